This is an optimization exercise on Yosys and OpenROAD, whose aim is a short achievable clock period and few clock cycles per item, not a production implementation. RTL that was checked went through simulation tests only; none was proved equivalent to the original. The runs stand in the order in which they began. Some may have run side by side, so a run need not build on the results above it, and the first need not be the original design. Some runs may be left out. An edit can pass the tests and still lose a function that they never use. Only the layout flow was run in runs 1 and 3; the RTL was not checked for function there. Power is estimated from default activity; no workload was simulated.

<file path="design/flow/config.mk">
export PLATFORM = sky130hd
export DESIGN_NAME = lc4_core
export DESIGN_NICKNAME = lc4_core
export VERILOG_FILES = /design/flow/design.v
export SDC_FILE = /design/flow/constraint.sdc
export NUM_CORES = 4
export LEC_CHECK = 0
export CAP_MARGIN = 20
export CORE_MARGIN = 2
export CORE_UTILIZATION = 40
export PLACE_DENSITY = 0.6
export SLEW_MARGIN = 20
</file>
<file path="design/flow/constraint.sdc">
create_clock -name core_clock -period 8.2 [get_ports {gwe}]
set_input_delay 1.6400 -clock core_clock [delete_from_list [all_inputs] [get_ports {gwe}]]
set_output_delay 1.6400 -clock core_clock [all_outputs]
set_load 0.01 [all_outputs]
</file>
<file path="design/flow/design.v">
`timescale 1ns/1ps
package lc4_pkg;
    parameter int XLEN = 16;
    typedef logic [XLEN-1:0] word_t;
    typedef logic [2:0]      reg_idx_t;
    typedef logic [2:0]      nzp_t;
    typedef word_t           imm_t;
    localparam nzp_t NZP_NEG  = 3'b100;
    localparam nzp_t NZP_ZERO = 3'b010;
    localparam nzp_t NZP_POS  = 3'b001;
    typedef enum logic [3:0] {
        OPC_ARITH   = 4'b0001,
        OPC_LOGIC   = 4'b0101,
        OPC_CONST   = 4'b1001,
        OPC_HICONST = 4'b1101
    } opcode_e;
    typedef enum logic [3:0] {
        ALU_ADD,
        ALU_SUB,
        ALU_MUL,
        ALU_ADDI,
        ALU_AND,
        ALU_OR,
        ALU_XOR,
        ALU_NOT,
        ALU_ANDI,
        ALU_CONST,
        ALU_HICONST,
        ALU_NOP
    } alu_op_e;
endpackage
`timescale 1ns/1ps
module lc4_regfile
(
    input  logic     gwe,
    input  logic     i_arst_n,
    input  lc4_pkg::reg_idx_t i_rs,
    input  lc4_pkg::reg_idx_t i_rt,
    output lc4_pkg::word_t    o_rs_data,
    output lc4_pkg::word_t    o_rt_data,
    input  logic     i_we,
    input  lc4_pkg::reg_idx_t i_wsel,
    input  lc4_pkg::word_t    i_wdata
);
    lc4_pkg::word_t regs [8];
    assign o_rs_data = regs[i_rs];
    assign o_rt_data = regs[i_rt];
    always_ff @(posedge gwe or negedge i_arst_n) begin
        if (!i_arst_n) begin
            for (int i = 0; i < 8; i++) begin
                regs[i] <= '0;
            end
        end else if (i_we) begin
            regs[i_wsel] <= i_wdata;
        end
    end
endmodule
`timescale 1ns/1ps
module lc4_decode
(
    input  lc4_pkg::word_t    i_insn,
    output lc4_pkg::reg_idx_t o_rd,
    output lc4_pkg::reg_idx_t o_rs,
    output lc4_pkg::reg_idx_t o_rt,
    output logic     o_we,
    output logic     o_use_s,
    output logic     o_use_t,
    output logic     o_is_mul,
    output logic     o_is_add,
    output logic     o_sub,
    output logic     o_imm_b,
    output logic [7:0] o_lut,
    output lc4_pkg::word_t    o_imm
);
    logic [3:0] opc;
    logic [2:0] sub_op;
    assign opc    = i_insn[15:12];
    assign sub_op = i_insn[5:3];
    always_comb begin
        o_rd     = i_insn[11:9];
        o_rs     = i_insn[8:6];
        o_rt     = i_insn[2:0];
        o_we     = 1'b0;
        o_use_s  = 1'b0;
        o_use_t  = 1'b0;
        o_is_mul = 1'b0;
        o_is_add = 1'b0;
        o_sub    = 1'b0;
        o_imm_b  = 1'b0;
        o_lut    = 8'h00;
        o_imm    = {{11{i_insn[4]}}, i_insn[4:0]};
        case (opc)
            4'b0001: begin
                o_use_s = 1'b1;
                if (sub_op[2]) begin
                    o_we     = 1'b1;
                    o_is_add = 1'b1;
                    o_imm_b  = 1'b1;
                end else begin
                    case (sub_op[1:0])
                        2'b00: begin o_we = 1'b1; o_is_add = 1'b1; o_use_t = 1'b1; end
                        2'b01: begin o_we = 1'b1; o_is_mul = 1'b1; o_use_t = 1'b1; end
                        2'b10: begin o_we = 1'b1; o_is_add = 1'b1; o_use_t = 1'b1; o_sub = 1'b1; end
                        default: o_use_s = 1'b0;
                    endcase
                end
            end
            4'b0101: begin
                o_we    = 1'b1;
                o_use_s = 1'b1;
                if (sub_op[2]) begin
                    o_imm_b = 1'b1;
                    o_lut   = 8'h88;
                end else begin
                    case (sub_op[1:0])
                        2'b00: begin o_use_t = 1'b1; o_lut = 8'h88; end
                        2'b01: begin o_lut = 8'h33; end
                        2'b10: begin o_use_t = 1'b1; o_lut = 8'hEE; end
                        default: begin o_use_t = 1'b1; o_lut = 8'h66; end
                    endcase
                end
            end
            4'b1001: begin
                o_we    = 1'b1;
                o_imm_b = 1'b1;
                o_lut   = 8'hAA;
                o_imm   = {{7{i_insn[8]}}, i_insn[8:0]};
            end
            4'b1101: begin
                o_we    = 1'b1;
                o_use_s = 1'b1;
                o_rs    = i_insn[11:9];
                o_imm_b = 1'b1;
                o_lut   = 8'hAC;
                o_imm   = {i_insn[7:0], 8'h00};
            end
            default: ;
        endcase
    end
endmodule
`timescale 1ns/1ps
module insn_queue
#(
    parameter int DEPTH = 8,
    parameter int W     = 16
) (
    input  logic         gwe,
    input  logic         i_arst_n,
    input  logic         i_push,
    input  logic [W-1:0] i_data,
    input  logic         i_pop,
    output logic         o_empty,
    output logic [W-1:0] o_head
);
    localparam int PTR_W = $clog2(DEPTH);
    logic [W-1:0] mem [DEPTH];
    logic [PTR_W:0] wr_ptr;
    logic [PTR_W:0] rd_ptr;
    assign o_empty = (wr_ptr == rd_ptr);
    assign o_head  = mem[rd_ptr[PTR_W-1:0]];
    always_ff @(posedge gwe) begin
        if (i_push) begin
            mem[wr_ptr[PTR_W-1:0]] <= i_data;
        end
    end
    always_ff @(posedge gwe or negedge i_arst_n) begin
        if (!i_arst_n) begin
            wr_ptr <= '0;
            rd_ptr <= '0;
        end else begin
            if (i_push) begin
                wr_ptr <= wr_ptr + 1'b1;
            end
            if (i_pop) begin
                rd_ptr <= rd_ptr + 1'b1;
            end
        end
    end
endmodule
`timescale 1ns/1ps
module lc4_mul_s1 (
    input  logic [15:0] a,
    input  logic [15:0] b,
    output logic [33:0] cs
);
    wire s1 = (a[2] & b[0]) ^ (a[1] & b[1]) ^ (a[0] & b[2]);
    wire k2 = ((a[2] & b[0]) & (a[1] & b[1])) | ((a[2] & b[0]) & (a[0] & b[2])) | ((a[1] & b[1]) & (a[0] & b[2]));
    wire s3 = (a[3] & b[0]) ^ (a[2] & b[1]) ^ (a[1] & b[2]);
    wire k4 = ((a[3] & b[0]) & (a[2] & b[1])) | ((a[3] & b[0]) & (a[1] & b[2])) | ((a[2] & b[1]) & (a[1] & b[2]));
    wire s5 = (a[4] & b[0]) ^ (a[3] & b[1]) ^ (a[2] & b[2]);
    wire k6 = ((a[4] & b[0]) & (a[3] & b[1])) | ((a[4] & b[0]) & (a[2] & b[2])) | ((a[3] & b[1]) & (a[2] & b[2]));
    wire s7 = (a[5] & b[0]) ^ (a[4] & b[1]) ^ (a[3] & b[2]);
    wire k8 = ((a[5] & b[0]) & (a[4] & b[1])) | ((a[5] & b[0]) & (a[3] & b[2])) | ((a[4] & b[1]) & (a[3] & b[2]));
    wire s9 = (a[2] & b[3]) ^ (a[1] & b[4]) ^ (a[0] & b[5]);
    wire k10 = ((a[2] & b[3]) & (a[1] & b[4])) | ((a[2] & b[3]) & (a[0] & b[5])) | ((a[1] & b[4]) & (a[0] & b[5]));
    wire s11 = (a[6] & b[0]) ^ (a[5] & b[1]) ^ (a[4] & b[2]);
    wire k12 = ((a[6] & b[0]) & (a[5] & b[1])) | ((a[6] & b[0]) & (a[4] & b[2])) | ((a[5] & b[1]) & (a[4] & b[2]));
    wire s13 = (a[3] & b[3]) ^ (a[2] & b[4]) ^ (a[1] & b[5]);
    wire k14 = ((a[3] & b[3]) & (a[2] & b[4])) | ((a[3] & b[3]) & (a[1] & b[5])) | ((a[2] & b[4]) & (a[1] & b[5]));
    wire s15 = (a[7] & b[0]) ^ (a[6] & b[1]) ^ (a[5] & b[2]);
    wire k16 = ((a[7] & b[0]) & (a[6] & b[1])) | ((a[7] & b[0]) & (a[5] & b[2])) | ((a[6] & b[1]) & (a[5] & b[2]));
    wire s17 = (a[4] & b[3]) ^ (a[3] & b[4]) ^ (a[2] & b[5]);
    wire k18 = ((a[4] & b[3]) & (a[3] & b[4])) | ((a[4] & b[3]) & (a[2] & b[5])) | ((a[3] & b[4]) & (a[2] & b[5]));
    wire s19 = (a[8] & b[0]) ^ (a[7] & b[1]) ^ (a[6] & b[2]);
    wire k20 = ((a[8] & b[0]) & (a[7] & b[1])) | ((a[8] & b[0]) & (a[6] & b[2])) | ((a[7] & b[1]) & (a[6] & b[2]));
    wire s21 = (a[5] & b[3]) ^ (a[4] & b[4]) ^ (a[3] & b[5]);
    wire k22 = ((a[5] & b[3]) & (a[4] & b[4])) | ((a[5] & b[3]) & (a[3] & b[5])) | ((a[4] & b[4]) & (a[3] & b[5]));
    wire s23 = (a[2] & b[6]) ^ (a[1] & b[7]) ^ (a[0] & b[8]);
    wire k24 = ((a[2] & b[6]) & (a[1] & b[7])) | ((a[2] & b[6]) & (a[0] & b[8])) | ((a[1] & b[7]) & (a[0] & b[8]));
    wire s25 = (a[9] & b[0]) ^ (a[8] & b[1]) ^ (a[7] & b[2]);
    wire k26 = ((a[9] & b[0]) & (a[8] & b[1])) | ((a[9] & b[0]) & (a[7] & b[2])) | ((a[8] & b[1]) & (a[7] & b[2]));
    wire s27 = (a[6] & b[3]) ^ (a[5] & b[4]) ^ (a[4] & b[5]);
    wire k28 = ((a[6] & b[3]) & (a[5] & b[4])) | ((a[6] & b[3]) & (a[4] & b[5])) | ((a[5] & b[4]) & (a[4] & b[5]));
    wire s29 = (a[3] & b[6]) ^ (a[2] & b[7]) ^ (a[1] & b[8]);
    wire k30 = ((a[3] & b[6]) & (a[2] & b[7])) | ((a[3] & b[6]) & (a[1] & b[8])) | ((a[2] & b[7]) & (a[1] & b[8]));
    wire s31 = (a[10] & b[0]) ^ (a[9] & b[1]) ^ (a[8] & b[2]);
    wire k32 = ((a[10] & b[0]) & (a[9] & b[1])) | ((a[10] & b[0]) & (a[8] & b[2])) | ((a[9] & b[1]) & (a[8] & b[2]));
    wire s33 = (a[7] & b[3]) ^ (a[6] & b[4]) ^ (a[5] & b[5]);
    wire k34 = ((a[7] & b[3]) & (a[6] & b[4])) | ((a[7] & b[3]) & (a[5] & b[5])) | ((a[6] & b[4]) & (a[5] & b[5]));
    wire s35 = (a[4] & b[6]) ^ (a[3] & b[7]) ^ (a[2] & b[8]);
    wire k36 = ((a[4] & b[6]) & (a[3] & b[7])) | ((a[4] & b[6]) & (a[2] & b[8])) | ((a[3] & b[7]) & (a[2] & b[8]));
    wire s37 = (a[11] & b[0]) ^ (a[10] & b[1]) ^ (a[9] & b[2]);
    wire k38 = ((a[11] & b[0]) & (a[10] & b[1])) | ((a[11] & b[0]) & (a[9] & b[2])) | ((a[10] & b[1]) & (a[9] & b[2]));
    wire s39 = (a[8] & b[3]) ^ (a[7] & b[4]) ^ (a[6] & b[5]);
    wire k40 = ((a[8] & b[3]) & (a[7] & b[4])) | ((a[8] & b[3]) & (a[6] & b[5])) | ((a[7] & b[4]) & (a[6] & b[5]));
    wire s41 = (a[5] & b[6]) ^ (a[4] & b[7]) ^ (a[3] & b[8]);
    wire k42 = ((a[5] & b[6]) & (a[4] & b[7])) | ((a[5] & b[6]) & (a[3] & b[8])) | ((a[4] & b[7]) & (a[3] & b[8]));
    wire s43 = (a[2] & b[9]) ^ (a[1] & b[10]) ^ (a[0] & b[11]);
    wire k44 = ((a[2] & b[9]) & (a[1] & b[10])) | ((a[2] & b[9]) & (a[0] & b[11])) | ((a[1] & b[10]) & (a[0] & b[11]));
    wire s45 = (a[12] & b[0]) ^ (a[11] & b[1]) ^ (a[10] & b[2]);
    wire k46 = ((a[12] & b[0]) & (a[11] & b[1])) | ((a[12] & b[0]) & (a[10] & b[2])) | ((a[11] & b[1]) & (a[10] & b[2]));
    wire s47 = (a[9] & b[3]) ^ (a[8] & b[4]) ^ (a[7] & b[5]);
    wire k48 = ((a[9] & b[3]) & (a[8] & b[4])) | ((a[9] & b[3]) & (a[7] & b[5])) | ((a[8] & b[4]) & (a[7] & b[5]));
    wire s49 = (a[6] & b[6]) ^ (a[5] & b[7]) ^ (a[4] & b[8]);
    wire k50 = ((a[6] & b[6]) & (a[5] & b[7])) | ((a[6] & b[6]) & (a[4] & b[8])) | ((a[5] & b[7]) & (a[4] & b[8]));
    wire s51 = (a[3] & b[9]) ^ (a[2] & b[10]) ^ (a[1] & b[11]);
    wire k52 = ((a[3] & b[9]) & (a[2] & b[10])) | ((a[3] & b[9]) & (a[1] & b[11])) | ((a[2] & b[10]) & (a[1] & b[11]));
    wire s53 = (a[13] & b[0]) ^ (a[12] & b[1]) ^ (a[11] & b[2]);
    wire k54 = ((a[13] & b[0]) & (a[12] & b[1])) | ((a[13] & b[0]) & (a[11] & b[2])) | ((a[12] & b[1]) & (a[11] & b[2]));
    wire s55 = (a[10] & b[3]) ^ (a[9] & b[4]) ^ (a[8] & b[5]);
    wire k56 = ((a[10] & b[3]) & (a[9] & b[4])) | ((a[10] & b[3]) & (a[8] & b[5])) | ((a[9] & b[4]) & (a[8] & b[5]));
    wire s57 = (a[7] & b[6]) ^ (a[6] & b[7]) ^ (a[5] & b[8]);
    wire k58 = ((a[7] & b[6]) & (a[6] & b[7])) | ((a[7] & b[6]) & (a[5] & b[8])) | ((a[6] & b[7]) & (a[5] & b[8]));
    wire s59 = (a[4] & b[9]) ^ (a[3] & b[10]) ^ (a[2] & b[11]);
    wire k60 = ((a[4] & b[9]) & (a[3] & b[10])) | ((a[4] & b[9]) & (a[2] & b[11])) | ((a[3] & b[10]) & (a[2] & b[11]));
    wire s61 = (a[14] & b[0]) ^ (a[13] & b[1]) ^ (a[12] & b[2]);
    wire k62 = ((a[14] & b[0]) & (a[13] & b[1])) | ((a[14] & b[0]) & (a[12] & b[2])) | ((a[13] & b[1]) & (a[12] & b[2]));
    wire s63 = (a[11] & b[3]) ^ (a[10] & b[4]) ^ (a[9] & b[5]);
    wire k64 = ((a[11] & b[3]) & (a[10] & b[4])) | ((a[11] & b[3]) & (a[9] & b[5])) | ((a[10] & b[4]) & (a[9] & b[5]));
    wire s65 = (a[8] & b[6]) ^ (a[7] & b[7]) ^ (a[6] & b[8]);
    wire k66 = ((a[8] & b[6]) & (a[7] & b[7])) | ((a[8] & b[6]) & (a[6] & b[8])) | ((a[7] & b[7]) & (a[6] & b[8]));
    wire s67 = (a[5] & b[9]) ^ (a[4] & b[10]) ^ (a[3] & b[11]);
    wire k68 = ((a[5] & b[9]) & (a[4] & b[10])) | ((a[5] & b[9]) & (a[3] & b[11])) | ((a[4] & b[10]) & (a[3] & b[11]));
    wire s69 = (a[2] & b[12]) ^ (a[1] & b[13]) ^ (a[0] & b[14]);
    wire k70 = ((a[2] & b[12]) & (a[1] & b[13])) | ((a[2] & b[12]) & (a[0] & b[14])) | ((a[1] & b[13]) & (a[0] & b[14]));
    wire s71 = (a[15] & b[0]) ^ (a[14] & b[1]) ^ (a[13] & b[2]);
    wire s72 = (a[12] & b[3]) ^ (a[11] & b[4]) ^ (a[10] & b[5]);
    wire s73 = (a[9] & b[6]) ^ (a[8] & b[7]) ^ (a[7] & b[8]);
    wire s74 = (a[6] & b[9]) ^ (a[5] & b[10]) ^ (a[4] & b[11]);
    wire s75 = (a[3] & b[12]) ^ (a[2] & b[13]) ^ (a[1] & b[14]);
    wire s76 = k2 ^ s3 ^ (a[0] & b[3]);
    wire k77 = (k2 & s3) | (k2 & (a[0] & b[3])) | (s3 & (a[0] & b[3]));
    wire s78 = k4 ^ s5 ^ (a[1] & b[3]);
    wire k79 = (k4 & s5) | (k4 & (a[1] & b[3])) | (s5 & (a[1] & b[3]));
    wire s80 = k6 ^ s7 ^ s9;
    wire k81 = (k6 & s7) | (k6 & s9) | (s7 & s9);
    wire s82 = k8 ^ k10 ^ s11;
    wire k83 = (k8 & k10) | (k8 & s11) | (k10 & s11);
    wire s84 = k12 ^ k14 ^ s15;
    wire k85 = (k12 & k14) | (k12 & s15) | (k14 & s15);
    wire s86 = s17 ^ (a[1] & b[6]) ^ (a[0] & b[7]);
    wire k87 = (s17 & (a[1] & b[6])) | (s17 & (a[0] & b[7])) | ((a[1] & b[6]) & (a[0] & b[7]));
    wire s88 = k16 ^ k18 ^ s19;
    wire k89 = (k16 & k18) | (k16 & s19) | (k18 & s19);
    wire s90 = k20 ^ k22 ^ k24;
    wire k91 = (k20 & k22) | (k20 & k24) | (k22 & k24);
    wire s92 = s25 ^ s27 ^ s29;
    wire k93 = (s25 & s27) | (s25 & s29) | (s27 & s29);
    wire s94 = k26 ^ k28 ^ k30;
    wire k95 = (k26 & k28) | (k26 & k30) | (k28 & k30);
    wire s96 = s31 ^ s33 ^ s35;
    wire k97 = (s31 & s33) | (s31 & s35) | (s33 & s35);
    wire s98 = k32 ^ k34 ^ k36;
    wire k99 = (k32 & k34) | (k32 & k36) | (k34 & k36);
    wire s100 = s37 ^ s39 ^ s41;
    wire k101 = (s37 & s39) | (s37 & s41) | (s39 & s41);
    wire s102 = k38 ^ k40 ^ k42;
    wire k103 = (k38 & k40) | (k38 & k42) | (k40 & k42);
    wire s104 = k44 ^ s45 ^ s47;
    wire k105 = (k44 & s45) | (k44 & s47) | (s45 & s47);
    wire s106 = s49 ^ s51 ^ (a[0] & b[12]);
    wire k107 = (s49 & s51) | (s49 & (a[0] & b[12])) | (s51 & (a[0] & b[12]));
    wire s108 = k46 ^ k48 ^ k50;
    wire k109 = (k46 & k48) | (k46 & k50) | (k48 & k50);
    wire s110 = k52 ^ s53 ^ s55;
    wire k111 = (k52 & s53) | (k52 & s55) | (s53 & s55);
    wire s112 = s57 ^ s59 ^ (a[1] & b[12]);
    wire k113 = (s57 & s59) | (s57 & (a[1] & b[12])) | (s59 & (a[1] & b[12]));
    wire s114 = k54 ^ k56 ^ k58;
    wire k115 = (k54 & k56) | (k54 & k58) | (k56 & k58);
    wire s116 = k60 ^ s61 ^ s63;
    wire k117 = (k60 & s61) | (k60 & s63) | (s61 & s63);
    wire s118 = s65 ^ s67 ^ s69;
    wire k119 = (s65 & s67) | (s65 & s69) | (s67 & s69);
    wire s120 = k62 ^ k64 ^ k66;
    wire s121 = k68 ^ k70 ^ s71;
    wire s122 = s72 ^ s73 ^ s74;
    wire s123 = k77 ^ s78 ^ (a[0] & b[4]);
    wire k124 = (k77 & s78) | (k77 & (a[0] & b[4])) | (s78 & (a[0] & b[4]));
    wire s125 = k81 ^ s82 ^ s13;
    wire k126 = (k81 & s82) | (k81 & s13) | (s82 & s13);
    wire s127 = k83 ^ s84 ^ s86;
    wire k128 = (k83 & s84) | (k83 & s86) | (s84 & s86);
    wire s129 = k85 ^ k87 ^ s88;
    wire k130 = (k85 & k87) | (k85 & s88) | (k87 & s88);
    wire s131 = k89 ^ s90 ^ s92;
    wire k132 = (k89 & s90) | (k89 & s92) | (s90 & s92);
    wire s133 = k91 ^ k93 ^ s94;
    wire k134 = (k91 & k93) | (k91 & s94) | (k93 & s94);
    wire s135 = s96 ^ (a[1] & b[9]) ^ (a[0] & b[10]);
    wire k136 = (s96 & (a[1] & b[9])) | (s96 & (a[0] & b[10])) | ((a[1] & b[9]) & (a[0] & b[10]));
    wire s137 = k95 ^ k97 ^ s98;
    wire k138 = (k95 & k97) | (k95 & s98) | (k97 & s98);
    wire s139 = k99 ^ k101 ^ s102;
    wire k140 = (k99 & k101) | (k99 & s102) | (k101 & s102);
    wire s141 = k103 ^ k105 ^ k107;
    wire k142 = (k103 & k105) | (k103 & k107) | (k105 & k107);
    wire s143 = s108 ^ s110 ^ s112;
    wire k144 = (s108 & s110) | (s108 & s112) | (s110 & s112);
    wire s145 = k109 ^ k111 ^ k113;
    wire k146 = (k109 & k111) | (k109 & k113) | (k111 & k113);
    wire s147 = s114 ^ s116 ^ s118;
    wire k148 = (s114 & s116) | (s114 & s118) | (s116 & s118);
    wire s149 = k115 ^ k117 ^ k119;
    wire s150 = s120 ^ s121 ^ s122;
    wire s151 = k124 ^ k79 ^ s80;
    wire k152 = (k124 & k79) | (k124 & s80) | (k79 & s80);
    wire s153 = k128 ^ s129 ^ s21;
    wire k154 = (k128 & s129) | (k128 & s21) | (s129 & s21);
    wire s155 = k130 ^ s131 ^ (a[0] & b[9]);
    wire k156 = (k130 & s131) | (k130 & (a[0] & b[9])) | (s131 & (a[0] & b[9]));
    wire s157 = k132 ^ s133 ^ s135;
    wire k158 = (k132 & s133) | (k132 & s135) | (s133 & s135);
    wire s159 = k134 ^ k136 ^ s137;
    wire k160 = (k134 & k136) | (k134 & s137) | (k136 & s137);
    wire s161 = k138 ^ s139 ^ s104;
    wire k162 = (k138 & s139) | (k138 & s104) | (s139 & s104);
    wire s163 = k140 ^ s141 ^ s143;
    wire k164 = (k140 & s141) | (k140 & s143) | (s141 & s143);
    wire s165 = k142 ^ k144 ^ s145;
    wire k166 = (k142 & k144) | (k142 & s145) | (k144 & s145);
    wire s167 = k146 ^ k148 ^ s149;
    wire s168 = s150 ^ s75 ^ (a[0] & b[15]);
    assign cs[0] = (a[0] & b[0]);
    assign cs[1] = (a[1] & b[0]);
    assign cs[2] = (a[0] & b[1]);
    assign cs[3] = s1;
    assign cs[4] = s76;
    assign cs[5] = s123;
    assign cs[6] = s151;
    assign cs[7] = k152;
    assign cs[8] = s125;
    assign cs[9] = (a[0] & b[6]);
    assign cs[10] = k126;
    assign cs[11] = s127;
    assign cs[12] = s153;
    assign cs[13] = s23;
    assign cs[14] = k154;
    assign cs[15] = s155;
    assign cs[16] = k156;
    assign cs[17] = s157;
    assign cs[18] = k158;
    assign cs[19] = s159;
    assign cs[20] = s100;
    assign cs[21] = s43;
    assign cs[22] = k160;
    assign cs[23] = s161;
    assign cs[24] = s106;
    assign cs[25] = k162;
    assign cs[26] = s163;
    assign cs[27] = (a[0] & b[13]);
    assign cs[28] = k164;
    assign cs[29] = s165;
    assign cs[30] = s147;
    assign cs[31] = k166;
    assign cs[32] = s167;
    assign cs[33] = s168;
endmodule
module lc4_mul_s2 (
    input  logic [33:0] cs,
    output logic [15:0] p
);
    wire s1 = cs[7] ^ cs[8] ^ cs[9];
    wire k2 = (cs[7] & cs[8]) | (cs[7] & cs[9]) | (cs[8] & cs[9]);
    wire s3 = cs[18] ^ cs[19] ^ cs[20];
    wire k4 = (cs[18] & cs[19]) | (cs[18] & cs[20]) | (cs[19] & cs[20]);
    wire s5 = cs[22] ^ cs[23] ^ cs[24];
    wire k6 = (cs[22] & cs[23]) | (cs[22] & cs[24]) | (cs[23] & cs[24]);
    wire s7 = cs[25] ^ cs[26] ^ cs[27];
    wire k8 = (cs[25] & cs[26]) | (cs[25] & cs[27]) | (cs[26] & cs[27]);
    wire s9 = cs[28] ^ cs[29] ^ cs[30];
    wire k10 = (cs[28] & cs[29]) | (cs[28] & cs[30]) | (cs[29] & cs[30]);
    wire s11 = cs[31] ^ cs[32] ^ cs[33];
    wire s12 = k2 ^ cs[10] ^ cs[11];
    wire k13 = (k2 & cs[10]) | (k2 & cs[11]) | (cs[10] & cs[11]);
    wire s14 = k13 ^ cs[12] ^ cs[13];
    wire k15 = (k13 & cs[12]) | (k13 & cs[13]) | (cs[12] & cs[13]);
    wire s16 = k15 ^ cs[14] ^ cs[15];
    wire k17 = (k15 & cs[14]) | (k15 & cs[15]) | (cs[14] & cs[15]);
    wire s18 = k17 ^ cs[16] ^ cs[17];
    wire k19 = (k17 & cs[16]) | (k17 & cs[17]) | (cs[16] & cs[17]);
    wire s20 = k19 ^ s3 ^ cs[21];
    wire k21 = (k19 & s3) | (k19 & cs[21]) | (s3 & cs[21]);
    wire s22 = k21 ^ k4 ^ s5;
    wire k23 = (k21 & k4) | (k21 & s5) | (k4 & s5);
    wire s24 = k23 ^ k6 ^ s7;
    wire k25 = (k23 & k6) | (k23 & s7) | (k6 & s7);
    wire s26 = k25 ^ k8 ^ s9;
    wire k27 = (k25 & k8) | (k25 & s9) | (k8 & s9);
    wire s28 = k27 ^ k10 ^ s11;
    wire [15:0] r0 = {s28, s26, s24, s22, s20, s18, s16, s14, s12, s1, cs[6], cs[5], cs[4], cs[3], cs[1], cs[0]};
    wire [15:0] r1 = {1'b0, 1'b0, 1'b0, 1'b0, 1'b0, 1'b0, 1'b0, 1'b0, 1'b0, 1'b0, 1'b0, 1'b0, 1'b0, 1'b0, cs[2], 1'b0};
    assign p = r0 + r1;
endmodule
`timescale 1ns/1ps
module lc4_core
#(
    parameter int CAP = 8
) (
    input  logic     gwe,
    input  logic     i_arst_n,
    input  logic     i_insn_valid,
    input  lc4_pkg::word_t    i_insn,
    output logic     o_insn_ready,
    output logic     o_ret_valid,
    input  logic     i_ret_ready,
    output lc4_pkg::word_t    o_ret_insn,
    output logic     o_ret_we,
    output lc4_pkg::reg_idx_t o_ret_wsel,
    output lc4_pkg::word_t    o_ret_data,
    output lc4_pkg::nzp_t     o_ret_nzp
);
    localparam int CNT_W = $clog2(CAP) + 1;
    localparam int CS_W  = 34;
    logic             acc;
    logic             ret;
    logic [CNT_W-1:0] n_fl;
    logic [CNT_W-1:0] n_nx;
    logic             rdy_q;
    assign acc  = i_insn_valid & rdy_q;
    assign ret  = o_ret_valid & i_ret_ready;
    assign n_nx = n_fl + {{(CNT_W-1){1'b0}}, acc} - {{(CNT_W-1){1'b0}}, ret};
    assign o_insn_ready = rdy_q;
    always_ff @(posedge gwe or negedge i_arst_n) begin
        if (!i_arst_n) begin
            n_fl  <= '0;
            rdy_q <= 1'b1;
        end else begin
            n_fl  <= n_nx;
            rdy_q <= (n_nx < CNT_W'(CAP));
        end
    end
    logic           iq_empty;
    lc4_pkg::word_t iq_head;
    logic           iq_pop;
    insn_queue #(.DEPTH(CAP), .W(16)) u_iq (
        .gwe      (gwe),
        .i_arst_n (i_arst_n),
        .i_push   (acc),
        .i_data   (i_insn),
        .i_pop    (iq_pop),
        .o_empty  (iq_empty),
        .o_head   (iq_head)
    );
    logic              d_v;
    lc4_pkg::word_t    d_insn;
    lc4_pkg::reg_idx_t d_rd, d_rs, d_rt;
    logic              d_we, d_use_s, d_use_t, d_is_mul, d_is_add, d_sub, d_imm_b;
    logic [7:0]        d_lut;
    lc4_pkg::word_t    d_imm;
    lc4_pkg::reg_idx_t q_rd, q_rs, q_rt;
    logic              q_we, q_use_s, q_use_t, q_is_mul, q_is_add, q_sub, q_imm_b;
    logic [7:0]        q_lut;
    lc4_pkg::word_t    q_imm;
    lc4_decode u_decode (
        .i_insn   (iq_head),
        .o_rd     (q_rd),
        .o_rs     (q_rs),
        .o_rt     (q_rt),
        .o_we     (q_we),
        .o_use_s  (q_use_s),
        .o_use_t  (q_use_t),
        .o_is_mul (q_is_mul),
        .o_is_add (q_is_add),
        .o_sub    (q_sub),
        .o_imm_b  (q_imm_b),
        .o_lut    (q_lut),
        .o_imm    (q_imm)
    );
    logic              x_v;
    lc4_pkg::word_t    x_insn;
    lc4_pkg::reg_idx_t x_rd;
    logic              x_we;       
    logic              x_mulw;     
    logic              x_is_add, x_sub;
    logic [7:0]        x_lut;
    logic              x_fa1, x_fa2, x_fa0, x_fb1, x_fb2, x_fb0;
    lc4_pkg::word_t    x_a, x_b;
    logic              m_v;
    lc4_pkg::word_t    m_insn;
    lc4_pkg::reg_idx_t m_rd;
    logic              m_we;
    logic              m_is_mul;
    lc4_pkg::word_t    r1;
    logic [CS_W-1:0]   m_cs;
    logic              w_v;
    lc4_pkg::word_t    w_insn;
    lc4_pkg::reg_idx_t w_rd;
    logic              w_we;
    logic              w_wr;       
    lc4_pkg::word_t    r2;
    logic stall;
    logic d_load;
    assign stall  = d_v & x_mulw & ((d_use_s & (d_rs == x_rd)) | (d_use_t & (d_rt == x_rd)));
    assign d_load = ~d_v | ~stall;
    assign iq_pop = d_load & ~iq_empty;
    always_ff @(posedge gwe or negedge i_arst_n) begin
        if (!i_arst_n) begin
            d_v <= 1'b0;
        end else if (d_load) begin
            d_v <= ~iq_empty;
        end
    end
    always_ff @(posedge gwe) begin
        if (d_load) begin
            d_insn   <= iq_head;
            d_rd     <= q_rd;
            d_rs     <= q_rs;
            d_rt     <= q_rt;
            d_we     <= q_we;
            d_use_s  <= q_use_s;
            d_use_t  <= q_use_t;
            d_is_mul <= q_is_mul;
            d_is_add <= q_is_add;
            d_sub    <= q_sub;
            d_imm_b  <= q_imm_b;
            d_lut    <= q_lut;
            d_imm    <= q_imm;
        end
    end
    lc4_pkg::word_t rf_s, rf_t;
    lc4_regfile u_regfile (
        .gwe       (gwe),
        .i_arst_n  (i_arst_n),
        .i_rs      (d_rs),
        .i_rt      (d_rt),
        .o_rs_data (rf_s),
        .o_rt_data (rf_t),
        .i_we      (w_we),
        .i_wsel    (w_rd),
        .i_wdata   (r2)
    );
    logic hx_s, hm_s, hw_s, hx_t, hm_t, hw_t;
    assign hx_s = x_we & (x_rd == d_rs);
    assign hm_s = m_we & (m_rd == d_rs);
    assign hw_s = w_we & (w_rd == d_rs);
    assign hx_t = x_we & (x_rd == d_rt);
    assign hm_t = m_we & (m_rd == d_rt);
    assign hw_t = w_we & (w_rd == d_rt);
    logic issue;
    assign issue = d_v & ~stall;
    always_ff @(posedge gwe or negedge i_arst_n) begin
        if (!i_arst_n) begin
            x_v    <= 1'b0;
            x_we   <= 1'b0;
            x_mulw <= 1'b0;
            m_v    <= 1'b0;
            m_we   <= 1'b0;
            w_v    <= 1'b0;
            w_we   <= 1'b0;
        end else begin
            x_v    <= issue;
            x_we   <= issue & d_we;
            x_mulw <= issue & d_is_mul;
            m_v    <= x_v;
            m_we   <= x_we;
            w_v    <= m_v;
            w_we   <= m_we;
        end
    end
    always_ff @(posedge gwe) begin
        x_insn   <= d_insn;
        x_rd     <= d_rd;
        x_is_add <= d_is_add;
        x_sub    <= d_sub;
        x_lut    <= d_lut;
        x_fa1    <= hx_s;
        x_fa2    <= ~hx_s & hm_s;
        x_fa0    <= ~hx_s & ~hm_s;
        x_a      <= hw_s ? r2 : rf_s;
        if (d_imm_b) begin
            x_fb1 <= 1'b0;
            x_fb2 <= 1'b0;
            x_fb0 <= 1'b1;
            x_b   <= d_imm;
        end else begin
            x_fb1 <= hx_t;
            x_fb2 <= ~hx_t & hm_t;
            x_fb0 <= ~hx_t & ~hm_t;
            x_b   <= hw_t ? r2 : rf_t;
        end
    end
    lc4_pkg::word_t a, b, bb, sum, lres, alu;
    logic [CS_W-1:0] cs;
    assign a  = ({16{x_fa1}} & r1) | ({16{x_fa2}} & r2) | ({16{x_fa0}} & x_a);
    assign b  = ({16{x_fb1}} & r1) | ({16{x_fb2}} & r2) | ({16{x_fb0}} & x_b);
    assign bb = b ^ {16{x_sub}};
    assign sum = a + bb + {15'd0, x_sub};
    always_comb begin
        for (int i = 0; i < 16; i++) begin
            logic [3:0] l;
            l = (i < 8) ? x_lut[3:0] : x_lut[7:4];
            lres[i] = (a[i] & b[i] & l[3]) | (a[i] & ~b[i] & l[2]) |
                      (~a[i] & b[i] & l[1]) | (~a[i] & ~b[i] & l[0]);
        end
    end
    assign alu = x_is_add ? sum : lres;
    lc4_mul_s1 u_mul1 (
        .a  (a),
        .b  (b),
        .cs (cs)
    );
    always_ff @(posedge gwe) begin
        m_insn   <= x_insn;
        m_rd     <= x_rd;
        m_is_mul <= x_mulw;
        r1       <= alu;
        m_cs     <= cs;
    end
    lc4_pkg::word_t prod;
    lc4_mul_s2 u_mul2 (
        .cs (m_cs),
        .p  (prod)
    );
    always_ff @(posedge gwe) begin
        w_insn <= m_insn;
        w_rd   <= m_rd;
        w_wr   <= m_we;
        r2     <= m_is_mul ? prod : r1;
    end
    lc4_pkg::nzp_t w_nzp;
    assign w_nzp = r2[15] ? lc4_pkg::NZP_NEG : (r2 == '0) ? lc4_pkg::NZP_ZERO : lc4_pkg::NZP_POS;
    localparam int RW = 16 + 1 + 3 + 16 + 3;
    logic [RW-1:0] w_rec;
    assign w_rec = {w_insn, w_wr, w_rd, r2, w_nzp};
    logic          oq_empty;
    logic [RW-1:0] oq_head;
    logic          out_free;
    logic          oq_pop;
    logic          oq_push;
    assign out_free = ~o_ret_valid | i_ret_ready;
    assign oq_pop   = out_free & ~oq_empty;
    assign oq_push  = w_v & ~(out_free & oq_empty);
    insn_queue #(.DEPTH(CAP), .W(RW)) u_oq (
        .gwe      (gwe),
        .i_arst_n (i_arst_n),
        .i_push   (oq_push),
        .i_data   (w_rec),
        .i_pop    (oq_pop),
        .o_empty  (oq_empty),
        .o_head   (oq_head)
    );
    always_ff @(posedge gwe or negedge i_arst_n) begin
        if (!i_arst_n) begin
            o_ret_valid <= 1'b0;
        end else if (out_free) begin
            o_ret_valid <= ~oq_empty | w_v;
        end
    end
    always_ff @(posedge gwe) begin
        if (out_free) begin
            {o_ret_insn, o_ret_we, o_ret_wsel, o_ret_data, o_ret_nzp} <= oq_empty ? w_rec : oq_head;
        end
    end
endmodule
</file>
<file path="design/flow/run.sh">
#!/bin/bash
# synth_recipe.tcl (not shown) runs the flow's synth.tcl, then flattens the netlist and writes it again
# the make line also repeats each setting of config.mk as NAME=value (left out here)
make -C /OpenROAD-flow-scripts/flow DESIGN_CONFIG=/design/flow/config.mk WORK_HOME=/design/flow/orfs CLKGATE_MAP_FILE= SYNTH_SCRIPT=/design/flow/synth_recipe.tcl finish
</file>
==> key figures, run 1 <==
Run status
  – Outcome: timing/DRC/antenna clean

Hold path
  – WHS Path Cells: 0
  – Worst Hold Class: reg2reg
  – Worst hold start: x_insn[8]
  – Hold EP: m_insn[8]

Flow run
  – Max-Cap Viols: 0

Yosys
  – Synth Instances: 2547
  – Post-synth top area share: 40.9%
  – Post-synthesis mux area share: 15.3%
  – Cell types occupying the most area after synthesis: edfxtp_1 41%, dfrtp_1 11%, dfxtp_1 9.0%, mux4_2 6.8%, fa_1 5.2%
  – Post-synthesis xor/xnor area fraction: 2.65%
  – Sequential fraction of the synthesis area: 60.9%
  – Async S/R FF share, synth: 19.5%
  – Syn avg cell area: 14.1 sq um
  – Synth Flop Type: edfxtp_1
  – Post-synth EDFFs: 491
  – Synth Register Bits: 811
  – Synth cell types: 67
  – Adder-cell share of the synthesized area: 6.00%
  – Largest family of logic cells by synthesized area: multiplexers
  – Synth Net Count: 2684
  – Yosys Warn Count: 6
  – Post-synthesis compound-gate area fraction: 5.84%
  – Synth Cell Area: 0.0360 sq mm
  – Post-synthesis simple-gate area fraction: 6.05%
  – Yosys top cell by area: edfxtp_1

Layout
  – Antenna diode count: 0
  – Core Util, Final: 46.0%
  – Share of layout cells above drive strength 1: 20.2%
  – # fillers: 7785
  – Most frequent cells in the layout: 491 x edfxtp_1, 189 x nand2_1, 179 x o21ai_0
  – Area grow syn2layout: 14.4%
  – Most common cell after layout, fill and taps aside: edfxtp_1
  – Nets: 2754
  – Final Non-Filler Cells: 3866

Setup path
  – CP dominant cell by count: fa_1
  – CP arrival: 4.80 ns
  – Critical-path top delay cell: fa_1
  – WP depth: 17
  – Top fanout value on the critical path: 1
  – CP Cell Sequence: fa_1 -> inv_1 -> fa_1 -> fa_1 -> fa_1 -> inv_1 -> fa_1 -> fa_1 -> inv_1 -> fa_1 -> fa_1 -> fa_1 -> xnor2_1 -> xnor2_1 -> xnor2_1 -> xnor2_1 -> mux2_2
  – Largest stage delay on the critical path: 0.39 ns
  – R2r setup slk: 3.94 ns
  – Required time of the worst setup path: 8.74 ns
  – Reg2Reg Capture Point: r2[15]
  – Reg2reg path depth: 17
  – Crit-path leading delay family: adder cells
  – CP bufs+invs: 3
  – CP startpoint kind: flop
  – Crit. End Element: flop
  – R2r startpoint: m_cs[7]
  – Worst Path Class, Setup: reg2reg

Clock network
  – CTS H-tree depth: 3
  – Post-CTS setup buffer count: 0
  – CTS resizes: 0
  – Worst-Skew Late Latency: 0.67 ns
  – CTS clk-pin slew, worst paths: 0.06 ns
  – Total CTS buffers: 85
  – Cts hold-fix bufs: 0
  – Clk buf depth: 3
  – CTS Root Cell: clkbuf_16
  – TritonCTS clock tree: built
  – Clock Sinks: 811

Route
  – Drt first-iter violations: 1942
  – DR vias/cell: 5.48
  – Drt total wl: 88.2 mm
  – Via count: 21167
  – Wire per inst: 22.8 um
  – Antenna-violating nets left: 0
  – DRC: 0
  – 1st-pass router iterations: 10

Global route
  – GRT Residual Overflow: 0
  – Initial antenna violation count: 2
  – GRT Total Usage: 19.2%
  – Global-route wire length before repair: 135 mm
  – Vias in the first global route: 21806
  – Pin count of the biggest net entering global routing: 82

Floorplanning
  – Core footprint: 0.0896 sq mm
  – Ports: 61
  – Die X: 304 um
  – Cell Rows: 110
  – Die Y: 304 um
  – Initial Util: 40.2%
  – Area of the die: 0.0925 sq mm

STA
  – Tmin final: 4.26 ns
  – Final WS setup: 3.94 ns
  – Fin. Hold Viols: 0
  – Worst-margin pin slew: 1.09 ns
  – Max-slew violation count: 0
  – Setup_tns: 0 ns
  – RSZ-0062 raised after global routing: false
  – Fin crit share: 51.9%
  – Post-Route Skew: 0.0399 ns
  – Setup violators final: 0
  – Top achievable clock speed: 235 MHz
  – Worst slew margin: 27.0%

Pwr
  – Lkg Pwr: 15.6 nW
  – Pwr Density: 429 mW/mm^2
  – Peak supply drop: 0.211 mV

Placement
  – PortBufs: 60
  – Placer congestion estimate: 0.857
  – Place WS: 3.88 ns
  – Detailed Place HPWL: 54.5 mm
  – Placed cell count: 3705
==> synth_stat cells (all sizes together) (76+ instances only) <==
| master | number |
|---|---|
| nand2 | 190 |
| mux4 | 123 |
| nor2 | 177 |
| clkbuf | 123 |
| dfxtp | 162 |
| xnor2 | 76 |
| dfrtp | 157 |
| o21ai | 180 |
| mux2 | 156 |
| edfxtp | 491 |
| fa | 93 |
| inv | 143 |
| mux2i | 91 |
==> kinds of logic after synthesis <==
| group | count (synthesis) |
|---|---|
| simple gates | 497 |
| buf+inv | 302 |
| fa+ha+maj | 117 |
| mux | 370 |
| xor+xnor | 109 |
| compound gates | 341 |
| flops | 811 |
==> worst reg2reg max path: stages, from the launching register on <==
cell and delay [ns]:
dfxtp_1 0.33, fa_1 0.17, inv_1 0.05, fa_1 0.37
fa_1 0.39, fa_1 0.37, inv_1 0.07, fa_1 0.18
fa_1 0.17, inv_1 0.05, fa_1 0.37, fa_1 0.39
fa_1 0.39, xnor2_1 0.20, xnor2_1 0.16, xnor2_1 0.16
xnor2_1 0.09, mux2_2 0.26
==> registers in the layout, indices dropped and copies added (netlist names), 6 cells and up <==
signal / count
o_ret_insn: 16
m_insn: 14
x_b: 16
d_lut: 6
x_insn: 14
r1: 16
o_ret_data: 16
w_insn: 14
x_lut: 6
d_imm: 16
r2: 16
m_cs: 34
u_oq.mem: 280
u_regfile.regs: 128
d_insn: 16
x_a: 16
u_iq.mem: 128
==> per-stage QoR <==
stage / power (mW) / hold slack, ns / area, sq um
CTS: 17.8 / 0.321 / 41200
global route: 18.7 / 0.331 / 41200
finish: 17.7 / 0.323 / 41200
floorplan: 11.2 / 0.310 / 36000
global placement: 13.5 / 0.312 / 38200
detailed placement: 13.7 / 0.312 / 38200
==> metal layers <==
layer | vias to the layer above | track usage (%) | part of all wire (%)
met5 | - | 0 | 0.015
met4 | 2 | 5.77 | 2.7
met3 | 167 | 3.09 | 5.7
met2 | 673 | 32.2 | 49
met1 | 10920 | 25.7 | 42
li1 | 9405 | - | -
==> power by group <==
part	internal [mW]	leakage, nW	switching (mW)
clock network	2.39	1.47	1.65
registers	6.12	8.01	0.951
logic	2.68	6.08	3.86
==> final cells by class <==
class	instances	area (sq um)	area share, %
multi-input combinational	1434	13000	31.6
tap	1176	1470	3.57
clock buffer	114	2390	5.80
inverter	144	541	1.31
timing repair buffer	141	1220	2.96
sequential	811	21900	53.3
clock inverter	46	604	1.47
==> worst max path at each step <==
stage | startpoint | end | slack (ns)
after floorplan | i_ret_ready | u_oq.mem[0][0] | 2.18
after global placement | m_cs[7] | r2[15] | 3.90
after detailed placement | i_ret_ready | u_oq.mem[0][16] | 3.88
after CTS | m_cs[7] | r2[15] | 3.90
after global routing | m_cs[7] | r2[15] | 3.70
final | m_cs[7] | r2[15] | 3.94
==> run 2: changes to the inputs <==
==> design/flow/design.v (replaced) <==
`timescale 1ns/1ps
package lc4_pkg;
    parameter int XLEN = 16;
    typedef logic [XLEN-1:0] word_t;
    typedef logic [2:0]      reg_idx_t;
    typedef logic [2:0]      nzp_t;
    typedef word_t           imm_t;
    localparam nzp_t NZP_NEG  = 3'b100;
    localparam nzp_t NZP_ZERO = 3'b010;
    localparam nzp_t NZP_POS  = 3'b001;
    typedef enum logic [3:0] {
        OPC_ARITH   = 4'b0001,
        OPC_LOGIC   = 4'b0101,
        OPC_CONST   = 4'b1001,
        OPC_HICONST = 4'b1101
    } opcode_e;
    typedef enum logic [3:0] {
        ALU_ADD,
        ALU_SUB,
        ALU_MUL,
        ALU_ADDI,
        ALU_AND,
        ALU_OR,
        ALU_XOR,
        ALU_NOT,
        ALU_ANDI,
        ALU_CONST,
        ALU_HICONST,
        ALU_NOP
    } alu_op_e;
endpackage
`timescale 1ns/1ps
module lc4_regfile
(
    input  logic     gwe,
    input  logic     i_arst_n,
    input  lc4_pkg::reg_idx_t i_rs,
    input  lc4_pkg::reg_idx_t i_rt,
    output lc4_pkg::word_t    o_rs_data,
    output lc4_pkg::word_t    o_rt_data,
    input  logic     i_we,
    input  lc4_pkg::reg_idx_t i_wsel,
    input  lc4_pkg::word_t    i_wdata
);
    lc4_pkg::word_t regs [8];
    assign o_rs_data = regs[i_rs];
    assign o_rt_data = regs[i_rt];
    always_ff @(posedge gwe or negedge i_arst_n) begin
        if (!i_arst_n) begin
            for (int i = 0; i < 8; i++) begin
                regs[i] <= '0;
            end
        end else if (i_we) begin
            regs[i_wsel] <= i_wdata;
        end
    end
endmodule
`timescale 1ns/1ps
module lc4_decode
(
    input  lc4_pkg::word_t    i_insn,
    output lc4_pkg::reg_idx_t o_rd,
    output lc4_pkg::reg_idx_t o_rs,
    output lc4_pkg::reg_idx_t o_rt,
    output logic     o_we,
    output logic     o_use_s,
    output logic     o_use_t,
    output logic     o_is_mul,
    output logic     o_is_add,
    output logic     o_sub,
    output logic     o_imm_b,
    output logic [7:0] o_lut,
    output lc4_pkg::word_t    o_imm
);
    logic [3:0] opc;
    logic [2:0] sub_op;
    assign opc    = i_insn[15:12];
    assign sub_op = i_insn[5:3];
    always_comb begin
        o_rd     = i_insn[11:9];
        o_rs     = i_insn[8:6];
        o_rt     = i_insn[2:0];
        o_we     = 1'b0;
        o_use_s  = 1'b0;
        o_use_t  = 1'b0;
        o_is_mul = 1'b0;
        o_is_add = 1'b0;
        o_sub    = 1'b0;
        o_imm_b  = 1'b0;
        o_lut    = 8'h00;
        o_imm    = {{11{i_insn[4]}}, i_insn[4:0]};
        case (opc)
            4'b0001: begin
                o_use_s = 1'b1;
                if (sub_op[2]) begin
                    o_we     = 1'b1;
                    o_is_add = 1'b1;
                    o_imm_b  = 1'b1;
                end else begin
                    case (sub_op[1:0])
                        2'b00: begin o_we = 1'b1; o_is_add = 1'b1; o_use_t = 1'b1; end
                        2'b01: begin o_we = 1'b1; o_is_mul = 1'b1; o_use_t = 1'b1; end
                        2'b10: begin o_we = 1'b1; o_is_add = 1'b1; o_use_t = 1'b1; o_sub = 1'b1; end
                        default: o_use_s = 1'b0;
                    endcase
                end
            end
            4'b0101: begin
                o_we    = 1'b1;
                o_use_s = 1'b1;
                if (sub_op[2]) begin
                    o_imm_b = 1'b1;
                    o_lut   = 8'h88;
                end else begin
                    case (sub_op[1:0])
                        2'b00: begin o_use_t = 1'b1; o_lut = 8'h88; end
                        2'b01: begin o_lut = 8'h33; end
                        2'b10: begin o_use_t = 1'b1; o_lut = 8'hEE; end
                        default: begin o_use_t = 1'b1; o_lut = 8'h66; end
                    endcase
                end
            end
            4'b1001: begin
                o_we    = 1'b1;
                o_imm_b = 1'b1;
                o_lut   = 8'hAA;
                o_imm   = {{7{i_insn[8]}}, i_insn[8:0]};
            end
            4'b1101: begin
                o_we    = 1'b1;
                o_use_s = 1'b1;
                o_rs    = i_insn[11:9];
                o_imm_b = 1'b1;
                o_lut   = 8'hAC;
                o_imm   = {i_insn[7:0], 8'h00};
            end
            default: ;
        endcase
    end
endmodule
`timescale 1ns/1ps
module insn_queue
#(
    parameter int DEPTH = 8,
    parameter int W     = 16
) (
    input  logic         gwe,
    input  logic         i_arst_n,
    input  logic         i_push,
    input  logic [W-1:0] i_data,
    input  logic         i_pop,
    output logic         o_empty,
    output logic [W-1:0] o_head
);
    localparam int PTR_W = $clog2(DEPTH);
    logic [W-1:0] mem [DEPTH];
    logic [PTR_W-1:0] wr_ptr;
    logic [PTR_W-1:0] rd_ptr;
    logic             wr_lap;
    logic             rd_lap;
    assign o_empty = (wr_ptr == rd_ptr) & (wr_lap == rd_lap);
    assign o_head  = mem[rd_ptr];
    always_ff @(posedge gwe) begin
        if (i_push) begin
            mem[wr_ptr] <= i_data;
        end
    end
    always_ff @(posedge gwe or negedge i_arst_n) begin
        if (!i_arst_n) begin
            wr_ptr <= '0;
            rd_ptr <= '0;
            wr_lap <= 1'b0;
            rd_lap <= 1'b0;
        end else begin
            if (i_push) begin
                if (wr_ptr == PTR_W'(DEPTH - 1)) begin
                    wr_ptr <= '0;
                    wr_lap <= ~wr_lap;
                end else begin
                    wr_ptr <= wr_ptr + 1'b1;
                end
            end
            if (i_pop) begin
                if (rd_ptr == PTR_W'(DEPTH - 1)) begin
                    rd_ptr <= '0;
                    rd_lap <= ~rd_lap;
                end else begin
                    rd_ptr <= rd_ptr + 1'b1;
                end
            end
        end
    end
endmodule
`timescale 1ns/1ps
module lc4_mul_s1 (
    input  logic [15:0] a,
    input  logic [15:0] b,
    output logic [54:0] cs
);
    wire one0 = b[0] ^ 1'b0;
    wire two0 = (b[1] & ~b[0] & ~1'b0) | (~b[1] & b[0] & 1'b0);
    wire neg0 = b[1];
    wire pp0_0 = ((one0 & a[0]) | (two0 & 1'b0)) ^ neg0;
    wire pp0_1 = ((one0 & a[1]) | (two0 & a[0])) ^ neg0;
    wire pp0_2 = ((one0 & a[2]) | (two0 & a[1])) ^ neg0;
    wire pp0_3 = ((one0 & a[3]) | (two0 & a[2])) ^ neg0;
    wire pp0_4 = ((one0 & a[4]) | (two0 & a[3])) ^ neg0;
    wire pp0_5 = ((one0 & a[5]) | (two0 & a[4])) ^ neg0;
    wire pp0_6 = ((one0 & a[6]) | (two0 & a[5])) ^ neg0;
    wire pp0_7 = ((one0 & a[7]) | (two0 & a[6])) ^ neg0;
    wire pp0_8 = ((one0 & a[8]) | (two0 & a[7])) ^ neg0;
    wire pp0_9 = ((one0 & a[9]) | (two0 & a[8])) ^ neg0;
    wire pp0_10 = ((one0 & a[10]) | (two0 & a[9])) ^ neg0;
    wire pp0_11 = ((one0 & a[11]) | (two0 & a[10])) ^ neg0;
    wire pp0_12 = ((one0 & a[12]) | (two0 & a[11])) ^ neg0;
    wire pp0_13 = ((one0 & a[13]) | (two0 & a[12])) ^ neg0;
    wire pp0_14 = ((one0 & a[14]) | (two0 & a[13])) ^ neg0;
    wire pp0_15 = ((one0 & a[15]) | (two0 & a[14])) ^ neg0;
    wire one1 = b[2] ^ b[1];
    wire two1 = (b[3] & ~b[2] & ~b[1]) | (~b[3] & b[2] & b[1]);
    wire neg1 = b[3];
    wire pp1_0 = ((one1 & a[0]) | (two1 & 1'b0)) ^ neg1;
    wire pp1_1 = ((one1 & a[1]) | (two1 & a[0])) ^ neg1;
    wire pp1_2 = ((one1 & a[2]) | (two1 & a[1])) ^ neg1;
    wire pp1_3 = ((one1 & a[3]) | (two1 & a[2])) ^ neg1;
    wire pp1_4 = ((one1 & a[4]) | (two1 & a[3])) ^ neg1;
    wire pp1_5 = ((one1 & a[5]) | (two1 & a[4])) ^ neg1;
    wire pp1_6 = ((one1 & a[6]) | (two1 & a[5])) ^ neg1;
    wire pp1_7 = ((one1 & a[7]) | (two1 & a[6])) ^ neg1;
    wire pp1_8 = ((one1 & a[8]) | (two1 & a[7])) ^ neg1;
    wire pp1_9 = ((one1 & a[9]) | (two1 & a[8])) ^ neg1;
    wire pp1_10 = ((one1 & a[10]) | (two1 & a[9])) ^ neg1;
    wire pp1_11 = ((one1 & a[11]) | (two1 & a[10])) ^ neg1;
    wire pp1_12 = ((one1 & a[12]) | (two1 & a[11])) ^ neg1;
    wire pp1_13 = ((one1 & a[13]) | (two1 & a[12])) ^ neg1;
    wire one2 = b[4] ^ b[3];
    wire two2 = (b[5] & ~b[4] & ~b[3]) | (~b[5] & b[4] & b[3]);
    wire neg2 = b[5];
    wire pp2_0 = ((one2 & a[0]) | (two2 & 1'b0)) ^ neg2;
    wire pp2_1 = ((one2 & a[1]) | (two2 & a[0])) ^ neg2;
    wire pp2_2 = ((one2 & a[2]) | (two2 & a[1])) ^ neg2;
    wire pp2_3 = ((one2 & a[3]) | (two2 & a[2])) ^ neg2;
    wire pp2_4 = ((one2 & a[4]) | (two2 & a[3])) ^ neg2;
    wire pp2_5 = ((one2 & a[5]) | (two2 & a[4])) ^ neg2;
    wire pp2_6 = ((one2 & a[6]) | (two2 & a[5])) ^ neg2;
    wire pp2_7 = ((one2 & a[7]) | (two2 & a[6])) ^ neg2;
    wire pp2_8 = ((one2 & a[8]) | (two2 & a[7])) ^ neg2;
    wire pp2_9 = ((one2 & a[9]) | (two2 & a[8])) ^ neg2;
    wire pp2_10 = ((one2 & a[10]) | (two2 & a[9])) ^ neg2;
    wire pp2_11 = ((one2 & a[11]) | (two2 & a[10])) ^ neg2;
    wire one3 = b[6] ^ b[5];
    wire two3 = (b[7] & ~b[6] & ~b[5]) | (~b[7] & b[6] & b[5]);
    wire neg3 = b[7];
    wire pp3_0 = ((one3 & a[0]) | (two3 & 1'b0)) ^ neg3;
    wire pp3_1 = ((one3 & a[1]) | (two3 & a[0])) ^ neg3;
    wire pp3_2 = ((one3 & a[2]) | (two3 & a[1])) ^ neg3;
    wire pp3_3 = ((one3 & a[3]) | (two3 & a[2])) ^ neg3;
    wire pp3_4 = ((one3 & a[4]) | (two3 & a[3])) ^ neg3;
    wire pp3_5 = ((one3 & a[5]) | (two3 & a[4])) ^ neg3;
    wire pp3_6 = ((one3 & a[6]) | (two3 & a[5])) ^ neg3;
    wire pp3_7 = ((one3 & a[7]) | (two3 & a[6])) ^ neg3;
    wire pp3_8 = ((one3 & a[8]) | (two3 & a[7])) ^ neg3;
    wire pp3_9 = ((one3 & a[9]) | (two3 & a[8])) ^ neg3;
    wire one4 = b[8] ^ b[7];
    wire two4 = (b[9] & ~b[8] & ~b[7]) | (~b[9] & b[8] & b[7]);
    wire neg4 = b[9];
    wire pp4_0 = ((one4 & a[0]) | (two4 & 1'b0)) ^ neg4;
    wire pp4_1 = ((one4 & a[1]) | (two4 & a[0])) ^ neg4;
    wire pp4_2 = ((one4 & a[2]) | (two4 & a[1])) ^ neg4;
    wire pp4_3 = ((one4 & a[3]) | (two4 & a[2])) ^ neg4;
    wire pp4_4 = ((one4 & a[4]) | (two4 & a[3])) ^ neg4;
    wire pp4_5 = ((one4 & a[5]) | (two4 & a[4])) ^ neg4;
    wire pp4_6 = ((one4 & a[6]) | (two4 & a[5])) ^ neg4;
    wire pp4_7 = ((one4 & a[7]) | (two4 & a[6])) ^ neg4;
    wire one5 = b[10] ^ b[9];
    wire two5 = (b[11] & ~b[10] & ~b[9]) | (~b[11] & b[10] & b[9]);
    wire neg5 = b[11];
    wire pp5_0 = ((one5 & a[0]) | (two5 & 1'b0)) ^ neg5;
    wire pp5_1 = ((one5 & a[1]) | (two5 & a[0])) ^ neg5;
    wire pp5_2 = ((one5 & a[2]) | (two5 & a[1])) ^ neg5;
    wire pp5_3 = ((one5 & a[3]) | (two5 & a[2])) ^ neg5;
    wire pp5_4 = ((one5 & a[4]) | (two5 & a[3])) ^ neg5;
    wire pp5_5 = ((one5 & a[5]) | (two5 & a[4])) ^ neg5;
    wire one6 = b[12] ^ b[11];
    wire two6 = (b[13] & ~b[12] & ~b[11]) | (~b[13] & b[12] & b[11]);
    wire neg6 = b[13];
    wire pp6_0 = ((one6 & a[0]) | (two6 & 1'b0)) ^ neg6;
    wire pp6_1 = ((one6 & a[1]) | (two6 & a[0])) ^ neg6;
    wire pp6_2 = ((one6 & a[2]) | (two6 & a[1])) ^ neg6;
    wire pp6_3 = ((one6 & a[3]) | (two6 & a[2])) ^ neg6;
    wire one7 = b[14] ^ b[13];
    wire two7 = (b[15] & ~b[14] & ~b[13]) | (~b[15] & b[14] & b[13]);
    wire neg7 = b[15];
    wire pp7_0 = ((one7 & a[0]) | (two7 & 1'b0)) ^ neg7;
    wire pp7_1 = ((one7 & a[1]) | (two7 & a[0])) ^ neg7;
    wire s1 = pp0_10 ^ pp1_8;
    wire k2 = pp0_10 & pp1_8;
    wire s3 = pp0_11 ^ pp1_9;
    wire k4 = pp0_11 & pp1_9;
    wire s5 = pp0_12 ^ pp1_10 ^ pp2_8;
    wire k6 = (pp0_12 & pp1_10) | (pp0_12 & pp2_8) | (pp1_10 & pp2_8);
    wire s7 = pp3_6 ^ pp4_4;
    wire k8 = pp3_6 & pp4_4;
    wire s9 = pp0_13 ^ pp1_11 ^ pp2_9;
    wire k10 = (pp0_13 & pp1_11) | (pp0_13 & pp2_9) | (pp1_11 & pp2_9);
    wire s11 = pp3_7 ^ pp4_5;
    wire k12 = pp3_7 & pp4_5;
    wire s13 = pp0_14 ^ pp1_12 ^ pp2_10;
    wire k14 = (pp0_14 & pp1_12) | (pp0_14 & pp2_10) | (pp1_12 & pp2_10);
    wire s15 = pp3_8 ^ pp4_6 ^ pp5_4;
    wire k16 = (pp3_8 & pp4_6) | (pp3_8 & pp5_4) | (pp4_6 & pp5_4);
    wire s17 = pp6_2 ^ pp7_0;
    wire k18 = pp6_2 & pp7_0;
    wire s19 = pp0_15 ^ pp1_13 ^ pp2_11;
    wire s20 = pp3_9 ^ pp4_7 ^ pp5_5;
    wire s21 = pp6_3 ^ pp7_1;
    wire s22 = pp0_6 ^ pp1_4;
    wire k23 = pp0_6 & pp1_4;
    wire s24 = pp0_7 ^ pp1_5;
    wire k25 = pp0_7 & pp1_5;
    wire s26 = pp0_8 ^ pp1_6 ^ pp2_4;
    wire k27 = (pp0_8 & pp1_6) | (pp0_8 & pp2_4) | (pp1_6 & pp2_4);
    wire s28 = pp3_2 ^ pp4_0;
    wire k29 = pp3_2 & pp4_0;
    wire s30 = pp0_9 ^ pp1_7 ^ pp2_5;
    wire k31 = (pp0_9 & pp1_7) | (pp0_9 & pp2_5) | (pp1_7 & pp2_5);
    wire s32 = pp3_3 ^ pp4_1;
    wire k33 = pp3_3 & pp4_1;
    wire s34 = s1 ^ pp2_6 ^ pp3_4;
    wire k35 = (s1 & pp2_6) | (s1 & pp3_4) | (pp2_6 & pp3_4);
    wire s36 = pp4_2 ^ pp5_0 ^ neg5;
    wire k37 = (pp4_2 & pp5_0) | (pp4_2 & neg5) | (pp5_0 & neg5);
    wire s38 = s3 ^ pp2_7 ^ pp3_5;
    wire k39 = (s3 & pp2_7) | (s3 & pp3_5) | (pp2_7 & pp3_5);
    wire s40 = pp4_3 ^ pp5_1 ^ k2;
    wire k41 = (pp4_3 & pp5_1) | (pp4_3 & k2) | (pp5_1 & k2);
    wire s42 = s5 ^ s7 ^ pp5_2;
    wire k43 = (s5 & s7) | (s5 & pp5_2) | (s7 & pp5_2);
    wire s44 = pp6_0 ^ neg6 ^ k4;
    wire k45 = (pp6_0 & neg6) | (pp6_0 & k4) | (neg6 & k4);
    wire s46 = s9 ^ s11 ^ pp5_3;
    wire k47 = (s9 & s11) | (s9 & pp5_3) | (s11 & pp5_3);
    wire s48 = pp6_1 ^ k6 ^ k8;
    wire k49 = (pp6_1 & k6) | (pp6_1 & k8) | (k6 & k8);
    wire s50 = s13 ^ s15 ^ s17;
    wire k51 = (s13 & s15) | (s13 & s17) | (s15 & s17);
    wire s52 = neg7 ^ k10 ^ k12;
    wire k53 = (neg7 & k10) | (neg7 & k12) | (k10 & k12);
    wire s54 = s19 ^ s20 ^ s21;
    wire s55 = k14 ^ k16 ^ k18;
    assign cs[0] = pp0_0;
    assign cs[1] = neg0;
    assign cs[2] = pp0_1;
    assign cs[3] = pp0_2;
    assign cs[4] = pp1_0;
    assign cs[5] = neg1;
    assign cs[6] = pp0_3;
    assign cs[7] = pp1_1;
    assign cs[8] = pp0_4;
    assign cs[9] = pp1_2;
    assign cs[10] = pp2_0;
    assign cs[11] = neg2;
    assign cs[12] = pp0_5;
    assign cs[13] = pp1_3;
    assign cs[14] = pp2_1;
    assign cs[15] = s22;
    assign cs[16] = pp2_2;
    assign cs[17] = pp3_0;
    assign cs[18] = neg3;
    assign cs[19] = s24;
    assign cs[20] = pp2_3;
    assign cs[21] = pp3_1;
    assign cs[22] = k23;
    assign cs[23] = s26;
    assign cs[24] = s28;
    assign cs[25] = neg4;
    assign cs[26] = k25;
    assign cs[27] = s30;
    assign cs[28] = s32;
    assign cs[29] = k27;
    assign cs[30] = k29;
    assign cs[31] = s34;
    assign cs[32] = s36;
    assign cs[33] = k31;
    assign cs[34] = k33;
    assign cs[35] = s38;
    assign cs[36] = s40;
    assign cs[37] = k35;
    assign cs[38] = k37;
    assign cs[39] = s42;
    assign cs[40] = s44;
    assign cs[41] = k39;
    assign cs[42] = k41;
    assign cs[43] = s46;
    assign cs[44] = s48;
    assign cs[45] = k43;
    assign cs[46] = k45;
    assign cs[47] = s50;
    assign cs[48] = s52;
    assign cs[49] = k47;
    assign cs[50] = k49;
    assign cs[51] = s54;
    assign cs[52] = s55;
    assign cs[53] = k51;
    assign cs[54] = k53;
endmodule
module lc4_mul_s2 (
    input  logic [54:0] cs,
    output logic [15:0] p
);
    wire s1 = cs[8] ^ cs[9];
    wire k2 = cs[8] & cs[9];
    wire s3 = cs[12] ^ cs[13];
    wire k4 = cs[12] & cs[13];
    wire s5 = cs[15] ^ cs[16] ^ cs[17];
    wire k6 = (cs[15] & cs[16]) | (cs[15] & cs[17]) | (cs[16] & cs[17]);
    wire s7 = cs[19] ^ cs[20] ^ cs[21];
    wire k8 = (cs[19] & cs[20]) | (cs[19] & cs[21]) | (cs[20] & cs[21]);
    wire s9 = cs[23] ^ cs[24] ^ cs[25];
    wire k10 = (cs[23] & cs[24]) | (cs[23] & cs[25]) | (cs[24] & cs[25]);
    wire s11 = cs[27] ^ cs[28] ^ cs[29];
    wire k12 = (cs[27] & cs[28]) | (cs[27] & cs[29]) | (cs[28] & cs[29]);
    wire s13 = cs[31] ^ cs[32] ^ cs[33];
    wire k14 = (cs[31] & cs[32]) | (cs[31] & cs[33]) | (cs[32] & cs[33]);
    wire s15 = cs[35] ^ cs[36] ^ cs[37];
    wire k16 = (cs[35] & cs[36]) | (cs[35] & cs[37]) | (cs[36] & cs[37]);
    wire s17 = cs[39] ^ cs[40] ^ cs[41];
    wire k18 = (cs[39] & cs[40]) | (cs[39] & cs[41]) | (cs[40] & cs[41]);
    wire s19 = cs[43] ^ cs[44] ^ cs[45];
    wire k20 = (cs[43] & cs[44]) | (cs[43] & cs[45]) | (cs[44] & cs[45]);
    wire s21 = cs[47] ^ cs[48] ^ cs[49];
    wire k22 = (cs[47] & cs[48]) | (cs[47] & cs[49]) | (cs[48] & cs[49]);
    wire s23 = cs[51] ^ cs[52] ^ cs[53];
    wire s24 = cs[3] ^ cs[4];
    wire k25 = cs[3] & cs[4];
    wire s26 = cs[6] ^ cs[7];
    wire k27 = cs[6] & cs[7];
    wire s28 = s1 ^ cs[10] ^ cs[11];
    wire k29 = (s1 & cs[10]) | (s1 & cs[11]) | (cs[10] & cs[11]);
    wire s30 = s3 ^ cs[14] ^ k2;
    wire k31 = (s3 & cs[14]) | (s3 & k2) | (cs[14] & k2);
    wire s32 = s5 ^ cs[18] ^ k4;
    wire k33 = (s5 & cs[18]) | (s5 & k4) | (cs[18] & k4);
    wire s34 = s7 ^ cs[22] ^ k6;
    wire k35 = (s7 & cs[22]) | (s7 & k6) | (cs[22] & k6);
    wire s36 = s9 ^ cs[26] ^ k8;
    wire k37 = (s9 & cs[26]) | (s9 & k8) | (cs[26] & k8);
    wire s38 = s11 ^ cs[30] ^ k10;
    wire k39 = (s11 & cs[30]) | (s11 & k10) | (cs[30] & k10);
    wire s40 = s13 ^ cs[34] ^ k12;
    wire k41 = (s13 & cs[34]) | (s13 & k12) | (cs[34] & k12);
    wire s42 = s15 ^ cs[38] ^ k14;
    wire k43 = (s15 & cs[38]) | (s15 & k14) | (cs[38] & k14);
    wire s44 = s17 ^ cs[42] ^ k16;
    wire k45 = (s17 & cs[42]) | (s17 & k16) | (cs[42] & k16);
    wire s46 = s19 ^ cs[46] ^ k18;
    wire k47 = (s19 & cs[46]) | (s19 & k18) | (cs[46] & k18);
    wire s48 = s21 ^ cs[50] ^ k20;
    wire k49 = (s21 & cs[50]) | (s21 & k20) | (cs[50] & k20);
    wire s50 = s23 ^ cs[54] ^ k22;
    wire [15:0] r0 = {s50, s48, s46, s44, s42, s40, s38, s36, s34, s32, s30, s28, s26, s24, cs[2], cs[0]};
    wire [15:0] r1 = {k49, k47, k45, k43, k41, k39, k37, k35, k33, k31, k29, k27, k25, cs[5], 1'b0, cs[1]};
    assign p = r0 + r1;
endmodule
`timescale 1ns/1ps
module lc4_core
#(
    parameter int CAP = 7
) (
    input  logic     gwe,
    input  logic     i_arst_n,
    input  logic     i_insn_valid,
    input  lc4_pkg::word_t    i_insn,
    output logic     o_insn_ready,
    output logic     o_ret_valid,
    input  logic     i_ret_ready,
    output lc4_pkg::word_t    o_ret_insn,
    output logic     o_ret_we,
    output lc4_pkg::reg_idx_t o_ret_wsel,
    output lc4_pkg::word_t    o_ret_data,
    output lc4_pkg::nzp_t     o_ret_nzp
);
    localparam int CNT_W = $clog2(CAP) + 1;
    localparam int CS_W  = 55;
    logic             acc;
    logic             ret;
    logic [CNT_W-1:0] n_fl;
    logic [CNT_W-1:0] n_nx;
    logic             rdy_q;
    assign acc  = i_insn_valid & rdy_q;
    assign ret  = o_ret_valid & i_ret_ready;
    assign n_nx = n_fl + {{(CNT_W-1){1'b0}}, acc} - {{(CNT_W-1){1'b0}}, ret};
    assign o_insn_ready = rdy_q;
    always_ff @(posedge gwe or negedge i_arst_n) begin
        if (!i_arst_n) begin
            n_fl  <= '0;
            rdy_q <= 1'b1;
        end else begin
            n_fl  <= n_nx;
            rdy_q <= (n_nx < CNT_W'(CAP));
        end
    end
    logic           iq_empty;
    lc4_pkg::word_t iq_head;
    logic           iq_pop;
    insn_queue #(.DEPTH(CAP), .W(16)) u_iq (
        .gwe      (gwe),
        .i_arst_n (i_arst_n),
        .i_push   (acc),
        .i_data   (i_insn),
        .i_pop    (iq_pop),
        .o_empty  (iq_empty),
        .o_head   (iq_head)
    );
    logic              d_v;
    lc4_pkg::word_t    d_insn;
    lc4_pkg::reg_idx_t d_rs, d_rt;
    logic              d_we, d_use_s, d_use_t, d_is_mul, d_is_add, d_sub, d_imm_b;
    logic [7:0]        d_lut;
    lc4_pkg::word_t    d_imm;
    lc4_pkg::reg_idx_t q_rd, q_rs, q_rt;
    logic              q_we, q_use_s, q_use_t, q_is_mul, q_is_add, q_sub, q_imm_b;
    logic [7:0]        q_lut;
    lc4_pkg::word_t    q_imm;
    lc4_decode u_decode (
        .i_insn   (iq_head),
        .o_rd     (q_rd),
        .o_rs     (q_rs),
        .o_rt     (q_rt),
        .o_we     (q_we),
        .o_use_s  (q_use_s),
        .o_use_t  (q_use_t),
        .o_is_mul (q_is_mul),
        .o_is_add (q_is_add),
        .o_sub    (q_sub),
        .o_imm_b  (q_imm_b),
        .o_lut    (q_lut),
        .o_imm    (q_imm)
    );
    logic              x_v;
    lc4_pkg::word_t    x_insn;
    logic              x_we;       
    logic              x_mulw;     
    logic              x_sub;
    logic [7:0]        x_lut;
    logic              x_fa, x_fb;           
    logic              x_s00, x_s10, x_s01p, x_s01n, x_s11, x_slog;
    lc4_pkg::word_t    x_a, x_b;
    logic              m_v;
    lc4_pkg::word_t    m_insn;
    logic              m_we;
    logic              m_is_mul;
    lc4_pkg::word_t    r1;
    logic [CS_W-1:0]   m_cs;
    logic              w_v;
    lc4_pkg::word_t    w_insn;
    logic              w_we;
    lc4_pkg::word_t    r2;
    lc4_pkg::word_t    prod;
    logic stall;
    logic d_load;
    assign stall  = d_v & x_mulw & ((d_use_s & (d_rs == x_insn[11:9])) | (d_use_t & (d_rt == x_insn[11:9])));
    assign d_load = ~d_v | ~stall;
    assign iq_pop = d_load & ~iq_empty;
    always_ff @(posedge gwe or negedge i_arst_n) begin
        if (!i_arst_n) begin
            d_v <= 1'b0;
        end else if (d_load) begin
            d_v <= ~iq_empty;
        end
    end
    always_ff @(posedge gwe) begin
        if (d_load) begin
            d_insn   <= iq_head;
            d_rs     <= q_rs;
            d_rt     <= q_rt;
            d_we     <= q_we;
            d_use_s  <= q_use_s;
            d_use_t  <= q_use_t;
            d_is_mul <= q_is_mul;
            d_is_add <= q_is_add;
            d_sub    <= q_sub;
            d_imm_b  <= q_imm_b;
            d_lut    <= q_lut;
            d_imm    <= q_imm;
        end
    end
    lc4_pkg::word_t rf_s, rf_t;
    lc4_regfile u_regfile (
        .gwe       (gwe),
        .i_arst_n  (i_arst_n),
        .i_rs      (d_rs),
        .i_rt      (d_rt),
        .o_rs_data (rf_s),
        .o_rt_data (rf_t),
        .i_we      (w_we),
        .i_wsel    (w_insn[11:9]),
        .i_wdata   (r2)
    );
    logic hx_s, hm_s, hw_s, hx_t, hm_t, hw_t;
    assign hx_s = x_we & (x_insn[11:9] == d_rs);
    assign hm_s = m_we & (m_insn[11:9] == d_rs);
    assign hw_s = w_we & (w_insn[11:9] == d_rs);
    assign hx_t = x_we & (x_insn[11:9] == d_rt);
    assign hm_t = m_we & (m_insn[11:9] == d_rt);
    assign hw_t = w_we & (w_insn[11:9] == d_rt);
    logic issue;
    assign issue = d_v & ~stall;
    logic fa_n, fb_n;
    assign fa_n = hx_s;
    assign fb_n = hx_t & ~d_imm_b;
    always_ff @(posedge gwe or negedge i_arst_n) begin
        if (!i_arst_n) begin
            x_v    <= 1'b0;
            x_we   <= 1'b0;
            x_mulw <= 1'b0;
            m_v    <= 1'b0;
            m_we   <= 1'b0;
            w_v    <= 1'b0;
            w_we   <= 1'b0;
        end else begin
            x_v    <= issue;
            x_we   <= issue & d_we;
            x_mulw <= issue & d_is_mul;
            m_v    <= x_v;
            m_we   <= x_we;
            w_v    <= m_v;
            w_we   <= m_we;
        end
    end
    logic inv_a, inv_b;
    assign inv_a = d_sub & fb_n;
    assign inv_b = d_sub & ~fb_n;
    logic pm_s, pm_t;        
    assign pm_s = hm_s & m_is_mul;
    assign pm_t = hm_t & m_is_mul;
    lc4_pkg::word_t oth_a, oth_b, nx_a, nx_b;
    assign oth_a = ({16{hm_s & ~m_is_mul}} & r1) |
                   ({16{~hm_s & hw_s}} & r2) |
                   ({16{~hm_s & ~hw_s}} & rf_s);
    assign oth_b = ({16{hm_t & ~m_is_mul}} & r1) |
                   ({16{~hm_t & hw_t}} & r2) |
                   ({16{~hm_t & ~hw_t}} & rf_t);
    assign nx_a = ({16{pm_s & ~inv_a}} & prod) | ({16{pm_s & inv_a}} & ~prod) |
                  ({16{~pm_s}} & (oth_a ^ {16{inv_a}}));
    assign nx_b = d_imm_b ? d_imm :
                  (({16{pm_t & ~inv_b}} & prod) | ({16{pm_t & inv_b}} & ~prod) |
                   ({16{~pm_t}} & (oth_b ^ {16{inv_b}})));
    always_ff @(posedge gwe) begin
        x_insn <= d_insn;
        x_sub  <= d_sub;
        x_lut  <= d_lut;
        x_fa   <= fa_n;
        x_fb   <= fb_n;
        x_s00  <= d_is_add & ~fa_n & ~fb_n;
        x_s10  <= d_is_add &  fa_n & ~fb_n;
        x_s01p <= d_is_add & ~fa_n &  fb_n & ~d_sub;
        x_s01n <= d_is_add & ~fa_n &  fb_n &  d_sub;
        x_s11  <= d_is_add &  fa_n &  fb_n;
        x_slog <= ~d_is_add;
        x_a    <= nx_a;
        x_b    <= nx_b;
    end
    lc4_pkg::word_t a, b, s00, s10, s01, s11, lres, alu;
    logic [CS_W-1:0] cs;
    assign s00  = x_a + x_b + {15'd0, x_sub};
    assign s10  = r1 + x_b + {15'd0, x_sub};
    assign s01  = x_a + r1;
    assign s11  = x_sub ? 16'd0 : {r1[14:0], 1'b0};
    assign a = x_fa ? r1 : x_a;
    assign b = x_fb ? r1 : x_b;
    always_comb begin
        for (int i = 0; i < 16; i++) begin
            if (i < 8) begin
                lres[i] = (a[i] & b[i] & x_lut[3]) | (a[i] & ~b[i] & x_lut[2]) |
                          (~a[i] & b[i] & x_lut[1]) | (~a[i] & ~b[i] & x_lut[0]);
            end else begin
                lres[i] = (a[i] & b[i] & x_lut[7]) | (a[i] & ~b[i] & x_lut[6]) |
                          (~a[i] & b[i] & x_lut[5]) | (~a[i] & ~b[i] & x_lut[4]);
            end
        end
    end
    assign alu = ({16{x_s00}} & s00) | ({16{x_s10}} & s10) | ({16{x_s01p}} & s01) |
                 ({16{x_s01n}} & ~s01) | ({16{x_s11}} & s11) | ({16{x_slog}} & lres);
    lc4_mul_s1 u_mul1 (
        .a  (a),
        .b  (b),
        .cs (cs)
    );
    always_ff @(posedge gwe) begin
        m_insn   <= x_insn;
        m_is_mul <= x_mulw;
        r1       <= alu;
        m_cs     <= cs;
    end
    lc4_mul_s2 u_mul2 (
        .cs (m_cs),
        .p  (prod)
    );
    always_ff @(posedge gwe) begin
        w_insn <= m_insn;
        r2     <= m_is_mul ? prod : r1;
    end
    localparam int QW = 16 + 1 + 16;
    logic [QW-1:0] w_rec;
    assign w_rec = {w_insn, w_we, r2};
    logic          oq_empty;
    logic [QW-1:0] oq_head;
    logic [QW-1:0] nx_rec;
    logic          out_free;
    logic          oq_pop;
    logic          oq_push;
    assign out_free = ~o_ret_valid | i_ret_ready;
    assign oq_pop   = out_free & ~oq_empty;
    assign oq_push  = w_v & ~(out_free & oq_empty);
    insn_queue #(.DEPTH(CAP - 1), .W(QW)) u_oq (
        .gwe      (gwe),
        .i_arst_n (i_arst_n),
        .i_push   (oq_push),
        .i_data   (w_rec),
        .i_pop    (oq_pop),
        .o_empty  (oq_empty),
        .o_head   (oq_head)
    );
    assign nx_rec = oq_empty ? w_rec : oq_head;
    always_ff @(posedge gwe or negedge i_arst_n) begin
        if (!i_arst_n) begin
            o_ret_valid <= 1'b0;
        end else if (out_free) begin
            o_ret_valid <= ~oq_empty | w_v;
        end
    end
    always_ff @(posedge gwe) begin
        if (out_free) begin
            {o_ret_insn, o_ret_we, o_ret_data} <= nx_rec;
            o_ret_nzp <= nx_rec[15] ? lc4_pkg::NZP_NEG :
                         (nx_rec[15:0] == 16'd0) ? lc4_pkg::NZP_ZERO : lc4_pkg::NZP_POS;
        end
    end
    assign o_ret_wsel = o_ret_insn[11:9];
endmodule
--- a/design/flow/config.mk
+++ b/design/flow/config.mk
@@ -9,4 +9,6 @@
 export CORE_MARGIN = 2
 export CORE_UTILIZATION = 40
 export PLACE_DENSITY = 0.6
+export SETUP_SLACK_MARGIN = 5
 export SLEW_MARGIN = 20
+export TNS_END_PERCENT = 100
==> key figures, run 2 <==
Yosys
  – Top post-synthesis cells by count: 394 x edfxtp_1, 243 x o21ai_0, 215 x nand2_1 (was 491 x edfxtp_1, 190 x nand2_1, 179 x o21ai_0)
  – Cell types occupying the most area after synthesis: edfxtp_1 33%, dfrtp_1 11%, dfxtp_1 10%, mux4_2 5.2%, mux2_2 4.7% (was edfxtp_1 41%, dfrtp_1 11%, dfxtp_1 9.0%, mux4_2 6.8%, fa_1 5.2%)
  – Synth Flop Type: edfxtp_1 (unchanged)
  – Yosys Warn Count: 6 (unchanged)
  – Sequential fraction of the synthesis area: 54.5% (was 60.9%)
  – Post-synth EDFFs: 394 (was 491)
  – Syn avg cell area: 12.1 sq um (was 14.1 sq um)
  – Top-count cell post-synth: edfxtp_1 (unchanged)
  – Post-synth top area share: 33.1% (was 40.9%)
  – Async S/R FF share, synth: 21.5% (was 19.5%)
  – Synth Instances: 2956 (was 2547)
  – Synth Register Bits: 735 (was 811)
  – Yosys top cell by area: edfxtp_1 (unchanged)
  – Synth cell types: 78 (was 67)
  – Synth Cell Area: 0.0357 sq mm (was 0.0360 sq mm)
  – Synth Net Count: 3091 (was 2684)

Hold path
  – Worst Hold Class: reg2reg (unchanged)

Global route
  – Pin count of the biggest net entering global routing: 71 (was 82)
  – GRT Residual Overflow: 0 (unchanged)
  – Global-route wire length before repair: 151 mm (was 135 mm)
  – Initial antenna violation count: 1 (was 2)
  – Vias in the first global route: 24626 (was 21806)
  – GRT Total Usage: 21.5% (was 19.2%)

Route
  – DRC: 0 (unchanged)
  – WL met2: 46.5 mm (was 43.5 mm)
  – Drt first-iter violations: 2208 (was 1942)
  – Top layer in use: met4 (was met5)
  – Wire per inst: 23.5 um (was 22.8 um)
  – DRT met1 WL: 43.7 mm (was 37.3 mm)
  – 1st-pass router iterations: 5 (was 10)
  – Antenna-violating nets left: 0 (unchanged)
  – Met3 wire length: 6.83 mm (was 4.99 mm)
  – DR vias/cell: 5.84 (was 5.48)
  – Via count: 24771 (was 21167)
  – Drt total wl: 99.8 mm (was 88.2 mm)

Layout
  – Design area: 0.0412 sq mm (about the same)
  – Most common cell after layout, fill and taps aside: edfxtp_1 (unchanged)
  – Largest register FFs: 198 (was 280)
  – Share of layout cells above drive strength 1: 19.3% (was 20.2%)
  – Nets: 3147 (was 2754)
  – Area grow syn2layout: 15.4% (was 14.4%)
  – Most frequent cells in the layout: 394 x edfxtp_1, 235 x o21ai_0, 210 x nand2_1 (was 491 x edfxtp_1, 189 x nand2_1, 179 x o21ai_0)

Pwr
  – Pwr Density: 461 mW/mm^2 (was 429 mW/mm^2)
  – Peak supply drop: 0.234 mV (was 0.211 mV)
  – Lkg Pwr: 15.8 nW (was 15.6 nW)

Placement
  – Placement Cell Area: 0.0377 sq mm (was 0.0382 sq mm)
  – PortBufs: 60 (unchanged)
  – Placer congestion estimate: 0.905 (was 0.857)
  – Detailed Place HPWL: 64.9 mm (was 54.5 mm)

Floorplanning
  – Initial Util: 40.4% (was 40.2%)
  – Cell Rows: 109 (was 110)
  – Die X: 303 um (was 304 um)
  – Ports: 61 (unchanged)
  – Die Y: 303 um (was 304 um)
  – Area of the die: 0.0917 sq mm (was 0.0925 sq mm)
  – Core footprint: 0.0884 sq mm (was 0.0896 sq mm)

Setup path
  – CP arrival: 4.13 ns (was 4.80 ns)
  – Crit. End Element: flop (unchanged)
  – CP startpoint kind: flop (unchanged)
  – R2r setup slk: 4.61 ns (was 3.94 ns)
  – Required time of the worst setup path: 8.74 ns (about the same)
  – Worst Path Class, Setup: reg2reg (unchanged)
  – Top fanout value on the critical path: 5 (was 1)

Clock network
  – Worst-Skew Late Latency: 0.64 ns (was 0.67 ns)
  – CTS H-tree depth: 3 (unchanged)
  – Clock Sinks: 735 (was 811)
  – CTS Root Cell: clkbuf_16 (unchanged)
  – CTS clk-pin slew, worst paths: 0.06 ns (about the same)
  – Clk buf depth: 3 (unchanged)
  – Total CTS buffers: 79 (was 85)
  – TritonCTS clock tree: built (unchanged)

STA
  – Setup violators final: 0 (unchanged)
  – Fin crit share: 43.8% (was 51.9%)
  – Max-slew violation count: 0 (unchanged)
  – Tmin final: 3.59 ns (was 4.26 ns)
  – Worst slew margin: 33.3% (was 27.0%)
  – Top achievable clock speed: 278 MHz (was 235 MHz)
  – RSZ-0062 raised after global routing: true (was false)
  – Worst-margin pin slew: 0.992 ns (was 1.09 ns)
  – Post-Route Skew: 0.0368 ns (was 0.0399 ns)
  – Setup_tns: 0 ns (unchanged)
  – Fin. Hold Viols: 0 (unchanged)

Flow run
  – Max-Cap Viols: 0 (unchanged)

Run status
  – Outcome: timing/DRC/antenna clean (unchanged)
[run 2: path summary, 6_finish.rpt]
kind,from,to,depth (start not counted)
hold / removal,m_insn[3],w_insn[3],0
max in group asynchronous,i_arst_n,u_regfile.regs[7][5],3
min in group asynchronous,i_arst_n,u_iq.wr_ptr[0],1
hold reg to reg,m_insn[3],w_insn[3],0
setup / recovery,m_cs[29],x_b[13],10
setup reg to reg,m_cs[29],x_b[13],10
[run 2: what timing repair did]
item	CTS	global route
endpoints found under the setup margin	245	164
pin swaps	34	22
hold buffers	0	0
setup buffers	25	8
gates cloned	2	2
gates resized for setup	80	62
[run 2: metal layers]
| metal | track usage, % | vias to the layer above |
|---|---|---|
| met5 | 0 | - |
| met4 | 6.35 | 0 |
| met3 | 4.12 | 192 |
| met2 | 34.6 | 927 |
| met1 | 29.7 | 12420 |
| li1 | - | 11232 |
[run 2: cell type report]
cell class | instances | area (sq um)
fillers | 7853 | 47200
flip-flops and latches | 735 | 19500
multi-input cells | 1958 | 15900
clock buffers | 105 | 2160
repair buffers | 165 | 1480
well taps | 1165 | 1460
clock inverters | 43 | 502
inverters | 73 | 282
diodes | 1 | 2.50
[run 2: cell families (layout without fill, tap and decap cells)]
| family | Yosys count | in the layout | synth area share (%) |
|---|---|---|---|
| xor gates and xnor gates | 134 | 134 | 3.29 |
| buffers and inverters | 267 | 386 | 2.92 |
| other | 0 | 1 | 0 |
| muxes | 372 | 372 | 13.9 |
| DFF | 735 | 735 | 54.5 |
| AOI/OAI and AO/OA | 741 | 741 | 13.1 |
| and+or+nand+nor | 592 | 596 | 7.56 |
| adders and majority gates | 115 | 115 | 4.87 |
[run 2: power by group]
group,internal [mW],leakage [nW],total [mW],switching (mW)
clock,2.11,1.30,3.63,1.52
sequential,5.45,7.38,6.48,1.03
combinational,3.67,7.10,8.91,5.24
[run 2: metrics by stage]
step                      setup WS (ns)  std cells  hold slack (ns)  power, mW  utilization [%]
final                              4.61       4245            0.316       19.0             46.6
after global routing               4.53       4244            0.328       20.1             46.6
after CTS                          4.62       4234            0.316       18.8             46.3
after detailed placement           3.79       4059            0.312       14.6             42.7
after global placement             3.84       4059            0.312       14.4             42.7
after floorplan                    4.45       2956            0.310       11.8                -
[run 2: critical path, cell delays in order (launching register included)]
cell and delay (ns):
dfxtp_2 0.32, fa_1 0.57, fa_1 0.47, ha_4 0.21, or3_1 0.36, a211o_1 0.28, and2_4 0.17, a2111oi_4 0.39
xnor2_2 0.20, a21o_1 0.23, a2111oi_4 0.28
Testbench counts for the RTL of run 2, summed over its fixed seeds: cycles 16,357, items 16,000.
==> run 3: changes to the inputs <==
--- a/design/flow/design.v
+++ b/design/flow/design.v
@@ -195,7 +195,7 @@
 module lc4_mul_s1 (
     input  logic [15:0] a,
     input  logic [15:0] b,
-    output logic [54:0] cs
+    output logic [43:0] cs
 );
     wire one0 = b[0] ^ 1'b0;
     wire two0 = (b[1] & ~b[0] & ~1'b0) | (~b[1] & b[0] & 1'b0);
@@ -348,6 +348,29 @@
     wire k53 = (neg7 & k10) | (neg7 & k12) | (k10 & k12);
     wire s54 = s19 ^ s20 ^ s21;
     wire s55 = k14 ^ k16 ^ k18;
+    wire s56 = pp0_4 ^ pp1_2;
+    wire k57 = pp0_4 & pp1_2;
+    wire s58 = pp0_5 ^ pp1_3;
+    wire k59 = pp0_5 & pp1_3;
+    wire s60 = s22 ^ pp2_2 ^ pp3_0;
+    wire k61 = (s22 & pp2_2) | (s22 & pp3_0) | (pp2_2 & pp3_0);
+    wire s62 = s24 ^ pp2_3 ^ pp3_1;
+    wire k63 = (s24 & pp2_3) | (s24 & pp3_1) | (pp2_3 & pp3_1);
+    wire s64 = s26 ^ s28 ^ neg4;
+    wire k65 = (s26 & s28) | (s26 & neg4) | (s28 & neg4);
+    wire s66 = s30 ^ s32 ^ k27;
+    wire k67 = (s30 & s32) | (s30 & k27) | (s32 & k27);
+    wire s68 = s34 ^ s36 ^ k31;
+    wire k69 = (s34 & s36) | (s34 & k31) | (s36 & k31);
+    wire s70 = s38 ^ s40 ^ k35;
+    wire k71 = (s38 & s40) | (s38 & k35) | (s40 & k35);
+    wire s72 = s42 ^ s44 ^ k39;
+    wire k73 = (s42 & s44) | (s42 & k39) | (s44 & k39);
+    wire s74 = s46 ^ s48 ^ k43;
+    wire k75 = (s46 & s48) | (s46 & k43) | (s48 & k43);
+    wire s76 = s50 ^ s52 ^ k47;
+    wire k77 = (s50 & s52) | (s50 & k47) | (s52 & k47);
+    wire s78 = s54 ^ s55 ^ k51;
     assign cs[0] = pp0_0;
     assign cs[1] = neg0;
     assign cs[2] = pp0_1;
@@ -356,110 +379,76 @@
     assign cs[5] = neg1;
     assign cs[6] = pp0_3;
     assign cs[7] = pp1_1;
-    assign cs[8] = pp0_4;
-    assign cs[9] = pp1_2;
-    assign cs[10] = pp2_0;
-    assign cs[11] = neg2;
-    assign cs[12] = pp0_5;
-    assign cs[13] = pp1_3;
-    assign cs[14] = pp2_1;
-    assign cs[15] = s22;
-    assign cs[16] = pp2_2;
-    assign cs[17] = pp3_0;
-    assign cs[18] = neg3;
-    assign cs[19] = s24;
-    assign cs[20] = pp2_3;
-    assign cs[21] = pp3_1;
-    assign cs[22] = k23;
-    assign cs[23] = s26;
-    assign cs[24] = s28;
-    assign cs[25] = neg4;
-    assign cs[26] = k25;
-    assign cs[27] = s30;
-    assign cs[28] = s32;
-    assign cs[29] = k27;
-    assign cs[30] = k29;
-    assign cs[31] = s34;
-    assign cs[32] = s36;
-    assign cs[33] = k31;
-    assign cs[34] = k33;
-    assign cs[35] = s38;
-    assign cs[36] = s40;
-    assign cs[37] = k35;
-    assign cs[38] = k37;
-    assign cs[39] = s42;
-    assign cs[40] = s44;
-    assign cs[41] = k39;
-    assign cs[42] = k41;
-    assign cs[43] = s46;
-    assign cs[44] = s48;
-    assign cs[45] = k43;
-    assign cs[46] = k45;
-    assign cs[47] = s50;
-    assign cs[48] = s52;
-    assign cs[49] = k47;
-    assign cs[50] = k49;
-    assign cs[51] = s54;
-    assign cs[52] = s55;
-    assign cs[53] = k51;
-    assign cs[54] = k53;
+    assign cs[8] = s56;
+    assign cs[9] = pp2_0;
+    assign cs[10] = neg2;
+    assign cs[11] = s58;
+    assign cs[12] = pp2_1;
+    assign cs[13] = k57;
+    assign cs[14] = s60;
+    assign cs[15] = neg3;
+    assign cs[16] = k59;
+    assign cs[17] = s62;
+    assign cs[18] = k23;
+    assign cs[19] = k61;
+    assign cs[20] = s64;
+    assign cs[21] = k25;
+    assign cs[22] = k63;
+    assign cs[23] = s66;
+    assign cs[24] = k29;
+    assign cs[25] = k65;
+    assign cs[26] = s68;
+    assign cs[27] = k33;
+    assign cs[28] = k67;
+    assign cs[29] = s70;
+    assign cs[30] = k37;
+    assign cs[31] = k69;
+    assign cs[32] = s72;
+    assign cs[33] = k41;
+    assign cs[34] = k71;
+    assign cs[35] = s74;
+    assign cs[36] = k45;
+    assign cs[37] = k73;
+    assign cs[38] = s76;
+    assign cs[39] = k49;
+    assign cs[40] = k75;
+    assign cs[41] = s78;
+    assign cs[42] = k53;
+    assign cs[43] = k77;
 endmodule
 module lc4_mul_s2 (
-    input  logic [54:0] cs,
+    input  logic [43:0] cs,
     output logic [15:0] p
 );
-    wire s1 = cs[8] ^ cs[9];
-    wire k2 = cs[8] & cs[9];
-    wire s3 = cs[12] ^ cs[13];
-    wire k4 = cs[12] & cs[13];
-    wire s5 = cs[15] ^ cs[16] ^ cs[17];
-    wire k6 = (cs[15] & cs[16]) | (cs[15] & cs[17]) | (cs[16] & cs[17]);
-    wire s7 = cs[19] ^ cs[20] ^ cs[21];
-    wire k8 = (cs[19] & cs[20]) | (cs[19] & cs[21]) | (cs[20] & cs[21]);
-    wire s9 = cs[23] ^ cs[24] ^ cs[25];
-    wire k10 = (cs[23] & cs[24]) | (cs[23] & cs[25]) | (cs[24] & cs[25]);
-    wire s11 = cs[27] ^ cs[28] ^ cs[29];
-    wire k12 = (cs[27] & cs[28]) | (cs[27] & cs[29]) | (cs[28] & cs[29]);
-    wire s13 = cs[31] ^ cs[32] ^ cs[33];
-    wire k14 = (cs[31] & cs[32]) | (cs[31] & cs[33]) | (cs[32] & cs[33]);
-    wire s15 = cs[35] ^ cs[36] ^ cs[37];
-    wire k16 = (cs[35] & cs[36]) | (cs[35] & cs[37]) | (cs[36] & cs[37]);
-    wire s17 = cs[39] ^ cs[40] ^ cs[41];
-    wire k18 = (cs[39] & cs[40]) | (cs[39] & cs[41]) | (cs[40] & cs[41]);
-    wire s19 = cs[43] ^ cs[44] ^ cs[45];
-    wire k20 = (cs[43] & cs[44]) | (cs[43] & cs[45]) | (cs[44] & cs[45]);
-    wire s21 = cs[47] ^ cs[48] ^ cs[49];
-    wire k22 = (cs[47] & cs[48]) | (cs[47] & cs[49]) | (cs[48] & cs[49]);
-    wire s23 = cs[51] ^ cs[52] ^ cs[53];
-    wire s24 = cs[3] ^ cs[4];
-    wire k25 = cs[3] & cs[4];
-    wire s26 = cs[6] ^ cs[7];
-    wire k27 = cs[6] & cs[7];
-    wire s28 = s1 ^ cs[10] ^ cs[11];
-    wire k29 = (s1 & cs[10]) | (s1 & cs[11]) | (cs[10] & cs[11]);
-    wire s30 = s3 ^ cs[14] ^ k2;
-    wire k31 = (s3 & cs[14]) | (s3 & k2) | (cs[14] & k2);
-    wire s32 = s5 ^ cs[18] ^ k4;
-    wire k33 = (s5 & cs[18]) | (s5 & k4) | (cs[18] & k4);
-    wire s34 = s7 ^ cs[22] ^ k6;
-    wire k35 = (s7 & cs[22]) | (s7 & k6) | (cs[22] & k6);
-    wire s36 = s9 ^ cs[26] ^ k8;
-    wire k37 = (s9 & cs[26]) | (s9 & k8) | (cs[26] & k8);
-    wire s38 = s11 ^ cs[30] ^ k10;
-    wire k39 = (s11 & cs[30]) | (s11 & k10) | (cs[30] & k10);
-    wire s40 = s13 ^ cs[34] ^ k12;
-    wire k41 = (s13 & cs[34]) | (s13 & k12) | (cs[34] & k12);
-    wire s42 = s15 ^ cs[38] ^ k14;
-    wire k43 = (s15 & cs[38]) | (s15 & k14) | (cs[38] & k14);
-    wire s44 = s17 ^ cs[42] ^ k16;
-    wire k45 = (s17 & cs[42]) | (s17 & k16) | (cs[42] & k16);
-    wire s46 = s19 ^ cs[46] ^ k18;
-    wire k47 = (s19 & cs[46]) | (s19 & k18) | (cs[46] & k18);
-    wire s48 = s21 ^ cs[50] ^ k20;
-    wire k49 = (s21 & cs[50]) | (s21 & k20) | (cs[50] & k20);
-    wire s50 = s23 ^ cs[54] ^ k22;
-    wire [15:0] r0 = {s50, s48, s46, s44, s42, s40, s38, s36, s34, s32, s30, s28, s26, s24, cs[2], cs[0]};
-    wire [15:0] r1 = {k49, k47, k45, k43, k41, k39, k37, k35, k33, k31, k29, k27, k25, cs[5], 1'b0, cs[1]};
+    wire s1 = cs[3] ^ cs[4];
+    wire k2 = cs[3] & cs[4];
+    wire s3 = cs[6] ^ cs[7];
+    wire k4 = cs[6] & cs[7];
+    wire s5 = cs[8] ^ cs[9] ^ cs[10];
+    wire k6 = (cs[8] & cs[9]) | (cs[8] & cs[10]) | (cs[9] & cs[10]);
+    wire s7 = cs[11] ^ cs[12] ^ cs[13];
+    wire k8 = (cs[11] & cs[12]) | (cs[11] & cs[13]) | (cs[12] & cs[13]);
+    wire s9 = cs[14] ^ cs[15] ^ cs[16];
+    wire k10 = (cs[14] & cs[15]) | (cs[14] & cs[16]) | (cs[15] & cs[16]);
+    wire s11 = cs[17] ^ cs[18] ^ cs[19];
+    wire k12 = (cs[17] & cs[18]) | (cs[17] & cs[19]) | (cs[18] & cs[19]);
+    wire s13 = cs[20] ^ cs[21] ^ cs[22];
+    wire k14 = (cs[20] & cs[21]) | (cs[20] & cs[22]) | (cs[21] & cs[22]);
+    wire s15 = cs[23] ^ cs[24] ^ cs[25];
+    wire k16 = (cs[23] & cs[24]) | (cs[23] & cs[25]) | (cs[24] & cs[25]);
+    wire s17 = cs[26] ^ cs[27] ^ cs[28];
+    wire k18 = (cs[26] & cs[27]) | (cs[26] & cs[28]) | (cs[27] & cs[28]);
+    wire s19 = cs[29] ^ cs[30] ^ cs[31];
+    wire k20 = (cs[29] & cs[30]) | (cs[29] & cs[31]) | (cs[30] & cs[31]);
+    wire s21 = cs[32] ^ cs[33] ^ cs[34];
+    wire k22 = (cs[32] & cs[33]) | (cs[32] & cs[34]) | (cs[33] & cs[34]);
+    wire s23 = cs[35] ^ cs[36] ^ cs[37];
+    wire k24 = (cs[35] & cs[36]) | (cs[35] & cs[37]) | (cs[36] & cs[37]);
+    wire s25 = cs[38] ^ cs[39] ^ cs[40];
+    wire k26 = (cs[38] & cs[39]) | (cs[38] & cs[40]) | (cs[39] & cs[40]);
+    wire s27 = cs[41] ^ cs[42] ^ cs[43];
+    wire [15:0] r0 = {s27, s25, s23, s21, s19, s17, s15, s13, s11, s9, s7, s5, s3, s1, cs[2], cs[0]};
+    wire [15:0] r1 = {k26, k24, k22, k20, k18, k16, k14, k12, k10, k8, k6, k4, k2, cs[5], 1'b0, cs[1]};
     assign p = r0 + r1;
 endmodule
 `timescale 1ns/1ps
@@ -481,7 +470,7 @@
     output lc4_pkg::nzp_t     o_ret_nzp
 );
     localparam int CNT_W = $clog2(CAP) + 1;
-    localparam int CS_W  = 55;
+    localparam int CS_W  = 44;
     logic             acc;
     logic             ret;
     logic [CNT_W-1:0] n_fl;
@@ -543,8 +532,9 @@
     logic              x_mulw;     
     logic              x_sub;
     logic [7:0]        x_lut;
-    logic              x_fa, x_fb;           
-    logic              x_s00, x_s10, x_s01p, x_s01n, x_s11, x_slog;
+    logic              x_fa1, x_fa2, x_fa0, x_fb1, x_fb2, x_fb0;
+    logic              x_s00, x_s10, x_s01p, x_s01n, x_s20, x_s02p, x_s02n;
+    logic              x_sd1, x_sd2, x_slog;
     lc4_pkg::word_t    x_a, x_b;
     logic              m_v;
     lc4_pkg::word_t    m_insn;
@@ -557,9 +547,22 @@
     logic              w_we;
     lc4_pkg::word_t    r2;
     lc4_pkg::word_t    prod;
+    logic hx_s, hm_s, hw_s, hx_t, hm_t, hw_t;
+    assign hx_s = x_we & (x_insn[11:9] == d_rs);
+    assign hm_s = m_we & (m_insn[11:9] == d_rs);
+    assign hw_s = w_we & (w_insn[11:9] == d_rs);
+    assign hx_t = x_we & (x_insn[11:9] == d_rt);
+    assign hm_t = m_we & (m_insn[11:9] == d_rt);
+    assign hw_t = w_we & (w_insn[11:9] == d_rt);
+    logic fa1, fa2, fb1, fb2;
+    assign fa1 = hx_s;
+    assign fa2 = ~hx_s & hm_s & m_is_mul;
+    assign fb1 = ~d_imm_b & hx_t;
+    assign fb2 = ~d_imm_b & ~hx_t & hm_t & m_is_mul;
     logic stall;
     logic d_load;
-    assign stall  = d_v & x_mulw & ((d_use_s & (d_rs == x_insn[11:9])) | (d_use_t & (d_rt == x_insn[11:9])));
+    assign stall  = d_v & ((x_mulw & ((d_use_s & hx_s) | (d_use_t & hx_t))) |
+                           (d_use_s & d_use_t & ((fa1 & fb2) | (fa2 & fb1))));
     assign d_load = ~d_v | ~stall;
     assign iq_pop = d_load & ~iq_empty;
     always_ff @(posedge gwe or negedge i_arst_n) begin
@@ -597,18 +600,8 @@
         .i_wsel    (w_insn[11:9]),
         .i_wdata   (r2)
     );
-    logic hx_s, hm_s, hw_s, hx_t, hm_t, hw_t;
-    assign hx_s = x_we & (x_insn[11:9] == d_rs);
-    assign hm_s = m_we & (m_insn[11:9] == d_rs);
-    assign hw_s = w_we & (w_insn[11:9] == d_rs);
-    assign hx_t = x_we & (x_insn[11:9] == d_rt);
-    assign hm_t = m_we & (m_insn[11:9] == d_rt);
-    assign hw_t = w_we & (w_insn[11:9] == d_rt);
     logic issue;
     assign issue = d_v & ~stall;
-    logic fa_n, fb_n;
-    assign fa_n = hx_s;
-    assign fb_n = hx_t & ~d_imm_b;
     always_ff @(posedge gwe or negedge i_arst_n) begin
         if (!i_arst_n) begin
             x_v    <= 1'b0;
@@ -629,46 +622,43 @@
         end
     end
     logic inv_a, inv_b;
-    assign inv_a = d_sub & fb_n;
-    assign inv_b = d_sub & ~fb_n;
-    logic pm_s, pm_t;        
-    assign pm_s = hm_s & m_is_mul;
-    assign pm_t = hm_t & m_is_mul;
-    lc4_pkg::word_t oth_a, oth_b, nx_a, nx_b;
-    assign oth_a = ({16{hm_s & ~m_is_mul}} & r1) |
-                   ({16{~hm_s & hw_s}} & r2) |
-                   ({16{~hm_s & ~hw_s}} & rf_s);
-    assign oth_b = ({16{hm_t & ~m_is_mul}} & r1) |
-                   ({16{~hm_t & hw_t}} & r2) |
-                   ({16{~hm_t & ~hw_t}} & rf_t);
-    assign nx_a = ({16{pm_s & ~inv_a}} & prod) | ({16{pm_s & inv_a}} & ~prod) |
-                  ({16{~pm_s}} & (oth_a ^ {16{inv_a}}));
-    assign nx_b = d_imm_b ? d_imm :
-                  (({16{pm_t & ~inv_b}} & prod) | ({16{pm_t & inv_b}} & ~prod) |
-                   ({16{~pm_t}} & (oth_b ^ {16{inv_b}})));
+    assign inv_a = d_sub & (fb1 | fb2);
+    assign inv_b = d_sub & ~(fb1 | fb2);
+    lc4_pkg::word_t rd_a, rd_b;
+    assign rd_a = hm_s ? r1 : hw_s ? r2 : rf_s;
+    assign rd_b = hm_t ? r1 : hw_t ? r2 : rf_t;
     always_ff @(posedge gwe) begin
         x_insn <= d_insn;
         x_sub  <= d_sub;
         x_lut  <= d_lut;
-        x_fa   <= fa_n;
-        x_fb   <= fb_n;
-        x_s00  <= d_is_add & ~fa_n & ~fb_n;
-        x_s10  <= d_is_add &  fa_n & ~fb_n;
-        x_s01p <= d_is_add & ~fa_n &  fb_n & ~d_sub;
-        x_s01n <= d_is_add & ~fa_n &  fb_n &  d_sub;
-        x_s11  <= d_is_add &  fa_n &  fb_n;
+        x_fa1  <= fa1;
+        x_fa2  <= fa2;
+        x_fa0  <= ~fa1 & ~fa2;
+        x_fb1  <= fb1;
+        x_fb2  <= fb2;
+        x_fb0  <= ~fb1 & ~fb2;
+        x_s00  <= d_is_add & ~fa1 & ~fa2 & ~fb1 & ~fb2;
+        x_s10  <= d_is_add &  fa1 & ~fb1 & ~fb2;
+        x_s20  <= d_is_add &  fa2 & ~fb1 & ~fb2;
+        x_s01p <= d_is_add & ~fa1 & ~fa2 & fb1 & ~d_sub;
+        x_s01n <= d_is_add & ~fa1 & ~fa2 & fb1 &  d_sub;
+        x_s02p <= d_is_add & ~fa1 & ~fa2 & fb2 & ~d_sub;
+        x_s02n <= d_is_add & ~fa1 & ~fa2 & fb2 &  d_sub;
+        x_sd1  <= d_is_add & fa1 & fb1 & ~d_sub;
+        x_sd2  <= d_is_add & fa2 & fb2 & ~d_sub;
         x_slog <= ~d_is_add;
-        x_a    <= nx_a;
-        x_b    <= nx_b;
+        x_a    <= rd_a ^ {16{inv_a}};
+        x_b    <= d_imm_b ? d_imm : (rd_b ^ {16{inv_b}});
     end
-    lc4_pkg::word_t a, b, s00, s10, s01, s11, lres, alu;
+    lc4_pkg::word_t a, b, s00, s10, s01, s20, s02, lres, alu;
     logic [CS_W-1:0] cs;
-    assign s00  = x_a + x_b + {15'd0, x_sub};
-    assign s10  = r1 + x_b + {15'd0, x_sub};
-    assign s01  = x_a + r1;
-    assign s11  = x_sub ? 16'd0 : {r1[14:0], 1'b0};
-    assign a = x_fa ? r1 : x_a;
-    assign b = x_fb ? r1 : x_b;
+    assign s00 = x_a + x_b + {15'd0, x_sub};
+    assign s10 = r1 + x_b + {15'd0, x_sub};
+    assign s20 = r2 + x_b + {15'd0, x_sub};
+    assign s01 = x_a + r1;
+    assign s02 = x_a + r2;
+    assign a = ({16{x_fa1}} & r1) | ({16{x_fa2}} & r2) | ({16{x_fa0}} & x_a);
+    assign b = ({16{x_fb1}} & r1) | ({16{x_fb2}} & r2) | ({16{x_fb0}} & x_b);
     always_comb begin
         for (int i = 0; i < 16; i++) begin
             if (i < 8) begin
@@ -680,8 +670,11 @@
             end
         end
     end
-    assign alu = ({16{x_s00}} & s00) | ({16{x_s10}} & s10) | ({16{x_s01p}} & s01) |
-                 ({16{x_s01n}} & ~s01) | ({16{x_s11}} & s11) | ({16{x_slog}} & lres);
+    assign alu = ({16{x_s00}} & s00) | ({16{x_s10}} & s10) | ({16{x_s20}} & s20) |
+                 ({16{x_s01p}} & s01) | ({16{x_s01n}} & ~s01) |
+                 ({16{x_s02p}} & s02) | ({16{x_s02n}} & ~s02) |
+                 ({16{x_sd1}} & {r1[14:0], 1'b0}) | ({16{x_sd2}} & {r2[14:0], 1'b0}) |
+                 ({16{x_slog}} & lres);
     lc4_mul_s1 u_mul1 (
         .a  (a),
         .b  (b),
==> design/flow/flow/run.sh (new file) <==
#!/bin/bash
set -euo pipefail
cd "$(dirname "$0")/.."
bash standard.sh SETUP_SLACK_MARGIN=7 finish > flow_make.log 2>&1
==> design/flow/standard.sh (new file) <==
#!/bin/bash
# synth_recipe.tcl (not shown) runs the flow's synth.tcl, then flattens the netlist and writes it again
# the make line also repeats each setting of config.mk as NAME=value (left out here)
make -C /OpenROAD-flow-scripts/flow DESIGN_CONFIG=/design/flow/config.mk WORK_HOME=/design/flow/orfs CLKGATE_MAP_FILE= SYNTH_SCRIPT=/design/flow/synth_recipe.tcl "${@:-finish}"
--- a/design/flow/config.mk
+++ b/design/flow/config.mk
@@ -9,6 +9,5 @@
 export CORE_MARGIN = 2
 export CORE_UTILIZATION = 40
 export PLACE_DENSITY = 0.6
-export SETUP_SLACK_MARGIN = 5
 export SLEW_MARGIN = 20
 export TNS_END_PERCENT = 100
removed: design/flow/run.sh
==> key figures, run 3 <==
Run status
  – Outcome: timing/DRC/antenna clean (unchanged)

Flow run
  – Max-Cap Viols: 0 (unchanged)

STA
  – Setup violators final: 0 (unchanged)
  – Worst slew margin: 33.2% (was 33.3%)
  – Setup_tns: 0 ns (unchanged)
  – Fin crit share: 44.2% (was 43.8%)
  – Worst-margin pin slew: 1.00 ns (was 0.992 ns)
  – Tmin final: 3.62 ns (was 3.59 ns)
  – Max-slew violation count: 0 (unchanged)
  – Fin. Hold Viols: 0 (unchanged)
  – Post-Route Skew: 0.0449 ns (was 0.0368 ns)
  – Hold_ws: 0.326 ns (was 0.316 ns)
  – RSZ-0062 raised after global routing: true (unchanged)
  – Top achievable clock speed: 276 MHz (was 278 MHz)

Route
  – 1st-pass router iterations: 7 (was 5)
  – DR vias/cell: 5.96 (was 5.84)
  – Via count: 30374 (was 24771)
  – DRC: 0 (unchanged)
  – Wire per inst: 26.1 um (was 23.5 um)
  – Drt first-iter violations: 3751 (was 2208)
  – Drt total wl: 133 mm (was 99.8 mm)
  – Antenna-violating nets left: 0 (unchanged)

Global route
  – GRT Total Usage: 25.9% (was 21.5%)
  – Vias in the first global route: 28948 (was 24626)
  – GRT Residual Overflow: 0 (unchanged)
  – Initial antenna violation count: 7 (was 1)
  – Pin count of the biggest net entering global routing: 53 (was 71)
  – Global-route wire length before repair: 187 mm (was 151 mm)

Placement
  – Placer congestion estimate: 0.895 (was 0.905)
  – Detailed Place HPWL: 68.5 mm (was 64.9 mm)
  – Placement Cell Area: 0.0406 sq mm (was 0.0377 sq mm)
  – PortBufs: 60 (unchanged)

Layout
  – Most frequent cells in the layout: 394 x edfxtp_1, 260 x buf_4, 232 x nand2_1 (was 394 x edfxtp_1, 235 x o21ai_0, 210 x nand2_1)
  – Area grow syn2layout: 42.0% (was 15.4%)
  – Most common cell after layout, fill and taps aside: edfxtp_1 (unchanged)
  – Largest register FFs: 198 (unchanged)
  – Design area: 0.0532 sq mm (was 0.0412 sq mm)
  – Core Util, Final: 57.2% (was 46.6%)
  – Nets: 3938 (was 3147)
  – Share of layout cells above drive strength 1: 42.3% (was 19.3%)

Clock network
  – CTS H-tree depth: 3 (unchanged)
  – Clock Sinks: 732 (was 735)
  – CTS clk-pin slew, worst paths: 0.06 ns (about the same)
  – Total CTS buffers: 82 (was 79)
  – Clk buf depth: 3 (unchanged)
  – Worst-Skew Late Latency: 0.69 ns (was 0.64 ns)
  – CTS Root Cell: clkbuf_16 (unchanged)
  – TritonCTS clock tree: built (unchanged)

Yosys
  – Synth Register Bits: 732 (was 735)
  – Yosys Warn Count: 6 (unchanged)
  – Cell types occupying the most area after synthesis: edfxtp_1 32%, dfrtp_1 10%, dfxtp_1 9.6%, mux2_2 4.7%, mux4_2 4.2% (was edfxtp_1 33%, dfrtp_1 11%, dfxtp_1 10%, mux4_2 5.2%, mux2_2 4.7%)
  – Synth Cell Area: 0.0375 sq mm (was 0.0357 sq mm)
  – Post-synth EDFFs: 394 (unchanged)
  – Sequential fraction of the synthesis area: 51.7% (was 54.5%)
  – Synth Instances: 3260 (was 2956)
  – Synth Flop Type: edfxtp_1 (unchanged)
  – Post-synth top area share: 31.6% (was 33.1%)
  – Top-count cell post-synth: edfxtp_1 (unchanged)
  – Yosys top cell by area: edfxtp_1 (unchanged)
  – Synth cell types: 87 (was 78)
  – Synth Net Count: 3427 (was 3091)
  – Syn avg cell area: 11.5 sq um (was 12.1 sq um)
  – Async S/R FF share, synth: 21.6% (was 21.5%)
  – Top post-synthesis cells by count: 394 x edfxtp_1, 304 x nand2_1, 245 x o21ai_0 (was 394 x edfxtp_1, 243 x o21ai_0, 215 x nand2_1)

Floorplanning
  – Die Y: 310 um (was 303 um)
  – Initial Util: 40.3% (was 40.4%)
  – Die X: 310 um (was 303 um)
  – Area of the die: 0.0962 sq mm (was 0.0917 sq mm)
  – Core footprint: 0.0930 sq mm (was 0.0884 sq mm)
  – Ports: 61 (unchanged)
  – Cell Rows: 112 (was 109)

Pwr
  – Lkg Pwr: 21.2 nW (was 15.8 nW)
  – Peak supply drop: 0.264 mV (was 0.234 mV)
  – Comb power frac: 60.8% (was 46.8%)
  – Pwr Density: 509 mW/mm^2 (was 461 mW/mm^2)
  – Clock group share of total power: 13.9% (was 19.1%)
  – Sequential share of power: 25.3% (was 34.1%)
  – P_sw: 11.3 mW (was 7.80 mW)
  – Switching Share: 41.6% (was 41.0%)
  – Internal power: 15.8 mW (was 11.2 mW)

Hold path
  – Worst Hold Class: reg2reg (unchanged)

Setup path
  – Top fanout value on the critical path: 6 (was 5)
  – Crit. End Element: flop (unchanged)
  – CP startpoint kind: flop (unchanged)
  – Worst Path Class, Setup: reg2reg (unchanged)
  – CP arrival: 4.19 ns (was 4.13 ns)
  – Required time of the worst setup path: 8.77 ns (was 8.74 ns)
==> run 3: kinds of logic (layout without fill, tap and decap cells) <==
group | after synthesis | in the layout | share of synthesized area (%)
muxes | 366 | 366 | 12.6
and+or+nand+nor | 747 | 762 | 9.06
adders and majority gates | 159 | 159 | 6.09
other | 0 | 1 | 0
DFF | 732 | 732 | 51.7
xor gates and xnor gates | 171 | 171 | 4.02
AOI/OAI and AO/OA | 766 | 766 | 13.1
buffers and inverters | 319 | 885 | 3.40
==> run 3: timing repair <==
action                                   CTS  global route
setup buffers                            321           136
endpoints found under the setup margin  1067           962
gates cloned                              63            23
pin swaps                                151           161
resized for setup                       1011           365
hold buffers                               0             0
==> run 3: critical path, cell delays in order, from the launching register on <==
cell and delay (ns):
dfxtp_4 0.38, buf_6 0.15, buf_4 0.14, a22oi_2 0.24
and2_4 0.28, nor2_4 0.08, a22oi_2 0.16, a21oi_1 0.11
a211oi_2 0.22, fa_1 0.49, fa_2 0.39, xnor2_2 0.14
xnor2_1 0.18, xnor2_1 0.15, xnor2_1 0.16, xnor2_1 0.16
xnor2_1 0.09
==> run 3: path summary, 6_finish.rpt <==
kind                                         to  slack [ns]  depth (start not counted)  startpoint
setup / recovery                       m_cs[41]        4.58                         16       x_fb0
hold / removal                       w_insn[13]        0.33                          0  m_insn[13]
setup reg to reg                       m_cs[41]        4.58                         16       x_fb0
hold reg to reg                      w_insn[13]        0.33                          0  m_insn[13]
max in group asynchronous                 rdy_q        7.05                          1    i_arst_n
min in group asynchronous  u_regfile.regs[0][1]        0.81                          1    i_arst_n
==> run 3: metrics by stage <==
stage | total power, mW | std cells | setup WS (ns)
finish | 27.1 | 5096 | 4.58
global route | 28.4 | 5095 | 4.51
CTS | 25.0 | 4936 | 4.67
detailed placement | 17.6 | 4398 | 3.80
global placement | 17.4 | 4398 | 3.83
floorplan | 14.6 | 3260 | 4.30
==> run 3: area by class of cell <==
type / count / area (sq um)
timing repair buffer: 648 / 8030
sequential: 732 / 19500
tap: 1254 / 1570
clock inverter: 49 / 562
fill: 7259 / 39800
antenna: 1 / 2.50
inverter: 83 / 395
clock buffer: 105 / 2170
multi-input combinational: 2224 / 20900
==> run 3: layer usage <==
metal	track usage (%)	part of all wire (%)	wire, um
met5	0	0.025	33
met4	11.4	5.2	6890
met3	4.89	8.7	11600
met2	41.4	47	62400
met1	34.5	39	51900
==> run 3: power groups by stage <==
stage	combinational, mW	clock, mW	sequential [mW]
2_1_floorplan	8.36	0	6.24
3_3_place_gp	10.4	0	6.98
3_5_place_dp	10.5	0	7.01
4_1_cts	14.4	3.81	6.75
5_1_grt	17.5	3.97	6.93
6_report	16.5	3.78	6.84
==> run 4: changes to the inputs <==
--- a/design/flow/design.v
+++ b/design/flow/design.v
@@ -195,104 +195,112 @@
 module lc4_mul_s1 (
     input  logic [15:0] a,
     input  logic [15:0] b,
-    output logic [43:0] cs
+    output logic [54:0] cs
 );
     wire one0 = b[0] ^ 1'b0;
     wire two0 = (b[1] & ~b[0] & ~1'b0) | (~b[1] & b[0] & 1'b0);
     wire neg0 = b[1];
-    wire pp0_0 = ((one0 & a[0]) | (two0 & 1'b0)) ^ neg0;
-    wire pp0_1 = ((one0 & a[1]) | (two0 & a[0])) ^ neg0;
-    wire pp0_2 = ((one0 & a[2]) | (two0 & a[1])) ^ neg0;
-    wire pp0_3 = ((one0 & a[3]) | (two0 & a[2])) ^ neg0;
-    wire pp0_4 = ((one0 & a[4]) | (two0 & a[3])) ^ neg0;
-    wire pp0_5 = ((one0 & a[5]) | (two0 & a[4])) ^ neg0;
-    wire pp0_6 = ((one0 & a[6]) | (two0 & a[5])) ^ neg0;
-    wire pp0_7 = ((one0 & a[7]) | (two0 & a[6])) ^ neg0;
-    wire pp0_8 = ((one0 & a[8]) | (two0 & a[7])) ^ neg0;
-    wire pp0_9 = ((one0 & a[9]) | (two0 & a[8])) ^ neg0;
-    wire pp0_10 = ((one0 & a[10]) | (two0 & a[9])) ^ neg0;
-    wire pp0_11 = ((one0 & a[11]) | (two0 & a[10])) ^ neg0;
-    wire pp0_12 = ((one0 & a[12]) | (two0 & a[11])) ^ neg0;
-    wire pp0_13 = ((one0 & a[13]) | (two0 & a[12])) ^ neg0;
-    wire pp0_14 = ((one0 & a[14]) | (two0 & a[13])) ^ neg0;
-    wire pp0_15 = ((one0 & a[15]) | (two0 & a[14])) ^ neg0;
+    wire [15:0] an0 = a ^ {16{neg0}};
+    wire pp0_0 = (one0 & an0[0]) | (two0 & neg0) | (~one0 & ~two0 & neg0);
+    wire pp0_1 = (one0 & an0[1]) | (two0 & an0[0]) | (~one0 & ~two0 & neg0);
+    wire pp0_2 = (one0 & an0[2]) | (two0 & an0[1]) | (~one0 & ~two0 & neg0);
+    wire pp0_3 = (one0 & an0[3]) | (two0 & an0[2]) | (~one0 & ~two0 & neg0);
+    wire pp0_4 = (one0 & an0[4]) | (two0 & an0[3]) | (~one0 & ~two0 & neg0);
+    wire pp0_5 = (one0 & an0[5]) | (two0 & an0[4]) | (~one0 & ~two0 & neg0);
+    wire pp0_6 = (one0 & an0[6]) | (two0 & an0[5]) | (~one0 & ~two0 & neg0);
+    wire pp0_7 = (one0 & an0[7]) | (two0 & an0[6]) | (~one0 & ~two0 & neg0);
+    wire pp0_8 = (one0 & an0[8]) | (two0 & an0[7]) | (~one0 & ~two0 & neg0);
+    wire pp0_9 = (one0 & an0[9]) | (two0 & an0[8]) | (~one0 & ~two0 & neg0);
+    wire pp0_10 = (one0 & an0[10]) | (two0 & an0[9]) | (~one0 & ~two0 & neg0);
+    wire pp0_11 = (one0 & an0[11]) | (two0 & an0[10]) | (~one0 & ~two0 & neg0);
+    wire pp0_12 = (one0 & an0[12]) | (two0 & an0[11]) | (~one0 & ~two0 & neg0);
+    wire pp0_13 = (one0 & an0[13]) | (two0 & an0[12]) | (~one0 & ~two0 & neg0);
+    wire pp0_14 = (one0 & an0[14]) | (two0 & an0[13]) | (~one0 & ~two0 & neg0);
+    wire pp0_15 = (one0 & an0[15]) | (two0 & an0[14]) | (~one0 & ~two0 & neg0);
     wire one1 = b[2] ^ b[1];
     wire two1 = (b[3] & ~b[2] & ~b[1]) | (~b[3] & b[2] & b[1]);
     wire neg1 = b[3];
-    wire pp1_0 = ((one1 & a[0]) | (two1 & 1'b0)) ^ neg1;
-    wire pp1_1 = ((one1 & a[1]) | (two1 & a[0])) ^ neg1;
-    wire pp1_2 = ((one1 & a[2]) | (two1 & a[1])) ^ neg1;
-    wire pp1_3 = ((one1 & a[3]) | (two1 & a[2])) ^ neg1;
-    wire pp1_4 = ((one1 & a[4]) | (two1 & a[3])) ^ neg1;
-    wire pp1_5 = ((one1 & a[5]) | (two1 & a[4])) ^ neg1;
-    wire pp1_6 = ((one1 & a[6]) | (two1 & a[5])) ^ neg1;
-    wire pp1_7 = ((one1 & a[7]) | (two1 & a[6])) ^ neg1;
-    wire pp1_8 = ((one1 & a[8]) | (two1 & a[7])) ^ neg1;
-    wire pp1_9 = ((one1 & a[9]) | (two1 & a[8])) ^ neg1;
-    wire pp1_10 = ((one1 & a[10]) | (two1 & a[9])) ^ neg1;
-    wire pp1_11 = ((one1 & a[11]) | (two1 & a[10])) ^ neg1;
-    wire pp1_12 = ((one1 & a[12]) | (two1 & a[11])) ^ neg1;
-    wire pp1_13 = ((one1 & a[13]) | (two1 & a[12])) ^ neg1;
+    wire [15:0] an1 = a ^ {16{neg1}};
+    wire pp1_0 = (one1 & an1[0]) | (two1 & neg1) | (~one1 & ~two1 & neg1);
+    wire pp1_1 = (one1 & an1[1]) | (two1 & an1[0]) | (~one1 & ~two1 & neg1);
+    wire pp1_2 = (one1 & an1[2]) | (two1 & an1[1]) | (~one1 & ~two1 & neg1);
+    wire pp1_3 = (one1 & an1[3]) | (two1 & an1[2]) | (~one1 & ~two1 & neg1);
+    wire pp1_4 = (one1 & an1[4]) | (two1 & an1[3]) | (~one1 & ~two1 & neg1);
+    wire pp1_5 = (one1 & an1[5]) | (two1 & an1[4]) | (~one1 & ~two1 & neg1);
+    wire pp1_6 = (one1 & an1[6]) | (two1 & an1[5]) | (~one1 & ~two1 & neg1);
+    wire pp1_7 = (one1 & an1[7]) | (two1 & an1[6]) | (~one1 & ~two1 & neg1);
+    wire pp1_8 = (one1 & an1[8]) | (two1 & an1[7]) | (~one1 & ~two1 & neg1);
+    wire pp1_9 = (one1 & an1[9]) | (two1 & an1[8]) | (~one1 & ~two1 & neg1);
+    wire pp1_10 = (one1 & an1[10]) | (two1 & an1[9]) | (~one1 & ~two1 & neg1);
+    wire pp1_11 = (one1 & an1[11]) | (two1 & an1[10]) | (~one1 & ~two1 & neg1);
+    wire pp1_12 = (one1 & an1[12]) | (two1 & an1[11]) | (~one1 & ~two1 & neg1);
+    wire pp1_13 = (one1 & an1[13]) | (two1 & an1[12]) | (~one1 & ~two1 & neg1);
     wire one2 = b[4] ^ b[3];
     wire two2 = (b[5] & ~b[4] & ~b[3]) | (~b[5] & b[4] & b[3]);
     wire neg2 = b[5];
-    wire pp2_0 = ((one2 & a[0]) | (two2 & 1'b0)) ^ neg2;
-    wire pp2_1 = ((one2 & a[1]) | (two2 & a[0])) ^ neg2;
-    wire pp2_2 = ((one2 & a[2]) | (two2 & a[1])) ^ neg2;
-    wire pp2_3 = ((one2 & a[3]) | (two2 & a[2])) ^ neg2;
-    wire pp2_4 = ((one2 & a[4]) | (two2 & a[3])) ^ neg2;
-    wire pp2_5 = ((one2 & a[5]) | (two2 & a[4])) ^ neg2;
-    wire pp2_6 = ((one2 & a[6]) | (two2 & a[5])) ^ neg2;
-    wire pp2_7 = ((one2 & a[7]) | (two2 & a[6])) ^ neg2;
-    wire pp2_8 = ((one2 & a[8]) | (two2 & a[7])) ^ neg2;
-    wire pp2_9 = ((one2 & a[9]) | (two2 & a[8])) ^ neg2;
-    wire pp2_10 = ((one2 & a[10]) | (two2 & a[9])) ^ neg2;
-    wire pp2_11 = ((one2 & a[11]) | (two2 & a[10])) ^ neg2;
+    wire [15:0] an2 = a ^ {16{neg2}};
+    wire pp2_0 = (one2 & an2[0]) | (two2 & neg2) | (~one2 & ~two2 & neg2);
+    wire pp2_1 = (one2 & an2[1]) | (two2 & an2[0]) | (~one2 & ~two2 & neg2);
+    wire pp2_2 = (one2 & an2[2]) | (two2 & an2[1]) | (~one2 & ~two2 & neg2);
+    wire pp2_3 = (one2 & an2[3]) | (two2 & an2[2]) | (~one2 & ~two2 & neg2);
+    wire pp2_4 = (one2 & an2[4]) | (two2 & an2[3]) | (~one2 & ~two2 & neg2);
+    wire pp2_5 = (one2 & an2[5]) | (two2 & an2[4]) | (~one2 & ~two2 & neg2);
+    wire pp2_6 = (one2 & an2[6]) | (two2 & an2[5]) | (~one2 & ~two2 & neg2);
+    wire pp2_7 = (one2 & an2[7]) | (two2 & an2[6]) | (~one2 & ~two2 & neg2);
+    wire pp2_8 = (one2 & an2[8]) | (two2 & an2[7]) | (~one2 & ~two2 & neg2);
+    wire pp2_9 = (one2 & an2[9]) | (two2 & an2[8]) | (~one2 & ~two2 & neg2);
+    wire pp2_10 = (one2 & an2[10]) | (two2 & an2[9]) | (~one2 & ~two2 & neg2);
+    wire pp2_11 = (one2 & an2[11]) | (two2 & an2[10]) | (~one2 & ~two2 & neg2);
     wire one3 = b[6] ^ b[5];
     wire two3 = (b[7] & ~b[6] & ~b[5]) | (~b[7] & b[6] & b[5]);
     wire neg3 = b[7];
-    wire pp3_0 = ((one3 & a[0]) | (two3 & 1'b0)) ^ neg3;
-    wire pp3_1 = ((one3 & a[1]) | (two3 & a[0])) ^ neg3;
-    wire pp3_2 = ((one3 & a[2]) | (two3 & a[1])) ^ neg3;
-    wire pp3_3 = ((one3 & a[3]) | (two3 & a[2])) ^ neg3;
-    wire pp3_4 = ((one3 & a[4]) | (two3 & a[3])) ^ neg3;
-    wire pp3_5 = ((one3 & a[5]) | (two3 & a[4])) ^ neg3;
-    wire pp3_6 = ((one3 & a[6]) | (two3 & a[5])) ^ neg3;
-    wire pp3_7 = ((one3 & a[7]) | (two3 & a[6])) ^ neg3;
-    wire pp3_8 = ((one3 & a[8]) | (two3 & a[7])) ^ neg3;
-    wire pp3_9 = ((one3 & a[9]) | (two3 & a[8])) ^ neg3;
+    wire [15:0] an3 = a ^ {16{neg3}};
+    wire pp3_0 = (one3 & an3[0]) | (two3 & neg3) | (~one3 & ~two3 & neg3);
+    wire pp3_1 = (one3 & an3[1]) | (two3 & an3[0]) | (~one3 & ~two3 & neg3);
+    wire pp3_2 = (one3 & an3[2]) | (two3 & an3[1]) | (~one3 & ~two3 & neg3);
+    wire pp3_3 = (one3 & an3[3]) | (two3 & an3[2]) | (~one3 & ~two3 & neg3);
+    wire pp3_4 = (one3 & an3[4]) | (two3 & an3[3]) | (~one3 & ~two3 & neg3);
+    wire pp3_5 = (one3 & an3[5]) | (two3 & an3[4]) | (~one3 & ~two3 & neg3);
+    wire pp3_6 = (one3 & an3[6]) | (two3 & an3[5]) | (~one3 & ~two3 & neg3);
+    wire pp3_7 = (one3 & an3[7]) | (two3 & an3[6]) | (~one3 & ~two3 & neg3);
+    wire pp3_8 = (one3 & an3[8]) | (two3 & an3[7]) | (~one3 & ~two3 & neg3);
+    wire pp3_9 = (one3 & an3[9]) | (two3 & an3[8]) | (~one3 & ~two3 & neg3);
     wire one4 = b[8] ^ b[7];
     wire two4 = (b[9] & ~b[8] & ~b[7]) | (~b[9] & b[8] & b[7]);
     wire neg4 = b[9];
-    wire pp4_0 = ((one4 & a[0]) | (two4 & 1'b0)) ^ neg4;
-    wire pp4_1 = ((one4 & a[1]) | (two4 & a[0])) ^ neg4;
-    wire pp4_2 = ((one4 & a[2]) | (two4 & a[1])) ^ neg4;
-    wire pp4_3 = ((one4 & a[3]) | (two4 & a[2])) ^ neg4;
-    wire pp4_4 = ((one4 & a[4]) | (two4 & a[3])) ^ neg4;
-    wire pp4_5 = ((one4 & a[5]) | (two4 & a[4])) ^ neg4;
-    wire pp4_6 = ((one4 & a[6]) | (two4 & a[5])) ^ neg4;
-    wire pp4_7 = ((one4 & a[7]) | (two4 & a[6])) ^ neg4;
+    wire [15:0] an4 = a ^ {16{neg4}};
+    wire pp4_0 = (one4 & an4[0]) | (two4 & neg4) | (~one4 & ~two4 & neg4);
+    wire pp4_1 = (one4 & an4[1]) | (two4 & an4[0]) | (~one4 & ~two4 & neg4);
+    wire pp4_2 = (one4 & an4[2]) | (two4 & an4[1]) | (~one4 & ~two4 & neg4);
+    wire pp4_3 = (one4 & an4[3]) | (two4 & an4[2]) | (~one4 & ~two4 & neg4);
+    wire pp4_4 = (one4 & an4[4]) | (two4 & an4[3]) | (~one4 & ~two4 & neg4);
+    wire pp4_5 = (one4 & an4[5]) | (two4 & an4[4]) | (~one4 & ~two4 & neg4);
+    wire pp4_6 = (one4 & an4[6]) | (two4 & an4[5]) | (~one4 & ~two4 & neg4);
+    wire pp4_7 = (one4 & an4[7]) | (two4 & an4[6]) | (~one4 & ~two4 & neg4);
     wire one5 = b[10] ^ b[9];
     wire two5 = (b[11] & ~b[10] & ~b[9]) | (~b[11] & b[10] & b[9]);
     wire neg5 = b[11];
-    wire pp5_0 = ((one5 & a[0]) | (two5 & 1'b0)) ^ neg5;
-    wire pp5_1 = ((one5 & a[1]) | (two5 & a[0])) ^ neg5;
-    wire pp5_2 = ((one5 & a[2]) | (two5 & a[1])) ^ neg5;
-    wire pp5_3 = ((one5 & a[3]) | (two5 & a[2])) ^ neg5;
-    wire pp5_4 = ((one5 & a[4]) | (two5 & a[3])) ^ neg5;
-    wire pp5_5 = ((one5 & a[5]) | (two5 & a[4])) ^ neg5;
+    wire [15:0] an5 = a ^ {16{neg5}};
+    wire pp5_0 = (one5 & an5[0]) | (two5 & neg5) | (~one5 & ~two5 & neg5);
+    wire pp5_1 = (one5 & an5[1]) | (two5 & an5[0]) | (~one5 & ~two5 & neg5);
+    wire pp5_2 = (one5 & an5[2]) | (two5 & an5[1]) | (~one5 & ~two5 & neg5);
+    wire pp5_3 = (one5 & an5[3]) | (two5 & an5[2]) | (~one5 & ~two5 & neg5);
+    wire pp5_4 = (one5 & an5[4]) | (two5 & an5[3]) | (~one5 & ~two5 & neg5);
+    wire pp5_5 = (one5 & an5[5]) | (two5 & an5[4]) | (~one5 & ~two5 & neg5);
     wire one6 = b[12] ^ b[11];
     wire two6 = (b[13] & ~b[12] & ~b[11]) | (~b[13] & b[12] & b[11]);
     wire neg6 = b[13];
-    wire pp6_0 = ((one6 & a[0]) | (two6 & 1'b0)) ^ neg6;
-    wire pp6_1 = ((one6 & a[1]) | (two6 & a[0])) ^ neg6;
-    wire pp6_2 = ((one6 & a[2]) | (two6 & a[1])) ^ neg6;
-    wire pp6_3 = ((one6 & a[3]) | (two6 & a[2])) ^ neg6;
+    wire [15:0] an6 = a ^ {16{neg6}};
+    wire pp6_0 = (one6 & an6[0]) | (two6 & neg6) | (~one6 & ~two6 & neg6);
+    wire pp6_1 = (one6 & an6[1]) | (two6 & an6[0]) | (~one6 & ~two6 & neg6);
+    wire pp6_2 = (one6 & an6[2]) | (two6 & an6[1]) | (~one6 & ~two6 & neg6);
+    wire pp6_3 = (one6 & an6[3]) | (two6 & an6[2]) | (~one6 & ~two6 & neg6);
     wire one7 = b[14] ^ b[13];
     wire two7 = (b[15] & ~b[14] & ~b[13]) | (~b[15] & b[14] & b[13]);
     wire neg7 = b[15];
-    wire pp7_0 = ((one7 & a[0]) | (two7 & 1'b0)) ^ neg7;
-    wire pp7_1 = ((one7 & a[1]) | (two7 & a[0])) ^ neg7;
+    wire [15:0] an7 = a ^ {16{neg7}};
+    wire pp7_0 = (one7 & an7[0]) | (two7 & neg7) | (~one7 & ~two7 & neg7);
+    wire pp7_1 = (one7 & an7[1]) | (two7 & an7[0]) | (~one7 & ~two7 & neg7);
     wire s1 = pp0_10 ^ pp1_8;
     wire k2 = pp0_10 & pp1_8;
     wire s3 = pp0_11 ^ pp1_9;
@@ -348,29 +356,6 @@
     wire k53 = (neg7 & k10) | (neg7 & k12) | (k10 & k12);
     wire s54 = s19 ^ s20 ^ s21;
     wire s55 = k14 ^ k16 ^ k18;
-    wire s56 = pp0_4 ^ pp1_2;
-    wire k57 = pp0_4 & pp1_2;
-    wire s58 = pp0_5 ^ pp1_3;
-    wire k59 = pp0_5 & pp1_3;
-    wire s60 = s22 ^ pp2_2 ^ pp3_0;
-    wire k61 = (s22 & pp2_2) | (s22 & pp3_0) | (pp2_2 & pp3_0);
-    wire s62 = s24 ^ pp2_3 ^ pp3_1;
-    wire k63 = (s24 & pp2_3) | (s24 & pp3_1) | (pp2_3 & pp3_1);
-    wire s64 = s26 ^ s28 ^ neg4;
-    wire k65 = (s26 & s28) | (s26 & neg4) | (s28 & neg4);
-    wire s66 = s30 ^ s32 ^ k27;
-    wire k67 = (s30 & s32) | (s30 & k27) | (s32 & k27);
-    wire s68 = s34 ^ s36 ^ k31;
-    wire k69 = (s34 & s36) | (s34 & k31) | (s36 & k31);
-    wire s70 = s38 ^ s40 ^ k35;
-    wire k71 = (s38 & s40) | (s38 & k35) | (s40 & k35);
-    wire s72 = s42 ^ s44 ^ k39;
-    wire k73 = (s42 & s44) | (s42 & k39) | (s44 & k39);
-    wire s74 = s46 ^ s48 ^ k43;
-    wire k75 = (s46 & s48) | (s46 & k43) | (s48 & k43);
-    wire s76 = s50 ^ s52 ^ k47;
-    wire k77 = (s50 & s52) | (s50 & k47) | (s52 & k47);
-    wire s78 = s54 ^ s55 ^ k51;
     assign cs[0] = pp0_0;
     assign cs[1] = neg0;
     assign cs[2] = pp0_1;
@@ -379,76 +364,110 @@
     assign cs[5] = neg1;
     assign cs[6] = pp0_3;
     assign cs[7] = pp1_1;
-    assign cs[8] = s56;
-    assign cs[9] = pp2_0;
-    assign cs[10] = neg2;
-    assign cs[11] = s58;
-    assign cs[12] = pp2_1;
-    assign cs[13] = k57;
-    assign cs[14] = s60;
-    assign cs[15] = neg3;
-    assign cs[16] = k59;
-    assign cs[17] = s62;
-    assign cs[18] = k23;
-    assign cs[19] = k61;
-    assign cs[20] = s64;
-    assign cs[21] = k25;
-    assign cs[22] = k63;
-    assign cs[23] = s66;
-    assign cs[24] = k29;
-    assign cs[25] = k65;
-    assign cs[26] = s68;
-    assign cs[27] = k33;
-    assign cs[28] = k67;
-    assign cs[29] = s70;
-    assign cs[30] = k37;
-    assign cs[31] = k69;
-    assign cs[32] = s72;
-    assign cs[33] = k41;
-    assign cs[34] = k71;
-    assign cs[35] = s74;
-    assign cs[36] = k45;
-    assign cs[37] = k73;
-    assign cs[38] = s76;
-    assign cs[39] = k49;
-    assign cs[40] = k75;
-    assign cs[41] = s78;
-    assign cs[42] = k53;
-    assign cs[43] = k77;
+    assign cs[8] = pp0_4;
+    assign cs[9] = pp1_2;
+    assign cs[10] = pp2_0;
+    assign cs[11] = neg2;
+    assign cs[12] = pp0_5;
+    assign cs[13] = pp1_3;
+    assign cs[14] = pp2_1;
+    assign cs[15] = s22;
+    assign cs[16] = pp2_2;
+    assign cs[17] = pp3_0;
+    assign cs[18] = neg3;
+    assign cs[19] = s24;
+    assign cs[20] = pp2_3;
+    assign cs[21] = pp3_1;
+    assign cs[22] = k23;
+    assign cs[23] = s26;
+    assign cs[24] = s28;
+    assign cs[25] = neg4;
+    assign cs[26] = k25;
+    assign cs[27] = s30;
+    assign cs[28] = s32;
+    assign cs[29] = k27;
+    assign cs[30] = k29;
+    assign cs[31] = s34;
+    assign cs[32] = s36;
+    assign cs[33] = k31;
+    assign cs[34] = k33;
+    assign cs[35] = s38;
+    assign cs[36] = s40;
+    assign cs[37] = k35;
+    assign cs[38] = k37;
+    assign cs[39] = s42;
+    assign cs[40] = s44;
+    assign cs[41] = k39;
+    assign cs[42] = k41;
+    assign cs[43] = s46;
+    assign cs[44] = s48;
+    assign cs[45] = k43;
+    assign cs[46] = k45;
+    assign cs[47] = s50;
+    assign cs[48] = s52;
+    assign cs[49] = k47;
+    assign cs[50] = k49;
+    assign cs[51] = s54;
+    assign cs[52] = s55;
+    assign cs[53] = k51;
+    assign cs[54] = k53;
 endmodule
 module lc4_mul_s2 (
-    input  logic [43:0] cs,
+    input  logic [54:0] cs,
     output logic [15:0] p
 );
-    wire s1 = cs[3] ^ cs[4];
-    wire k2 = cs[3] & cs[4];
-    wire s3 = cs[6] ^ cs[7];
-    wire k4 = cs[6] & cs[7];
-    wire s5 = cs[8] ^ cs[9] ^ cs[10];
-    wire k6 = (cs[8] & cs[9]) | (cs[8] & cs[10]) | (cs[9] & cs[10]);
-    wire s7 = cs[11] ^ cs[12] ^ cs[13];
-    wire k8 = (cs[11] & cs[12]) | (cs[11] & cs[13]) | (cs[12] & cs[13]);
-    wire s9 = cs[14] ^ cs[15] ^ cs[16];
-    wire k10 = (cs[14] & cs[15]) | (cs[14] & cs[16]) | (cs[15] & cs[16]);
-    wire s11 = cs[17] ^ cs[18] ^ cs[19];
-    wire k12 = (cs[17] & cs[18]) | (cs[17] & cs[19]) | (cs[18] & cs[19]);
-    wire s13 = cs[20] ^ cs[21] ^ cs[22];
-    wire k14 = (cs[20] & cs[21]) | (cs[20] & cs[22]) | (cs[21] & cs[22]);
-    wire s15 = cs[23] ^ cs[24] ^ cs[25];
-    wire k16 = (cs[23] & cs[24]) | (cs[23] & cs[25]) | (cs[24] & cs[25]);
-    wire s17 = cs[26] ^ cs[27] ^ cs[28];
-    wire k18 = (cs[26] & cs[27]) | (cs[26] & cs[28]) | (cs[27] & cs[28]);
-    wire s19 = cs[29] ^ cs[30] ^ cs[31];
-    wire k20 = (cs[29] & cs[30]) | (cs[29] & cs[31]) | (cs[30] & cs[31]);
-    wire s21 = cs[32] ^ cs[33] ^ cs[34];
-    wire k22 = (cs[32] & cs[33]) | (cs[32] & cs[34]) | (cs[33] & cs[34]);
-    wire s23 = cs[35] ^ cs[36] ^ cs[37];
-    wire k24 = (cs[35] & cs[36]) | (cs[35] & cs[37]) | (cs[36] & cs[37]);
-    wire s25 = cs[38] ^ cs[39] ^ cs[40];
-    wire k26 = (cs[38] & cs[39]) | (cs[38] & cs[40]) | (cs[39] & cs[40]);
-    wire s27 = cs[41] ^ cs[42] ^ cs[43];
-    wire [15:0] r0 = {s27, s25, s23, s21, s19, s17, s15, s13, s11, s9, s7, s5, s3, s1, cs[2], cs[0]};
-    wire [15:0] r1 = {k26, k24, k22, k20, k18, k16, k14, k12, k10, k8, k6, k4, k2, cs[5], 1'b0, cs[1]};
+    wire s1 = cs[8] ^ cs[9];
+    wire k2 = cs[8] & cs[9];
+    wire s3 = cs[12] ^ cs[13];
+    wire k4 = cs[12] & cs[13];
+    wire s5 = cs[15] ^ cs[16] ^ cs[17];
+    wire k6 = (cs[15] & cs[16]) | (cs[15] & cs[17]) | (cs[16] & cs[17]);
+    wire s7 = cs[19] ^ cs[20] ^ cs[21];
+    wire k8 = (cs[19] & cs[20]) | (cs[19] & cs[21]) | (cs[20] & cs[21]);
+    wire s9 = cs[23] ^ cs[24] ^ cs[25];
+    wire k10 = (cs[23] & cs[24]) | (cs[23] & cs[25]) | (cs[24] & cs[25]);
+    wire s11 = cs[27] ^ cs[28] ^ cs[29];
+    wire k12 = (cs[27] & cs[28]) | (cs[27] & cs[29]) | (cs[28] & cs[29]);
+    wire s13 = cs[31] ^ cs[32] ^ cs[33];
+    wire k14 = (cs[31] & cs[32]) | (cs[31] & cs[33]) | (cs[32] & cs[33]);
+    wire s15 = cs[35] ^ cs[36] ^ cs[37];
+    wire k16 = (cs[35] & cs[36]) | (cs[35] & cs[37]) | (cs[36] & cs[37]);
+    wire s17 = cs[39] ^ cs[40] ^ cs[41];
+    wire k18 = (cs[39] & cs[40]) | (cs[39] & cs[41]) | (cs[40] & cs[41]);
+    wire s19 = cs[43] ^ cs[44] ^ cs[45];
+    wire k20 = (cs[43] & cs[44]) | (cs[43] & cs[45]) | (cs[44] & cs[45]);
+    wire s21 = cs[47] ^ cs[48] ^ cs[49];
+    wire k22 = (cs[47] & cs[48]) | (cs[47] & cs[49]) | (cs[48] & cs[49]);
+    wire s23 = cs[51] ^ cs[52] ^ cs[53];
+    wire s24 = cs[3] ^ cs[4];
+    wire k25 = cs[3] & cs[4];
+    wire s26 = cs[6] ^ cs[7];
+    wire k27 = cs[6] & cs[7];
+    wire s28 = s1 ^ cs[10] ^ cs[11];
+    wire k29 = (s1 & cs[10]) | (s1 & cs[11]) | (cs[10] & cs[11]);
+    wire s30 = s3 ^ cs[14] ^ k2;
+    wire k31 = (s3 & cs[14]) | (s3 & k2) | (cs[14] & k2);
+    wire s32 = s5 ^ cs[18] ^ k4;
+    wire k33 = (s5 & cs[18]) | (s5 & k4) | (cs[18] & k4);
+    wire s34 = s7 ^ cs[22] ^ k6;
+    wire k35 = (s7 & cs[22]) | (s7 & k6) | (cs[22] & k6);
+    wire s36 = s9 ^ cs[26] ^ k8;
+    wire k37 = (s9 & cs[26]) | (s9 & k8) | (cs[26] & k8);
+    wire s38 = s11 ^ cs[30] ^ k10;
+    wire k39 = (s11 & cs[30]) | (s11 & k10) | (cs[30] & k10);
+    wire s40 = s13 ^ cs[34] ^ k12;
+    wire k41 = (s13 & cs[34]) | (s13 & k12) | (cs[34] & k12);
+    wire s42 = s15 ^ cs[38] ^ k14;
+    wire k43 = (s15 & cs[38]) | (s15 & k14) | (cs[38] & k14);
+    wire s44 = s17 ^ cs[42] ^ k16;
+    wire k45 = (s17 & cs[42]) | (s17 & k16) | (cs[42] & k16);
+    wire s46 = s19 ^ cs[46] ^ k18;
+    wire k47 = (s19 & cs[46]) | (s19 & k18) | (cs[46] & k18);
+    wire s48 = s21 ^ cs[50] ^ k20;
+    wire k49 = (s21 & cs[50]) | (s21 & k20) | (cs[50] & k20);
+    wire s50 = s23 ^ cs[54] ^ k22;
+    wire [15:0] r0 = {s50, s48, s46, s44, s42, s40, s38, s36, s34, s32, s30, s28, s26, s24, cs[2], cs[0]};
+    wire [15:0] r1 = {k49, k47, k45, k43, k41, k39, k37, k35, k33, k31, k29, k27, k25, cs[5], 1'b0, cs[1]};
     assign p = r0 + r1;
 endmodule
 `timescale 1ns/1ps
@@ -470,7 +489,7 @@
     output lc4_pkg::nzp_t     o_ret_nzp
 );
     localparam int CNT_W = $clog2(CAP) + 1;
-    localparam int CS_W  = 44;
+    localparam int CS_W  = 55;
     logic             acc;
     logic             ret;
     logic [CNT_W-1:0] n_fl;
@@ -533,6 +552,7 @@
     logic              x_sub;
     logic [7:0]        x_lut;
     logic              x_fa1, x_fa2, x_fa0, x_fb1, x_fb2, x_fb0;
+    logic              x_ma1, x_ma2, x_ma0, x_mb1, x_mb2, x_mb0;
     logic              x_s00, x_s10, x_s01p, x_s01n, x_s20, x_s02p, x_s02n;
     logic              x_sd1, x_sd2, x_slog;
     lc4_pkg::word_t    x_a, x_b;
@@ -545,7 +565,10 @@
     logic              w_v;
     lc4_pkg::word_t    w_insn;
     logic              w_we;
-    lc4_pkg::word_t    r2;
+    logic              w_mul;
+    lc4_pkg::word_t    r2m;        
+    lc4_pkg::word_t    r2a;        
+    lc4_pkg::word_t    r2;         
     lc4_pkg::word_t    prod;
     logic hx_s, hm_s, hw_s, hx_t, hm_t, hw_t;
     assign hx_s = x_we & (x_insn[11:9] == d_rs);
@@ -637,6 +660,12 @@
         x_fb1  <= fb1;
         x_fb2  <= fb2;
         x_fb0  <= ~fb1 & ~fb2;
+        x_ma1  <= d_is_mul & fa1;
+        x_ma2  <= d_is_mul & fa2;
+        x_ma0  <= d_is_mul & ~fa1 & ~fa2;
+        x_mb1  <= d_is_mul & fb1;
+        x_mb2  <= d_is_mul & fb2;
+        x_mb0  <= d_is_mul & ~fb1 & ~fb2;
         x_s00  <= d_is_add & ~fa1 & ~fa2 & ~fb1 & ~fb2;
         x_s10  <= d_is_add &  fa1 & ~fb1 & ~fb2;
         x_s20  <= d_is_add &  fa2 & ~fb1 & ~fb2;
@@ -650,15 +679,18 @@
         x_a    <= rd_a ^ {16{inv_a}};
         x_b    <= d_imm_b ? d_imm : (rd_b ^ {16{inv_b}});
     end
+    lc4_pkg::word_t ma, mb;
     lc4_pkg::word_t a, b, s00, s10, s01, s20, s02, lres, alu;
     logic [CS_W-1:0] cs;
     assign s00 = x_a + x_b + {15'd0, x_sub};
     assign s10 = r1 + x_b + {15'd0, x_sub};
-    assign s20 = r2 + x_b + {15'd0, x_sub};
+    assign s20 = r2m + x_b + {15'd0, x_sub};
     assign s01 = x_a + r1;
-    assign s02 = x_a + r2;
-    assign a = ({16{x_fa1}} & r1) | ({16{x_fa2}} & r2) | ({16{x_fa0}} & x_a);
-    assign b = ({16{x_fb1}} & r1) | ({16{x_fb2}} & r2) | ({16{x_fb0}} & x_b);
+    assign s02 = x_a + r2m;
+    assign a = ({16{x_fa1}} & r1) | ({16{x_fa2}} & r2m) | ({16{x_fa0}} & x_a);
+    assign b = ({16{x_fb1}} & r1) | ({16{x_fb2}} & r2m) | ({16{x_fb0}} & x_b);
+    assign ma = ({16{x_ma1}} & r1) | ({16{x_ma2}} & r2m) | ({16{x_ma0}} & x_a);
+    assign mb = ({16{x_mb1}} & r1) | ({16{x_mb2}} & r2m) | ({16{x_mb0}} & x_b);
     always_comb begin
         for (int i = 0; i < 16; i++) begin
             if (i < 8) begin
@@ -673,11 +705,11 @@
     assign alu = ({16{x_s00}} & s00) | ({16{x_s10}} & s10) | ({16{x_s20}} & s20) |
                  ({16{x_s01p}} & s01) | ({16{x_s01n}} & ~s01) |
                  ({16{x_s02p}} & s02) | ({16{x_s02n}} & ~s02) |
-                 ({16{x_sd1}} & {r1[14:0], 1'b0}) | ({16{x_sd2}} & {r2[14:0], 1'b0}) |
+                 ({16{x_sd1}} & {r1[14:0], 1'b0}) | ({16{x_sd2}} & {r2m[14:0], 1'b0}) |
                  ({16{x_slog}} & lres);
     lc4_mul_s1 u_mul1 (
-        .a  (a),
-        .b  (b),
+        .a  (ma),
+        .b  (mb),
         .cs (cs)
     );
     always_ff @(posedge gwe) begin
@@ -692,8 +724,11 @@
     );
     always_ff @(posedge gwe) begin
         w_insn <= m_insn;
-        r2     <= m_is_mul ? prod : r1;
+        w_mul  <= m_is_mul;
+        r2m    <= prod;
+        r2a    <= r1;
     end
+    assign r2 = w_mul ? r2m : r2a;
     localparam int QW = 16 + 1 + 16;
     logic [QW-1:0] w_rec;
     assign w_rec = {w_insn, w_we, r2};
==> key figures, run 4 <==
Yosys
  – Synth Cell Area: 0.0385 sq mm (was 0.0375 sq mm)
  – Post-synthesis mux area share: 8.65% (was 12.6%)
  – Synth cell types: 79 (was 87)
  – Post-synthesis xor/xnor area fraction: 3.64% (was 4.02%)
  – Synth Instances: 3496 (was 3260)
  – Yosys Warn Count: 6 (unchanged)
  – Post-synthesis simple-gate area fraction: 10.1% (was 9.06%)
  – Adder-cell share of the synthesized area: 6.08% (was 6.09%)
  – Post-synth EDFFs: 394 (unchanged)
  – Post-synth top area share: 30.7% (was 31.6%)
  – Synth Net Count: 3665 (was 3427)
  – Cell types occupying the most area after synthesis: edfxtp_1 31%, dfxtp_1 11%, dfrtp_1 10%, mux2i_1 4.2%, mux4_2 3.6% (was edfxtp_1 32%, dfrtp_1 10%, dfxtp_1 9.6%, mux2_2 4.7%, mux4_2 4.2%)
  – Top post-synthesis cells by count: 394 x edfxtp_1, 320 x nand2_1, 270 x nor2_1 (was 394 x edfxtp_1, 304 x nand2_1, 245 x o21ai_0)
  – Synth Register Bits: 766 (was 732)
  – Sequential fraction of the synthesis area: 52.1% (was 51.7%)
  – Syn avg cell area: 11.0 sq um (was 11.5 sq um)
  – Post-synthesis compound-gate area fraction: 16.0% (was 13.1%)
  – Yosys top cell by area: edfxtp_1 (unchanged)
  – Top-count cell post-synth: edfxtp_1 (unchanged)
  – Largest family of logic cells by synthesized area: compound AO/OA/AOI/OAI gates (unchanged)
  – Async S/R FF share, synth: 20.6% (was 21.6%)
  – Synth Flop Type: edfxtp_1 (unchanged)

Floorplanning
  – Core footprint: 0.0952 sq mm (was 0.0930 sq mm)
  – Initial Util: 40.5% (was 40.3%)
  – Area of the die: 0.0988 sq mm (was 0.0962 sq mm)
  – Die Y: 314 um (was 310 um)
  – Cell Rows: 113 (was 112)
  – Die X: 314 um (was 310 um)
  – Ports: 61 (unchanged)

STA
  – Worst-margin pin slew: 0.964 ns (was 1.00 ns)
  – Top achievable clock speed: 328 MHz (was 276 MHz)
  – Final WS setup: 5.15 ns (was 4.58 ns)
  – Fin. Hold Viols: 0 (unchanged)
  – Fin crit share: 37.2% (was 44.2%)
  – Worst slew margin: 35.1% (was 33.2%)
  – Max-slew violation count: 0 (unchanged)
  – Setup violators final: 0 (unchanged)
  – RSZ-0062 raised after global routing: true (unchanged)
  – Tmin final: 3.05 ns (was 3.62 ns)
  – Hold_ws: 0.324 ns (was 0.326 ns)
  – Post-Route Skew: 0.0318 ns (was 0.0449 ns)
  – Setup_tns: 0 ns (unchanged)

Clock network
  – CTS H-tree depth: 3 (unchanged)
  – Total CTS buffers: 85 (was 82)
  – CTS clk-pin slew, worst paths: 0.06 ns (about the same)
  – Clock Sinks: 766 (was 732)
  – CTS Root Cell: clkbuf_16 (unchanged)
  – TritonCTS clock tree: built (unchanged)
  – Worst-Skew Late Latency: 0.68 ns (was 0.69 ns)
  – Clk buf depth: 3 (unchanged)

Global route
  – Met2 Use GR: 44.3% (was 41.4%)
  – Met3 usage: 6.75% (was 4.89%)
  – Met1 usage: 35.7% (was 34.5%)
  – GRT Total Usage: 27.9% (was 25.9%)
  – Initial antenna violation count: 5 (was 7)
  – GRT busiest layer: met2 (unchanged)
  – Vias in the first global route: 31698 (was 28948)
  – GRT Residual Overflow: 0 (unchanged)
  – Global-route wire length before repair: 207 mm (was 187 mm)
  – Pin count of the biggest net entering global routing: 71 (was 53)

Route
  – Drt total wl: 157 mm (was 133 mm)
  – Wire per inst: 28.8 um (was 26.1 um)
  – 1st-pass router iterations: 12 (was 7)
  – DR vias/cell: 6.29 (was 5.96)
  – DRC: 0 (unchanged)
  – Antenna-violating nets left: 0 (unchanged)
  – Drt first-iter violations: 5037 (was 3751)
  – Via count: 34341 (was 30374)

Layout
  – Register area: 0.0203 sq mm (was 0.0195 sq mm)
  – Most frequent cells in the layout: 394 x edfxtp_1, 282 x buf_4, 256 x nand2_1 (was 394 x edfxtp_1, 260 x buf_4, 232 x nand2_1)
  – Largest register FFs: 198 (unchanged)
  – Share of layout cells above drive strength 1: 42.9% (was 42.3%)
  – Design area: 0.0570 sq mm (was 0.0532 sq mm)
  – Area grow syn2layout: 47.9% (was 42.0%)
  – # fillers: 6882 (was 7259)
  – Most common cell after layout, fill and taps aside: edfxtp_1 (unchanged)
  – Final Non-Filler Cells: 5456 (was 5096)
  – Core Util, Final: 59.9% (was 57.2%)
  – Area taken by multi-input logic gates: 0.0218 sq mm (was 0.0209 sq mm)
  – Nets: 4285 (was 3938)

Placement
  – Placement Cell Area: 0.0418 sq mm (was 0.0406 sq mm)
  – Placer congestion estimate: 0.900 (was 0.895)
  – Placed cell count: 4644 (was 4398)
  – Place WS: 3.73 ns (was 3.80 ns)
  – Detailed Place HPWL: 75.0 mm (was 68.5 mm)
  – PortBufs: 60 (unchanged)

Pwr
  – Lkg Pwr: 22.3 nW (was 21.2 nW)
  – Pwr Density: 436 mW/mm^2 (was 509 mW/mm^2)
  – Total power: 24.8 mW (was 27.1 mW)
  – Peak supply drop: 0.260 mV (was 0.264 mV)

Flow run
  – Max-Cap Viols: 0 (unchanged)

Setup path
  – R2r setup slk: 5.15 ns (was 4.58 ns)
  – Required time of the worst setup path: 8.72 ns (was 8.77 ns)
  – Top fanout value on the critical path: 4 (was 6)
  – CP startpoint kind: flop (unchanged)
  – Worst Path Class, Setup: reg2reg (unchanged)
  – Crit. End Element: flop (unchanged)
  – CP arrival: 3.57 ns (was 4.19 ns)

Run status
  – Outcome: timing/DRC/antenna clean (unchanged)

Hold path
  – Worst Hold Class: reg2reg (unchanged)
run 4: area by class of cell:
| type | count | share of cell area [%] |
|---|---|---|
| Tap cell | 1265 | 2.78 |
| Antenna cell | 2 | 0.00879 |
| Timing Repair Buffer | 756 | 17.3 |
| Timing Repair inverter | 1 | 0.0132 |
| Clock buffer | 117 | 4.24 |
| Sequential cell | 766 | 35.6 |
| Clock inverter | 43 | 0.894 |
| Multi-Input combinational cell | 2408 | 38.3 |
| Inverter | 98 | 0.846 |
run 4: critical path, cell delays in order (launching register included):
cell	delay, ns
dfxtp_2	0.32
fa_1	0.52
inv_1	0.05
fa_1	0.48
inv_2	0.04
ha_4	0.23
nand3_2	0.07
nand2_1	0.05
a41o_1	0.26
o41ai_4	0.29
nor2_2	0.08
a2111oi_4	0.27
a21oi_2	0.11
xnor2_1	0.15
run 4: worst paths after layout:
path	start	endpoint	cells after the start
worst max-delay path	m_cs[15]	r2m[15]	13
worst min-delay path	x_insn[6]	m_insn[6]	0
worst max register to register	m_cs[15]	r2m[15]	13
worst min register to register	x_insn[6]	m_insn[6]	0
max in group asynchronous	i_arst_n	u_regfile.regs[4][6]	2
min in group asynchronous	i_arst_n	u_oq.wr_ptr[2]	1
run 4: metal layers:
layer  wire, um  vias to the layer above
met5        266                        -
met4      11200                       10
met3      17400                      753
met2      70800                     2342
met1      57200                    16826
li1           -                    14410
run 4: what timing repair did:
action                      CTS  global route
resized for setup          1152           451
hold buffers                  0             0
pin swaps                   218           214
setup buffers               359           173
gates cloned                 86            32
setup endpoints to repair  1177          1029
run 4: power breakdown:
| group | internal (mW) | switching [mW] |
|---|---|---|
| clock network | 2.34 | 1.72 |
| logic | 6.45 | 7.15 |
| registers | 5.70 | 1.48 |
| total | 14.5 | 10.3 |
run 4: cell families (layout without fill, tap and decap cells):
logic type	count (synthesis)	after routing
xor+xnor	160	160
fa+ha+maj	163	163
mux	253	253
flops	766	766
simple gates	862	881
compound gates	951	951
other cells	0	2
buf+inv	341	1015
Testbench counts for the RTL of run 4, summed over its fixed seeds: cycles 16,379, items 16,000.
==> run 5: changes to the inputs <==
--- a/design/flow/design.v
+++ b/design/flow/design.v
@@ -494,18 +494,18 @@
     logic             ret;
     logic [CNT_W-1:0] n_fl;
     logic [CNT_W-1:0] n_nx;
-    logic             rdy_q;
-    assign acc  = i_insn_valid & rdy_q;
+    logic             full_q;     
+    assign acc  = i_insn_valid & ~full_q;
     assign ret  = o_ret_valid & i_ret_ready;
     assign n_nx = n_fl + {{(CNT_W-1){1'b0}}, acc} - {{(CNT_W-1){1'b0}}, ret};
-    assign o_insn_ready = rdy_q;
+    assign o_insn_ready = ~full_q;
     always_ff @(posedge gwe or negedge i_arst_n) begin
         if (!i_arst_n) begin
-            n_fl  <= '0;
-            rdy_q <= 1'b1;
+            n_fl   <= '0;
+            full_q <= 1'b0;
         end else begin
-            n_fl  <= n_nx;
-            rdy_q <= (n_nx < CNT_W'(CAP));
+            n_fl   <= n_nx;
+            full_q <= (n_nx >= CNT_W'(CAP));
         end
     end
     logic           iq_empty;
@@ -552,7 +552,7 @@
     logic              x_sub;
     logic [7:0]        x_lut;
     logic              x_fa1, x_fa2, x_fa0, x_fb1, x_fb2, x_fb0;
-    logic              x_ma1, x_ma2, x_ma0, x_mb1, x_mb2, x_mb0;
+    lc4_pkg::word_t    g_a1, g_a2, g_a0, g_b1, g_b2, g_b0;
     logic              x_s00, x_s10, x_s01p, x_s01n, x_s20, x_s02p, x_s02n;
     logic              x_sd1, x_sd2, x_slog;
     lc4_pkg::word_t    x_a, x_b;
@@ -570,6 +570,7 @@
     lc4_pkg::word_t    r2a;        
     lc4_pkg::word_t    r2;         
     lc4_pkg::word_t    prod;
+    lc4_pkg::word_t    alu;
     logic hx_s, hm_s, hw_s, hx_t, hm_t, hw_t;
     assign hx_s = x_we & (x_insn[11:9] == d_rs);
     assign hm_s = m_we & (m_insn[11:9] == d_rs);
@@ -660,12 +661,12 @@
         x_fb1  <= fb1;
         x_fb2  <= fb2;
         x_fb0  <= ~fb1 & ~fb2;
-        x_ma1  <= d_is_mul & fa1;
-        x_ma2  <= d_is_mul & fa2;
-        x_ma0  <= d_is_mul & ~fa1 & ~fa2;
-        x_mb1  <= d_is_mul & fb1;
-        x_mb2  <= d_is_mul & fb2;
-        x_mb0  <= d_is_mul & ~fb1 & ~fb2;
+        g_a1   <= alu  & {16{issue & d_is_mul & fa1}};
+        g_a2   <= prod & {16{issue & d_is_mul & fa2}};
+        g_a0   <= rd_a & {16{issue & d_is_mul & ~fa1 & ~fa2}};
+        g_b1   <= alu  & {16{issue & d_is_mul & fb1}};
+        g_b2   <= prod & {16{issue & d_is_mul & fb2}};
+        g_b0   <= rd_b & {16{issue & d_is_mul & ~fb1 & ~fb2}};
         x_s00  <= d_is_add & ~fa1 & ~fa2 & ~fb1 & ~fb2;
         x_s10  <= d_is_add &  fa1 & ~fb1 & ~fb2;
         x_s20  <= d_is_add &  fa2 & ~fb1 & ~fb2;
@@ -680,7 +681,7 @@
         x_b    <= d_imm_b ? d_imm : (rd_b ^ {16{inv_b}});
     end
     lc4_pkg::word_t ma, mb;
-    lc4_pkg::word_t a, b, s00, s10, s01, s20, s02, lres, alu;
+    lc4_pkg::word_t a, b, s00, s10, s01, s20, s02, lres;
     logic [CS_W-1:0] cs;
     assign s00 = x_a + x_b + {15'd0, x_sub};
     assign s10 = r1 + x_b + {15'd0, x_sub};
@@ -689,8 +690,8 @@
     assign s02 = x_a + r2m;
     assign a = ({16{x_fa1}} & r1) | ({16{x_fa2}} & r2m) | ({16{x_fa0}} & x_a);
     assign b = ({16{x_fb1}} & r1) | ({16{x_fb2}} & r2m) | ({16{x_fb0}} & x_b);
-    assign ma = ({16{x_ma1}} & r1) | ({16{x_ma2}} & r2m) | ({16{x_ma0}} & x_a);
-    assign mb = ({16{x_mb1}} & r1) | ({16{x_mb2}} & r2m) | ({16{x_mb0}} & x_b);
+    assign ma = g_a1 | g_a2 | g_a0;
+    assign mb = g_b1 | g_b2 | g_b0;
     always_comb begin
         for (int i = 0; i < 16; i++) begin
             if (i < 8) begin
==> key figures, run 5 <==
Clock network
  – Worst-Skew Late Latency: 0.71 ns (was 0.68 ns)
  – CTS clk-pin slew, worst paths: 0.06 ns (about the same)
  – TritonCTS clock tree: built (unchanged)
  – Clock Sinks: 856 (was 766)
  – CTS Root Cell: clkbuf_16 (unchanged)
  – Total CTS buffers: 90 (was 85)
  – Clk buf depth: 3 (unchanged)
  – CTS H-tree depth: 3 (unchanged)
  – Cts hold-fix bufs: 0 (unchanged)

Pwr
  – Sequential share of power: 28.1% (was 28.9%)
  – Internal power: 15.7 mW (was 14.5 mW)
  – P_sw: 11.4 mW (was 10.3 mW)
  – Comb power frac: 56.4% (was 54.7%)
  – Switching Share: 42.1% (was 41.7%)
  – Pwr Density: 435 mW/mm^2 (was 436 mW/mm^2)
  – Lkg Pwr: 24.3 nW (was 22.3 nW)
  – Clock group share of total power: 15.5% (was 16.3%)
  – Peak supply drop: 0.270 mV (was 0.260 mV)
  – Total power: 27.2 mW (was 24.8 mW)

Floorplanning
  – Initial Util: 40.2% (was 40.5%)
  – Die Y: 323 um (was 314 um)
  – Cell Rows: 117 (was 113)
  – Core footprint: 0.101 sq mm (was 0.0952 sq mm)
  – Ports: 61 (unchanged)
  – Die X: 323 um (was 314 um)
  – Area of the die: 0.105 sq mm (was 0.0988 sq mm)

STA
  – Max-slew violation count: 0 (unchanged)
  – Top achievable clock speed: 321 MHz (was 328 MHz)
  – Setup_tns: 0 ns (unchanged)
  – Post-Route Skew: 0.0431 ns (was 0.0318 ns)
  – RSZ-0062 raised after global routing: true (unchanged)
  – Fin crit share: 38.0% (was 37.2%)
  – Tmin final: 3.12 ns (was 3.05 ns)
  – Worst slew margin: 35.8% (was 35.1%)
  – Fin. Hold Viols: 0 (unchanged)
  – Setup violators final: 0 (unchanged)
  – Worst-margin pin slew: 0.937 ns (was 0.964 ns)

Global route
  – GRT Total Usage: 27.6% (was 27.9%)
  – GRT Residual Overflow: 0 (unchanged)
  – Vias in the first global route: 33564 (was 31698)
  – Initial antenna violation count: 2 (was 5)
  – Pin count of the biggest net entering global routing: 71 (unchanged)
  – Global-route wire length before repair: 216 mm (was 207 mm)

Route
  – Via count: 36662 (was 34341)
  – Drt total wl: 168 mm (was 157 mm)
  – DRC: 0 (unchanged)
  – DR vias/cell: 6.32 (was 6.29)
  – Antenna-violating nets left: 0 (unchanged)
  – Drt first-iter violations: 5255 (was 5037)
  – 1st-pass router iterations: 12 (unchanged)
  – Wire per inst: 29.0 um (was 28.8 um)

Hold path
  – Hold EP: w_insn[4] (was m_insn[6])
  – WHS Path Cells: 0 (unchanged)
  – Worst Hold Class: reg2reg (unchanged)
  – Worst hold start: m_insn[4] (was x_insn[6])

Run status
  – Outcome: timing/DRC/antenna clean (unchanged)

Setup path
  – Crit. End Element: flop (unchanged)
  – CP Cell Sequence: fa_1 -> inv_1 -> fa_1 -> inv_2 -> ha_4 -> a21oi_2 -> o221ai_1 -> a21o_1 -> a211oi_2 -> o31ai_2 -> a21oi_2 -> xnor2_2 -> buf_6 -> nor2_1 (was fa_1 -> inv_1 -> fa_1 -> inv_2 -> ha_4 -> nand3_2 -> nand2_1 -> a41o_1 -> o41ai_4 -> nor2_2 -> a2111oi_4 -> a21oi_2 -> xnor2_1)
  – R2r setup slk: 5.08 ns (was 5.15 ns)
  – Largest stage delay on the critical path: 0.52 ns (about the same)
  – CP startpoint kind: flop (unchanged)
  – Crit-path leading delay family: adder cells (unchanged)
  – CP arrival: 3.71 ns (was 3.57 ns)
  – Critical-path top delay cell: fa_1 (unchanged)
  – Top fanout value on the critical path: 3 (was 4)
  – Reg2Reg Capture Point: g_b2[15] (was r2m[15])
  – Reg2reg path depth: 14 (was 13)
  – R2r startpoint: m_cs[15] (unchanged)
  – Worst Path Class, Setup: reg2reg (unchanged)
  – CP bufs+invs: 3 (was 2)
  – Required time of the worst setup path: 8.79 ns (was 8.72 ns)

Layout
  – Largest register FFs: 198 (unchanged)
  – Most frequent cells in the layout: 394 x edfxtp_1, 251 x buf_4, 244 x dfxtp_1 (was 394 x edfxtp_1, 282 x buf_4, 256 x nand2_1)
  – Most common cell after layout, fill and taps aside: edfxtp_1 (unchanged)
  – Antenna diode count: 0 (was 2)
  – Final Non-Filler Cells: 5800 (was 5456)
  – Nets: 4526 (was 4285)
  – Area grow syn2layout: 53.1% (was 47.9%)
  – Core Util, Final: 61.6% (was 59.9%)
  – Share of layout cells above drive strength 1: 47.9% (was 42.9%)

Flow run
  – Max-Cap Viols: 0 (unchanged)

Yosys
  – Top-count cell post-synth: edfxtp_1 (unchanged)
  – Post-synth EDFFs: 394 (unchanged)
  – Syn avg cell area: 11.1 sq um (was 11.0 sq um)
  – Yosys Warn Count: 6 (unchanged)
  – Post-synth top area share: 29.0% (was 30.7%)
  – Sequential fraction of the synthesis area: 53.6% (was 52.1%)
  – Top post-synthesis cells by count: 394 x edfxtp_1, 304 x dfxtp_1, 304 x nand2_1 (was 394 x edfxtp_1, 320 x nand2_1, 270 x nor2_1)
  – Async S/R FF share, synth: 18.5% (was 20.6%)
  – Synth Flop Type: edfxtp_1 (unchanged)
  – Synth Instances: 3672 (was 3496)
  – Cell types occupying the most area after synthesis: edfxtp_1 29%, dfxtp_1 15%, dfrtp_1 9.7%, mux4_2 4.2%, mux2i_1 4.0% (was edfxtp_1 31%, dfxtp_1 11%, dfrtp_1 10%, mux2i_1 4.2%, mux4_2 3.6%)
  – Synth Cell Area: 0.0408 sq mm (was 0.0385 sq mm)
  – Synth cell types: 91 (was 79)
  – Yosys top cell by area: edfxtp_1 (unchanged)
  – Synth Net Count: 3841 (was 3665)
  – Synth Register Bits: 856 (was 766)

Placement
  – Detailed Place HPWL: 77.0 mm (was 75.0 mm)
  – Placer congestion estimate: 0.958 (was 0.900)
  – PortBufs: 60 (unchanged)
  – Placed cell count: 4932 (was 4644)
## run 5: kinds of logic after synthesis
logic type | share of synthesized area, %
simple gates | 10.3
flops | 53.6
mux | 8.81
buf+inv | 3.51
compound gates | 14.8
xor+xnor | 3.54
fa+ha+maj | 5.40
## run 5: stage by stage
| step | area, sq um | hold slack (ns) | worst slack, ns |
|---|---|---|---|
| 2_1_floorplan | 43400 | 0.310 | 4.30 |
| 3_3_place_gp | 44300 | 0.310 | 3.82 |
| 4_1_cts | 57500 | 0.322 | 5.06 |
| 6_report | 62500 | 0.314 | 5.08 |
| 5_1_grt | 62500 | 0.318 | 5.00 |
| 3_5_place_dp | 44300 | 0.312 | 3.82 |
## run 5: repair_timing
item,in CTS,in global routing
endpoints found under the setup margin,1264,1143
gates resized for setup,1309,735
pin swaps,256,303
hold endpoints to repair,0,0
setup buffers,406,164
cloned,104,27
## run 5: final cells by class
cell class	instances	area [sq um]
fillers	6982	39000
multi-input cells	2474	24200
flip-flops and latches	856	22000
repair buffers	795	10800
clock buffers	135	2660
well taps	1368	1710
inverters	138	669
clock inverters	32	359
repair inverters	2	15.0
## run 5: worst max path at each step
| stage | start | to | cells after the start |
|---|---|---|---|
| CTS | m_cs[15] | g_b2[15] | 14 |
| global route | m_cs[15] | g_b2[15] | 14 |
| finish | m_cs[15] | g_b2[15] | 14 |
| detailed placement | i_ret_ready | u_oq.mem[2][13] | 7 |
| floorplan | i_ret_ready | u_oq.mem[5][0] | 4 |
| global placement | i_ret_ready | u_oq.mem[2][15] | 7 |
## run 5: routing by layer
layer  global-route usage, %  part of all wire [%]  vias to the layer above
li1                        -                     -                    15043
met2                    43.4                    45                     2774
met3                    7.04                    12                      861
met4                    11.1                   6.5                        6
met5                       0                 0.078                        -
met1                    36.4                    36                    17978
## run 5: power by group through the flow
stage	clock network [mW]	registers, mW	logic, mW
6_report	4.22	7.63	15.3
5_1_grt	4.41	7.67	15.7
4_1_cts	4.17	7.31	12.4
3_5_place_dp	0	7.40	7.93
3_3_place_gp	0	7.37	7.85
2_1_floorplan	0	6.80	6.12
Testbench counts for the RTL of run 5, summed over its fixed seeds: cycles 16,379, items 16,000.
==> run 6: changes to the inputs <==
--- a/design/flow/design.v
+++ b/design/flow/design.v
@@ -549,10 +549,10 @@
     lc4_pkg::word_t    x_insn;
     logic              x_we;       
     logic              x_mulw;     
-    logic              x_sub;
     logic [7:0]        x_lut;
     logic              x_fa1, x_fa2, x_fa0, x_fb1, x_fb2, x_fb0;
-    lc4_pkg::word_t    g_a1, g_a2, g_a0, g_b1, g_b2, g_b0;
+    lc4_pkg::word_t    g_a1, g_a0, g_b1, g_b0;
+    logic              x_ma2, x_mb2;    
     logic              x_s00, x_s10, x_s01p, x_s01n, x_s20, x_s02p, x_s02n;
     logic              x_sd1, x_sd2, x_slog;
     lc4_pkg::word_t    x_a, x_b;
@@ -653,7 +653,6 @@
     assign rd_b = hm_t ? r1 : hw_t ? r2 : rf_t;
     always_ff @(posedge gwe) begin
         x_insn <= d_insn;
-        x_sub  <= d_sub;
         x_lut  <= d_lut;
         x_fa1  <= fa1;
         x_fa2  <= fa2;
@@ -662,10 +661,10 @@
         x_fb2  <= fb2;
         x_fb0  <= ~fb1 & ~fb2;
         g_a1   <= alu  & {16{issue & d_is_mul & fa1}};
-        g_a2   <= prod & {16{issue & d_is_mul & fa2}};
+        x_ma2  <= issue & d_is_mul & fa2;
         g_a0   <= rd_a & {16{issue & d_is_mul & ~fa1 & ~fa2}};
         g_b1   <= alu  & {16{issue & d_is_mul & fb1}};
-        g_b2   <= prod & {16{issue & d_is_mul & fb2}};
+        x_mb2  <= issue & d_is_mul & fb2;
         g_b0   <= rd_b & {16{issue & d_is_mul & ~fb1 & ~fb2}};
         x_s00  <= d_is_add & ~fa1 & ~fa2 & ~fb1 & ~fb2;
         x_s10  <= d_is_add &  fa1 & ~fb1 & ~fb2;
@@ -678,20 +677,20 @@
         x_sd2  <= d_is_add & fa2 & fb2 & ~d_sub;
         x_slog <= ~d_is_add;
         x_a    <= rd_a ^ {16{inv_a}};
-        x_b    <= d_imm_b ? d_imm : (rd_b ^ {16{inv_b}});
+        x_b    <= d_imm_b ? d_imm : inv_b ? (16'd0 - rd_b) : rd_b;
     end
     lc4_pkg::word_t ma, mb;
     lc4_pkg::word_t a, b, s00, s10, s01, s20, s02, lres;
     logic [CS_W-1:0] cs;
-    assign s00 = x_a + x_b + {15'd0, x_sub};
-    assign s10 = r1 + x_b + {15'd0, x_sub};
-    assign s20 = r2m + x_b + {15'd0, x_sub};
+    assign s00 = x_a + x_b;
+    assign s10 = r1 + x_b;
+    assign s20 = r2m + x_b;
     assign s01 = x_a + r1;
     assign s02 = x_a + r2m;
     assign a = ({16{x_fa1}} & r1) | ({16{x_fa2}} & r2m) | ({16{x_fa0}} & x_a);
     assign b = ({16{x_fb1}} & r1) | ({16{x_fb2}} & r2m) | ({16{x_fb0}} & x_b);
-    assign ma = g_a1 | g_a2 | g_a0;
-    assign mb = g_b1 | g_b2 | g_b0;
+    assign ma = g_a1 | ({16{x_ma2}} & r2m) | g_a0;
+    assign mb = g_b1 | ({16{x_mb2}} & r2m) | g_b0;
     always_comb begin
         for (int i = 0; i < 16; i++) begin
             if (i < 8) begin
==> key figures, run 6 <==
Run status
  – Outcome: timing/DRC/antenna clean (unchanged)

Setup path
  – R2r setup slk: 4.90 ns (was 5.08 ns)
  – CP Cell Sequence: buf_6 -> buf_16 -> or3_4 -> buf_4 -> nor2_1 -> o311ai_4 -> a211oi_4 -> nand2_1 -> or4_4 -> nand3_2 (was fa_1 -> inv_1 -> fa_1 -> inv_2 -> ha_4 -> a21oi_2 -> o221ai_1 -> a21o_1 -> a211oi_2 -> o31ai_2 -> a21oi_2 -> xnor2_2 -> buf_6 -> nor2_1)
  – Critical-path top delay cell: nor2_1 (was fa_1)
  – Reg2reg path depth: 10 (was 14)
  – CP startpoint kind: flop (unchanged)
  – Worst setup path endpoint: x_b[12] (was g_b2[15])
  – Crit. End Element: flop (unchanged)
  – Required time of the worst setup path: 8.81 ns (was 8.79 ns)
  – Largest stage delay on the critical path: 0.52 ns (about the same)
  – Worst setup startpoint: d_insn[0] (was m_cs[15])
  – Top fanout value on the critical path: 23 (was 3)
  – Worst Path Class, Setup: reg2reg (unchanged)
  – Reg2Reg Capture Point: x_b[12] (was g_b2[15])
  – R2r startpoint: d_insn[0] (was m_cs[15])
  – CP arrival: 3.91 ns (was 3.71 ns)

Yosys
  – Sequential fraction of the synthesis area: 52.4% (was 53.6%)
  – Yosys top cell by area: edfxtp_1 (unchanged)
  – Post-synth top area share: 29.2% (was 29.0%)
  – Top-count cell post-synth: edfxtp_1 (unchanged)
  – Synth Flop Type: edfxtp_1 (unchanged)
  – Yosys Warn Count: 6 (unchanged)
  – Adder-cell share of the synthesized area: 5.46% (was 5.40%)
  – Cell types occupying the most area after synthesis: edfxtp_1 29%, dfxtp_1 13%, dfrtp_1 9.8%, mux2i_1 3.9%, mux4_2 3.6% (was edfxtp_1 29%, dfxtp_1 15%, dfrtp_1 9.7%, mux4_2 4.2%, mux2i_1 4.0%)
  – Synth Cell Area: 0.0405 sq mm (was 0.0408 sq mm)
  – Synth cell types: 95 (was 91)
  – Post-synthesis simple-gate area fraction: 10.1% (was 10.3%)
  – Top post-synthesis cells by count: 394 x edfxtp_1, 283 x nand2_1, 273 x dfxtp_1 (was 394 x edfxtp_1, 304 x dfxtp_1, 304 x nand2_1)
  – Syn avg cell area: 11.2 sq um (was 11.1 sq um)
  – Post-synthesis xor/xnor area fraction: 3.18% (was 3.54%)
  – Synth Instances: 3631 (was 3672)
  – Post-synthesis mux area share: 8.92% (was 8.81%)
  – Synth Net Count: 3801 (was 3841)
  – Async S/R FF share, synth: 19.2% (was 18.5%)
  – Synth Register Bits: 825 (was 856)
  – Largest family of logic cells by synthesized area: compound AO/OA/AOI/OAI gates (unchanged)
  – Post-synthesis compound-gate area fraction: 16.4% (was 14.8%)
  – Post-synth EDFFs: 394 (unchanged)

Flow run
  – Max-Cap Viols: 0 (unchanged)

Floorplanning
  – Initial Util: 40.4% (was 40.2%)
  – Cell Rows: 116 (was 117)
  – Ports: 61 (unchanged)
  – Area of the die: 0.104 sq mm (was 0.105 sq mm)
  – Core footprint: 0.100 sq mm (was 0.101 sq mm)
  – Die X: 322 um (was 323 um)
  – Die Y: 322 um (was 323 um)

Route
  – Via count: 36175 (was 36662)
  – Drt total wl: 164 mm (was 168 mm)
  – DRC: 0 (unchanged)
  – Drt first-iter violations: 5124 (was 5255)
  – Wire per inst: 28.7 um (was 29.0 um)
  – Antenna-violating nets left: 0 (unchanged)
  – DR vias/cell: 6.33 (was 6.32)
  – 1st-pass router iterations: 9 (was 12)

Pwr
  – Pwr Density: 420 mW/mm^2 (was 435 mW/mm^2)
  – Peak supply drop: 0.327 mV (was 0.270 mV)
  – Lkg Pwr: 24.0 nW (was 24.3 nW)
  – Total power: 25.9 mW (was 27.2 mW)

Placement
  – PortBufs: 60 (unchanged)
  – Detailed Place HPWL: 80.1 mm (was 77.0 mm)
  – Placer congestion estimate: 0.928 (was 0.958)

Hold path
  – Worst Hold Class: reg2reg (unchanged)
  – WHS Path Cells: 0 (unchanged)

Clock network
  – CTS Root Cell: clkbuf_16 (unchanged)
  – Cts hold-fix bufs: 0 (unchanged)
  – CTS H-tree depth: 3 (unchanged)
  – TritonCTS clock tree: built (unchanged)
  – CTS clk-pin slew, worst paths: 0.06 ns (about the same)
  – Worst-Skew Late Latency: 0.70 ns (was 0.71 ns)
  – Clock Sinks: 825 (was 856)
  – Clk buf depth: 3 (unchanged)
  – Total CTS buffers: 90 (unchanged)

STA
  – Top achievable clock speed: 303 MHz (was 321 MHz)
  – Worst-margin pin slew: 1.10 ns (was 0.937 ns)
  – Tmin final: 3.30 ns (was 3.12 ns)
  – Fin crit share: 40.2% (was 38.0%)
  – RSZ-0062 raised after global routing: true (unchanged)
  – Setup_tns: 0 ns (unchanged)
  – Fin. Hold Viols: 0 (unchanged)
  – Post-Route Skew: 0.0622 ns (was 0.0431 ns)
  – Max-slew violation count: 0 (unchanged)
  – Setup violators final: 0 (unchanged)
  – Worst slew margin: 26.5% (was 35.8%)

Global route
  – Vias in the first global route: 33620 (was 33564)
  – GRT Total Usage: 27.9% (was 27.6%)
  – Pin count of the biggest net entering global routing: 48 (was 71)
  – Global-route wire length before repair: 218 mm (was 216 mm)
  – Initial antenna violation count: 3 (was 2)
  – GRT Residual Overflow: 0 (unchanged)

Layout
  – Nets: 4447 (was 4526)
  – Most common cell after layout, fill and taps aside: edfxtp_1 (unchanged)
  – Area grow syn2layout: 52.1% (was 53.1%)
  – Most frequent cells in the layout: 394 x edfxtp_1, 272 x buf_4, 215 x buf_6 (was 394 x edfxtp_1, 251 x buf_4, 244 x dfxtp_1)
  – Largest register FFs: 198 (unchanged)
  – Share of layout cells above drive strength 1: 48.3% (was 47.9%)
## run 6: cell types whose count changed after synthesis, sizes merged, moves of 18 or more
| cell | previous run | this run |
|---|---|---|
| nor3 | 72 | 50 |
| mux2 | 23 | 49 |
| inv | 134 | 113 |
| o22ai | 42 | 60 |
| nand2 | 305 | 283 |
| or3 | 35 | 12 |
| a211oi | 32 | 60 |
| o221ai | 21 | 39 |
| nor2 | 300 | 264 |
| a21oi | 283 | 237 |
| o21ai | 298 | 275 |
| dfxtp | 304 | 273 |
## run 6: worst min path at each step
stage,from,to
after global routing,x_insn[1],m_insn[1]
after CTS,x_insn[0],m_insn[0]
final,m_insn[13],w_insn[13]
after global placement,m_insn[12],w_insn[12]
after floorplan,x_insn[0],m_insn[0]
after detailed placement,x_insn[14],m_insn[14]
## run 6: layer usage
metal,GRT usage [%],vias to the layer above,routed length [um]
li1,-,15022,-
met1,37.5,17900,62200
met2,43.5,2503,73300
met3,6.07,748,18500
met4,12.1,2,10100
met5,0,-,18
## run 6: area by class of cell
cell class / count / area, sq um
Timing Repair Buffer: 775 / 10100
Clock inverter: 43 / 643
Clock buffer: 126 / 2530
Inverter: 118 / 612
Tap cell: 1357 / 1700
Antenna cell: 2 / 5.00
Multi-Input combinational cell: 2467 / 24700
Fill cell: 7064 / 38600
Sequential cell: 825 / 21400
## run 6: what timing repair did
item | 4_1_cts | 5_1_grt
endpoints found under the hold margin | 0 | 0
pin swaps | 198 | 183
setup endpoints to repair | 1236 | 1077
gates resized for setup | 1304 | 667
gates cloned | 83 | 19
setup buffers | 414 | 152
## run 6: cell families (layout without fill, tap and decap cells)
group	count (synthesis)	count (layout)
mux	274	274
fa+ha+maj	152	152
compound gates	1011	1011
flops	825	825
simple gates	871	883
xor+xnor	147	147
buf+inv	351	1062
other cells	0	2
## run 6: power breakdown
part / switching [mW] / internal [mW] / total [mW]
clock network: 1.80 / 2.56 / 4.37
logic: 7.45 / 6.63 / 14.1
registers: 1.54 / 5.94 / 7.47
total: 10.8 / 15.1 / 25.9
## run 6: stage by stage
stage | instances | util (%) | worst slack (ns) | hold slack [ns] | cell area (sq um)
finish | 5713 | 61.5 | 4.90 | 0.320 | 61700
floorplan | 3631 | - | 4.30 | 0.310 | 43400
detailed placement | 4874 | 44.1 | 4.17 | 0.312 | 44300
global route | 5711 | 61.5 | 4.91 | 0.327 | 61700
global placement | 4873 | 44.1 | 3.83 | 0.311 | 44200
CTS | 5540 | 57.0 | 5.14 | 0.322 | 57100
## run 6: worst max-delay path: cells and delay by family, from the launching register on
| kind | cells | cell delay, ns |
|---|---|---|
| AO/OA/AOI/OAI | 2 | 0.63 |
| flip-flops | 1 | 0.38 |
| AND/OR/NAND/NOR | 5 | 1.68 |
| buffers and inverters | 3 | 0.52 |
Testbench counts for the RTL of run 6, summed over its fixed seeds: cycles 16,379, items 16,000.
==> run 7: changes to the inputs <==
--- a/design/flow/config.mk
+++ b/design/flow/config.mk
@@ -7,7 +7,7 @@
 export LEC_CHECK = 0
 export CAP_MARGIN = 20
 export CORE_MARGIN = 2
-export CORE_UTILIZATION = 40
-export PLACE_DENSITY = 0.6
+export CORE_UTILIZATION = 30
+export PLACE_DENSITY = 0.5
 export SLEW_MARGIN = 20
 export TNS_END_PERCENT = 100
==> key figures, run 7 <==
Clock network
  – CTS H-tree depth: 3 (unchanged)
  – Worst-Skew Late Latency: 0.73 ns (was 0.70 ns)
  – CTS Root Cell: clkbuf_16 (unchanged)
  – Clk buf depth: 3 (unchanged)
  – TritonCTS clock tree: built (unchanged)
  – Clock Sinks: 825 (unchanged)
  – CTS clk-pin slew, worst paths: 0.06 ns (about the same)
  – Cts hold-fix bufs: 0 (unchanged)
  – Total CTS buffers: 91 (was 90)

Global route
  – Global-route wire length before repair: 219 mm (was 218 mm)
  – Met2 Use GR: 33.7% (was 43.5%)
  – Initial antenna violation count: 3 (unchanged)
  – Met3 usage: 2.73% (was 6.07%)
  – Vias in the first global route: 32571 (was 33620)
  – Met1 usage: 29.5% (was 37.5%)
  – GRT busiest layer: met2 (unchanged)
  – Pin count of the biggest net entering global routing: 53 (was 48)
  – GRT Residual Overflow: 0 (unchanged)
  – GRT Total Usage: 21.2% (was 27.9%)

STA
  – Fin. Hold Viols: 0 (unchanged)
  – Post-Route Skew: 0.0545 ns (was 0.0622 ns)
  – RSZ-0062 raised after global routing: true (unchanged)
  – Setup violators final: 0 (unchanged)
  – Hold_ws: 0.316 ns (was 0.320 ns)
  – Max-slew violation count: 0 (unchanged)
  – Worst slew margin: 31.3% (was 26.5%)
  – Top achievable clock speed: 327 MHz (was 303 MHz)
  – Fin crit share: 37.3% (was 40.2%)
  – Worst-margin pin slew: 1.03 ns (was 1.10 ns)
  – Setup_tns: 0 ns (unchanged)
  – Tmin final: 3.06 ns (was 3.30 ns)

Yosys
  – Cell types occupying the most area after synthesis: edfxtp_1 29%, dfxtp_1 13%, dfrtp_1 9.8%, mux2i_1 3.9%, mux4_2 3.6% (unchanged)
  – Synth cell types: 95 (unchanged)
  – Yosys Warn Count: 6 (unchanged)
  – Post-synth top area share: 29.2% (unchanged)
  – Yosys top cell by area: edfxtp_1 (unchanged)
  – Top post-synthesis cells by count: 394 x edfxtp_1, 283 x nand2_1, 273 x dfxtp_1 (unchanged)
  – Synth Net Count: 3801 (unchanged)
  – Post-synth EDFFs: 394 (unchanged)
  – Async S/R FF share, synth: 19.2% (unchanged)
  – Syn avg cell area: 11.2 sq um (unchanged)
  – Top-count cell post-synth: edfxtp_1 (unchanged)
  – Sequential fraction of the synthesis area: 52.4% (unchanged)
  – Synth Flop Type: edfxtp_1 (unchanged)
  – Synth Register Bits: 825 (unchanged)
  – Synth Cell Area: 0.0405 sq mm (unchanged)
  – Synth Instances: 3631 (unchanged)

Hold path
  – Worst Hold Class: reg2reg (unchanged)

Setup path
  – CP startpoint kind: flop (unchanged)
  – Critical-path top delay cell: fa_2 (was nor2_1)
  – Top fanout value on the critical path: 3 (was 23)
  – Crit-path leading delay family: simple AND/OR/NAND/NOR gates (unchanged)
  – CP arrival: 3.64 ns (was 3.91 ns)
  – Crit. End Element: flop (unchanged)
  – Required time of the worst setup path: 8.78 ns (was 8.81 ns)
  – Worst Path Class, Setup: reg2reg (unchanged)
  – CP Cell Sequence: ha_4 -> fa_2 -> a211oi_4 -> nor4b_4 -> nor4bb_4 -> nor2_2 -> o311ai_2 -> mux2i_1 -> nand4_1 -> nor2b_1 (was buf_6 -> buf_16 -> or3_4 -> buf_4 -> nor2_1 -> o311ai_4 -> a211oi_4 -> nand2_1 -> or4_4 -> nand3_2)
  – Largest stage delay on the critical path: 0.39 ns (was 0.52 ns)
  – CP bufs+invs: 0 (was 3)

Layout
  – Final Non-Filler Cells: 6132 (was 5713)
  – Largest register FFs: 198 (unchanged)
  – Nets: 4455 (was 4447)
  – Most frequent cells in the layout: 394 x edfxtp_1, 285 x buf_4, 234 x buf_6 (was 394 x edfxtp_1, 272 x buf_4, 215 x buf_6)
  – Most common cell after layout, fill and taps aside: edfxtp_1 (unchanged)
  – Core Util, Final: 45.1% (was 61.5%)
  – Area grow syn2layout: 48.9% (was 52.1%)
  – Design area: 0.0604 sq mm (was 0.0617 sq mm)
  – Share of layout cells above drive strength 1: 42.9% (was 48.3%)

Route
  – DRC: 0 (unchanged)
  – Drt first-iter violations: 3898 (was 5124)
  – 1st-pass router iterations: 8 (was 9)
  – DR vias/cell: 5.55 (was 6.33)
  – Via count: 34047 (was 36175)
  – Antenna-violating nets left: 0 (unchanged)
  – Drt total wl: 157 mm (was 164 mm)
  – Wire per inst: 25.7 um (was 28.7 um)

Pwr
  – Peak supply drop: 0.258 mV (was 0.327 mV)
  – Comb power frac: 53.3% (was 54.3%)
  – Pwr Density: 409 mW/mm^2 (was 420 mW/mm^2)
  – Lkg Pwr: 23.4 nW (was 24.0 nW)
  – Internal power: 14.6 mW (was 15.1 mW)
  – Switching Share: 40.7% (was 41.6%)
  – P_sw: 10.1 mW (was 10.8 mW)
  – Clock group share of total power: 17.1% (was 16.9%)
  – Sequential share of power: 29.6% (was 28.8%)

Floorplanning
  – Ports: 61 (unchanged)
  – Cell Rows: 134 (was 116)
  – Core footprint: 0.134 sq mm (was 0.100 sq mm)
  – Die X: 372 um (was 322 um)
  – Die Y: 372 um (was 322 um)
  – Initial Util: 30.3% (was 40.4%)
  – Area of the die: 0.138 sq mm (was 0.104 sq mm)

Flow run
  – Max-Cap Viols: 0 (unchanged)

Placement
  – Placer congestion estimate: 0.878 (was 0.928)
  – Placed cell count: 5290 (was 4874)
  – Placement Cell Area: 0.0448 sq mm (was 0.0443 sq mm)
  – PortBufs: 60 (unchanged)
  – Detailed Place HPWL: 86.1 mm (was 80.1 mm)

Run status
  – Outcome: timing/DRC/antenna clean (unchanged)
-- run 7: cell counts after synthesis --
No cell type changed its count.
-- run 7: cells by family (layout without fill, tap and decap cells) --
| kind of cell | Yosys count | count (layout) | synth area share (%) |
|---|---|---|---|
| compound gates | 1011 | 1011 | 16.4 |
| other cells | 0 | 1 | 0 |
| mux | 274 | 275 | 8.92 |
| fa+ha+maj | 152 | 152 | 5.46 |
| flops | 825 | 825 | 52.4 |
| simple gates | 871 | 887 | 10.1 |
| buf+inv | 351 | 1066 | 3.55 |
| xor+xnor | 147 | 147 | 3.18 |
-- run 7: path summary, 6_finish.rpt --
| path | from | to | slack (ns) | cells past startpoint |
|---|---|---|---|---|
| worst max-delay path | r2m[0] | g_a1[14] | 5.14 | 10 |
| worst min-delay path | m_insn[1] | w_insn[1] | 0.32 | 0 |
| worst max register to register | r2m[0] | g_a1[14] | 5.14 | 10 |
| worst min register to register | m_insn[1] | w_insn[1] | 0.32 | 0 |
| max in group asynchronous | i_arst_n | u_oq.wr_ptr[1] | 6.99 | 2 |
| min in group asynchronous | i_arst_n | u_regfile.regs[2][6] | 0.80 | 1 |
-- run 7: final cells by class --
cell class | instances | area [sq um]
flip-flops and latches | 825 | 21400
multi-input cells | 2472 | 23300
fillers | 11935 | 73400
well taps | 1768 | 2210
clock buffers | 126 | 2550
clock inverters | 45 | 539
repair buffers | 777 | 9720
inverters | 118 | 631
diodes | 1 | 2.50
-- run 7: what timing repair did --
action / 4_1_cts / 5_1_grt
setup buffers: 388 / 183
resized for setup: 1178 / 465
cloned: 74 / 25
pin swaps: 201 / 200
endpoints found under the setup margin: 1229 / 1093
-- run 7: through the flow --
stage          power, mW  setup slack (ns)
3_3_place_gp        15.4              3.96
5_1_grt             25.7              5.05
3_5_place_dp        15.4              3.91
6_report            24.7              5.14
4_1_cts             23.0              5.13
2_1_floorplan       12.8              4.30
-- run 7: worst register-to-register path: stages (launching register included) --
cell,delay (ns)
dfxtp_4,0.38
ha_4,0.18
fa_2,0.39
a211oi_4,0.32
nor4b_4,0.10
nor4bb_4,0.35
nor2_2,0.09
o311ai_2,0.28
mux2i_1,0.36
nand4_1,0.27
nor2b_1,0.21
-- run 7: layer usage --
metal  share of wire [%]  wire length [um]  up-vias
li1                    -                 -    15046
met1                  42             66400    17080
met3                 8.2             12900      339
met4                 4.1              6420        0
met2                  46             71800     1582
met5                   0                 0        -
-- run 7: power groups by stage --
stage | Sequential (mW) | Clock, mW | Combinational, mW
final | 7.30 | 4.22 | 13.2
after global routing | 7.39 | 4.47 | 13.9
after CTS | 7.22 | 4.30 | 11.5
after detailed placement | 7.32 | 0 | 8.07
after global placement | 7.33 | 0 | 8.03
after floorplan | 6.59 | 0 | 6.20
==> run 8: changes to the inputs <==
--- a/design/flow/design.v
+++ b/design/flow/design.v
@@ -651,6 +651,11 @@
     lc4_pkg::word_t rd_a, rd_b;
     assign rd_a = hm_s ? r1 : hw_s ? r2 : rf_s;
     assign rd_b = hm_t ? r1 : hw_t ? r2 : rf_t;
+    lc4_pkg::word_t rd_bn, neg_r1, neg_r2, neg_rf;
+    assign neg_r1 = 16'd0 - r1;
+    assign neg_r2 = 16'd0 - r2;
+    assign neg_rf = 16'd0 - rf_t;
+    assign rd_bn  = hm_t ? neg_r1 : hw_t ? neg_r2 : neg_rf;
     always_ff @(posedge gwe) begin
         x_insn <= d_insn;
         x_lut  <= d_lut;
@@ -677,7 +682,7 @@
         x_sd2  <= d_is_add & fa2 & fb2 & ~d_sub;
         x_slog <= ~d_is_add;
         x_a    <= rd_a ^ {16{inv_a}};
-        x_b    <= d_imm_b ? d_imm : inv_b ? (16'd0 - rd_b) : rd_b;
+        x_b    <= d_imm_b ? d_imm : inv_b ? rd_bn : rd_b;
     end
     lc4_pkg::word_t ma, mb;
     lc4_pkg::word_t a, b, s00, s10, s01, s20, s02, lres;
--- a/design/flow/config.mk
+++ b/design/flow/config.mk
@@ -7,7 +7,7 @@
 export LEC_CHECK = 0
 export CAP_MARGIN = 20
 export CORE_MARGIN = 2
-export CORE_UTILIZATION = 30
-export PLACE_DENSITY = 0.5
+export CORE_UTILIZATION = 40
+export PLACE_DENSITY = 0.6
 export SLEW_MARGIN = 20
 export TNS_END_PERCENT = 100
==> key figures, run 8 <==
Clock network
  – CTS H-tree depth: 3 (unchanged)
  – Clock Sinks: 825 (unchanged)
  – TritonCTS clock tree: built (unchanged)
  – Total CTS buffers: 87 (was 91)
  – Cts hold-fix bufs: 0 (unchanged)
  – CTS clk-pin slew, worst paths: 0.06 ns (about the same)
  – Worst-Skew Late Latency: 0.69 ns (was 0.73 ns)
  – CTS Root Cell: clkbuf_16 (unchanged)
  – Clk buf depth: 3 (unchanged)

Yosys
  – Synth Register Bits: 825 (unchanged)
  – Synth Flop Type: edfxtp_1 (unchanged)
  – Top-count cell post-synth: edfxtp_1 (unchanged)
  – Sequential fraction of the synthesis area: 52.3% (was 52.4%)
  – Syn avg cell area: 11.0 sq um (was 11.2 sq um)
  – Post-synth EDFFs: 394 (unchanged)
  – Yosys Warn Count: 6 (unchanged)
  – Post-synth top area share: 29.1% (was 29.2%)
  – Yosys top cell by area: edfxtp_1 (unchanged)
  – Synth Net Count: 3852 (was 3801)
  – Synth Cell Area: 0.0407 sq mm (was 0.0405 sq mm)
  – Async S/R FF share, synth: 19.2% (unchanged)
  – Synth Instances: 3682 (was 3631)
  – Cell types occupying the most area after synthesis: edfxtp_1 29%, dfxtp_1 13%, dfrtp_1 9.7%, mux2i_1 3.8%, o21ai_0 3.7% (was edfxtp_1 29%, dfxtp_1 13%, dfrtp_1 9.8%, mux2i_1 3.9%, mux4_2 3.6%)
  – Synth cell types: 100 (was 95)
  – Top post-synthesis cells by count: 394 x edfxtp_1, 301 x nand2_1, 299 x o21ai_0 (was 394 x edfxtp_1, 283 x nand2_1, 273 x dfxtp_1)

Global route
  – Pin count of the biggest net entering global routing: 53 (unchanged)
  – GRT Residual Overflow: 0 (unchanged)
  – GRT Total Usage: 26.8% (was 21.2%)
  – Global-route wire length before repair: 211 mm (was 219 mm)
  – Initial antenna violation count: 2 (was 3)
  – Vias in the first global route: 32913 (was 32571)

Route
  – Drt first-iter violations: 4680 (was 3898)
  – Wire per inst: 26.4 um (was 25.7 um)
  – Via count: 35171 (was 34047)
  – Antenna-violating nets left: 0 (unchanged)
  – Drt total wl: 151 mm (was 157 mm)
  – Met3 wire length: 15.8 mm (was 12.9 mm)
  – DRT met1 WL: 59.2 mm (was 66.4 mm)
  – DR vias/cell: 6.13 (was 5.55)
  – DRC: 0 (unchanged)
  – WL met2: 68.1 mm (was 71.8 mm)
  – Top layer in use: met5 (was met4)
  – 1st-pass router iterations: 13 (was 8)

Layout
  – Area grow syn2layout: 47.0% (was 48.9%)
  – Final Non-Filler Cells: 5738 (was 6132)
  – Most frequent cells in the layout: 394 x edfxtp_1, 284 x buf_4, 240 x nand2_1 (was 394 x edfxtp_1, 285 x buf_4, 234 x buf_6)
  – # fillers: 7522 (was 11935)
  – Largest register FFs: 198 (unchanged)
  – Share of layout cells above drive strength 1: 43.1% (was 42.9%)
  – Most common cell after layout, fill and taps aside: edfxtp_1 (unchanged)
  – Nets: 4478 (was 4455)
  – Antenna diode count: 0 (was 1)

Floorplanning
  – Area of the die: 0.104 sq mm (was 0.138 sq mm)
  – Ports: 61 (unchanged)
  – Die X: 323 um (was 372 um)
  – Die Y: 323 um (was 372 um)
  – Core footprint: 0.100 sq mm (was 0.134 sq mm)
  – Cell Rows: 116 (was 134)
  – Initial Util: 40.5% (was 30.3%)

STA
  – Fin crit share: 39.7% (was 37.3%)
  – Post-Route Skew: 0.0604 ns (was 0.0545 ns)
  – Max-slew violation count: 0 (unchanged)
  – Worst slew margin: 31.0% (was 31.3%)
  – Tmin final: 3.26 ns (was 3.06 ns)
  – Setup violators final: 0 (unchanged)
  – RSZ-0062 raised after global routing: true (unchanged)
  – Hold_ws: 0.317 ns (was 0.316 ns)
  – Worst-margin pin slew: 1.03 ns (about the same)
  – Fin. Hold Viols: 0 (unchanged)
  – Setup_tns: 0 ns (unchanged)
  – Top achievable clock speed: 307 MHz (was 327 MHz)

Setup path
  – Reg2reg path depth: 15 (was 10)
  – CP Cell Sequence: buf_4 -> buf_6 -> buf_12 -> xnor2_4 -> buf_4 -> buf_6 -> buf_6 -> buf_6 -> and4_4 -> buf_12 -> a221oi_4 -> and4_4 -> and4bb_1 -> mux2i_1 -> nand2_1 (was ha_4 -> fa_2 -> a211oi_4 -> nor4b_4 -> nor4bb_4 -> nor2_2 -> o311ai_2 -> mux2i_1 -> nand4_1 -> nor2b_1)
  – CP arrival: 3.83 ns (was 3.64 ns)
  – Crit. End Element: flop (unchanged)
  – CP startpoint kind: flop (unchanged)
  – Top fanout value on the critical path: 5 (was 3)
  – R2r setup slk: 4.94 ns (was 5.14 ns)
  – CP bufs+invs: 8 (was 0)
  – Worst Path Class, Setup: reg2reg (unchanged)
  – R2r startpoint: d_insn[1] (was r2m[0])
  – Largest stage delay on the critical path: 0.45 ns (was 0.39 ns)
  – Reg2Reg Capture Point: x_b[13] (was g_a1[14])
  – Required time of the worst setup path: 8.77 ns (was 8.78 ns)
  – CP dominant cell by count: buf_6
  – Critical-path top delay cell: a221oi_4 (was fa_2)
  – Crit-path leading delay family: buffers and inverters (was simple AND/OR/NAND/NOR gates)

Placement
  – Placer congestion estimate: 0.901 (was 0.878)
  – Detailed Place HPWL: 79.9 mm (was 86.1 mm)
  – Placed cell count: 4930 (was 5290)
  – PortBufs: 60 (unchanged)

Flow run
  – Max-Cap Viols: 0 (unchanged)

Pwr
  – Switching Share: 40.9% (was 40.7%)
  – Clock group share of total power: 17.0% (was 17.1%)
  – P_sw: 10.2 mW (was 10.1 mW)
  – Internal power: 14.8 mW (was 14.6 mW)
  – Lkg Pwr: 23.3 nW (was 23.4 nW)
  – Total power: 25.0 mW (was 24.7 mW)
  – Pwr Density: 418 mW/mm^2 (was 409 mW/mm^2)
  – Peak supply drop: 0.244 mV (was 0.258 mV)
  – Comb power frac: 53.8% (was 53.3%)
  – Sequential share of power: 29.2% (was 29.6%)

Hold path
  – Hold EP: m_insn[15] (was w_insn[1])
  – WHS Path Cells: 0 (unchanged)
  – Worst hold start: x_insn[15] (was m_insn[1])
  – Worst Hold Class: reg2reg (unchanged)

Run status
  – Outcome: timing/DRC/antenna clean (unchanged)
run 8: changes by cell type after synthesis, moves of 10 or more:
cell	delta
mux4_2	-10
o21ai_0	+31
nand2_1	+18
a21oi_1	+10
clkbuf_1	-14
run 8: cell families (layout without fill, tap and decap cells):
group	after synthesis	in the layout	share of synthesized area (%)
flip-flops	825	825	52.3
AO/OA/AOI/OAI	1058	1059	17.1
AND/OR/NAND/NOR	888	903	10.2
XOR/XNOR	151	151	3.33
multiplexers	252	252	8.00
buffers and inverters	356	1039	3.69
adder cells (fa/ha/maj)	152	152	5.44
run 8: final cells by class:
class / instances / area, sq um / share of cell area (%)
tap: 1357 / 1700 / 2.84
multi-input combinational: 2517 / 23500 / 39.3
inverter: 126 / 661 / 1.11
clock inverter: 48 / 677 / 1.13
sequential: 825 / 21400 / 35.9
timing repair buffer: 749 / 9340 / 15.6
clock buffer: 114 / 2450 / 4.10
timing repair inverter: 2 / 21.3 / 0.0356
run 8: how the worst max path moves through the flow:
stage | startpoint | depth (start not counted) | slack (ns) | end
finish | d_insn[1] | 15 | 4.94 | x_b[13]
global route | d_insn[1] | 14 | 4.85 | x_b[14]
CTS | m_cs[15] | 15 | 5.12 | r2m[15]
detailed placement | i_ret_ready | 6 | 3.83 | u_oq.mem[1][13]
global placement | i_ret_ready | 6 | 3.73 | u_oq.mem[0][15]
floorplan | i_ret_ready | 4 | 4.30 | u_oq.mem[5][0]
run 8: timing repair:
action                                  in CTS  in global routing
gates resized for setup                   1229                459
pin swaps                                  225                183
setup buffers                              402                142
endpoints found under the setup margin    1236               1142
gates cloned                                78                 24
run 8: metrics by stage:
stage               utilization, %  instance area (sq um)  worst slack, ns
finish                        59.5                  59800             4.94
global route                  59.5                  59800             4.85
detailed placement            44.1                  44300             3.83
floorplan                        -                  43300             4.30
CTS                           55.9                  56200             5.12
global placement              44.1                  44300             3.73
run 8: metal layers:
layer,global-route usage [%],up-vias
li1,-,15135
met4,11.0,4
met3,5.15,570
met5,0,-
met2,42.0,2233
met1,36.7,17229
run 8: power groups by stage:
| stage | Combinational [mW] | Clock (mW) | Sequential [mW] |
|---|---|---|---|
| final | 13.5 | 4.25 | 7.28 |
| after global routing | 14.0 | 4.46 | 7.36 |
| after CTS | 11.6 | 4.28 | 7.14 |
| after detailed placement | 8.03 | 0 | 7.25 |
| after global placement | 7.94 | 0 | 7.23 |
| after floorplan | 6.17 | 0 | 6.63 |
Testbench counts for the RTL of run 8, summed over its fixed seeds: cycles 16,379, items 16,000.
==> run 9: changes to the inputs <==
--- a/design/flow/config.mk
+++ b/design/flow/config.mk
@@ -7,7 +7,7 @@
 export LEC_CHECK = 0
 export CAP_MARGIN = 20
 export CORE_MARGIN = 2
-export CORE_UTILIZATION = 40
-export PLACE_DENSITY = 0.6
+export CORE_UTILIZATION = 30
+export PLACE_DENSITY = 0.5
 export SLEW_MARGIN = 20
 export TNS_END_PERCENT = 100
==> key figures, run 9 <==
Run status
  – Outcome: timing/DRC/antenna clean (unchanged)

STA
  – RSZ-0062 raised after global routing: true (unchanged)
  – Worst-margin pin slew: 1.13 ns (was 1.03 ns)
  – Hold_ws: 0.319 ns (was 0.317 ns)
  – Fin. Hold Viols: 0 (unchanged)
  – Tmin final: 3.17 ns (was 3.26 ns)
  – Post-Route Skew: 0.0613 ns (was 0.0604 ns)
  – Worst slew margin: 24.2% (was 31.0%)
  – Fin crit share: 38.6% (was 39.7%)
  – Setup_tns: 0 ns (unchanged)
  – Final WS setup: 5.03 ns (was 4.94 ns)
  – Max-slew violation count: 0 (unchanged)
  – Top achievable clock speed: 316 MHz (was 307 MHz)
  – Setup violators final: 0 (unchanged)

Setup path
  – Reg2Reg Capture Point: x_b[12] (was x_b[13])
  – Largest stage delay on the critical path: 0.38 ns (was 0.45 ns)
  – Crit. End Element: flop (unchanged)
  – CP bufs+invs: 5 (was 8)
  – Critical-path top delay cell: edfxtp_1 (was a221oi_4)
  – Worst setup path endpoint: x_b[12] (was x_b[13])
  – Top fanout value on the critical path: 5 (unchanged)
  – R2r setup slk: 5.03 ns (was 4.94 ns)
  – Crit-path leading delay family: compound AO/OA/AOI/OAI gates (was buffers and inverters)
  – CP startpoint kind: flop (unchanged)
  – CP Cell Sequence: buf_6 -> buf_12 -> buf_6 -> mux2i_4 -> a221oi_2 -> a221oi_2 -> o221ai_2 -> inv_2 -> ha_4 -> inv_4 -> a2111oi_4 -> and3_4 -> a41oi_2 -> xor2_1 -> mux2_2 (was buf_4 -> buf_6 -> buf_12 -> xnor2_4 -> buf_4 -> buf_6 -> buf_6 -> buf_6 -> and4_4 -> buf_12 -> a221oi_4 -> and4_4 -> and4bb_1 -> mux2i_1 -> nand2_1)
  – CP arrival: 3.69 ns (was 3.83 ns)
  – Required time of the worst setup path: 8.72 ns (was 8.77 ns)
  – Worst setup startpoint: d_insn[1] (unchanged)
  – Reg2reg path depth: 15 (unchanged)
  – Worst Path Class, Setup: reg2reg (unchanged)
  – R2r startpoint: d_insn[1] (unchanged)
  – WP depth: 15 (unchanged)

Layout
  – Nets: 4504 (was 4478)
  – Largest register FFs: 198 (unchanged)
  – Area grow syn2layout: 50.3% (was 47.0%)
  – Most frequent cells in the layout: 394 x edfxtp_1, 292 x buf_4, 248 x nand2_1 (was 394 x edfxtp_1, 284 x buf_4, 240 x nand2_1)
  – Design area: 0.0611 sq mm (was 0.0598 sq mm)
  – Share of layout cells above drive strength 1: 44.1% (was 43.1%)
  – Most common cell after layout, fill and taps aside: edfxtp_1 (unchanged)

Placement
  – Detailed Place HPWL: 86.3 mm (was 79.9 mm)
  – PortBufs: 60 (unchanged)
  – Placement Cell Area: 0.0448 sq mm (was 0.0443 sq mm)
  – Placer congestion estimate: 0.899 (was 0.901)
  – Place WS: 3.74 ns (was 3.83 ns)

Global route
  – Global-route wire length before repair: 217 mm (was 211 mm)
  – GRT Total Usage: 20.9% (was 26.8%)
  – Pin count of the biggest net entering global routing: 71 (was 53)
  – Initial antenna violation count: 0 (was 2)
  – Vias in the first global route: 32269 (was 32913)
  – GRT Residual Overflow: 0 (unchanged)

Yosys
  – Post-synth EDFFs: 394 (unchanged)
  – Syn avg cell area: 11.0 sq um (unchanged)
  – Synth Instances: 3682 (unchanged)
  – Cell types occupying the most area after synthesis: edfxtp_1 29%, dfxtp_1 13%, dfrtp_1 9.7%, mux2i_1 3.8%, o21ai_0 3.7% (unchanged)
  – Yosys top cell by area: edfxtp_1 (unchanged)
  – Synth Register Bits: 825 (unchanged)
  – Yosys Warn Count: 6 (unchanged)
  – Synth Net Count: 3852 (unchanged)
  – Top post-synthesis cells by count: 394 x edfxtp_1, 301 x nand2_1, 299 x o21ai_0 (unchanged)
  – Sequential fraction of the synthesis area: 52.3% (unchanged)
  – Synth Flop Type: edfxtp_1 (unchanged)
  – Synth cell types: 100 (unchanged)
  – Top-count cell post-synth: edfxtp_1 (unchanged)
  – Post-synth top area share: 29.1% (unchanged)
  – Async S/R FF share, synth: 19.2% (unchanged)
  – Synth Cell Area: 0.0407 sq mm (unchanged)

Pwr
  – Peak supply drop: 0.238 mV (was 0.244 mV)
  – Total power: 25.4 mW (was 25.0 mW)
  – Pwr Density: 416 mW/mm^2 (was 418 mW/mm^2)
  – Lkg Pwr: 23.6 nW (was 23.3 nW)

Clock network
  – Clock Sinks: 825 (unchanged)
  – Cts hold-fix bufs: 0 (unchanged)
  – Total CTS buffers: 89 (was 87)
  – Clk buf depth: 3 (unchanged)
  – CTS clk-pin slew, worst paths: 0.06 ns (about the same)
  – CTS Root Cell: clkbuf_16 (unchanged)
  – CTS H-tree depth: 3 (unchanged)
  – Worst-Skew Late Latency: 0.69 ns (about the same)
  – TritonCTS clock tree: built (unchanged)

Flow run
  – Max-Cap Viols: 0 (unchanged)

Route
  – DRC: 0 (unchanged)
  – Via count: 34559 (was 35171)
  – DR vias/cell: 5.58 (was 6.13)
  – 1st-pass router iterations: 6 (was 13)
  – Antenna-violating nets left: 0 (unchanged)
  – Drt total wl: 157 mm (was 151 mm)
  – Wire per inst: 25.4 um (was 26.4 um)
  – Drt first-iter violations: 3818 (was 4680)

Floorplanning
  – Ports: 61 (unchanged)
  – Die Y: 372 um (was 323 um)
  – Initial Util: 30.1% (was 40.5%)
  – Cell Rows: 135 (was 116)
  – Die X: 372 um (was 323 um)
  – Core footprint: 0.135 sq mm (was 0.100 sq mm)
  – Area of the die: 0.139 sq mm (was 0.104 sq mm)

Hold path
  – Worst Hold Class: reg2reg (unchanged)
==> run 9: report_power, final <==
group,switching [mW],total [mW],internal (mW)
clock network,1.76,4.23,2.47
logic,7.27,13.9,6.63
registers,1.31,7.26,5.95
total,10.3,25.4,15.0
==> run 9: layer usage <==
metal	global-route usage [%]	wire [um]
met5	0	0
met2	32.9	71100
met1	28.6	65800
met3	3.24	12600
met4	8.36	7670
==> run 9: what timing repair did <==
action,CTS,global route
endpoints found under the hold margin,0,0
cloned,72,38
setup buffers,377,186
pin swaps,224,233
gates resized for setup,1265,495
endpoints found under the setup margin,1236,1122
==> run 9: cell families (layout without fill, tap and decap cells) <==
group | count (synthesis) | count (layout) | synth area share [%]
multiplexers | 252 | 252 | 8.00
XOR/XNOR | 151 | 151 | 3.33
flip-flops | 825 | 825 | 52.3
AO/OA/AOI/OAI | 1058 | 1059 | 17.1
buffers and inverters | 356 | 1069 | 3.69
other | 0 | 1 | 0
adder cells (fa/ha/maj) | 152 | 152 | 5.44
AND/OR/NAND/NOR | 888 | 900 | 10.2
==> run 9: worst min-delay path by stage <==
stage,start,to,cells past startpoint
2_1_floorplan,x_insn[0],m_insn[0],0
3_3_place_gp,x_insn[12],m_insn[12],0
5_1_grt,x_insn[3],m_insn[3],0
3_5_place_dp,x_insn[14],m_insn[14],0
4_1_cts,x_insn[3],m_insn[3],0
6_report,x_insn[3],m_insn[3],0
==> run 9: layout make-up <==
class | instances | area, sq um
flip-flops and latches | 825 | 21400
diodes | 1 | 2.50
clock inverters | 45 | 578
fillers | 11839 | 73900
clock buffers | 120 | 2490
well taps | 1781 | 2230
repair inverters | 2 | 16.3
multi-input cells | 2514 | 23800
inverters | 126 | 663
repair buffers | 776 | 9910
==> run 9: per-stage QoR <==
step / std cells / util [%]
3_3_place_gp: 5351 / 33.2
6_report: 6190 / 45.3
2_1_floorplan: 3682 / -
5_1_grt: 6189 / 45.3
4_1_cts: 5965 / 41.9
3_5_place_dp: 5351 / 33.2
==> run 9: worst reg2reg max path: stages (launching register included) <==
cell,delay (ns)
edfxtp_1,0.38
buf_6,0.19
buf_12,0.16
buf_6,0.12
mux2i_4,0.22
a221oi_2,0.10
a221oi_2,0.29
o221ai_2,0.20
inv_2,0.12
ha_4,0.15
inv_4,0.04
a2111oi_4,0.24
and3_4,0.28
a41oi_2,0.10
xor2_1,0.16
mux2_2,0.26
==> run 10: changes to the inputs <==
--- a/design/flow/design.v
+++ b/design/flow/design.v
@@ -551,7 +551,8 @@
     logic              x_mulw;     
     logic [7:0]        x_lut;
     logic              x_fa1, x_fa2, x_fa0, x_fb1, x_fb2, x_fb0;
-    lc4_pkg::word_t    g_a1, g_a0, g_b1, g_b0;
+    lc4_pkg::word_t    g_a0, g_b0;
+    logic              x_ma1, x_mb1;    
     logic              x_ma2, x_mb2;    
     logic              x_s00, x_s10, x_s01p, x_s01n, x_s20, x_s02p, x_s02n;
     logic              x_sd1, x_sd2, x_slog;
@@ -665,10 +666,10 @@
         x_fb1  <= fb1;
         x_fb2  <= fb2;
         x_fb0  <= ~fb1 & ~fb2;
-        g_a1   <= alu  & {16{issue & d_is_mul & fa1}};
+        x_ma1  <= issue & d_is_mul & fa1;
         x_ma2  <= issue & d_is_mul & fa2;
         g_a0   <= rd_a & {16{issue & d_is_mul & ~fa1 & ~fa2}};
-        g_b1   <= alu  & {16{issue & d_is_mul & fb1}};
+        x_mb1  <= issue & d_is_mul & fb1;
         x_mb2  <= issue & d_is_mul & fb2;
         g_b0   <= rd_b & {16{issue & d_is_mul & ~fb1 & ~fb2}};
         x_s00  <= d_is_add & ~fa1 & ~fa2 & ~fb1 & ~fb2;
@@ -694,8 +695,8 @@
     assign s02 = x_a + r2m;
     assign a = ({16{x_fa1}} & r1) | ({16{x_fa2}} & r2m) | ({16{x_fa0}} & x_a);
     assign b = ({16{x_fb1}} & r1) | ({16{x_fb2}} & r2m) | ({16{x_fb0}} & x_b);
-    assign ma = g_a1 | ({16{x_ma2}} & r2m) | g_a0;
-    assign mb = g_b1 | ({16{x_mb2}} & r2m) | g_b0;
+    assign ma = ({16{x_ma1}} & r1) | ({16{x_ma2}} & r2m) | g_a0;
+    assign mb = ({16{x_mb1}} & r1) | ({16{x_mb2}} & r2m) | g_b0;
     always_comb begin
         for (int i = 0; i < 16; i++) begin
             if (i < 8) begin
--- a/design/flow/config.mk
+++ b/design/flow/config.mk
@@ -7,7 +7,7 @@
 export LEC_CHECK = 0
 export CAP_MARGIN = 20
 export CORE_MARGIN = 2
-export CORE_UTILIZATION = 30
-export PLACE_DENSITY = 0.5
+export CORE_UTILIZATION = 40
+export PLACE_DENSITY = 0.6
 export SLEW_MARGIN = 20
 export TNS_END_PERCENT = 100
==> key figures, run 10 <==
Run status
  – Outcome: timing/DRC/antenna clean (unchanged)

Placement
  – Placed cell count: 4671 (was 5351)
  – Placement Cell Area: 0.0430 sq mm (was 0.0448 sq mm)
  – Placer congestion estimate: 0.909 (was 0.899)
  – Place WS: 4.14 ns (was 3.74 ns)
  – PortBufs: 60 (unchanged)
  – Detailed Place HPWL: 75.9 mm (was 86.3 mm)

Global route
  – Global-route wire length before repair: 215 mm (was 217 mm)
  – Pin count of the biggest net entering global routing: 55 (was 71)
  – GRT Residual Overflow: 0 (unchanged)
  – GRT Total Usage: 28.0% (was 20.9%)
  – Initial antenna violation count: 7 (was 0)
  – Vias in the first global route: 33197 (was 32269)

Floorplanning
  – Die X: 318 um (was 372 um)
  – Die Y: 318 um (was 372 um)
  – Cell Rows: 115 (was 135)
  – Initial Util: 40.2% (was 30.1%)
  – Area of the die: 0.101 sq mm (was 0.139 sq mm)
  – Ports: 61 (unchanged)
  – Core footprint: 0.0980 sq mm (was 0.135 sq mm)

STA
  – Tmin final: 3.16 ns (was 3.17 ns)
  – Top achievable clock speed: 316 MHz (about the same)
  – Fin crit share: 38.6% (about the same)
  – Worst-margin pin slew: 1.12 ns (was 1.13 ns)
  – Setup violators final: 0 (unchanged)
  – Post-Route Skew: 0.0520 ns (was 0.0613 ns)
  – Setup_tns: 0 ns (unchanged)
  – Worst slew margin: 24.7% (was 24.2%)
  – Fin. Hold Viols: 0 (unchanged)
  – RSZ-0062 raised after global routing: true (unchanged)
  – Max-slew violation count: 0 (unchanged)
  – Final WS setup: 5.04 ns (was 5.03 ns)
  – Hold_ws: 0.307 ns (was 0.319 ns)

Yosys
  – Sequential fraction of the synthesis area: 52.4% (was 52.3%)
  – Top post-synthesis cells by count: 394 x edfxtp_1, 277 x nand2_1, 272 x o21ai_0 (was 394 x edfxtp_1, 301 x nand2_1, 299 x o21ai_0)
  – Yosys Warn Count: 6 (unchanged)
  – Post-synth EDFFs: 394 (unchanged)
  – Top-count cell post-synth: edfxtp_1 (unchanged)
  – Yosys top cell by area: edfxtp_1 (unchanged)
  – Synth cell types: 97 (was 100)
  – Synth Flop Type: edfxtp_1 (unchanged)
  – Synth Register Bits: 795 (was 825)
  – Async S/R FF share, synth: 19.9% (was 19.2%)
  – Synth Instances: 3511 (was 3682)
  – Synth Cell Area: 0.0394 sq mm (was 0.0407 sq mm)
  – Syn avg cell area: 11.2 sq um (was 11.0 sq um)
  – Cell types occupying the most area after synthesis: edfxtp_1 30%, dfxtp_1 12%, dfrtp_1 10%, mux4_2 4.2%, mux2i_1 3.6% (was edfxtp_1 29%, dfxtp_1 13%, dfrtp_1 9.7%, mux2i_1 3.8%, o21ai_0 3.7%)
  – Synth Net Count: 3681 (was 3852)
  – Post-synth top area share: 30.0% (was 29.1%)

Layout
  – Nets: 4345 (was 4504)
  – Final Non-Filler Cells: 5534 (was 6190)
  – Largest register FFs: 198 (unchanged)
  – # fillers: 6862 (was 11839)
  – Most common cell after layout, fill and taps aside: edfxtp_1 (unchanged)
  – Share of layout cells above drive strength 1: 47.1% (was 44.1%)
  – Core Util, Final: 61.2% (was 45.3%)
  – Design area: 0.0599 sq mm (was 0.0611 sq mm)
  – Most frequent cells in the layout: 394 x edfxtp_1, 276 x buf_4, 213 x buf_6 (was 394 x edfxtp_1, 292 x buf_4, 248 x nand2_1)
  – Area grow syn2layout: 52.0% (was 50.3%)

Setup path
  – Required time of the worst setup path: 8.80 ns (was 8.72 ns)
  – CP arrival: 3.77 ns (was 3.69 ns)
  – CP startpoint kind: flop (unchanged)
  – Worst Path Class, Setup: reg2reg (unchanged)
  – Crit. End Element: flop (unchanged)
  – Top fanout value on the critical path: 10 (was 5)

Route
  – 1st-pass router iterations: 11 (was 6)
  – DRC: 0 (unchanged)
  – Drt total wl: 160 mm (was 157 mm)
  – Via count: 35343 (was 34559)
  – Antenna-violating nets left: 0 (unchanged)
  – DR vias/cell: 6.39 (was 5.58)
  – Drt first-iter violations: 5159 (was 3818)
  – Wire per inst: 28.9 um (was 25.4 um)

Pwr
  – Pwr Density: 426 mW/mm^2 (was 416 mW/mm^2)
  – Lkg Pwr: 23.2 nW (was 23.6 nW)
  – Total power: 25.5 mW (was 25.4 mW)
  – Peak supply drop: 0.335 mV (was 0.238 mV)

Clock network
  – CTS clk-pin slew, worst paths: 0.06 ns (about the same)
  – Worst-Skew Late Latency: 0.70 ns (was 0.69 ns)
  – Total CTS buffers: 84 (was 89)
  – TritonCTS clock tree: built (unchanged)
  – CTS Root Cell: clkbuf_16 (unchanged)
  – Clock Sinks: 795 (was 825)
  – CTS H-tree depth: 3 (unchanged)
  – Cts hold-fix bufs: 0 (unchanged)
  – Clk buf depth: 3 (unchanged)

Flow run
  – Max-Cap Viols: 0 (unchanged)

Hold path
  – Worst Hold Class: reg2reg (unchanged)
## run 10: cell count changes after synthesis, sizes merged, moves of 19 or more
cell,delta
nor3,-22
a211oi,-24
clkbuf,+30
a211o,-19
nor2b,-19
nand2,-29
mux4,+20
a221oi,+35
o21ai,-39
a221o,+22
dfxtp,-30
## run 10: report_power, final
group / switching (mW) / total, mW / internal (mW)
registers: 1.46 / 7.28 / 5.82
logic: 7.46 / 14.2 / 6.71
clock network: 1.74 / 4.06 / 2.32
## run 10: worst max-delay path, cell delays in order (launching register included)
cell,delay [ns]
edfxtp_1,0.42
buf_6,0.15
buf_12,0.15
clkinvlp_4,0.10
buf_6,0.12
a21oi_2,0.04
a2111o_1,0.48
a311o_2,0.47
a211oi_4,0.32
nand2_2,0.11
buf_6,0.16
or4_4,0.47
nand3_1,0.08
## run 10: per-layer routing
metal  wire (um)  track usage [%]  up-vias  share of wire (%)
li1            -                -    14670                  -
met1       60300             37.3    17385                 38
met2       70900             43.1     2538                 44
met3       19200             6.83      744                 12
met4        9700             12.7        6                6.1
met5          34                0        -              0.021
## run 10: layout make-up
class	count	area [sq um]	share of cell area, %
timing repair inverter	1	16.3	0.0271
multi-input combinational	2375	23300	38.8
clock inverter	44	539	0.900
tap	1287	1610	2.69
antenna	1	2.50	0.00418
clock buffer	113	2410	4.02
sequential	795	20800	34.7
timing repair buffer	806	10700	17.8
inverter	112	589	0.983
## run 10: kinds of logic after synthesis
group / share of synthesized area (%)
xor+xnor: 3.42
simple gates: 9.59
mux: 8.70
compound gates: 16.7
buf+inv: 3.69
flops: 52.4
fa+ha+maj: 5.56
## run 10: what timing repair did
item | 4_1_cts | 5_1_grt
resized for setup | 1253 | 576
gates cloned | 92 | 21
endpoints found under the setup margin | 1208 | 1074
endpoints found under the hold margin | 0 | 0
setup buffers | 426 | 166
pin swaps | 226 | 243
## run 10: path summary, 6_finish.rpt
| check | start | endpoint | slack [ns] | cells after the start |
|---|---|---|---|---|
| max in group asynchronous | i_arst_n | u_regfile.regs[2][15] | 6.99 | 3 |
| setup / recovery | d_insn[2] | x_b[12] | 5.04 | 12 |
| hold / removal | x_insn[2] | m_insn[2] | 0.31 | 0 |
| min in group asynchronous | i_arst_n | u_oq.rd_lap | 0.90 | 1 |
| hold reg to reg | x_insn[2] | m_insn[2] | 0.31 | 0 |
| setup reg to reg | d_insn[2] | x_b[12] | 5.04 | 12 |
Testbench counts for the RTL of run 10, summed over its fixed seeds: cycles 16,379, items 16,000.

-- static timing again, ports no longer ideal --
How much do the figures lean on ideal ports? The routed layouts below were timed once more, with nothing changed but the port constraints. Step 1: set_driving_cell puts a clkbuf_16 on gwe and a buf_2 on each other input, an assumption about the parent block. Step 2 moves the port delays by t, midway between the first and last clock arrival at a register: inputs arrive t later, outputs are due t later. That takes back most of the time a late clock gives input paths. a / b / c = ideal / step 1 / step 2; a / b = the first two.
| run | t (ns) | slack for setup (ns) | worst hold slack (ns) | latest minus earliest clock arrival (ns) | cell pins on the clock port's net |
|---|---|---|---|---|---|
| run 1 | 0.714 | 3.944 / 3.944 / 3.901 | 0.323 / 0.323 / 0.323 | 0.051 / 0.050 | 1 |
| run 2 | 0.695 | 4.607 / 4.607 / 4.236 | 0.316 / 0.316 / 0.316 | 0.041 / 0.041 | 1 |
| run 3 | 0.736 | 4.578 / 4.578 / 4.578 | 0.326 / 0.326 / 0.326 | 0.046 / 0.045 | 1 |
| run 4 | 0.746 | 5.154 / 5.104 / 4.856 | 0.324 / 0.324 / 0.324 | 0.037 / 0.037 | 1 |
| run 5 | 0.761 | 5.082 / 5.082 / 4.894 | 0.314 / 0.314 / 0.314 | 0.050 / 0.050 | 1 |
| run 6 | 0.745 | 4.902 / 4.902 / 4.874 | 0.320 / 0.320 / 0.320 | 0.070 / 0.070 | 1 |
| run 7 | 0.776 | 5.144 / 5.144 / 4.941 | 0.316 / 0.316 / 0.316 | 0.055 / 0.055 | 1 |
| run 8 | 0.728 | 4.941 / 4.941 / 4.918 | 0.317 / 0.317 / 0.317 | 0.061 / 0.061 | 1 |
| run 9 | 0.732 | 5.035 / 5.035 / 5.035 | 0.319 / 0.319 / 0.319 | 0.065 / 0.065 | 1 |
| run 10 | 0.739 | 5.036 / 5.036 / 4.908 | 0.307 / 0.307 / 0.307 | 0.052 / 0.052 | 1 |
After both steps setup and hold are still met in every run listed. The setup slack of run 2, which loses most, moves by 0.000 ns with the drivers and by -0.371 ns with both steps.
